From an optimization exercise on the open Yosys and OpenROAD flow, aimed at small area; shortcuts taken in it are not production practice.
At most, simulation tests tie the RTL to the original design; equivalence was not proved.
Order is by start time. A run may have started before the one above it ended, and the first run may already hold edits.
The series may have gaps, and a smaller design here may also do less where the tests do not look.
Function not checked in runs 12, 15 to 17, 20, 21 and 26: the RTL went through the layout flow alone.
No activity file was given, so power comes from the tool's default toggle rates.

$ cat flow/config.mk
export PLATFORM = sky130hd
export DESIGN_NAME = cfu_mac
export DESIGN_NICKNAME = cfu_mac
export VERILOG_FILES = /design/flow/design.v
export SDC_FILE = /design/flow/constraint.sdc
export NUM_CORES = 4
export LEC_CHECK = 0
export CAP_MARGIN = 20
export CORE_MARGIN = 2
export CORE_UTILIZATION = 40
export SLEW_MARGIN = 20
$ cat flow/constraint.sdc
create_clock -name core_clock -period 10.0 [get_ports {clk_i}]
set_input_delay 2.0000 -clock core_clock [delete_from_list [all_inputs] [get_ports {clk_i}]]
set_output_delay 2.0000 -clock core_clock [all_outputs]
set_load 0.01 [all_outputs]
$ cat flow/design.v
package cfu_mac_pkg;
  typedef enum logic [2:0] {
    OP_NOP  = 3'd0,
    OP_MAC  = 3'd1,
    OP_MACU = 3'd2,
    OP_RDL  = 3'd3,
    OP_RDH  = 3'd4,
    OP_CLR  = 3'd5,
    OP_WR   = 3'd6,
    OP_RSVD = 3'd7
  } op_e;
  typedef enum logic [1:0] {
    StIdle,
    StBusy,
    StDone
  } state_e;
  localparam int unsigned CtrlOpLsb  = 0;
  localparam int unsigned CtrlOpW    = 3;
  localparam int unsigned CtrlIdxLsb = 3;
  localparam int unsigned CtrlIdxW   = 5;
endpackage
module cfu_mac_mul_iter (
  input  logic [32:0] win_i,      
  input  logic [31:0] mcand_i,    
  input  logic        msign_i,    
  input  logic        nz_i,       
  input  logic        neg_i,      
  input  logic [1:0]  pend_i,     
  input  logic        top_i,      
  output logic [32:0] win_o,      
  output logic [1:0]  pend_o      
);
  logic [31:0] z_lo;
  logic [2:0]  z_hi, q;
  logic [34:0] t;
  assign z_lo = {32{nz_i}} & (mcand_i ^ {32{neg_i}});
  assign z_hi = {3{nz_i & (msign_i ^ neg_i)}};
  assign q    = z_hi + {pend_i[1], pend_i} + {2'b00, top_i};
  assign t    = {2'b00, win_i} + {q, z_lo} + {34'd0, neg_i};
  assign win_o  = t[32:0];
  assign pend_o = t[34:33];
endmodule
module cfu_mac #(
  parameter int unsigned XLEN    = 32,
  parameter int unsigned NUM_ACC = 4,
  parameter int unsigned MUL_BPC = 4,
  parameter int unsigned CTRL_W  = 8
) (
  input  logic              clk_i,
  input  logic              rst_ni,
  input  logic              stall_i,
  input  logic              valid_i,
  input  logic [CTRL_W-1:0] cfu_ctrl_i,
  input  logic [XLEN-1:0]   src1_i,
  input  logic [XLEN-1:0]   src2_i,
  output logic              stall_o,
  output logic [XLEN-1:0]   rslt_o
);
  logic [2:0]  op;
  logic [1:0]  idx;
  logic        is_mac, is_macu, is_rdl, is_rdh, is_clr, is_wr;
  logic        multi, last, step, clean;
  logic [5:0]  cnt_q;
  logic [1:0]  pend_q, pend_new;
  logic [3:0]  zero_q;
  logic [63:0] acc_q [4];
  logic [32:0] win, win_m, win_new;
  logic [31:0] hi_rd;
  logic        bit_b, nz, neg, top;
  logic        unused;
  assign op  = cfu_ctrl_i[2:0];
  assign idx = cfu_ctrl_i[4:3];
  assign unused = ^{cfu_ctrl_i[7:5]};
  assign is_mac  = (op == 3'd1);
  assign is_macu = (op == 3'd2);
  assign is_rdl  = (op == 3'd3);
  assign is_rdh  = (op == 3'd4);
  assign is_clr  = (op == 3'd5);
  assign is_wr   = (op == 3'd6);
  assign multi   = is_mac | is_macu | is_rdl | is_clr | is_wr;
  assign last    = (cnt_q == 6'd63);
  assign step    = valid_i && multi && !(last && stall_i);
  assign stall_o = multi && !last;
  assign clean = zero_q[idx] | is_wr;
  assign win = acc_q[idx][32:0];
  assign win_m[31:0] = win[31:0] & {32{!(clean && cnt_q == 6'd0)}};
  assign win_m[32]   = win[32] & !(clean && !cnt_q[5]);
  assign bit_b = src2_i[cnt_q[4:0]];
  assign nz  = ((is_mac | is_macu) && !cnt_q[5] && bit_b) || (is_wr && cnt_q == 6'd0);
  assign neg = is_mac && (cnt_q == 6'd31) && bit_b;
  assign top = is_wr && !cnt_q[5] && bit_b;
  cfu_mac_mul_iter u_step (
    .win_i   (win_m),
    .mcand_i (src1_i),
    .msign_i (is_mac && src1_i[31]),
    .nz_i    (nz),
    .neg_i   (neg),
    .pend_i  (pend_q),
    .top_i   (top),
    .win_o   (win_new),
    .pend_o  (pend_new)
  );
  always_ff @(posedge clk_i or negedge rst_ni) begin
    if (!rst_ni) begin
      cnt_q  <= '0;
      pend_q <= '0;
      zero_q <= '1;
    end else begin
      if (step) begin
        cnt_q <= cnt_q + 6'd1;
      end
      pend_q <= (step && cnt_q < 6'd31) ? pend_new : 2'b00;
      if (step && cnt_q == 6'd31) begin
        zero_q[idx] <= 1'b0;
      end
      if (step && last && is_clr) begin
        zero_q[idx] <= 1'b1;
      end
    end
  end
  for (genvar k = 0; k < 4; k++) begin : g_acc
    always_ff @(posedge clk_i) begin
      if (step && idx == 2'(k)) begin
        acc_q[k] <= {win_new[0], acc_q[k][63:33], win_new[32:1]};
      end
    end
  end
  always_comb begin
    hi_rd = '0;
    for (int k = 0; k < 4; k++) begin
      if (is_rdh && idx == 2'(k) && !zero_q[k]) hi_rd = acc_q[k][63:32];
    end
  end
  assign rslt_o = (win[32:1] & {32{is_mac | is_macu | is_rdl | is_clr}}) | hi_rd;
endmodule
$ cat flow/run.sh
#!/bin/bash
# synth_recipe.tcl (not shown) runs the flow's synth.tcl, then flattens the netlist and writes it again
# the make line also repeats each setting of config.mk as NAME=value (left out here)
make -C /OpenROAD-flow-scripts/flow DESIGN_CONFIG=/design/flow/config.mk WORK_HOME=/design/flow/orfs CLKGATE_MAP_FILE= SYNTH_SCRIPT=/design/flow/synth_recipe.tcl finish
==> metrics.csv, run 1 <==
stage,metric,value,unit
route,1st-pass router iterations,7,
die,area of the die,0.0333,sq mm
placement,Placement Setup Slack,2.38,ns
final_layout,Layout Utilization,0.485,
yosys,Main synth FF type,edfxtp_1,
placement,# port buffers,105,
timing,Hold WS,0.447,ns
worst_setup_path,Worst Setup Start Kind,input pin,
worst_setup_path,r2r startpoint,cnt_q[0],
timing,fin crit period,7.13,ns
final_layout,ratio of cells with drive above 1 in the final layout,0.125,
clock_tree,Post-CTS Setup Bufs,0,
worst_setup_path,crit path capture type,register,
yosys,top post-synthesis cells by area,"edfxtp_1 60%, mux4_2 7.8%, ha_1 3.3%, xor2_1 3.0%, a222oi_1 2.5%",
clock_tree,clk sinks,268,
worst_setup_path,FF-to-FF End,acc_q[3][21],
route,wire length per cell,22.2,microns
clock_tree,clock buffer depth,3,
power,power per cell area,215,mW/mm^2
clock_tree,CTS buffer count,29,
timing,"Hold Vio Cnt, Final",0,
power,maximum VDD drop,125,uV
final_layout,Multi-input gate area,0.00454,sq mm
yosys,async set-reset flop share out of synthesis,0.0448,
global_routing,vias in the first global route,8289,
yosys,Mapped Avg Cell Area,14.4,sq um
die,die height,182,microns
flow_run,Max-Cap Viols,0,
route,drc violations,0,
timing,max-slew violations,0,
min_path,Worst Hold Launch,acc_q[0][62],
status,status,"complete, no violations",
worst_setup_path,Critical Path AT,7.47,ns
die,Horiz. Die Dim,182,microns
timing,Worst Skew,0.0163,ns
yosys,distinct cell type count after synthesis,60,
placement,dpl cells,1363,
final_layout,Final nets,1107,
final_layout,"most common cell after layout, fill and taps aside",edfxtp_1,
worst_setup_path,worst endpoint required time,10.34,ns
yosys,Mapped Nets,997,
final_layout,Area Growth Syn to Fin,19.8,%
global_routing,first-pass GRT wire length,48600,microns
clock_tree,Root Driver,clkbuf_16,
global_routing,initial antenna violation count,0,
route,Vias,8131,
final_layout,Layout fillers,2747,
min_path,worst hold path type,register to register,
timing,worst-margin pin slew,1.01,ns
timing,FMAX,140,MHz
final_layout,Post-Layout Cell Count,1417,
route,detailed-route vias per instance,5.74,
global_routing,total gr overflow,0,
timing,Max-slew headroom,0.326,
clock_tree,Worst-path clk slew,0.06,ns
global_routing,GR Util met2,0.316,
global_routing,met3 Usage GRT,0.0269,
route,final WL,31500,microns
final_layout,"commonest non-fill, non-tap cells in the layout","256 x edfxtp_1, 103 x clkdlybuf4s50_1, 75 x nand2_1",
clock_tree,clock latency on the worst-skew pair,0.55,ns
placement,GP Congestion,0.890,
clock_tree,htree depth,1,
route,drt initial violations,759,
worst_setup_path,R2R cell count,16,
die,IO Count,109,
min_path,Hold Path Cell Cnt,0,
global_routing,layer with the highest usage,met2,
clock_tree,CTS tree,done,
final_layout,antenna fix cells,0,
yosys,Synth Cell Area,0.0127,sq mm
yosys,Yosys Warn Count,2,
global_routing,All-Layer GR Usage,0.190,
power,Pleak,5.29,nW
timing,Final setup viols,0,
clock_tree,hold_buf cts,0,
route,ANT nets after route,0,
timing,crit share post-route,0.713,
die,Starting Density,0.405,
worst_setup_path,R2R Setup Slk,3.90,ns
global_routing,largest net degree at the start of global routing,65,
yosys,share of the synthesized area in the top cell type,0.603,
clock_tree,post-cts sizing count,0,
yosys,Synth area leader,edfxtp_1,
die,Core ar.,0.0315,sq mm
global_routing,met1 layer usage reported by global route,0.267,
min_path,worst hold endpoint,acc_q[0][61],
placement,Detailed Place HPWL,20900,microns
yosys,Synth Instances,882,
worst_setup_path,WS Path Type,input pin to register,
yosys,Post-synth EDFFs,256,
worst_setup_path,worst setup path start,src2_i[31],
final_layout,register area,0.00799,sq mm
die,row count,65,
yosys,register bit total from synthesis,268,
timing,RSZ-0062 raised after global routing,no,
timing,Fin Setup TNS,0,ns
timing,PnR worst setup slack,2.87,ns
yosys,register area share after synthesis,0.627,
worst_setup_path,"Max FO, Critical Path",33,
## per-layer routing
layer / wire length (microns) / part of all wire
met5: 0 / 0
met4: 490 / 0.016
met3: 2280 / 0.072
met2: 15000 / 0.48
met1: 13700 / 0.44
## power by group
part / switching, W / internal, W
registers: 0.0000493 / 0.00138
logic: 0.000435 / 0.000310
clock network: 0.000438 / 0.000659
## final cells by class
| cell class | count | area share |
|---|---|---|
| flip-flops and latches | 268 | 0.524 |
| multi-input cells | 551 | 0.298 |
| repair buffers | 122 | 0.0766 |
| clock buffers | 37 | 0.0515 |
| well taps | 402 | 0.0330 |
| clock inverters | 17 | 0.0129 |
| inverters | 20 | 0.00492 |
## worst max-delay path, cell delays in order
cell	delay (ns)
clkdlybuf4s50_1	0.39
mux4_2	0.51
mux4_2	0.48
mux2i_1	0.24
nor4_1	0.13
a31oi_4	0.17
buf_4	0.40
nor2_1	0.11
fa_1	0.44
fa_1	0.44
a21oi_1	0.23
o221ai_1	0.32
o22ai_1	0.35
o211ai_1	0.19
a221oi_1	0.49
o221ai_1	0.26
xor2_1	0.31
## worst max-delay path by stage
stage / end / slack [ns] / cells past startpoint
2_1_floorplan: acc_q[0][0] / 2.33 / 6
3_3_place_gp: pend_q[1] / 2.44 / 17
3_5_place_dp: pend_q[1] / 2.38 / 17
4_1_cts: pend_q[1] / 2.94 / 17
5_1_grt: acc_q[3][21] / 2.51 / 17
6_report: acc_q[3][21] / 2.87 / 17
## per-stage QoR
stage          instance area, sq um  total power, W
6_report                      15300         0.00327
2_1_floorplan                 12700         0.00197
4_1_cts                       15300         0.00330
5_1_grt                       15300         0.00342
3_3_place_gp                  14300         0.00218
3_5_place_dp                  14300         0.00220
## cell usage after synthesis, types with 2 or more instances
master    number
dfstp_2        4
a22oi_1       32
buf_1          4
nand2_1       75
edfxtp_1     256
fa_1           5
o211ai_1       7
mux2i_1        2
o31ai_1        3
nor2_1        48
and2_1        38
ha_1          34
inv_1         20
xnor2_1       24
o31a_1         2
nand3_1       10
a222oi_1      32
or4_1          4
buf_2          3
buf_6          3
o21bai_1       3
nand4_1        8
nor3_1        11
o21ai_0       22
o21a_1         5
dfrtp_1        8
a221oi_1       2
mux4_2        44
a21o_1        10
nor4_1         4
clkbuf_1      32
o221ai_1       3
nor2b_1        3
a31oi_1        5
nor3b_1        2
nand2b_1       4
a21oi_1       43
xor2_1        44
o22ai_1        2
## state kept, by name, summed over array words and instances, names as in the netlist
name	cells
pend_q	2
acc_q	256
zero_q	4
cnt_q	6
## logic make-up (layout without fill, tap and decap cells)
| kind of cell | Yosys count | after routing | synth area share |
|---|---|---|---|
| flops | 268 | 268 | 0.627 |
| simple gates | 214 | 214 | 0.0804 |
| compound gates | 184 | 184 | 0.104 |
| xor+xnor | 68 | 68 | 0.0467 |
| buf+inv | 63 | 196 | 0.0209 |
| mux | 46 | 46 | 0.0793 |
| fa+ha+maj | 39 | 39 | 0.0412 |
==> run 2: changes to the inputs <==
--- a/flow/config.mk
+++ b/flow/config.mk
@@ -7,5 +7,6 @@
 export LEC_CHECK = 0
 export CAP_MARGIN = 20
 export CORE_MARGIN = 2
-export CORE_UTILIZATION = 40
+export CORE_UTILIZATION = 60
+export CTS_BUF_LIST = sky130_fd_sc_hd__clkbuf_8
 export SLEW_MARGIN = 20
==> run 2 against run 1 <==
Effect of this change: worst setup slack got worse by 0.023 ns; final cell count shrank 7.4%; clock skew up 0.0086 ns; count of clock-buffer cells in the layout increased by 7; cell area decreased by 2.7%; global-route usage rose by 8.4 points; critical path type unchanged; power down 8.3%; routed wire length fell by 4.1%; sequential share of layout area grew 1.5 points; largest power group unchanged; non-clock buffer count down 2.
==> metrics.csv, run 2 <==
stage,metric,value,unit
die,die height,150,microns
final_layout,max FFs per register,256,
final_layout,antenna fix cells,0,
placement,Area after DPL,0.0141,sq mm
timing,Hold WS,0.442,ns
route,drt initial violations,857,
die,Core ar.,0.0210,sq mm
yosys,Synth area leader,edfxtp_1,
timing,Max-slew headroom,0.340,
timing,RSZ-0062 raised after global routing,no,
power,maximum VDD drop,136,uV
clock_tree,Root Driver,clkbuf_8,
power,Clk pwr share,0.276,
global_routing,GR Util met2,0.440,
clock_tree,Worst-path clk slew,0.07,ns
global_routing,initial antenna violation count,0,
clock_tree,hold_buf cts,0,
timing,max-slew violations,0,
yosys,register bit total from synthesis,268,
final_layout,Layout fillers,1469,
die,Horiz. Die Dim,150,microns
timing,Worst Skew,0.0249,ns
final_layout,Largest Register,acc_q,
die,IO Count,109,
clock_tree,CTS buffer count,44,
route,final WL,30200,microns
die,row count,53,
route,Vias,8285,
final_layout,Area Growth Syn to Fin,16.5,%
status,status,"complete, no violations",
yosys,async set-reset flop share out of synthesis,0.0448,
timing,PnR worst setup slack,2.85,ns
worst_setup_path,Critical Path AT,7.49,ns
timing,Fin Setup TNS,0,ns
die,area of the die,0.0224,sq mm
final_layout,Multi-input gate area,0.00454,sq mm
yosys,Synth Cell Area,0.0127,sq mm
worst_setup_path,"Max FO, Critical Path",33,
placement,Detailed Place HPWL,19400,microns
yosys,most frequent cell after synthesis,edfxtp_1,
yosys,Main synth FF type,edfxtp_1,
placement,# port buffers,105,
timing,FMAX,140,MHz
worst_setup_path,crit path capture type,register,
final_layout,register area,0.00799,sq mm
yosys,Post-synth EDFFs,256,
placement,GP Congestion,0.838,
route,drc violations,0,
min_path,worst hold path type,register to register,
global_routing,largest net degree at the start of global routing,65,
timing,"Hold Vio Cnt, Final",0,
power,sequential share of power,0.478,
clock_tree,htree depth,2,
worst_setup_path,WP buf/inv,2,
power,Net Sw Power,0.000899,W
global_routing,vias in the first global route,8515,
worst_setup_path,largest delay contributor family on the critical path,compound AO/OA/AOI/OAI gates,
route,wire length per cell,23.0,microns
power,Sw Share,0.299,
worst_setup_path,slowest stage cell on the critical path,a221oi_1,
global_routing,total gr overflow,0,
final_layout,ratio of cells with drive above 1 in the final layout,0.122,
yosys,distinct cell type count after synthesis,60,
worst_setup_path,worst endpoint required time,10.33,ns
global_routing,met1 layer usage reported by global route,0.393,
clock_tree,CTS tree,done,
clock_tree,clock buffer depth,3,
route,ANT nets after route,0,
die,Starting Density,0.608,
route,detailed-route vias per instance,6.31,
yosys,Synth top cells by count,"256 x edfxtp_1, 75 x nand2_1, 48 x nor2_1",
final_layout,"most common cell after layout, fill and taps aside",edfxtp_1,
yosys,Yosys Warn Count,2,
final_layout,"commonest non-fill, non-tap cells in the layout","256 x edfxtp_1, 103 x clkdlybuf4s50_1, 75 x nand2_1",
placement,Placement Setup Slack,2.42,ns
clock_tree,Post-CTS Setup Bufs,0,
timing,fin crit period,7.15,ns
timing,Final setup viols,0,
global_routing,All-Layer GR Usage,0.274,
clock_tree,clk sinks,268,
worst_setup_path,WS Path Type,input pin to register,
flow_run,Max-Cap Viols,0,
final_layout,post-route cell area,0.0148,sq mm
yosys,Mapped Avg Cell Area,14.4,sq um
worst_setup_path,CP max stage delay,0.55,ns
yosys,Synth Instances,882,
worst_setup_path,Worst Setup Start Kind,input pin,
yosys,share of the synthesized area in the top cell type,0.603,
power,P_int,0.00210,W
power,power per cell area,202,mW/mm^2
power,Comb power frac,0.246,
global_routing,layer with the highest usage,met2,
yosys,Mapped Nets,997,
power,Pleak,5.22,nW
final_layout,biggest regs,"acc_q: 256 flops, cnt_q: 6 flops, zero_q: 4 flops",
global_routing,met3 Usage GRT,0.0494,
clock_tree,clock latency on the worst-skew pair,0.55,ns
yosys,top post-synthesis cells by area,"edfxtp_1 60%, mux4_2 7.8%, ha_1 3.3%, xor2_1 3.0%, a222oi_1 2.5%",
route,1st-pass router iterations,6,
clock_tree,post-cts sizing count,0,
final_layout,Final nets,1120,
timing,crit share post-route,0.715,
global_routing,first-pass GRT wire length,46600,microns
worst_setup_path,"Critical Path, Cell by Cell",clkdlybuf4s50_1 > mux4_2 > mux4_2 > mux2i_1 > nor4_1 > a31oi_4 > buf_4 > nor2_1 > fa_1 > fa_1 > a21oi_1 > o221ai_1 > o22ai_1 > o211ai_1 > a221oi_1 > o221ai_1 > xor2_1,
yosys,register area share after synthesis,0.627,
timing,worst-margin pin slew,0.991,ns
[run 2: cell counts after synthesis]
No cell type changed its count.
[run 2: stage by stage]
stage,instances,total power [W],util
after floorplan,882,0.00197,-
after global placement,1234,0.00216,0.673
after detailed placement,1234,0.00218,0.673
after CTS,1312,0.00301,0.709
after global routing,1312,0.00313,0.709
final,1312,0.00300,0.709
[run 2: cell families (layout without fill, tap and decap cells)]
group | count (synthesis) | in the layout | synth area share
XOR/XNOR | 68 | 68 | 0.0467
AND/OR/NAND/NOR | 214 | 214 | 0.0804
AO/OA/AOI/OAI | 184 | 184 | 0.104
buffers and inverters | 63 | 218 | 0.0209
flip-flops | 268 | 268 | 0.627
multiplexers | 46 | 46 | 0.0793
adder cells (fa/ha/maj) | 39 | 39 | 0.0412
[run 2: layout make-up]
class,count,share of cell area
sequential,268,0.538
clock inverter,34,0.00927
inverter,20,0.00506
timing repair buffer,120,0.0777
multi-input combinational,551,0.306
tap,275,0.0232
clock buffer,44,0.0408
[run 2: power groups by stage]
| stage | combinational [W] | sequential [W] | clock [W] |
|---|---|---|---|
| 6_report | 0.000738 | 0.00143 | 0.000830 |
| 2_1_floorplan | 0.000543 | 0.00143 | 0 |
| 5_1_grt | 0.000806 | 0.00144 | 0.000886 |
| 4_1_cts | 0.000733 | 0.00143 | 0.000840 |
| 3_3_place_gp | 0.000705 | 0.00145 | 0 |
| 3_5_place_dp | 0.000727 | 0.00146 | 0 |
[run 2: final timing paths]
check                              from  cells past startpoint  slack (ns)      endpoint
hold reg to reg            acc_q[3][44]                      0        0.44  acc_q[3][43]
max in group asynchronous        rst_ni                      1        7.75     pend_q[1]
setup reg to reg               cnt_q[0]                     16        3.91  acc_q[2][21]
hold / removal             acc_q[3][44]                      0        0.44  acc_q[3][43]
min in group asynchronous        rst_ni                      1        1.85     pend_q[0]
setup / recovery             src2_i[31]                     17        2.85  acc_q[2][21]
[run 2: worst reg2reg max path, delay by kind of cell (launching register included)]
family / cells / cell delay (ns)
and+or+nand+nor: 2 / 0.22
AOI/OAI and AO/OA: 7 / 2.09
adders and majority gates: 2 / 0.85
buffers and inverters: 1 / 0.39
DFF: 1 / 0.70
muxes: 3 / 1.30
xor gates and xnor gates: 1 / 0.34
[run 2: metal layers]
metal | part of all wire | wire [microns] | vias up
li1 | - | - | 3738
met5 | 0 | 0 | -
met4 | 0.021 | 621 | 0
met1 | 0.43 | 12900 | 4101
met2 | 0.47 | 14100 | 402
met3 | 0.085 | 2550 | 44
==> run 3: changes to the inputs <==
--- a/flow/config.mk
+++ b/flow/config.mk
@@ -8,5 +8,5 @@
 export CAP_MARGIN = 20
 export CORE_MARGIN = 2
 export CORE_UTILIZATION = 60
-export CTS_BUF_LIST = sky130_fd_sc_hd__clkbuf_8
+export CTS_BUF_LIST = sky130_fd_sc_hd__clkbuf_4
 export SLEW_MARGIN = 20
==> run 3 against run 2 <==
Effect of this change: still clean; clock skew grew 0.0086 ns; clock power grew 14%; via count grew 2.6%; cell area grew 1.1%; count of clock-buffer cells in the layout grew 67; routed wire length grew 2.1%; flip-flop and latch count is the same; maximum frequency grew 0.70%; final cell count grew 3.8%; combinational power is essentially flat; synthesized cell count is the same; critical path type is now input pin to output port; critical endpoint is now rslt_o[16].
==> metrics.csv, run 3 <==
stage,metric,value,unit
final_layout,max FFs per register,256,
worst_setup_path,worst setup path start,cfu_ctrl_i[4],
clock_tree,CTS tree,done,
yosys,async set-reset flop share out of synthesis,0.0448,
final_layout,"most common cell after layout, fill and taps aside",edfxtp_1,
die,row count,53,
min_path,worst hold endpoint,acc_q[3][49],
die,area of the die,0.0224,sq mm
timing,"Hold Vio Cnt, Final",0,
final_layout,Post-Layout Cell Count,1362,
yosys,most frequent cell after synthesis,edfxtp_1,
clock_tree,clock buffer depth,3,
worst_setup_path,Critical Path AT,5.10,ns
final_layout,ratio of cells with drive above 1 in the final layout,0.180,
route,drt initial violations,803,
clock_tree,htree depth,3,
route,detailed-route vias per instance,6.24,
yosys,Post-synth EDFFs,256,
worst_setup_path,largest delay contributor family on the critical path,buffers and inverters,
timing,Fin Setup TNS,0,ns
global_routing,first-pass GRT wire length,47700,microns
worst_setup_path,WP buf/inv,4,
route,1st-pass router iterations,6,
clock_tree,hold_buf cts,0,
die,Horiz. Die Dim,150,microns
global_routing,initial antenna violation count,1,
yosys,fraction of synthesized cell area in xor and xnor cells,0.0467,
timing,PnR worst setup slack,2.90,ns
yosys,top post-synthesis cells by area,"edfxtp_1 60%, mux4_2 7.8%, ha_1 3.3%, xor2_1 3.0%, a222oi_1 2.5%",
power,P_int,0.00220,W
worst_setup_path,WS Path Type,input pin to output port,
worst_setup_path,CP most frequent cell,buf_4,
worst_setup_path,worst endpoint required time,8.00,ns
global_routing,largest net degree at the start of global routing,65,
power,maximum VDD drop,154,uV
yosys,Synth top cells by count,"256 x edfxtp_1, 75 x nand2_1, 48 x nor2_1",
worst_setup_path,Worst Setup Start Kind,input pin,
placement,GP Congestion,0.838,
route,drc violations,0,
yosys,Mapped Nets,997,
worst_setup_path,"Critical Path, Cell by Cell",buf_2 > buf_4 > nand2b_1 > nor3_2 > buf_4 > a222oi_1 > nand2_1 > clkdlybuf4s50_1,
global_routing,total gr overflow,0,
timing,max-slew violations,0,
worst_setup_path,R2R Setup Slk,3.88,ns
final_layout,biggest regs,"acc_q: 256 flops, cnt_q: 6 flops, zero_q: 4 flops",
worst_setup_path,"Max FO, Critical Path",41,
worst_setup_path,Stages on worst setup path,8,
clock_tree,Root Driver,clkbuf_4,
route,final WL,30800,microns
route,ANT nets after route,0,
yosys,Compound-Gate Fraction of Synth Area,0.104,
power,sequential share of power,0.459,
power,power per cell area,208,mW/mm^2
yosys,Yosys Warn Count,2,
power,Net Sw Power,0.000922,W
worst_setup_path,CP max stage delay,0.75,ns
timing,FMAX,141,MHz
die,die height,150,microns
yosys,Main synth FF type,edfxtp_1,
timing,Final setup viols,0,
clock_tree,clk sinks,268,
yosys,share of the synthesized area in the top cell type,0.603,
min_path,Worst Hold Launch,acc_q[3][50],
route,wire length per cell,22.6,microns
clock_tree,CTS buffer count,72,
final_layout,"commonest non-fill, non-tap cells in the layout","256 x edfxtp_1, 111 x clkbuf_4, 103 x clkdlybuf4s50_1",
worst_setup_path,r2r startpoint,cnt_q[0],
worst_setup_path,crit path capture type,output port,
worst_setup_path,R2R cell count,16,
yosys,Mapped Avg Cell Area,14.4,sq um
power,Pleak,5.35,nW
timing,RSZ-0062 raised after global routing,no,
yosys,largest family of logic cells by synthesized area,compound AO/OA/AOI/OAI gates,
power,Comb power frac,0.237,
die,Starting Density,0.608,
yosys,distinct cell type count after synthesis,60,
placement,Placement Setup Slack,2.42,ns
yosys,Synth area leader,edfxtp_1,
yosys,register area share after synthesis,0.627,
placement,Detailed Place HPWL,19400,microns
timing,Hold WS,0.437,ns
placement,# port buffers,105,
global_routing,vias in the first global route,8901,
min_path,Hold Path Cell Cnt,0,
clock_tree,post-cts sizing count,0,
final_layout,Area Growth Syn to Fin,17.8,%
flow_run,Max-Cap Viols,0,
clock_tree,clock latency on the worst-skew pair,0.67,ns
power,Clk pwr share,0.303,
yosys,synthesized-area fraction occupied by adder cells,0.0412,
power,Sw Share,0.296,
yosys,register bit total from synthesis,268,
route,Vias,8500,
final_layout,Largest Register,acc_q,
power,Pwr Total,0.00312,W
die,IO Count,109,
timing,Max-slew headroom,0.353,
placement,dpl cells,1234,
worst_setup_path,FF-to-FF End,acc_q[0][21],
yosys,Synth Instances,882,
worst_setup_path,slowest stage cell on the critical path,nor3_2,
min_path,worst hold path type,register to register,
timing,crit share post-route,0.710,
timing,worst-margin pin slew,0.971,ns
global_routing,All-Layer GR Usage,0.283,
yosys,Synth Cell Area,0.0127,sq mm
final_layout,Final nets,1148,
timing,Worst Skew,0.0335,ns
yosys,area share of and/or/nand/nor cells after synthesis,0.0804,
yosys,mux cell area share after synthesis,0.0793,
clock_tree,Worst-path clk slew,0.08,ns
clock_tree,Post-CTS Setup Bufs,0,
status,status,"complete, no violations",
timing,fin crit period,7.10,ns
die,Core ar.,0.0210,sq mm
-- run 3: cell counts after synthesis --
No cell type changed its count.
-- run 3: area by class of cell --
type | count | area (sq um)
tap | 275 | 344
clock inverter | 16 | 63.8
fill | 1492 | 5950
antenna | 1 | 2.50
timing repair buffer | 120 | 1150
inverter | 20 | 75.1
multi-input combinational | 551 | 4540
clock buffer | 111 | 833
sequential | 268 | 7990
-- run 3: worst max-delay path by stage --
stage	slack, ns	endpoint
2_1_floorplan	2.33	acc_q[0][0]
5_1_grt	2.66	rslt_o[15]
4_1_cts	2.88	rslt_o[12]
6_report	2.90	rslt_o[16]
3_3_place_gp	2.53	pend_q[1]
3_5_place_dp	2.42	acc_q[1][21]
-- run 3: cells by family after synthesis --
group	Yosys count
fa+ha+maj	39
compound gates	184
xor+xnor	68
buf+inv	63
flops	268
simple gates	214
mux	46
-- run 3: power by group through the flow --
stage	Clock, W	Combinational, W	Sequential [W]
3_5_place_dp	0	0.000727	0.00146
4_1_cts	0.000965	0.000735	0.00143
6_report	0.000947	0.000740	0.00143
2_1_floorplan	0	0.000543	0.00143
3_3_place_gp	0	0.000705	0.00145
5_1_grt	0.00102	0.000808	0.00144
-- run 3: routing by layer --
layer	global-route usage	vias to the layer above	wire length [microns]
met5	0	-	0
met1	0.390	4227	13200
met2	0.447	385	14400
met3	0.0698	52	2500
li1	-	3836	-
met4	0.0953	0	673
-- run 3: per-stage QoR --
step / util / cell area, sq um
floorplan: - / 12700
global placement: 0.673 / 14100
detailed placement: 0.673 / 14100
CTS: 0.716 / 15000
global route: 0.716 / 15000
finish: 0.716 / 15000
==> run 4: changes to the inputs <==
--- a/flow/design.v
+++ b/flow/design.v
@@ -30,15 +30,32 @@
   output logic [32:0] win_o,      
   output logic [1:0]  pend_o      
 );
-  logic [31:0] z_lo;
-  logic [2:0]  z_hi, q;
-  logic [34:0] t;
-  assign z_lo = {32{nz_i}} & (mcand_i ^ {32{neg_i}});
+  localparam int W = 36;   
+  logic [2:0]   z_hi, q;
+  logic [W-1:0] x, y, p, g, c, s;
+  logic [W/4:0] cb;
   assign z_hi = {3{nz_i & (msign_i ^ neg_i)}};
   assign q    = z_hi + {pend_i[1], pend_i} + {2'b00, top_i};
-  assign t    = {2'b00, win_i} + {q, z_lo} + {34'd0, neg_i};
-  assign win_o  = t[32:0];
-  assign pend_o = t[34:33];
+  assign x = {3'b000, win_i};
+  assign y = {q[2], q, {32{nz_i}} & (mcand_i ^ {32{neg_i}})};
+  assign p = x ^ y;
+  assign g = x & y;
+  assign cb[0] = neg_i;
+  for (genvar k = 0; k < W / 4; k++) begin : g_blk
+    logic gb, pb;
+    assign gb = g[4*k+3] | (p[4*k+3] & g[4*k+2]) | (p[4*k+3] & p[4*k+2] & g[4*k+1]) |
+                (p[4*k+3] & p[4*k+2] & p[4*k+1] & g[4*k]);
+    assign pb = &p[4*k+3:4*k];
+    assign cb[k+1] = gb | (pb & cb[k]);
+    assign c[4*k]   = cb[k];
+    assign c[4*k+1] = g[4*k] | (p[4*k] & cb[k]);
+    assign c[4*k+2] = g[4*k+1] | (p[4*k+1] & g[4*k]) | (p[4*k+1] & p[4*k] & cb[k]);
+    assign c[4*k+3] = g[4*k+2] | (p[4*k+2] & g[4*k+1]) | (p[4*k+2] & p[4*k+1] & g[4*k]) |
+                      (p[4*k+2] & p[4*k+1] & p[4*k] & cb[k]);
+  end
+  assign s = p ^ c;
+  assign win_o  = s[32:0];
+  assign pend_o = s[34:33];
 endmodule
 module cfu_mac #(
   parameter int unsigned XLEN    = 32,
@@ -64,9 +81,10 @@
   logic [1:0]  pend_q, pend_new;
   logic [3:0]  zero_q;
   logic [63:0] acc_q [4];
-  logic [32:0] win, win_m, win_new;
+  logic [3:0]  sel, sel_lo, sel_top, sel_hi;
+  logic [32:0] win_m, win_new;
   logic [31:0] hi_rd;
-  logic        bit_b, nz, neg, top;
+  logic        bit_b, bit_nx_q, nz, neg, top;
   logic        unused;
   assign op  = cfu_ctrl_i[2:0];
   assign idx = cfu_ctrl_i[4:3];
@@ -82,10 +100,21 @@
   assign step    = valid_i && multi && !(last && stall_i);
   assign stall_o = multi && !last;
   assign clean = zero_q[idx] | is_wr;
-  assign win = acc_q[idx][32:0];
-  assign win_m[31:0] = win[31:0] & {32{!(clean && cnt_q == 6'd0)}};
-  assign win_m[32]   = win[32] & !(clean && !cnt_q[5]);
-  assign bit_b = src2_i[cnt_q[4:0]];
+  for (genvar k = 0; k < 4; k++) begin : g_sel
+    assign sel[k]     = (idx == 2'(k));
+    assign sel_lo[k]  = sel[k] && !(clean && cnt_q == 6'd0);
+    assign sel_top[k] = sel[k] && !(clean && !cnt_q[5]);
+    assign sel_hi[k]  = sel[k] && is_rdh && !zero_q[k];
+  end
+  always_comb begin
+    win_m = '0;
+    hi_rd = '0;
+    for (int k = 0; k < 4; k++) begin
+      win_m = win_m | ({sel_top[k], {32{sel_lo[k]}}} & acc_q[k][32:0]);
+      hi_rd = hi_rd | ({32{sel_hi[k]}} & acc_q[k][63:32]);
+    end
+  end
+  assign bit_b = (cnt_q == 6'd0) ? src2_i[0] : bit_nx_q;
   assign nz  = ((is_mac | is_macu) && !cnt_q[5] && bit_b) || (is_wr && cnt_q == 6'd0);
   assign neg = is_mac && (cnt_q == 6'd31) && bit_b;
   assign top = is_wr && !cnt_q[5] && bit_b;
@@ -104,12 +133,14 @@
     if (!rst_ni) begin
       cnt_q  <= '0;
       pend_q <= '0;
+      bit_nx_q <= 1'b0;
       zero_q <= '1;
     end else begin
       if (step) begin
         cnt_q <= cnt_q + 6'd1;
       end
       pend_q <= (step && cnt_q < 6'd31) ? pend_new : 2'b00;
+      bit_nx_q <= src2_i[5'(cnt_q[4:0] + 5'd1)];
       if (step && cnt_q == 6'd31) begin
         zero_q[idx] <= 1'b0;
       end
@@ -120,16 +151,10 @@
   end
   for (genvar k = 0; k < 4; k++) begin : g_acc
     always_ff @(posedge clk_i) begin
-      if (step && idx == 2'(k)) begin
+      if (step && sel[k]) begin
         acc_q[k] <= {win_new[0], acc_q[k][63:33], win_new[32:1]};
       end
     end
   end
-  always_comb begin
-    hi_rd = '0;
-    for (int k = 0; k < 4; k++) begin
-      if (is_rdh && idx == 2'(k) && !zero_q[k]) hi_rd = acc_q[k][63:32];
-    end
-  end
-  assign rslt_o = (win[32:1] & {32{is_mac | is_macu | is_rdl | is_clr}}) | hi_rd;
+  assign rslt_o = (win_m[32:1] & {32{is_mac | is_macu | is_rdl | is_clr}}) | hi_rd;
 endmodule
==> flow/flow/run.sh (new file) <==
#!/bin/bash
# The standard layout (standard.sh), with two changes:
#  - synthesis maps the logic with an area-oriented ABC script (flow/synth.tcl);
#  - the port buffers are sky130_fd_sc_hd__buf_1 cells.
set -euo pipefail
here=$(pwd)
export MY_ABC_SCRIPT=$here/flow/abc_area.script
bash standard.sh SYNTH_SCRIPT=$here/flow/synth.tcl \
  "BUFFER_PORTS_ARGS=-buffer_cell sky130_fd_sc_hd__buf_1" finish > $here/flow_make.log 2>&1
==> flow/flow/abc_area.script (new file) <==
&get -n
&st
&syn2
&dch
&nf -R 1000
&put
topo
stime -c
==> flow/flow/synth.tcl (new file) <==
proc synth {args} { yosys synth -nofsm -noshare {*}$args }
proc abc {args} {
  set i [lsearch -exact $args -script]
  if {$i >= 0 && [info exists ::env(MY_ABC_SCRIPT)]} { lset args [expr {$i+1}] $::env(MY_ABC_SCRIPT) }
  yosys abc {*}$args
}
source $::env(SCRIPTS_DIR)/synth.tcl
# left out here: clear keep_hierarchy, flatten, clean up, hide names made inside functions, write 1_2_yosys.v
==> flow/standard.sh (new file) <==
#!/bin/bash
# synth_recipe.tcl (not shown) runs the flow's synth.tcl, then flattens the netlist and writes it again
# the make line also repeats each setting of config.mk as NAME=value (left out here)
make -C /OpenROAD-flow-scripts/flow DESIGN_CONFIG=/design/flow/config.mk WORK_HOME=/design/flow/orfs CLKGATE_MAP_FILE= SYNTH_SCRIPT=/design/flow/synth_recipe.tcl "${@:-finish}"
--- a/flow/config.mk
+++ b/flow/config.mk
@@ -8,5 +8,5 @@
 export CAP_MARGIN = 20
 export CORE_MARGIN = 2
 export CORE_UTILIZATION = 60
-export CTS_BUF_LIST = sky130_fd_sc_hd__clkbuf_4
+export CTS_BUF_LIST = sky130_fd_sc_hd__clkbuf_8
 export SLEW_MARGIN = 20
removed: flow/run.sh
==> run 4 against run 3 <==
Effect of this change: first-iteration DRC count is 20% lower; largest power group unchanged; critical path depth rose by 30; via count is 9.6% lower; clock power shrank 9.4%; sequential power fell by 4%; synthesized area shrank 8.3%; final cell count is 6.7% lower; global-route usage decreased by 1.1 points; worst setup slack got worse by 1.8 ns; cell area fell by 10%.
==> metrics.csv, run 4 <==
stage,metric,value,unit
status,status,"complete, no violations",
final_layout,Largest Register,acc_q,
worst_setup_path,Critical Path AT,9.37,ns
worst_setup_path,Worst Setup Start Kind,input pin,
clock_tree,clock latency on the worst-skew pair,0.56,ns
timing,fin crit period,8.94,ns
yosys,distinct cell type count after synthesis,36,
yosys,Yosys Warn Count,2,
yosys,most frequent cell after synthesis,edfxtp_1,
global_routing,total gr overflow,0,
yosys,top post-synthesis cells by area,"edfxtp_1 66%, nand2_1 4.1%, a222oi_1 3.9%, ha_1 3.7%, xnor2_1 3.4%",
clock_tree,Root Driver,clkbuf_8,
worst_setup_path,worst endpoint required time,10.43,ns
clock_tree,clk sinks,269,
route,ANT nets after route,0,
final_layout,Final nets,1097,
final_layout,register area,0.00802,sq mm
flow_run,Max-Cap Viols,0,
final_layout,ratio of cells with drive above 1 in the final layout,0.103,
yosys,register area share after synthesis,0.686,
route,final WL,27700,microns
final_layout,biggest regs,"acc_q: 256 flops, cnt_q: 6 flops, zero_q: 4 flops",
power,Pleak,4.72,nW
timing,"Hold Vio Cnt, Final",0,
timing,crit share post-route,0.894,
die,area of the die,0.0206,sq mm
timing,Worst Skew,0.0242,ns
clock_tree,post-cts sizing count,0,
power,maximum VDD drop,130,uV
final_layout,"most common cell after layout, fill and taps aside",edfxtp_1,
clock_tree,hold_buf cts,0,
yosys,Synth top cells by count,"256 x edfxtp_1, 127 x nand2_1, 59 x nor2_1",
timing,FMAX,112,MHz
worst_setup_path,crit path capture type,register,
placement,GP Congestion,0.850,
final_layout,Area Growth Syn to Fin,15.0,%
timing,PnR worst setup slack,1.06,ns
yosys,Synth Cell Area,0.0117,sq mm
final_layout,"commonest non-fill, non-tap cells in the layout","256 x edfxtp_1, 127 x nand2_1, 105 x buf_1",
yosys,async set-reset flop share out of synthesis,0.0483,
worst_setup_path,worst setup path start,cfu_ctrl_i[3],
timing,RSZ-0062 raised after global routing,no,
route,wire length per cell,21.8,microns
worst_setup_path,WP buf/inv,3,
worst_setup_path,CP max stage delay,0.44,ns
global_routing,initial antenna violation count,0,
yosys,Mapped Nets,925,
yosys,Post-synth EDFFs,256,
yosys,Synth Instances,802,
worst_setup_path,largest delay contributor family on the critical path,simple AND/OR/NAND/NOR gates,
worst_setup_path,R2R Setup Slk,1.66,ns
global_routing,vias in the first global route,7907,
clock_tree,Worst-path clk slew,0.06,ns
die,Starting Density,0.606,
power,power per cell area,196,mW/mm^2
final_layout,max FFs per register,256,
min_path,worst hold path type,register to register,
timing,Final setup viols,0,
clock_tree,CTS buffer count,43,
die,Horiz. Die Dim,144,microns
timing,max-slew violations,0,
placement,# port buffers,105,
route,drt initial violations,645,
yosys,share of the synthesized area in the top cell type,0.658,
yosys,Synth area leader,edfxtp_1,
die,IO Count,109,
worst_setup_path,"Max FO, Critical Path",6,
placement,Placement Setup Slack,0.553,ns
min_path,Hold Path Cell Cnt,0,
final_layout,Layout Utilization,0.697,
die,Core ar.,0.0193,sq mm
die,die height,144,microns
worst_setup_path,slowest stage cell on the critical path,fa_1,
worst_setup_path,r2r startpoint,cnt_q[0],
placement,Detailed Place HPWL,17300,microns
worst_setup_path,R2R cell count,37,
route,drc violations,0,
yosys,Main synth FF type,edfxtp_1,
yosys,Mapped Avg Cell Area,14.6,sq um
clock_tree,clock buffer depth,3,
final_layout,Multi-input gate area,0.00371,sq mm
route,detailed-route vias per instance,6.04,
worst_setup_path,CP endpoint,pend_q[0],
route,Vias,7680,
die,row count,51,
worst_setup_path,Stages on worst setup path,38,
final_layout,antenna fix cells,0,
timing,Max-slew headroom,0.339,
global_routing,All-Layer GR Usage,0.272,
timing,Fin Setup TNS,0,ns
clock_tree,htree depth,2,
clock_tree,Post-CTS Setup Bufs,0,
final_layout,Layout fillers,1369,
yosys,register bit total from synthesis,269,
global_routing,largest net degree at the start of global routing,60,
worst_setup_path,WS Path Type,input pin to register,
worst_setup_path,FF-to-FF End,pend_q[0],
global_routing,first-pass GRT wire length,42000,microns
timing,worst-margin pin slew,0.989,ns
clock_tree,CTS tree,done,
route,1st-pass router iterations,6,
run 4: changes by cell type after synthesis, sizes merged, moves of 20 or more:
cell / previous run / this run
mux4: 44 / 9
xor2: 44 / 15
a21oi: 43 / 23
inv: 20 / 0
xnor2: 24 / 46
nand3: 10 / 41
and2: 38 / 1
clkbuf: 32 / 0
nand2: 75 / 127
run 4: worst reg2reg max path: cells and delay by family, from the launching register on:
family,cells,cell delay (ns)
AND/OR/NAND/NOR,17,2.53
buffers and inverters,4,0.93
flip-flops,1,0.68
adder cells (fa/ha/maj),3,0.91
AO/OA/AOI/OAI,11,2.57
multiplexers,1,0.41
XOR/XNOR,1,0.18
run 4: logic make-up (layout without fill, tap and decap cells):
logic type / count (synthesis) / count (layout) / share of synthesized area
fa+ha+maj: 47 / 47 / 0.0580
buf+inv: 12 / 216 / 0.00385
mux: 13 / 13 / 0.0209
compound gates: 136 / 136 / 0.0891
flops: 269 / 269 / 0.686
xor+xnor: 61 / 61 / 0.0457
simple gates: 264 / 264 / 0.0965
run 4: cell type report:
| class | instances | area share |
|---|---|---|
| clock buffer | 43 | 0.0440 |
| tap | 265 | 0.0247 |
| timing repair buffer | 127 | 0.0416 |
| clock inverter | 34 | 0.0135 |
| sequential | 269 | 0.597 |
| inverter | 12 | 0.00335 |
| multi-input combinational | 521 | 0.276 |
run 4: how the worst min path moves through the flow:
stage                             from           end  slack (ns)
after floorplan           acc_q[0][34]  acc_q[0][33]        0.43
after global placement    acc_q[0][63]  acc_q[0][62]        0.43
after detailed placement  acc_q[3][44]  acc_q[3][43]        0.43
after CTS                 acc_q[3][46]  acc_q[3][45]        0.45
after global routing      acc_q[0][46]  acc_q[0][45]        0.46
final                     acc_q[3][46]  acc_q[3][45]        0.45
run 4: stage by stage:
stage               area (sq um)  instances  hold slack [ns]  total power (W)
floorplan                  11700        802            0.425          0.00167
global placement           12700       1194            0.432          0.00178
detailed placement         12700       1194            0.432          0.00180
CTS                        13400       1271            0.446          0.00265
global route               13400       1271            0.458          0.00275
finish                     13400       1271            0.450          0.00264
run 4: power breakdown:
group / internal [W] / switching [W] / total (W)
Sequential: 0.00132 / 0.0000422 / 0.00137
Combinational: 0.000168 / 0.000245 / 0.000413
Clock: 0.000432 / 0.000426 / 0.000858
Total: 0.00192 / 0.000714 / 0.00264
run 4: layer usage:
metal,global-route usage,vias up,share of wire
li1,-,3505,-
met1,0.349,3807,0.40
met2,0.475,307,0.51
met3,0.0430,61,0.066
met4,0.0934,0,0.025
met5,0,-,0
==> run 5: changes to the inputs <==
==> flow/design.v: back to that of run 1 <==
==> flow/run.sh (new file) <==
#!/bin/bash
# synth_recipe.tcl (not shown) runs the flow's synth.tcl, then flattens the netlist and writes it again
# the make line also repeats each setting of config.mk as NAME=value (left out here)
make -C /OpenROAD-flow-scripts/flow DESIGN_CONFIG=/design/flow/config.mk WORK_HOME=/design/flow/orfs CLKGATE_MAP_FILE= SYNTH_SCRIPT=/design/flow/synth_recipe.tcl finish
--- a/flow/config.mk
+++ b/flow/config.mk
@@ -8,5 +8,6 @@
 export CAP_MARGIN = 20
 export CORE_MARGIN = 2
 export CORE_UTILIZATION = 60
-export CTS_BUF_LIST = sky130_fd_sc_hd__clkbuf_8
+export CTS_CLUSTER_DIAMETER = 100
+export CTS_CLUSTER_SIZE = 30
 export SLEW_MARGIN = 20
removed: flow/flow/run.sh
removed: flow/flow/abc_area.script
removed: flow/flow/synth.tcl
removed: flow/standard.sh
==> run 5 against run 4 <==
Effect of this change: still clean; final cell count shrank 1.3%; non-clock buffer count down 7; synthesized cell count is 10% higher; register-to-register slack better by 2.2 ns; utilization is 0.68 points lower; critical path depth shrank 21; global-route usage down 0.28 points; routed wire length up 7.8%; hold slack better by 0.0037 ns; combinational power rose by 79%; largest cell class unchanged; highest routed layer unchanged.
==> metrics.csv, run 5 <==
stage,metric,value,unit
route,detailed-route vias per instance,6.42,
worst_setup_path,slowest stage cell on the critical path,a221oi_1,
yosys,register bit total from synthesis,268,
yosys,Synth top cells by count,"256 x edfxtp_1, 75 x nand2_1, 48 x nor2_1",
final_layout,max FFs per register,256,
clock_tree,CTS tree,done,
die,die height,150,microns
final_layout,antenna fix cells,0,
yosys,share of the synthesized area in the top cell type,0.603,
placement,GP Congestion,0.838,
worst_setup_path,Worst Setup Start Kind,input pin,
min_path,worst hold path type,register to register,
timing,crit share post-route,0.720,
worst_setup_path,WS Path Type,input pin to register,
global_routing,first-pass GRT wire length,45900,microns
yosys,Mapped Nets,997,
worst_setup_path,WP buf/inv,2,
timing,max-slew violations,0,
final_layout,ratio of cells with drive above 1 in the final layout,0.0950,
route,wire length per cell,23.8,microns
global_routing,total gr overflow,0,
placement,# port buffers,105,
die,Starting Density,0.608,
timing,Fin Setup TNS,0,ns
worst_setup_path,worst endpoint required time,10.28,ns
yosys,top post-synthesis cells by area,"edfxtp_1 60%, mux4_2 7.8%, ha_1 3.3%, xor2_1 3.0%, a222oi_1 2.5%",
die,row count,53,
worst_setup_path,CP max stage delay,0.53,ns
yosys,Synth Cell Area,0.0127,sq mm
final_layout,biggest regs,"acc_q: 256 flops, cnt_q: 6 flops, zero_q: 4 flops",
clock_tree,Worst-path clk slew,0.11,ns
clock_tree,post-cts sizing count,0,
timing,RSZ-0062 raised after global routing,no,
worst_setup_path,largest delay contributor family on the critical path,compound AO/OA/AOI/OAI gates,
final_layout,"commonest non-fill, non-tap cells in the layout","256 x edfxtp_1, 103 x clkdlybuf4s50_1, 75 x nand2_1",
die,IO Count,109,
global_routing,largest net degree at the start of global routing,65,
power,Pleak,4.98,nW
route,Vias,8051,
final_layout,register area,0.00799,sq mm
final_layout,"most common cell after layout, fill and taps aside",edfxtp_1,
status,status,"complete, no violations",
global_routing,initial antenna violation count,0,
route,ANT nets after route,0,
yosys,register area share after synthesis,0.627,
final_layout,Largest Register,acc_q,
clock_tree,Root Driver,clkbuf_16,
clock_tree,htree depth,1,
final_layout,Multi-input gate area,0.00454,sq mm
timing,"Hold Vio Cnt, Final",0,
timing,FMAX,139,MHz
clock_tree,clock latency on the worst-skew pair,0.50,ns
worst_setup_path,"Max FO, Critical Path",33,
flow_run,Max-Cap Viols,0,
timing,worst-margin pin slew,0.975,ns
power,power per cell area,190,mW/mm^2
clock_tree,CTS buffer count,12,
route,1st-pass router iterations,8,
timing,Final setup viols,0,
clock_tree,clk sinks,268,
route,drt initial violations,823,
power,Pwr Total,0.00275,W
die,Core ar.,0.0210,sq mm
worst_setup_path,Critical Path AT,7.47,ns
placement,Detailed Place HPWL,19400,microns
power,maximum VDD drop,151,uV
timing,Worst Skew,0.0299,ns
final_layout,Final nets,1088,
route,drc violations,0,
global_routing,All-Layer GR Usage,0.269,
final_layout,Layout fillers,1490,
yosys,async set-reset flop share out of synthesis,0.0448,
worst_setup_path,crit path capture type,register,
clock_tree,hold_buf cts,0,
yosys,Main synth FF type,edfxtp_1,
worst_setup_path,"Critical Path, Cell by Cell",clkdlybuf4s50_1 > mux4_2 > mux4_2 > mux2i_1 > nor4_1 > a31oi_4 > buf_4 > nor2_1 > fa_1 > fa_1 > a21oi_1 > o221ai_1 > o22ai_1 > o211ai_1 > a221oi_1 > o221ai_1 > xor2_1,
route,final WL,29800,microns
timing,Max-slew headroom,0.350,
yosys,Synth Instances,882,
yosys,Mapped Avg Cell Area,14.4,sq um
clock_tree,clock buffer depth,3,
worst_setup_path,R2R Setup Slk,3.90,ns
global_routing,vias in the first global route,8322,
yosys,Yosys Warn Count,2,
clock_tree,Post-CTS Setup Bufs,0,
die,Horiz. Die Dim,150,microns
final_layout,Area Growth Syn to Fin,13.5,%
yosys,most frequent cell after synthesis,edfxtp_1,
timing,fin crit period,7.20,ns
timing,Hold WS,0.454,ns
die,area of the die,0.0224,sq mm
yosys,distinct cell type count after synthesis,60,
yosys,Post-synth EDFFs,256,
yosys,Synth area leader,edfxtp_1,
==> run 5: cell types whose count changed after synthesis, moves of 20 or more <==
| cell | previous run | this run |
|---|---|---|
| nand2_1 | 127 | 75 |
| and2_1 | 0 | 38 |
| mux4_2 | 9 | 44 |
| clkbuf_1 | 0 | 32 |
| nand3_1 | 41 | 10 |
| xor2_1 | 15 | 44 |
| xnor2_1 | 46 | 24 |
| a21oi_1 | 23 | 43 |
| inv_1 | 0 | 20 |
==> run 5: cell families after synthesis <==
logic type,synth area share
mux,0.0793
compound gates,0.104
buf+inv,0.0209
fa+ha+maj,0.0412
simple gates,0.0804
xor+xnor,0.0467
flops,0.627
==> run 5: path summary, 6_finish.rpt <==
| path | to | cells after the start | from |
|---|---|---|---|
| worst max-delay path | acc_q[0][21] | 17 | src2_i[31] |
| worst min-delay path | acc_q[2][44] | 0 | acc_q[2][45] |
| worst max register to register | acc_q[0][21] | 16 | cnt_q[0] |
| worst min register to register | acc_q[2][44] | 0 | acc_q[2][45] |
| max in group asynchronous | cnt_q[0] | 1 | rst_ni |
| min in group asynchronous | pend_q[1] | 1 | rst_ni |
==> run 5: through the flow <==
| step | std cells | area (sq um) | util | worst slack, ns |
|---|---|---|---|---|
| after floorplan | 882 | 12700 | - | 2.33 |
| after global placement | 1234 | 14100 | 0.673 | 2.53 |
| after detailed placement | 1234 | 14100 | 0.673 | 2.42 |
| after CTS | 1254 | 14500 | 0.690 | 2.85 |
| after global routing | 1254 | 14500 | 0.690 | 2.52 |
| final | 1254 | 14500 | 0.690 | 2.80 |
==> run 5: cell type report <==
cell class | instances | share of cell area
well taps | 275 | 0.0238
clock buffers | 20 | 0.0250
repair buffers | 120 | 0.0797
multi-input cells | 551 | 0.314
inverters | 20 | 0.00519
flip-flops and latches | 268 | 0.552
==> run 5: report_power, final <==
| part | switching [W] | internal, W | total (W) |
|---|---|---|---|
| Clock | 0.000331 | 0.000253 | 0.000584 |
| Sequential | 0.0000501 | 0.00138 | 0.00143 |
| Combinational | 0.000429 | 0.000310 | 0.000739 |
==> run 5: layer usage <==
layer | part of all wire | track usage | wire length, microns | up-vias
met1 | 0.44 | 0.389 | 13100 | 4023
met3 | 0.074 | 0.0415 | 2220 | 34
met2 | 0.47 | 0.439 | 14100 | 348
met5 | 0 | 0 | 0 | -
li1 | - | - | - | 3646
met4 | 0.016 | 0.0632 | 467 | 0
==> run 6: changes to the inputs <==
==> flow/design.v: back to that of run 4 <==
--- a/flow/config.mk
+++ b/flow/config.mk
@@ -8,6 +8,7 @@
 export CAP_MARGIN = 20
 export CORE_MARGIN = 2
 export CORE_UTILIZATION = 60
-export CTS_CLUSTER_DIAMETER = 100
-export CTS_CLUSTER_SIZE = 30
+export CTS_BUF_LIST = sky130_fd_sc_hd__clkbuf_16
+export CTS_CLUSTER_DIAMETER = 80
+export CTS_CLUSTER_SIZE = 25
 export SLEW_MARGIN = 20
==> run 6 against run 5 <==
Effect of this change: still clean on timing, DRC and antenna; count of clock-buffer cells in the layout fell by 5; routed wire length shrank 7.5%; clock power up 8.4%; cell area fell by 2.9%; register-to-register slack improved by 0.15 ns; largest cell class unchanged.
==> metrics.csv, run 6 <==
stage,metric,value,unit
power,maximum VDD drop,134,uV
yosys,async set-reset flop share out of synthesis,0.0483,
power,Pleak,4.87,nW
clock_tree,CTS tree,done,
timing,Fin Setup TNS,0,ns
global_routing,initial antenna violation count,0,
yosys,register area share after synthesis,0.659,
yosys,Yosys Warn Count,2,
die,Horiz. Die Dim,146,microns
power,Clk pwr share,0.250,
clock_tree,Post-CTS Setup Bufs,0,
final_layout,Layout fillers,1374,
global_routing,total gr overflow,0,
power,Sw Share,0.269,
worst_setup_path,WP buf/inv,2,
global_routing,first-pass GRT wire length,43500,microns
timing,Worst Skew,0.0190,ns
route,detailed-route vias per instance,6.20,
final_layout,"most common cell after layout, fill and taps aside",edfxtp_1,
worst_setup_path,crit path capture type,output port,
yosys,Mapped Nets,983,
flow_run,Max-Cap Viols,0,
timing,worst-margin pin slew,0.998,ns
timing,Final setup viols,0,
timing,PnR worst setup slack,2.27,ns
clock_tree,Worst-path clk slew,0.10,ns
power,sequential share of power,0.543,
route,drc violations,0,
worst_setup_path,"Max FO, Critical Path",32,
clock_tree,post-cts sizing count,0,
yosys,share of the synthesized area in the top cell type,0.631,
yosys,distinct cell type count after synthesis,46,
final_layout,ratio of cells with drive above 1 in the final layout,0.0752,
final_layout,biggest regs,"acc_q: 256 flops, cnt_q: 6 flops, zero_q: 4 flops",
global_routing,vias in the first global route,8052,
die,die height,146,microns
clock_tree,CTS buffer count,15,
power,power per cell area,180,mW/mm^2
yosys,Mapped Avg Cell Area,14.2,sq um
final_layout,max FFs per register,256,
yosys,Post-synth EDFFs,256,
timing,FMAX,129,MHz
yosys,Main synth FF type,edfxtp_1,
placement,# port buffers,105,
placement,GP Congestion,0.817,
worst_setup_path,CP max stage delay,0.80,ns
global_routing,All-Layer GR Usage,0.261,
worst_setup_path,Worst Setup Start Kind,input pin,
clock_tree,clock buffer depth,3,
placement,dpl cells,1207,
worst_setup_path,slowest stage cell on the critical path,nor2_4,
yosys,register bit total from synthesis,269,
yosys,top post-synthesis cells by area,"edfxtp_1 63%, a22oi_1 7.6%, ha_1 3.6%, xnor2_1 3.4%, nand2_1 2.5%",
die,row count,52,
clock_tree,Root Driver,clkbuf_16,
final_layout,"commonest non-fill, non-tap cells in the layout","256 x edfxtp_1, 124 x a22oi_1, 105 x clkdlybuf4s50_1",
worst_setup_path,R2R Setup Slk,4.05,ns
die,Core ar.,0.0201,sq mm
final_layout,Post-Layout Cell Count,1228,
final_layout,Area Growth Syn to Fin,15.4,%
worst_setup_path,worst endpoint required time,8.00,ns
timing,crit share post-route,0.773,
final_layout,antenna fix cells,0,
placement,Detailed Place HPWL,17500,microns
clock_tree,clock latency on the worst-skew pair,0.50,ns
route,Vias,7609,
yosys,most frequent cell after synthesis,edfxtp_1,
final_layout,Largest Register,acc_q,
route,ANT nets after route,0,
final_layout,Final nets,1077,
min_path,worst hold path type,register to register,
power,P_int,0.00185,W
power,Comb power frac,0.206,
route,final WL,27600,microns
timing,Max-slew headroom,0.335,
die,Starting Density,0.606,
die,area of the die,0.0214,sq mm
yosys,Synth Instances,860,
yosys,Synth top cells by count,"256 x edfxtp_1, 124 x a22oi_1, 82 x nand2_1",
clock_tree,htree depth,1,
route,wire length per cell,22.5,microns
timing,RSZ-0062 raised after global routing,no,
worst_setup_path,"Critical Path, Cell by Cell",clkdlybuf4s50_1 > mux4_2 > a31oi_1 > nor3b_2 > nor2_4 > a22oi_1 > nand2_1 > nand2_1 > nand3_1 > clkdlybuf4s50_1,
timing,max-slew violations,0,
global_routing,largest net degree at the start of global routing,65,
yosys,Synth area leader,edfxtp_1,
yosys,Synth Cell Area,0.0122,sq mm
route,1st-pass router iterations,5,
worst_setup_path,largest delay contributor family on the critical path,simple AND/OR/NAND/NOR gates,
timing,"Hold Vio Cnt, Final",0,
worst_setup_path,WS Path Type,input pin to output port,
die,IO Count,109,
clock_tree,hold_buf cts,0,
clock_tree,clk sinks,269,
route,drt initial violations,589,
power,Net Sw Power,0.000680,W
timing,fin crit period,7.73,ns
placement,Placement Setup Slack,2.04,ns
status,status,"complete, no violations",
worst_setup_path,Critical Path AT,5.73,ns
run 6: changes by cell type in the layout (fill, tap and decap cells not counted), moves of 7 or more:
cell      previous run  this run
nand3_1              9        43
a222oi_1            32         0
xnor2_1             24        47
a21oi_1             43        20
nand2_1             75        82
o21ai_0             22        15
a22oi_1             32       124
and2_1              38         0
xor2_1              44        18
fa_1                 5        12
mux4_2              44        12
run 6: final timing paths:
path	startpoint	endpoint	cells past startpoint
max	cfu_ctrl_i[3]	rslt_o[2]	10
min	acc_q[0][51]	acc_q[0][50]	0
max reg2reg	cnt_q[0]	acc_q[0][31]	18
min reg2reg	acc_q[0][51]	acc_q[0][50]	0
max in group asynchronous	rst_ni	cnt_q[0]	1
min in group asynchronous	rst_ni	pend_q[0]	1
run 6: per-stage QoR:
stage               power, W  utilization  hold slack, ns  area [sq um]
global route         0.00263        0.699           0.455         14000
global placement     0.00190        0.677           0.430         13600
detailed placement   0.00192        0.677           0.434         13600
CTS                  0.00254        0.698           0.452         14000
finish               0.00253        0.699           0.443         14000
floorplan            0.00174            -           0.427         12200
run 6: power groups by stage:
stage | Clock (W) | Combinational, W | Sequential (W)
final | 0.000633 | 0.000522 | 0.00137
after floorplan | 0 | 0.000362 | 0.00138
after global placement | 0 | 0.000500 | 0.00140
after global routing | 0.000676 | 0.000571 | 0.00138
after detailed placement | 0 | 0.000519 | 0.00140
after CTS | 0.000642 | 0.000523 | 0.00137
run 6: per-layer routing:
| layer | routed length [microns] | GRT usage | vias up |
|---|---|---|---|
| met5 | 0 | 0 | - |
| met4 | 634 | 0.0723 | 0 |
| met3 | 1510 | 0.0319 | 47 |
| met2 | 13700 | 0.454 | 273 |
| met1 | 11800 | 0.351 | 3792 |
| li1 | - | - | 3497 |
run 6: cell type report:
class | instances | area, sq um | share of cell area
sequential | 269 | 8020 | 0.571
tap | 270 | 338 | 0.0240
timing repair buffer | 118 | 1150 | 0.0818
multi-input combinational | 534 | 4060 | 0.289
clock buffer | 15 | 375 | 0.0267
clock inverter | 6 | 50.0 | 0.00356
inverter | 16 | 60.1 | 0.00428
run 6: cells by family after synthesis:
logic type      after synthesis  synth area share
compound gates              198             0.120
buf+inv                      57            0.0176
xor+xnor                     65            0.0468
mux                          15            0.0249
fa+ha+maj                    47            0.0557
flops                       269             0.659
simple gates                209            0.0770
==> run 7: changes to the inputs <==
==> flow/flow/run.sh (new file) <==
#!/bin/bash
# The standard layout (standard.sh), with two changes:
#  - synthesis maps the logic with an area-oriented ABC script (flow/synth.tcl);
#  - the port buffers are sky130_fd_sc_hd__buf_1 cells.
set -euo pipefail
here=$(pwd)
export MY_ABC_SCRIPT=$here/flow/abc_area.script
bash standard.sh SYNTH_SCRIPT=$here/flow/synth.tcl \
  "BUFFER_PORTS_ARGS=-buffer_cell sky130_fd_sc_hd__buf_1" finish > $here/flow_make.log 2>&1
==> flow/flow/abc_area.script (new file) <==
&get -n
&st
&syn2
&dch
&nf -R 1000
&put
topo
stime -c
==> flow/flow/synth.tcl (new file) <==
proc synth {args} { yosys synth -nofsm -noshare {*}$args }
proc abc {args} {
  set i [lsearch -exact $args -script]
  if {$i >= 0 && [info exists ::env(MY_ABC_SCRIPT)]} { lset args [expr {$i+1}] $::env(MY_ABC_SCRIPT) }
  yosys abc {*}$args
}
source $::env(SCRIPTS_DIR)/synth.tcl
# left out here: clear keep_hierarchy, flatten, clean up, hide names made inside functions, write 1_2_yosys.v
==> flow/standard.sh (new file) <==
#!/bin/bash
# synth_recipe.tcl (not shown) runs the flow's synth.tcl, then flattens the netlist and writes it again
# the make line also repeats each setting of config.mk as NAME=value (left out here)
make -C /OpenROAD-flow-scripts/flow DESIGN_CONFIG=/design/flow/config.mk WORK_HOME=/design/flow/orfs CLKGATE_MAP_FILE= SYNTH_SCRIPT=/design/flow/synth_recipe.tcl "${@:-finish}"
removed: flow/run.sh
==> run 7 against run 6 <==
Effect of this change: sequential power hardly changed; register-to-register slack worse by 2.4 ns; first-iteration DRC count is 11% higher; synthesized cell count shrank 6.7%; still clean; critical path type is now input pin to register; critical endpoint is now pend_q[0]; utilization is 1.9 points lower.
==> metrics.csv, run 7 <==
stage,metric,value,unit
timing,Worst Skew,0.0133,ns
worst_setup_path,slowest stage cell on the critical path,fa_1,
placement,# port buffers,105,
worst_setup_path,CP endpoint,pend_q[0],
timing,crit share post-route,0.903,
power,Pwr Total,0.00243,W
timing,Max-slew headroom,0.346,
final_layout,biggest regs,"acc_q: 256 flops, cnt_q: 6 flops, zero_q: 4 flops",
clock_tree,CTS buffer count,15,
route,detailed-route vias per instance,6.13,
die,die height,144,microns
min_path,worst hold path type,register to register,
final_layout,Largest Register,acc_q,
clock_tree,CTS tree,done,
yosys,Main synth FF type,edfxtp_1,
yosys,Yosys Warn Count,2,
die,row count,51,
yosys,register bit total from synthesis,269,
route,drc violations,0,
timing,Fin Setup TNS,0,ns
worst_setup_path,R2R Setup Slk,1.65,ns
timing,max-slew violations,0,
yosys,Mapped Avg Cell Area,14.6,sq um
route,drt initial violations,656,
yosys,distinct cell type count after synthesis,36,
yosys,most frequent cell after synthesis,edfxtp_1,
global_routing,vias in the first global route,7646,
global_routing,total gr overflow,0,
clock_tree,Worst-path clk slew,0.09,ns
die,area of the die,0.0206,sq mm
clock_tree,Post-CTS Setup Bufs,0,
worst_setup_path,FF-to-FF End,pend_q[0],
worst_setup_path,worst endpoint required time,10.37,ns
timing,"Hold Vio Cnt, Final",0,
yosys,Synth top cells by count,"256 x edfxtp_1, 127 x nand2_1, 59 x nor2_1",
min_path,Hold Path Cell Cnt,0,
global_routing,All-Layer GR Usage,0.263,
power,maximum VDD drop,127,uV
route,Vias,7443,
yosys,share of the synthesized area in the top cell type,0.658,
global_routing,largest net degree at the start of global routing,60,
worst_setup_path,CP max stage delay,0.44,ns
yosys,register area share after synthesis,0.686,
timing,RSZ-0062 raised after global routing,no,
final_layout,Area Growth Syn to Fin,12.1,%
timing,FMAX,111,MHz
power,Pleak,4.50,nW
final_layout,antenna fix cells,0,
final_layout,max FFs per register,256,
worst_setup_path,"Max FO, Critical Path",6,
route,final WL,27100,microns
die,IO Count,109,
yosys,top post-synthesis cells by area,"edfxtp_1 66%, nand2_1 4.1%, a222oi_1 3.9%, ha_1 3.7%, xnor2_1 3.4%",
timing,Hold WS,0.455,ns
placement,Detailed Place HPWL,17300,microns
route,wire length per cell,22.3,microns
final_layout,ratio of cells with drive above 1 in the final layout,0.0737,
worst_setup_path,Worst Setup Start Kind,input pin,
timing,worst-margin pin slew,0.979,ns
route,1st-pass router iterations,8,
clock_tree,post-cts sizing count,0,
clock_tree,hold_buf cts,0,
clock_tree,Root Driver,clkbuf_16,
yosys,Synth Instances,802,
flow_run,Max-Cap Viols,0,
clock_tree,clock latency on the worst-skew pair,0.49,ns
clock_tree,clk sinks,269,
yosys,Mapped Nets,925,
timing,fin crit period,9.03,ns
clock_tree,htree depth,1,
timing,Final setup viols,0,
worst_setup_path,Critical Path AT,9.40,ns
die,Horiz. Die Dim,144,microns
worst_setup_path,WS Path Type,input pin to register,
global_routing,initial antenna violation count,0,
worst_setup_path,r2r startpoint,cnt_q[0],
placement,GP Congestion,0.850,
status,status,"complete, no violations",
yosys,Synth Cell Area,0.0117,sq mm
yosys,Post-synth EDFFs,256,
worst_setup_path,R2R cell count,37,
final_layout,"commonest non-fill, non-tap cells in the layout","256 x edfxtp_1, 127 x nand2_1, 105 x buf_1",
power,power per cell area,185,mW/mm^2
die,Starting Density,0.606,
global_routing,first-pass GRT wire length,41000,microns
final_layout,"most common cell after layout, fill and taps aside",edfxtp_1,
yosys,Synth area leader,edfxtp_1,
worst_setup_path,crit path capture type,register,
final_layout,Layout fillers,1387,
final_layout,Final nets,1069,
worst_setup_path,worst setup path start,cfu_ctrl_i[3],
die,Core ar.,0.0193,sq mm
yosys,async set-reset flop share out of synthesis,0.0483,
clock_tree,clock buffer depth,3,
route,ANT nets after route,0,
-- run 7: cell type report --
| type | instances | area, sq um | area share |
|---|---|---|---|
| multi-input combinational | 521 | 3710 | 0.283 |
| timing repair buffer | 127 | 559 | 0.0427 |
| clock buffer | 15 | 375 | 0.0286 |
| clock inverter | 6 | 67.6 | 0.00516 |
| sequential | 269 | 8020 | 0.612 |
| inverter | 12 | 45.0 | 0.00344 |
| tap | 265 | 332 | 0.0253 |
-- run 7: stage by stage --
| step | util | setup WS [ns] | area [sq um] | instances |
|---|---|---|---|---|
| floorplan | - | 0.912 | 11700 | 802 |
| global placement | 0.657 | 0.689 | 12700 | 1194 |
| detailed placement | 0.657 | 0.553 | 12700 | 1194 |
| CTS | 0.680 | 0.998 | 13100 | 1215 |
| global route | 0.680 | 0.377 | 13100 | 1215 |
| finish | 0.680 | 0.967 | 13100 | 1215 |
-- run 7: metal layers --
layer / GRT usage / wire length (microns)
met5: 0 / 0
met4: 0.0691 / 526
met3: 0.0237 / 1510
met2: 0.473 / 14000
met1: 0.347 / 11000
-- run 7: cell families (layout without fill, tap and decap cells) --
| family | Yosys count | in the layout | share of synthesized area |
|---|---|---|---|
| DFF | 269 | 269 | 0.686 |
| xor gates and xnor gates | 61 | 61 | 0.0457 |
| buffers and inverters | 12 | 160 | 0.00385 |
| muxes | 13 | 13 | 0.0209 |
| AOI/OAI and AO/OA | 136 | 136 | 0.0891 |
| and+or+nand+nor | 264 | 264 | 0.0965 |
| adders and majority gates | 47 | 47 | 0.0580 |
-- run 7: power by group --
group          switching, W  internal [W]  total (W)
Sequential        0.0000421       0.00132    0.00136
Clock              0.000346      0.000305   0.000651
Combinational      0.000245      0.000168   0.000413
-- run 7: worst min path at each step --
stage / from / end
global route: acc_q[2][48] / acc_q[2][47]
floorplan: acc_q[0][34] / acc_q[0][33]
CTS: acc_q[3][44] / acc_q[3][43]
finish: acc_q[3][46] / acc_q[3][45]
global placement: acc_q[0][63] / acc_q[0][62]
detailed placement: acc_q[3][44] / acc_q[3][43]
-- run 7: worst max-delay path: cells and delay by family --
kind / cells / cell delay (ns)
buffers and inverters: 3 / 0.52
AO/OA/AOI/OAI: 13 / 2.72
AND/OR/NAND/NOR: 19 / 3.16
adder cells (fa/ha/maj): 2 / 0.79
XOR/XNOR: 1 / 0.18
==> run 8: changes to the inputs <==
--- a/flow/config.mk
+++ b/flow/config.mk
@@ -5,10 +5,10 @@
 export SDC_FILE = /design/flow/constraint.sdc
 export NUM_CORES = 4
 export LEC_CHECK = 0
-export CAP_MARGIN = 20
+export CAP_MARGIN = 0
 export CORE_MARGIN = 2
 export CORE_UTILIZATION = 60
 export CTS_BUF_LIST = sky130_fd_sc_hd__clkbuf_16
 export CTS_CLUSTER_DIAMETER = 80
 export CTS_CLUSTER_SIZE = 25
-export SLEW_MARGIN = 20
+export SLEW_MARGIN = 0
==> run 8 against run 7 <==
Effect of this change: still clean on timing, DRC and antenna; non-clock buffer count is the same; die area stayed put; sequential share of layout area is the same; largest power group unchanged.
==> metrics.csv, run 8 <==
stage,metric,value,unit
status,status,"complete, no violations",
timing,PnR worst setup slack,0.967,ns
power,Pleak,4.50,nW
timing,RSZ-0062 raised after global routing,no,
route,1st-pass router iterations,8,
min_path,Hold Path Cell Cnt,0,
clock_tree,CTS tree,done,
yosys,Mapped Nets,925,
route,final WL,27100,microns
route,drt initial violations,656,
die,area of the die,0.0206,sq mm
yosys,register bit total from synthesis,269,
worst_setup_path,WS Path Type,input pin to register,
worst_setup_path,R2R cell count,37,
route,wire length per cell,22.3,microns
yosys,async set-reset flop share out of synthesis,0.0483,
final_layout,"most common cell after layout, fill and taps aside",edfxtp_1,
worst_setup_path,worst setup path start,cfu_ctrl_i[3],
final_layout,Layout fillers,1387,
route,drc violations,0,
global_routing,total gr overflow,0,
placement,# port buffers,105,
clock_tree,Post-CTS Setup Bufs,0,
timing,Fin Setup TNS,0,ns
clock_tree,hold_buf cts,0,
min_path,Worst Hold Launch,acc_q[3][46],
placement,GP Congestion,0.850,
yosys,Synth area leader,edfxtp_1,
global_routing,All-Layer GR Usage,0.263,
die,Core ar.,0.0193,sq mm
final_layout,biggest regs,"acc_q: 256 flops, cnt_q: 6 flops, zero_q: 4 flops",
power,power per cell area,185,mW/mm^2
placement,Area after DPL,0.0127,sq mm
yosys,Synth Cell Area,0.0117,sq mm
yosys,Post-synth EDFFs,256,
clock_tree,post-cts sizing count,0,
timing,crit share post-route,0.903,
timing,max-slew violations,0,
worst_setup_path,slowest stage cell on the critical path,fa_1,
yosys,distinct cell type count after synthesis,36,
worst_setup_path,worst endpoint required time,10.37,ns
global_routing,vias in the first global route,7646,
yosys,share of the synthesized area in the top cell type,0.658,
min_path,worst hold path type,register to register,
worst_setup_path,"Max FO, Critical Path",6,
clock_tree,clk sinks,269,
yosys,top post-synthesis cells by area,"edfxtp_1 66%, nand2_1 4.1%, a222oi_1 3.9%, ha_1 3.7%, xnor2_1 3.4%",
yosys,Main synth FF type,edfxtp_1,
timing,Max-slew headroom,0.346,
timing,Final setup viols,0,
global_routing,initial antenna violation count,0,
final_layout,post-route cell area,0.0131,sq mm
die,Starting Density,0.606,
final_layout,antenna fix cells,0,
yosys,Mapped Avg Cell Area,14.6,sq um
die,die height,144,microns
min_path,worst hold endpoint,acc_q[3][45],
route,ANT nets after route,0,
global_routing,first-pass GRT wire length,41000,microns
clock_tree,Worst-path clk slew,0.09,ns
die,row count,51,
die,IO Count,109,
yosys,register area share after synthesis,0.686,
final_layout,max FFs per register,256,
placement,Placement Setup Slack,0.553,ns
worst_setup_path,CP max stage delay,0.44,ns
timing,FMAX,111,MHz
timing,Worst Skew,0.0133,ns
timing,fin crit period,9.03,ns
clock_tree,CTS buffer count,15,
timing,"Hold Vio Cnt, Final",0,
clock_tree,htree depth,1,
worst_setup_path,r2r startpoint,cnt_q[0],
route,Vias,7443,
worst_setup_path,FF-to-FF End,pend_q[0],
global_routing,largest net degree at the start of global routing,60,
yosys,most frequent cell after synthesis,edfxtp_1,
clock_tree,clock latency on the worst-skew pair,0.49,ns
yosys,Synth Instances,802,
placement,Detailed Place HPWL,17300,microns
route,detailed-route vias per instance,6.13,
worst_setup_path,Worst Setup Start Kind,input pin,
worst_setup_path,Critical Path AT,9.40,ns
clock_tree,clock buffer depth,3,
flow_run,Max-Cap Viols,0,
yosys,Synth top cells by count,"256 x edfxtp_1, 127 x nand2_1, 59 x nor2_1",
final_layout,Area Growth Syn to Fin,12.1,%
timing,worst-margin pin slew,0.979,ns
power,maximum VDD drop,127,uV
final_layout,Final nets,1069,
worst_setup_path,crit path capture type,register,
die,Horiz. Die Dim,144,microns
final_layout,Largest Register,acc_q,
clock_tree,Root Driver,clkbuf_16,
worst_setup_path,R2R Setup Slk,1.65,ns
final_layout,"commonest non-fill, non-tap cells in the layout","256 x edfxtp_1, 127 x nand2_1, 105 x buf_1",
yosys,Yosys Warn Count,2,
final_layout,ratio of cells with drive above 1 in the final layout,0.0737,
run 8: worst max path at each step:
stage | endpoint | slack (ns)
6_report | pend_q[0] | 0.97
5_1_grt | pend_q[0] | 0.38
4_1_cts | pend_q[0] | 1.0
3_5_place_dp | pend_q[0] | 0.55
3_3_place_gp | pend_q[0] | 0.69
2_1_floorplan | pend_q[0] | 0.91
run 8: critical path, delay by kind of cell:
kind / cells / cell delay [ns]
buffers and inverters: 3 / 0.52
xor gates and xnor gates: 1 / 0.18
adders and majority gates: 2 / 0.79
AOI/OAI and AO/OA: 13 / 2.72
and+or+nand+nor: 19 / 3.16
run 8: cell type report:
class / count / area (sq um) / area share
clock inverters: 6 / 67.6 / 0.00516
repair buffers: 127 / 559 / 0.0427
clock buffers: 15 / 375 / 0.0286
flip-flops and latches: 269 / 8020 / 0.612
multi-input cells: 521 / 3710 / 0.283
well taps: 265 / 332 / 0.0253
inverters: 12 / 45.0 / 0.00344
run 8: layer usage:
metal / part of all wire / vias up / global-route usage / wire length (microns)
met3: 0.056 / 36 / 0.0237 / 1510
met4: 0.019 / 0 / 0.0691 / 526
met5: 0 / - / 0 / 0
met1: 0.41 / 3723 / 0.347 / 11000
met2: 0.52 / 261 / 0.473 / 14000
li1: - / 3423 / - / -
run 8: per-stage QoR:
stage / cells / utilization / power (W) / hold slack, ns
final: 1215 / 0.680 / 0.00243 / 0.455
after global routing: 1215 / 0.680 / 0.00253 / 0.463
after CTS: 1215 / 0.680 / 0.00244 / 0.455
after detailed placement: 1194 / 0.657 / 0.00180 / 0.432
after global placement: 1194 / 0.657 / 0.00178 / 0.432
after floorplan: 802 / - / 0.00167 / 0.425
run 8: power by group:
| part | internal, W | switching [W] | total [W] |
|---|---|---|---|
| Sequential | 0.00132 | 0.0000421 | 0.00136 |
| Combinational | 0.000168 | 0.000245 | 0.000413 |
| Clock | 0.000305 | 0.000346 | 0.000651 |
run 8: cell families (layout without fill, tap and decap cells):
family | Yosys count | after routing | synth area share
compound gates | 136 | 136 | 0.0891
buf+inv | 12 | 160 | 0.00385
xor+xnor | 61 | 61 | 0.0457
fa+ha+maj | 47 | 47 | 0.0580
mux | 13 | 13 | 0.0209
simple gates | 264 | 264 | 0.0965
flops | 269 | 269 | 0.686
==> run 9: changes to the inputs <==
--- a/flow/config.mk
+++ b/flow/config.mk
@@ -11,4 +11,5 @@
 export CTS_BUF_LIST = sky130_fd_sc_hd__clkbuf_16
 export CTS_CLUSTER_DIAMETER = 80
 export CTS_CLUSTER_SIZE = 25
+export GPL_TIMING_DRIVEN = 0
 export SLEW_MARGIN = 0
==> run 9 against run 8 <==
Effect of this change: critical path depth fell by 1; non-clock buffer count rose by 7; worst setup slack got worse by 0.31 ns; critical path type unchanged; die area did not move; count of clock-buffer cells in the layout did not move; sequential power barely moved; hold slack improved by 0.0029 ns; still clean on timing, DRC and antenna.
==> metrics.csv, run 9 <==
stage,metric,value,unit
status,status,"complete, no violations",
timing,PnR worst setup slack,0.662,ns
route,wire length per cell,22.5,microns
global_routing,vias in the first global route,7526,
route,detailed-route vias per instance,6.20,
yosys,most frequent cell after synthesis,edfxtp_1,
yosys,Post-synth EDFFs,256,
worst_setup_path,R2R Setup Slk,1.83,ns
yosys,Yosys Warn Count,2,
clock_tree,htree depth,1,
worst_setup_path,CP most frequent cell,nand3_1,
final_layout,"most common cell after layout, fill and taps aside",edfxtp_1,
yosys,top post-synthesis cells by area,"edfxtp_1 66%, nand2_1 4.1%, a222oi_1 3.9%, ha_1 3.7%, xnor2_1 3.4%",
die,Horiz. Die Dim,144,microns
worst_setup_path,R2R cell count,35,
final_layout,Layout fillers,1336,
die,IO Count,109,
yosys,Synth Cell Area,0.0117,sq mm
placement,dpl cells,1199,
yosys,distinct cell type count after synthesis,36,
worst_setup_path,worst endpoint required time,10.38,ns
global_routing,All-Layer GR Usage,0.267,
clock_tree,CTS buffer count,14,
worst_setup_path,Worst Setup Start Kind,input pin,
worst_setup_path,CP max stage delay,0.43,ns
power,Pleak,4.65,nW
worst_setup_path,Critical Path AT,9.71,ns
die,Starting Density,0.606,
global_routing,first-pass GRT wire length,41300,microns
timing,worst-margin pin slew,0.933,ns
final_layout,Final nets,1075,
power,power per cell area,178,mW/mm^2
worst_setup_path,worst setup path start,cfu_ctrl_i[3],
final_layout,biggest regs,"acc_q: 256 flops, cnt_q: 6 flops, zero_q: 4 flops",
min_path,worst hold path type,register to register,
final_layout,max FFs per register,256,
final_layout,Area Growth Syn to Fin,15.7,%
clock_tree,Worst-path clk slew,0.10,ns
timing,Max-slew headroom,0.377,
timing,RSZ-0062 raised after global routing,no,
clock_tree,clock latency on the worst-skew pair,0.49,ns
worst_setup_path,WS Path Type,input pin to register,
timing,Fin Setup TNS,0,ns
timing,"Hold Vio Cnt, Final",0,
route,1st-pass router iterations,8,
route,ANT nets after route,0,
timing,FMAX,107,MHz
placement,GP Congestion,0.862,
timing,Worst Skew,0.0135,ns
worst_setup_path,"Max FO, Critical Path",20,
placement,Placement Setup Slack,-0.796,ns
clock_tree,CTS tree,done,
timing,fin crit period,9.34,ns
final_layout,antenna fix cells,0,
die,die height,144,microns
worst_setup_path,CP endpoint,pend_q[0],
route,Vias,7587,
power,maximum VDD drop,147,uV
flow_run,Max-Cap Viols,0,
clock_tree,clock buffer depth,3,
timing,max-slew violations,0,
timing,Final setup viols,0,
route,final WL,27600,microns
final_layout,Post-Layout Cell Count,1224,
yosys,share of the synthesized area in the top cell type,0.658,
clock_tree,Root Driver,clkbuf_16,
clock_tree,clk sinks,269,
global_routing,largest net degree at the start of global routing,34,
die,Core ar.,0.0193,sq mm
yosys,register area share after synthesis,0.686,
global_routing,total gr overflow,0,
worst_setup_path,FF-to-FF End,pend_q[0],
route,drc violations,0,
final_layout,ratio of cells with drive above 1 in the final layout,0.0813,
worst_setup_path,slowest stage cell on the critical path,a2111oi_2,
die,row count,51,
placement,Detailed Place HPWL,19400,microns
placement,# port buffers,105,
yosys,register bit total from synthesis,269,
yosys,Synth top cells by count,"256 x edfxtp_1, 127 x nand2_1, 59 x nor2_1",
yosys,Synth area leader,edfxtp_1,
global_routing,initial antenna violation count,0,
timing,crit share post-route,0.934,
yosys,Mapped Nets,925,
final_layout,Largest Register,acc_q,
route,drt initial violations,701,
power,Pwr Total,0.00241,W
yosys,Mapped Avg Cell Area,14.6,sq um
yosys,Main synth FF type,edfxtp_1,
yosys,async set-reset flop share out of synthesis,0.0483,
final_layout,"commonest non-fill, non-tap cells in the layout","256 x edfxtp_1, 127 x nand2_1, 105 x buf_1",
worst_setup_path,r2r startpoint,cnt_q[0],
clock_tree,hold_buf cts,0,
die,area of the die,0.0206,sq mm
yosys,Synth Instances,802,
worst_setup_path,crit path capture type,register,
[run 9: cell counts after synthesis]
No cell type changed its count.
[run 9: report_power, final]
group	total, W	internal (W)	leakage [nW]	switching (W)
clock network	0.000608	0.000273	0.216	0.000334
registers	0.00136	0.00132	2.49	0.0000428
logic	0.000435	0.000182	1.95	0.000253
total	0.00241	0.00178	4.65	0.000630
[run 9: cell families (layout without fill, tap and decap cells)]
| family | Yosys count | in the layout | share of synthesized area |
|---|---|---|---|
| buffers and inverters | 12 | 169 | 0.00385 |
| adder cells (fa/ha/maj) | 47 | 47 | 0.0580 |
| multiplexers | 13 | 13 | 0.0209 |
| XOR/XNOR | 61 | 61 | 0.0457 |
| AND/OR/NAND/NOR | 264 | 264 | 0.0965 |
| AO/OA/AOI/OAI | 136 | 136 | 0.0891 |
| flip-flops | 269 | 269 | 0.686 |
[run 9: per-layer routing]
layer / vias to the layer above / GRT usage / wire [microns]
met3: 48 / 0.0307 / 2000
met4: 0 / 0.101 / 861
met5: - / 0 / 0
met2: 328 / 0.443 / 13500
met1: 3772 / 0.367 / 11200
li1: 3439 / - / -
[run 9: timing repair]
item                                   in CTS  in global routing
endpoints found under the hold margin       0                  0
pin swaps                                   0                  2
setup endpoints to repair                   6                 18
gates resized for setup                     2                  7
setup buffers                               0                  2
gates cloned                                0                  0
[run 9: layout make-up]
type	instances	area, sq um	area share
Clock inverter	8	30.0	0.00222
Timing Repair Buffer	134	951	0.0703
Multi-Input combinational cell	521	3770	0.279
Clock buffer	15	375	0.0278
Inverter	12	45.0	0.00333
Tap cell	265	332	0.0245
Sequential cell	269	8020	0.593
[run 9: worst max-delay path, delay by kind of cell]
| family | cells | cell delay (ns) |
|---|---|---|
| xor+xnor | 1 | 0.18 |
| fa+ha+maj | 2 | 0.81 |
| compound gates | 12 | 2.83 |
| simple gates | 20 | 3.42 |
| buf+inv | 2 | 0.46 |
[run 9: worst min path at each step]
stage,from,end,slack [ns],cells after the start
after floorplan,acc_q[0][34],acc_q[0][33],0.43,0
after global placement,acc_q[0][46],acc_q[0][45],0.43,0
after detailed placement,acc_q[0][46],acc_q[0][45],0.43,0
after CTS,acc_q[0][37],acc_q[0][36],0.46,0
after global routing,acc_q[1][38],acc_q[1][37],0.46,0
final,acc_q[2][40],acc_q[2][39],0.46,0
[run 9: metrics by stage]
stage | utilization | hold slack (ns) | instance area (sq um)
5_1_grt | 0.702 | 0.464 | 13500
3_3_place_gp | 0.645 | 0.432 | 12400
4_1_cts | 0.700 | 0.457 | 13500
6_report | 0.702 | 0.458 | 13500
2_1_floorplan | - | 0.425 | 11700
3_5_place_dp | 0.678 | 0.435 | 13100
==> run 10: changes to the inputs <==
==> flow/flow/run.sh (replaced) <==
#!/bin/bash
# The standard layout (standard.sh), with two changes:
#  - synthesis maps the logic with an area-oriented ABC script (flow/synth.tcl)
#    and leaves adders to ABC instead of mapping them to full-adder cells;
#  - the port buffers are sky130_fd_sc_hd__buf_1 cells.
set -euo pipefail
here=$(pwd)
export MY_ABC_SCRIPT=$here/flow/abc_area.script
bash standard.sh SYNTH_SCRIPT=$here/flow/synth.tcl ADDER_MAP_FILE= \
  "BUFFER_PORTS_ARGS=-buffer_cell sky130_fd_sc_hd__buf_1" finish > $here/flow_make.log 2>&1
==> flow/flow/abc_area.script (replaced) <==
&get -n
&st
&dc2
&dch -f
&nf -R 1000 -p -F 8 -A 4
&put
==> flow/config.mk (replaced) <==
export PLATFORM = sky130hd
export DESIGN_NAME = cfu_mac
export DESIGN_NICKNAME = cfu_mac
export VERILOG_FILES = /design/flow/design.v
export SDC_FILE = /design/flow/constraint.sdc
export NUM_CORES = 4
export LEC_CHECK = 0
export CAP_MARGIN = 20
export CORE_MARGIN = 2
export CORE_UTILIZATION = 60
export CTS_BUF_LIST = sky130_fd_sc_hd__clkbuf_16
export CTS_CLUSTER_DIAMETER = 80
export CTS_CLUSTER_SIZE = 25
export SLEW_MARGIN = 20
==> run 10 against run 9 <==
Effect of this change: still clean on timing, DRC and antenna; final cell count grew 0.74%; sequential power is essentially flat; worst setup slack lost 0.048 ns; global-route usage shrank 0.53 points; routed wire length shrank 4.1%; hold slack lost 0.0032 ns; critical path depth grew 4; largest power group unchanged; highest routed layer unchanged.
==> metrics.csv, run 10 <==
stage,metric,value,unit
status,status,"complete, no violations",
yosys,share of the synthesized area in the top cell type,0.670,
global_routing,first-pass GRT wire length,40800,microns
final_layout,post-route cell area,0.0129,sq mm
timing,max-slew violations,0,
power,Pleak,4.22,nW
placement,# port buffers,105,
timing,Max-slew headroom,0.340,
final_layout,Final nets,1071,
yosys,most frequent cell after synthesis,edfxtp_1,
yosys,Mapped Nets,915,
power,maximum VDD drop,153,uV
die,Core ar.,0.0187,sq mm
timing,fin crit period,9.39,ns
timing,RSZ-0062 raised after global routing,no,
clock_tree,CTS tree,done,
clock_tree,Root Driver,clkbuf_16,
clock_tree,clock latency on the worst-skew pair,0.49,ns
final_layout,Largest Register,acc_q,
timing,FMAX,107,MHz
final_layout,"commonest non-fill, non-tap cells in the layout","256 x edfxtp_1, 138 x nand2_1, 104 x buf_1",
worst_setup_path,CP max stage delay,0.41,ns
min_path,Worst Hold Launch,acc_q[1][63],
yosys,Synth Cell Area,0.0115,sq mm
die,Horiz. Die Dim,142,microns
worst_setup_path,CP most frequent cell,nand2_1,
global_routing,vias in the first global route,7741,
timing,Final setup viols,0,
global_routing,initial antenna violation count,0,
clock_tree,Post-CTS Setup Bufs,0,
worst_setup_path,r2r startpoint,cnt_q[1],
yosys,Post-synth EDFFs,256,
timing,Worst Skew,0.0162,ns
global_routing,All-Layer GR Usage,0.261,
route,final WL,26500,microns
worst_setup_path,WS Path Type,input pin to register,
final_layout,antenna fix cells,0,
clock_tree,Worst-path clk slew,0.10,ns
timing,worst-margin pin slew,0.990,ns
worst_setup_path,crit path capture type,register,
route,ANT nets after route,0,
timing,"Hold Vio Cnt, Final",0,
worst_setup_path,Critical Path AT,9.69,ns
worst_setup_path,slowest stage cell on the critical path,maj3_1,
flow_run,Max-Cap Viols,0,
worst_setup_path,worst endpoint required time,10.30,ns
final_layout,Layout fillers,1325,
power,Pwr Total,0.00246,W
die,row count,50,
yosys,Yosys Warn Count,2,
placement,Detailed Place HPWL,16400,microns
route,1st-pass router iterations,8,
clock_tree,clock buffer depth,3,
yosys,Synth Instances,839,
clock_tree,htree depth,1,
placement,Area after DPL,0.0125,sq mm
yosys,Synth top cells by count,"256 x edfxtp_1, 138 x nand2_1, 52 x xnor2_1",
route,drc violations,0,
yosys,Synth area leader,edfxtp_1,
die,IO Count,109,
route,Vias,7782,
final_layout,Area Growth Syn to Fin,12.8,%
timing,crit share post-route,0.939,
yosys,Mapped Avg Cell Area,13.7,sq um
worst_setup_path,Worst Setup Start Kind,input pin,
route,detailed-route vias per instance,6.31,
final_layout,"most common cell after layout, fill and taps aside",edfxtp_1,
die,area of the die,0.0202,sq mm
global_routing,largest net degree at the start of global routing,65,
yosys,top post-synthesis cells by area,"edfxtp_1 67%, nand2_1 4.5%, xnor2_1 4.0%, a222oi_1 3.7%, a22oi_1 3.2%",
yosys,register bit total from synthesis,269,
worst_setup_path,worst setup path start,cfu_ctrl_i[4],
min_path,worst hold path type,register to register,
route,wire length per cell,21.5,microns
route,drt initial violations,773,
power,power per cell area,190,mW/mm^2
final_layout,max FFs per register,256,
yosys,Main synth FF type,edfxtp_1,
clock_tree,clk sinks,269,
die,Starting Density,0.613,
yosys,register area share after synthesis,0.699,
clock_tree,hold_buf cts,0,
placement,GP Congestion,0.827,
global_routing,total gr overflow,0,
timing,Hold WS,0.455,ns
yosys,distinct cell type count after synthesis,43,
clock_tree,post-cts sizing count,0,
yosys,async set-reset flop share out of synthesis,0.0483,
final_layout,biggest regs,"acc_q: 256 flops, cnt_q: 6 flops, zero_q: 4 flops",
die,die height,142,microns
final_layout,Layout Utilization,0.692,
clock_tree,CTS buffer count,15,
final_layout,ratio of cells with drive above 1 in the final layout,0.0771,
worst_setup_path,"Max FO, Critical Path",6,
run 10: cells by family (layout without fill, tap and decap cells):
family                     Yosys count  in the layout  share of synthesized area
AOI/OAI and AO/OA                  204            204                      0.127
xor gates and xnor gates            75             75                     0.0573
adders and majority gates            9              9                    0.00785
buffers and inverters                9            169                    0.00294
DFF                                269            269                      0.699
muxes                                2              2                    0.00284
and+or+nand+nor                    271            271                      0.103
run 10: layout make-up:
cell class	count	area [sq um]	share of cell area
Inverter	9	33.8	0.00261
Multi-Input combinational cell	561	3530	0.273
Timing Repair Buffer	139	651	0.0503
Clock buffer	15	375	0.0290
Sequential cell	269	8020	0.620
Tap cell	234	293	0.0226
Clock inverter	6	43.8	0.00338
run 10: path summary, 6_finish.rpt:
path                                endpoint  slack [ns]  depth (start not counted)
min in group asynchronous          pend_q[1]        1.53                          1
worst max register to register  acc_q[1][30]        1.16                         39
worst min-delay path            acc_q[1][62]        0.45                          0
worst max-delay path            acc_q[1][30]        0.61                         41
max in group asynchronous           cnt_q[5]        8.00                          1
worst min register to register  acc_q[1][62]        0.45                          0
run 10: critical path, delay by kind of cell:
| kind | cells | cell delay (ns) |
|---|---|---|
| xor gates and xnor gates | 2 | 0.54 |
| AOI/OAI and AO/OA | 18 | 3.72 |
| adders and majority gates | 3 | 1.21 |
| and+or+nand+nor | 16 | 1.89 |
| buffers and inverters | 2 | 0.31 |
run 10: power by group:
group | leakage [nW] | switching, W | internal, W
logic | 1.52 | 0.000309 | 0.000163
clock network | 0.205 | 0.000349 | 0.000279
registers | 2.49 | 0.0000237 | 0.00134
run 10: through the flow:
stage,instances,setup TNS [ns],worst slack [ns]
6_report,1233,0,0.613
5_1_grt,1233,0,0.00577
4_1_cts,1233,0,0.236
3_5_place_dp,1212,-1.57,-0.211
3_3_place_gp,1212,-0.505,-0.0839
2_1_floorplan,839,0,0.277
run 10: per-layer routing:
| layer | vias to the layer above | routed length [microns] | GRT usage | share of wire |
|---|---|---|---|---|
| li1 | 3613 | - | - | - |
| met1 | 3805 | 11500 | 0.384 | 0.43 |
| met2 | 328 | 12300 | 0.417 | 0.46 |
| met3 | 36 | 2220 | 0.0410 | 0.084 |
| met4 | 0 | 432 | 0.0632 | 0.016 |
| met5 | - | 0 | 0 | 0 |
==> run 11: changes to the inputs <==
==> flow/flow/abc_area.script (replaced) <==
&get -n
&st
&dc2
&dc2
&dch -f
&nf -R 1000 -p -F 8 -A 4
&put
==> run 11 against run 10 <==
Effect of this change: power increased by 3.0%; non-clock buffer count shrank 5; critical path depth increased by 4; final cell count decreased by 0.81%; sequential share of layout area decreased by 0.11 points; global-route usage down 0.29 points; synthesized area fell by 0.22%; sequential power is essentially flat; combinational power up 9.6%; clock power shrank 0.6%; hold slack lost 0.0030 ns; synthesized cell count decreased by 0.83%; largest power group unchanged; highest routed layer unchanged.
==> metrics.csv, run 11 <==
stage,metric,value,unit
worst_setup_path,CP max stage delay,0.39,ns
clock_tree,htree depth,1,
clock_tree,clock latency on the worst-skew pair,0.48,ns
placement,Placement Setup Slack,0.111,ns
clock_tree,Worst-path clk slew,0.10,ns
global_routing,first-pass GRT wire length,40500,microns
die,area of the die,0.0202,sq mm
clock_tree,Root Driver,clkbuf_16,
timing,Fin Setup TNS,0,ns
clock_tree,CTS buffer count,15,
timing,max-slew violations,0,
timing,Final setup viols,0,
final_layout,biggest regs,"acc_q: 256 flops, cnt_q: 6 flops, zero_q: 4 flops",
final_layout,antenna fix cells,0,
route,ANT nets after route,0,
power,Pleak,4.25,nW
yosys,Mapped Avg Cell Area,13.8,sq um
worst_setup_path,slowest stage cell on the critical path,maj3_1,
yosys,Mapped Nets,908,
worst_setup_path,FF-to-FF End,acc_q[0][30],
timing,worst-margin pin slew,1.01,ns
timing,Worst Skew,0.0145,ns
route,drc violations,0,
status,status,"complete, no violations",
die,row count,50,
yosys,Synth area leader,edfxtp_1,
clock_tree,clk sinks,269,
yosys,async set-reset flop share out of synthesis,0.0483,
global_routing,All-Layer GR Usage,0.258,
placement,GP Congestion,0.889,
timing,"Hold Vio Cnt, Final",0,
yosys,Post-synth EDFFs,256,
worst_setup_path,Critical Path AT,9.71,ns
yosys,most frequent cell after synthesis,edfxtp_1,
yosys,top post-synthesis cells by area,"edfxtp_1 67%, nand2_1 4.4%, xnor2_1 4.0%, a222oi_1 3.6%, a22oi_1 3.3%",
final_layout,Area Growth Syn to Fin,13.3,%
yosys,Synth Instances,832,
clock_tree,clock buffer depth,3,
route,final WL,26200,microns
route,drt initial violations,778,
power,power per cell area,195,mW/mm^2
clock_tree,CTS tree,done,
worst_setup_path,crit path capture type,register,
route,detailed-route vias per instance,6.33,
worst_setup_path,R2R Setup Slk,1.43,ns
final_layout,"commonest non-fill, non-tap cells in the layout","256 x edfxtp_1, 134 x nand2_1, 104 x buf_1",
worst_setup_path,R2R cell count,41,
flow_run,Max-Cap Viols,0,
worst_setup_path,r2r startpoint,cnt_q[0],
worst_setup_path,worst setup path start,cfu_ctrl_i[4],
clock_tree,hold_buf cts,0,
global_routing,total gr overflow,0,
final_layout,Largest Register,acc_q,
worst_setup_path,CP endpoint,acc_q[0][30],
final_layout,"most common cell after layout, fill and taps aside",edfxtp_1,
route,wire length per cell,21.4,microns
final_layout,Final nets,1059,
die,Starting Density,0.612,
die,IO Count,109,
yosys,register bit total from synthesis,269,
yosys,distinct cell type count after synthesis,43,
timing,PnR worst setup slack,0.570,ns
timing,fin crit period,9.43,ns
worst_setup_path,"Max FO, Critical Path",6,
route,Vias,7746,
placement,# port buffers,105,
yosys,Yosys Warn Count,2,
global_routing,largest net degree at the start of global routing,65,
timing,crit share post-route,0.943,
placement,Detailed Place HPWL,16300,microns
timing,RSZ-0062 raised after global routing,no,
global_routing,vias in the first global route,7754,
yosys,share of the synthesized area in the top cell type,0.672,
power,maximum VDD drop,142,uV
yosys,Synth Cell Area,0.0114,sq mm
yosys,Synth top cells by count,"256 x edfxtp_1, 135 x nand2_1, 52 x xnor2_1",
final_layout,max FFs per register,256,
timing,Max-slew headroom,0.324,
min_path,worst hold path type,register to register,
route,1st-pass router iterations,7,
timing,FMAX,106,MHz
final_layout,ratio of cells with drive above 1 in the final layout,0.0900,
final_layout,Post-Layout Cell Count,1223,
worst_setup_path,CP most frequent cell,a21oi_2,
worst_setup_path,Worst Setup Start Kind,input pin,
timing,Hold WS,0.452,ns
die,Core ar.,0.0187,sq mm
yosys,Main synth FF type,edfxtp_1,
global_routing,initial antenna violation count,0,
worst_setup_path,WS Path Type,input pin to register,
yosys,register area share after synthesis,0.700,
die,Horiz. Die Dim,142,microns
placement,dpl cells,1200,
worst_setup_path,worst endpoint required time,10.28,ns
die,die height,142,microns
## run 11: changes by cell type after synthesis, sizes merged, moves of 4 or more
cell    delta
nand2b     -4
a21o       -5
a21oi      +8
o21ai      +8
xor2       -5
a221o      +4
clkinv     +6
and3       +8
nor3      -10
nor2      -11
## run 11: final cells by class
type / instances / area, sq um
Clock buffer: 15 / 375
Clock inverter: 8 / 50.0
Fill cell: 1377 / 5740
Inverter: 15 / 56.3
Multi-Input combinational cell: 548 / 3560
Sequential cell: 269 / 8020
Tap cell: 234 / 293
Timing Repair Buffer: 134 / 613
## run 11: how the worst min path moves through the flow
stage / slack (ns) / end / startpoint / cells past startpoint
after floorplan: 0.43 / acc_q[0][32] / acc_q[0][33] / 0
after global routing: 0.46 / acc_q[3][37] / acc_q[3][38] / 0
final: 0.45 / acc_q[2][42] / acc_q[2][43] / 0
after CTS: 0.45 / acc_q[2][42] / acc_q[2][43] / 0
after global placement: 0.43 / acc_q[1][39] / acc_q[1][40] / 0
after detailed placement: 0.43 / acc_q[3][40] / acc_q[3][41] / 0
## run 11: power by group
part           leakage (nW)  internal [W]  switching, W
clock                 0.222      0.000281      0.000343
sequential             2.50       0.00135     0.0000413
combinational          1.53      0.000186      0.000330
## run 11: cell families (layout without fill, tap and decap cells)
group           Yosys count  count (layout)  share of synthesized area
flops                   269             269                      0.700
simple gates            247             247                     0.0939
compound gates          217             217                      0.134
xor+xnor                 70              70                     0.0536
buf+inv                  15             172                    0.00492
fa+ha+maj                12              12                     0.0105
mux                       2               2                    0.00284
## run 11: stage by stage
stage	total power, W	util	area [sq um]
5_1_grt	0.00264	0.693	13000
4_1_cts	0.00255	0.693	13000
3_3_place_gp	0.00191	0.670	12500
3_5_place_dp	0.00193	0.670	12500
6_report	0.00253	0.693	13000
2_1_floorplan	0.00177	-	11600
## run 11: metal layers
| metal | vias up | wire, microns | GRT usage |
|---|---|---|---|
| li1 | 3594 | - | - |
| met5 | - | 0 | 0 |
| met2 | 304 | 13000 | 0.442 |
| met3 | 39 | 1630 | 0.0286 |
| met1 | 3809 | 11100 | 0.357 |
| met4 | 0 | 415 | 0.0711 |
## run 11: critical path, delay by kind of cell
kind / cells / cell delay [ns]
buffers and inverters: 4 / 0.58
xor gates and xnor gates: 1 / 0.28
adders and majority gates: 7 / 2.26
AOI/OAI and AO/OA: 21 / 3.30
and+or+nand+nor: 12 / 1.27
## run 11: what timing repair did
item                       CTS  global route
setup buffers                0             0
setup endpoints to repair    0             6
gates resized for setup      0             1
==> run 12: changes to the inputs <==
--- a/flow/design.v
+++ b/flow/design.v
@@ -20,42 +20,36 @@
   localparam int unsigned CtrlIdxW   = 5;
 endpackage
 module cfu_mac_mul_iter (
-  input  logic [32:0] win_i,      
-  input  logic [31:0] mcand_i,    
-  input  logic        msign_i,    
-  input  logic        nz_i,       
-  input  logic        neg_i,      
-  input  logic [1:0]  pend_i,     
-  input  logic        top_i,      
-  output logic [32:0] win_o,      
-  output logic [1:0]  pend_o      
+  input  logic [32:0] win_i,
+  input  logic [31:0] mcand_i,
+  input  logic        msign_i,
+  input  logic        nz_i,
+  input  logic        neg_i,
+  input  logic [1:0]  pend_i,
+  input  logic        top_i,
+  output logic [32:0] win_o,
+  output logic [1:0]  pend_o
 );
-  localparam int W = 36;   
-  logic [2:0]   z_hi, q;
-  logic [W-1:0] x, y, p, g, c, s;
-  logic [W/4:0] cb;
+  logic [31:0] z_lo;
+  logic [2:0]  z_hi, q;
+  logic [34:0] y;
+  logic [35:0] c;
+  assign z_lo = {32{nz_i}} & (mcand_i ^ {32{neg_i}});
   assign z_hi = {3{nz_i & (msign_i ^ neg_i)}};
   assign q    = z_hi + {pend_i[1], pend_i} + {2'b00, top_i};
-  assign x = {3'b000, win_i};
-  assign y = {q[2], q, {32{nz_i}} & (mcand_i ^ {32{neg_i}})};
-  assign p = x ^ y;
-  assign g = x & y;
-  assign cb[0] = neg_i;
-  for (genvar k = 0; k < W / 4; k++) begin : g_blk
-    logic gb, pb;
-    assign gb = g[4*k+3] | (p[4*k+3] & g[4*k+2]) | (p[4*k+3] & p[4*k+2] & g[4*k+1]) |
-                (p[4*k+3] & p[4*k+2] & p[4*k+1] & g[4*k]);
-    assign pb = &p[4*k+3:4*k];
-    assign cb[k+1] = gb | (pb & cb[k]);
-    assign c[4*k]   = cb[k];
-    assign c[4*k+1] = g[4*k] | (p[4*k] & cb[k]);
-    assign c[4*k+2] = g[4*k+1] | (p[4*k+1] & g[4*k]) | (p[4*k+1] & p[4*k] & cb[k]);
-    assign c[4*k+3] = g[4*k+2] | (p[4*k+2] & g[4*k+1]) | (p[4*k+2] & p[4*k+1] & g[4*k]) |
-                      (p[4*k+2] & p[4*k+1] & p[4*k] & cb[k]);
+  assign y = {q, z_lo};
+  assign c[0] = neg_i;
+  for (genvar i = 0; i < 35; i++) begin : g_rc
+    logic x;
+    assign x = (i < 33) ? win_i[i] : 1'b0;
+    logic p;
+    assign p = x ^ y[i];
+    assign c[i+1] = p ? c[i] : x;
+    assign win_o_t[i] = p ^ c[i];
   end
-  assign s = p ^ c;
-  assign win_o  = s[32:0];
-  assign pend_o = s[34:33];
+  logic [34:0] win_o_t;
+  assign win_o = win_o_t[32:0];
+  assign pend_o = win_o_t[34:33];
 endmodule
 module cfu_mac #(
   parameter int unsigned XLEN    = 32,
==> flow/flow/abc_area.script (replaced) <==
&get -n
&st
&dc2
&dch -f
&nf -R 1000 -p -F 8 -A 4
&put
==> run 12 against run 11 <==
Effect of this change: clock power about the same; highest routed layer unchanged; still clean; global-route usage increased by 0.74 points; clock skew increased by 0.00053 ns; hold slack improved by 0.0021 ns; via count increased by 0.25%; synthesized cell count increased by 1.9%; cell area decreased by 0.71%; final cell count increased by 1.3%; worst setup slack improved by 0.29 ns; routed wire length increased by 2.1%; largest power group unchanged.
==> metrics.csv, run 12 <==
stage,metric,value,unit
route,detailed-route vias per instance,6.27,
clock_tree,CTS tree,done,
yosys,Post-synth EDFFs,256,
clock_tree,clk sinks,269,
final_layout,"most common cell after layout, fill and taps aside",edfxtp_1,
timing,fin crit period,9.14,ns
yosys,share of the synthesized area in the top cell type,0.676,
global_routing,All-Layer GR Usage,0.266,
placement,Detailed Place HPWL,16300,microns
worst_setup_path,Critical Path AT,9.51,ns
timing,"Hold Vio Cnt, Final",0,
final_layout,register area,0.00802,sq mm
die,Starting Density,0.610,
yosys,Synth Cell Area,0.0114,sq mm
placement,GP Congestion,0.835,
min_path,worst hold path type,register to register,
yosys,distinct cell type count after synthesis,38,
placement,# port buffers,105,
clock_tree,CTS buffer count,15,
yosys,register bit total from synthesis,269,
worst_setup_path,crit path capture type,register,
die,row count,50,
worst_setup_path,slowest stage cell on the critical path,a2111oi_2,
global_routing,largest net degree at the start of global routing,65,
clock_tree,Root Driver,clkbuf_16,
clock_tree,htree depth,1,
final_layout,Final nets,1078,
final_layout,Area Growth Syn to Fin,13.2,%
final_layout,ratio of cells with drive above 1 in the final layout,0.0866,
power,maximum VDD drop,148,uV
yosys,top post-synthesis cells by area,"edfxtp_1 68%, nand2_1 6.1%, xnor2_1 5.2%, a222oi_1 4.2%, nand3_1 2.9%",
timing,Max-slew headroom,0.328,
final_layout,biggest regs,"acc_q: 256 flops, cnt_q: 6 flops, zero_q: 4 flops",
final_layout,Largest Register,acc_q,
global_routing,vias in the first global route,7736,
yosys,Yosys Warn Count,2,
yosys,Synth area leader,edfxtp_1,
route,drt initial violations,715,
timing,FMAX,109,MHz
die,area of the die,0.0201,sq mm
route,ANT nets after route,0,
yosys,register area share after synthesis,0.705,
yosys,Main synth FF type,edfxtp_1,
power,power per cell area,195,mW/mm^2
final_layout,Multi-input gate area,0.00348,sq mm
clock_tree,clock buffer depth,3,
yosys,Mapped Nets,924,
timing,worst-margin pin slew,1.01,ns
flow_run,Max-Cap Viols,0,
final_layout,"commonest non-fill, non-tap cells in the layout","256 x edfxtp_1, 181 x nand2_1, 102 x buf_1",
final_layout,max FFs per register,256,
yosys,Synth Instances,848,
timing,Final setup viols,0,
timing,crit share post-route,0.914,
power,Pwr Total,0.00251,W
timing,max-slew violations,0,
final_layout,antenna fix cells,0,
route,wire length per cell,21.6,microns
power,Pleak,4.34,nW
yosys,most frequent cell after synthesis,edfxtp_1,
yosys,Synth top cells by count,"256 x edfxtp_1, 186 x nand2_1, 68 x xnor2_1",
status,status,"complete, no violations",
worst_setup_path,CP max stage delay,0.35,ns
route,drc violations,0,
global_routing,initial antenna violation count,0,
worst_setup_path,worst endpoint required time,10.37,ns
yosys,async set-reset flop share out of synthesis,0.0483,
worst_setup_path,Worst Setup Start Kind,input pin,
route,1st-pass router iterations,5,
global_routing,total gr overflow,0,
die,Horiz. Die Dim,142,microns
worst_setup_path,WS Path Type,input pin to register,
yosys,Mapped Avg Cell Area,13.4,sq um
die,Core ar.,0.0186,sq mm
clock_tree,hold_buf cts,0,
final_layout,Layout fillers,1335,
die,die height,142,microns
route,Vias,7765,
clock_tree,Worst-path clk slew,0.09,ns
die,IO Count,109,
clock_tree,clock latency on the worst-skew pair,0.49,ns
timing,Worst Skew,0.0150,ns
timing,Hold WS,0.454,ns
route,final WL,26800,microns
global_routing,first-pass GRT wire length,41500,microns
worst_setup_path,CP most frequent cell,nand2_1,
worst_setup_path,"Max FO, Critical Path",11,
run 12: cell count changes after synthesis, sizes merged, moves of 7 or more:
| cell | delta |
|---|---|
| a22oi | -13 |
| nand3 | +24 |
| nand2 | +51 |
| maj3 | -10 |
| clkinv | -8 |
| xor2 | -15 |
| a222oi | +7 |
| xnor2 | +16 |
| a21oi | -10 |
| and3 | -8 |
run 12: kinds of logic after synthesis:
kind of cell | synth area share
AO/OA/AOI/OAI | 0.120
flip-flops | 0.705
XOR/XNOR | 0.0547
AND/OR/NAND/NOR | 0.113
adder cells (fa/ha/maj) | 0.00176
buffers and inverters | 0.00231
multiplexers | 0.00385
run 12: worst paths after layout:
path                                     from  depth (start not counted)           end  slack [ns]
worst min-delay path             acc_q[0][48]                          0  acc_q[0][47]        0.45
worst min register to register   acc_q[0][48]                          0  acc_q[0][47]        0.45
worst max register to register       cnt_q[0]                         71     pend_q[1]        1.17
max in group asynchronous              rst_ni                          1      cnt_q[1]        8.00
worst max-delay path            cfu_ctrl_i[4]                         75     pend_q[1]        0.86
min in group asynchronous              rst_ni                          1      cnt_q[5]        1.54
run 12: area by class of cell:
type / instances / area share
clock inverters: 5 / 0.00331
flip-flops and latches: 269 / 0.623
inverters: 7 / 0.00204
repair buffers: 137 / 0.0496
clock buffers: 15 / 0.0292
multi-input cells: 572 / 0.270
well taps: 234 / 0.0227
run 12: power by group:
group	leakage (nW)	internal [W]	switching (W)
sequential	2.48	0.00135	0.0000310
clock	0.210	0.000279	0.000348
combinational	1.64	0.000176	0.000321
total	4.34	0.00181	0.000699
run 12: routing by layer:
metal	wire length [microns]	share of wire	global-route usage	vias up
met5	0	0	0	-
met4	341	0.013	0.0695	0
met3	1870	0.070	0.0371	33
met2	12800	0.48	0.431	316
met1	11700	0.44	0.386	3791
li1	-	-	-	3625
run 12: what timing repair did:
item	4_1_cts	5_1_grt
resized for setup	0	21
endpoints found under the setup margin	0	10
setup buffers	0	1
run 12: critical path: cells and delay by family:
family | cells | cell delay, ns
AND/OR/NAND/NOR | 67 | 5.82
adder cells (fa/ha/maj) | 1 | 0.21
XOR/XNOR | 1 | 0.14
AO/OA/AOI/OAI | 3 | 0.73
buffers and inverters | 3 | 0.61
run 12: metrics by stage:
step | setup WS (ns) | TNS (ns) | cell area [sq um] | instances | utilization
floorplan | 0.507 | 0 | 11400 | 848 | -
detailed placement | 0.0432 | 0 | 12400 | 1218 | 0.665
global route | -0.0418 | -0.0418 | 12900 | 1239 | 0.690
global placement | 0.202 | 0 | 12400 | 1218 | 0.664
finish | 0.860 | 0 | 12900 | 1239 | 0.690
CTS | 0.468 | 0 | 12800 | 1238 | 0.687
==> run 13: changes to the inputs <==
--- a/flow/design.v
+++ b/flow/design.v
@@ -20,36 +20,42 @@
   localparam int unsigned CtrlIdxW   = 5;
 endpackage
 module cfu_mac_mul_iter (
-  input  logic [32:0] win_i,
-  input  logic [31:0] mcand_i,
-  input  logic        msign_i,
-  input  logic        nz_i,
-  input  logic        neg_i,
-  input  logic [1:0]  pend_i,
-  input  logic        top_i,
-  output logic [32:0] win_o,
-  output logic [1:0]  pend_o
+  input  logic [32:0] win_i,      
+  input  logic [31:0] mcand_i,    
+  input  logic        msign_i,    
+  input  logic        nz_i,       
+  input  logic        neg_i,      
+  input  logic [1:0]  pend_i,     
+  input  logic        top_i,      
+  output logic [32:0] win_o,      
+  output logic [1:0]  pend_o      
 );
-  logic [31:0] z_lo;
-  logic [2:0]  z_hi, q;
-  logic [34:0] y;
-  logic [35:0] c;
-  assign z_lo = {32{nz_i}} & (mcand_i ^ {32{neg_i}});
+  localparam int W = 36;   
+  logic [2:0]   z_hi, q;
+  logic [W-1:0] x, y, p, g, c, s;
+  logic [W/4:0] cb;
   assign z_hi = {3{nz_i & (msign_i ^ neg_i)}};
   assign q    = z_hi + {pend_i[1], pend_i} + {2'b00, top_i};
-  assign y = {q, z_lo};
-  assign c[0] = neg_i;
-  for (genvar i = 0; i < 35; i++) begin : g_rc
-    logic x;
-    assign x = (i < 33) ? win_i[i] : 1'b0;
-    logic p;
-    assign p = x ^ y[i];
-    assign c[i+1] = p ? c[i] : x;
-    assign win_o_t[i] = p ^ c[i];
+  assign x = {3'b000, win_i};
+  assign y = {q[2], q, {32{nz_i}} & (mcand_i ^ {32{neg_i}})};
+  assign p = x ^ y;
+  assign g = x & y;
+  assign cb[0] = neg_i;
+  for (genvar k = 0; k < W / 4; k++) begin : g_blk
+    logic gb, pb;
+    assign gb = g[4*k+3] | (p[4*k+3] & g[4*k+2]) | (p[4*k+3] & p[4*k+2] & g[4*k+1]) |
+                (p[4*k+3] & p[4*k+2] & p[4*k+1] & g[4*k]);
+    assign pb = &p[4*k+3:4*k];
+    assign cb[k+1] = gb | (pb & cb[k]);
+    assign c[4*k]   = cb[k];
+    assign c[4*k+1] = g[4*k] | (p[4*k] & cb[k]);
+    assign c[4*k+2] = g[4*k+1] | (p[4*k+1] & g[4*k]) | (p[4*k+1] & p[4*k] & cb[k]);
+    assign c[4*k+3] = g[4*k+2] | (p[4*k+2] & g[4*k+1]) | (p[4*k+2] & p[4*k+1] & g[4*k]) |
+                      (p[4*k+2] & p[4*k+1] & p[4*k] & cb[k]);
   end
-  logic [34:0] win_o_t;
-  assign win_o = win_o_t[32:0];
-  assign pend_o = win_o_t[34:33];
+  assign s = p ^ c;
+  assign win_o  = s[32:0];
+  assign pend_o = s[34:33];
 endmodule
 module cfu_mac #(
   parameter int unsigned XLEN    = 32,
--- a/flow/config.mk
+++ b/flow/config.mk
@@ -7,8 +7,9 @@
 export LEC_CHECK = 0
 export CAP_MARGIN = 20
 export CORE_MARGIN = 2
-export CORE_UTILIZATION = 60
+export CORE_UTILIZATION = 75
 export CTS_BUF_LIST = sky130_fd_sc_hd__clkbuf_16
 export CTS_CLUSTER_DIAMETER = 80
 export CTS_CLUSTER_SIZE = 25
+export PLACE_DENSITY = 0.8
 export SLEW_MARGIN = 20
==> run 13 against run 12 <==
Effect of this change: synthesized cell count fell by 1.1%; routed wire length increased by 1.3%; count of clock-buffer cells in the layout stayed put; highest routed layer unchanged.
==> metrics.csv, run 13 <==
stage,metric,value,unit
status,status,"complete, no violations",
route,detailed-route vias per instance,6.94,
worst_setup_path,R2R cell count,40,
route,wire length per cell,22.8,microns
route,Vias,8235,
global_routing,vias in the first global route,8131,
worst_setup_path,slowest stage cell on the critical path,maj3_1,
final_layout,biggest regs,"acc_q: 256 flops, cnt_q: 6 flops, zero_q: 4 flops",
timing,Worst Skew,0.0301,ns
route,final WL,27100,microns
power,power per cell area,192,mW/mm^2
worst_setup_path,Worst Setup Start Kind,input pin,
final_layout,post-route cell area,0.0129,sq mm
clock_tree,htree depth,1,
worst_setup_path,R2R Setup Slk,1.19,ns
yosys,most frequent cell after synthesis,edfxtp_1,
route,drt initial violations,1162,
timing,Fin Setup TNS,0,ns
worst_setup_path,crit path capture type,register,
global_routing,largest net degree at the start of global routing,65,
yosys,Synth Cell Area,0.0115,sq mm
worst_setup_path,WS Path Type,input pin to register,
flow_run,Max-Cap Viols,0,
worst_setup_path,CP most frequent cell,nand2_1,
worst_setup_path,CP endpoint,acc_q[2][30],
yosys,Synth top cells by count,"256 x edfxtp_1, 138 x nand2_1, 52 x xnor2_1",
route,ANT nets after route,0,
final_layout,ratio of cells with drive above 1 in the final layout,0.0791,
timing,max-slew violations,0,
yosys,Main synth FF type,edfxtp_1,
timing,crit share post-route,0.929,
yosys,top post-synthesis cells by area,"edfxtp_1 67%, nand2_1 4.5%, xnor2_1 4.0%, a222oi_1 3.7%, a22oi_1 3.2%",
global_routing,total gr overflow,0,
placement,# port buffers,105,
power,Pwr Total,0.00248,W
worst_setup_path,worst setup path start,cfu_ctrl_i[4],
route,drc violations,0,
final_layout,Largest Register,acc_q,
timing,fin crit period,9.29,ns
worst_setup_path,r2r startpoint,cnt_q[1],
timing,worst-margin pin slew,1.01,ns
placement,Area after DPL,0.0124,sq mm
placement,dpl cells,1164,
placement,Detailed Place HPWL,16800,microns
die,Horiz. Die Dim,128,microns
final_layout,"most common cell after layout, fill and taps aside",edfxtp_1,
timing,"Hold Vio Cnt, Final",0,
final_layout,"commonest non-fill, non-tap cells in the layout","256 x edfxtp_1, 138 x nand2_1, 104 x buf_1",
placement,GP Congestion,0.854,
die,IO Count,109,
timing,FMAX,108,MHz
power,maximum VDD drop,178,uV
yosys,Synth Instances,839,
worst_setup_path,"Max FO, Critical Path",7,
clock_tree,clock latency on the worst-skew pair,0.51,ns
worst_setup_path,FF-to-FF End,acc_q[2][30],
die,Core ar.,0.0151,sq mm
clock_tree,clock buffer depth,3,
timing,Final setup viols,0,
final_layout,antenna fix cells,0,
global_routing,first-pass GRT wire length,41500,microns
final_layout,Layout Utilization,0.856,
worst_setup_path,Critical Path AT,9.56,ns
route,1st-pass router iterations,5,
final_layout,Final nets,1071,
yosys,Yosys Warn Count,2,
clock_tree,clk sinks,269,
die,die height,128,microns
global_routing,initial antenna violation count,0,
final_layout,Post-Layout Cell Count,1187,
yosys,register bit total from synthesis,269,
final_layout,Area Growth Syn to Fin,12.7,%
yosys,Post-synth EDFFs,256,
final_layout,max FFs per register,256,
min_path,worst hold path type,register to register,
clock_tree,CTS buffer count,15,
worst_setup_path,CP max stage delay,0.42,ns
die,Starting Density,0.760,
worst_setup_path,worst endpoint required time,10.27,ns
yosys,register area share after synthesis,0.699,
yosys,Synth area leader,edfxtp_1,
die,row count,45,
yosys,Mapped Nets,915,
yosys,Mapped Avg Cell Area,13.7,sq um
global_routing,All-Layer GR Usage,0.330,
timing,Max-slew headroom,0.325,
min_path,Hold Path Cell Cnt,0,
clock_tree,CTS tree,done,
power,Pleak,4.23,nW
yosys,distinct cell type count after synthesis,43,
clock_tree,Root Driver,clkbuf_16,
yosys,share of the synthesized area in the top cell type,0.670,
clock_tree,Worst-path clk slew,0.09,ns
die,area of the die,0.0163,sq mm
yosys,async set-reset flop share out of synthesis,0.0483,
## run 13: cells by family after synthesis
logic type / after synthesis / synth area share
flip-flops: 269 / 0.699
AO/OA/AOI/OAI: 204 / 0.127
adder cells (fa/ha/maj): 9 / 0.00785
XOR/XNOR: 75 / 0.0573
AND/OR/NAND/NOR: 271 / 0.103
multiplexers: 2 / 0.00284
buffers and inverters: 9 / 0.00294
## run 13: worst min-delay path by stage
stage,startpoint,slack [ns],end
2_1_floorplan,acc_q[2][38],0.43,acc_q[2][37]
3_3_place_gp,acc_q[2][45],0.43,acc_q[2][44]
3_5_place_dp,acc_q[2][38],0.44,acc_q[2][37]
4_1_cts,acc_q[2][38],0.45,acc_q[2][37]
5_1_grt,acc_q[2][53],0.46,acc_q[2][52]
6_report,acc_q[1][43],0.45,acc_q[1][42]
## run 13: where the power goes
part           internal (W)  total [W]  leakage (nW)  switching, W
Clock              0.000282   0.000631         0.218      0.000349
Combinational      0.000165   0.000487          1.52      0.000322
Sequential          0.00134    0.00136          2.49     0.0000253
Total               0.00179    0.00248          4.23      0.000696
## run 13: metal layers
layer | vias up | wire (microns) | GRT usage
li1 | 3601 | - | -
met1 | 3981 | 10300 | 0.458
met2 | 561 | 13200 | 0.543
met3 | 92 | 2750 | 0.0484
met4 | 0 | 901 | 0.122
met5 | - | 0 | 0
## run 13: cell type report
type | instances | area, sq um
clock buffers | 15 | 375
well taps | 188 | 235
flip-flops and latches | 269 | 8020
clock inverters | 6 | 58.8
repair buffers | 139 | 651
inverters | 9 | 33.8
fillers | 710 | 2170
multi-input cells | 561 | 3550
## run 13: through the flow
stage               hold WS (ns)  worst slack, ns
floorplan                  0.425            0.277
global placement           0.430            0.111
detailed placement         0.435           -0.437
CTS                        0.454           0.0599
global route               0.464          -0.0162
finish                     0.454            0.710
## run 13: what timing repair did
| action | CTS | global route |
|---|---|---|
| endpoints found under the setup margin | 5 | 22 |
| endpoints found under the hold margin | 0 | 0 |
| hold buffers | 0 | 0 |
| gates resized for setup | 1 | 12 |
| pin swaps | 0 | 2 |
| setup buffers | 0 | 2 |
## run 13: worst max-delay path: cells and delay by family
kind / cells / cell delay (ns)
xor+xnor: 2 / 0.55
buf+inv: 2 / 0.30
compound gates: 18 / 3.51
fa+ha+maj: 3 / 1.22
simple gates: 16 / 1.96
==> run 14: changes to the inputs <==
--- a/flow/design.v
+++ b/flow/design.v
@@ -30,30 +30,21 @@
   output logic [32:0] win_o,      
   output logic [1:0]  pend_o      
 );
-  localparam int W = 36;   
-  logic [2:0]   z_hi, q;
-  logic [W-1:0] x, y, p, g, c, s;
-  logic [W/4:0] cb;
+  logic [31:0] z_lo;
+  logic [2:0]  z_hi, q;
+  logic [34:0] x, y, p, s;
+  logic [35:0] c;
+  assign z_lo = {32{nz_i}} & (mcand_i ^ {32{neg_i}});
   assign z_hi = {3{nz_i & (msign_i ^ neg_i)}};
   assign q    = z_hi + {pend_i[1], pend_i} + {2'b00, top_i};
-  assign x = {3'b000, win_i};
-  assign y = {q[2], q, {32{nz_i}} & (mcand_i ^ {32{neg_i}})};
+  assign x = {2'b00, win_i};
+  assign y = {q, z_lo};
   assign p = x ^ y;
-  assign g = x & y;
-  assign cb[0] = neg_i;
-  for (genvar k = 0; k < W / 4; k++) begin : g_blk
-    logic gb, pb;
-    assign gb = g[4*k+3] | (p[4*k+3] & g[4*k+2]) | (p[4*k+3] & p[4*k+2] & g[4*k+1]) |
-                (p[4*k+3] & p[4*k+2] & p[4*k+1] & g[4*k]);
-    assign pb = &p[4*k+3:4*k];
-    assign cb[k+1] = gb | (pb & cb[k]);
-    assign c[4*k]   = cb[k];
-    assign c[4*k+1] = g[4*k] | (p[4*k] & cb[k]);
-    assign c[4*k+2] = g[4*k+1] | (p[4*k+1] & g[4*k]) | (p[4*k+1] & p[4*k] & cb[k]);
-    assign c[4*k+3] = g[4*k+2] | (p[4*k+2] & g[4*k+1]) | (p[4*k+2] & p[4*k+1] & g[4*k]) |
-                      (p[4*k+2] & p[4*k+1] & p[4*k] & cb[k]);
+  assign c[0] = neg_i;
+  for (genvar i = 0; i < 35; i++) begin : g_rc
+    assign c[i+1] = p[i] ? c[i] : x[i];
   end
-  assign s = p ^ c;
+  assign s = p ^ c[34:0];
   assign win_o  = s[32:0];
   assign pend_o = s[34:33];
 endmodule
--- a/flow/config.mk
+++ b/flow/config.mk
@@ -7,9 +7,8 @@
 export LEC_CHECK = 0
 export CAP_MARGIN = 20
 export CORE_MARGIN = 2
-export CORE_UTILIZATION = 75
+export CORE_UTILIZATION = 60
 export CTS_BUF_LIST = sky130_fd_sc_hd__clkbuf_16
 export CTS_CLUSTER_DIAMETER = 80
 export CTS_CLUSTER_SIZE = 25
-export PLACE_DENSITY = 0.8
 export SLEW_MARGIN = 20
==> run 14 against run 13 <==
Effect of this change: now fails the layout checks on setup timing; final cell count rose by 8.9%; count of clock-buffer cells in the layout did not move; power rose by 6.2%; routed wire length rose by 2.6%; critical path type unchanged; largest cell class unchanged.
==> metrics.csv, run 14 <==
stage,metric,value,unit
worst_setup_path,Worst Setup Start Kind,input pin,
worst_setup_path,crit path capture type,register,
timing,Final setup viols,50,
global_routing,first-pass GRT wire length,42900,microns
timing,Hold WS,0.452,ns
final_layout,Final nets,1129,
final_layout,Area Growth Syn to Fin,23.9,%
route,ANT nets after route,0,
yosys,Post-synth EDFFs,256,
worst_setup_path,slowest stage cell on the critical path,maj3_2,
global_routing,vias in the first global route,8091,
die,area of the die,0.0201,sq mm
timing,"Hold Vio Cnt, Final",0,
flow_run,Max-Cap Viols,0,
die,die height,142,microns
timing,PnR worst setup slack,-3.52,ns
placement,# port buffers,105,
placement,Detailed Place HPWL,17200,microns
yosys,Yosys Warn Count,2,
yosys,Synth area leader,edfxtp_1,
placement,GP Congestion,0.886,
route,final WL,27800,microns
global_routing,initial antenna violation count,0,
timing,RSZ-0062 raised after global routing,yes,
timing,crit share post-route,1.35,
global_routing,All-Layer GR Usage,0.275,
final_layout,max FFs per register,256,
route,detailed-route vias per instance,6.19,
route,Vias,8008,
worst_setup_path,"Max FO, Critical Path",4,
status,violated checks,setup timing,
timing,fin crit period,13.52,ns
worst_setup_path,CP max stage delay,0.34,ns
final_layout,"most common cell after layout, fill and taps aside",edfxtp_1,
yosys,Synth top cells by count,"256 x edfxtp_1, 97 x nand2_1, 68 x xnor2_1",
power,Pwr Total,0.00263,W
yosys,Mapped Nets,863,
clock_tree,Root Driver,clkbuf_16,
clock_tree,clock latency on the worst-skew pair,0.48,ns
min_path,worst hold path type,register to register,
yosys,share of the synthesized area in the top cell type,0.676,
route,wire length per cell,21.5,microns
final_layout,Largest Register,acc_q,
placement,Area after DPL,0.0131,sq mm
yosys,top post-synthesis cells by area,"edfxtp_1 68%, xnor2_1 5.2%, a222oi_1 4.5%, nand2_1 3.2%, maj3_1 2.7%",
final_layout,biggest regs,"acc_q: 256 flops, cnt_q: 6 flops, zero_q: 4 flops",
worst_setup_path,WS Path Type,input pin to register,
die,Starting Density,0.610,
timing,worst-margin pin slew,1.01,ns
power,Pleak,4.63,nW
clock_tree,CTS buffer count,15,
timing,max-slew violations,0,
die,IO Count,109,
status,status,finished with violations,
die,row count,50,
yosys,Synth Cell Area,0.0114,sq mm
yosys,async set-reset flop share out of synthesis,0.0483,
route,drc violations,0,
final_layout,Layout fillers,1183,
route,drt initial violations,774,
worst_setup_path,CP most frequent cell,maj3_2,
yosys,register area share after synthesis,0.705,
clock_tree,hold_buf cts,0,
timing,FMAX,74.0,MHz
timing,Max-slew headroom,0.328,
final_layout,ratio of cells with drive above 1 in the final layout,0.229,
power,maximum VDD drop,130,uV
final_layout,antenna fix cells,0,
global_routing,total gr overflow,0,
yosys,Main synth FF type,edfxtp_1,
yosys,distinct cell type count after synthesis,37,
power,power per cell area,187,mW/mm^2
clock_tree,htree depth,1,
die,Core ar.,0.0186,sq mm
worst_setup_path,Critical Path AT,13.92,ns
route,1st-pass router iterations,6,
yosys,Synth Instances,787,
clock_tree,Worst-path clk slew,0.10,ns
yosys,Mapped Avg Cell Area,14.4,sq um
final_layout,post-route cell area,0.0141,sq mm
clock_tree,CTS tree,done,
clock_tree,clock buffer depth,3,
die,Horiz. Die Dim,142,microns
timing,Worst Skew,0.00972,ns
final_layout,"commonest non-fill, non-tap cells in the layout","256 x edfxtp_1, 136 x buf_4, 101 x buf_1",
clock_tree,clk sinks,269,
global_routing,largest net degree at the start of global routing,65,
worst_setup_path,worst endpoint required time,10.41,ns
yosys,register bit total from synthesis,269,
yosys,most frequent cell after synthesis,edfxtp_1,
## run 14: area by class of cell
class	count	area, sq um	area share
sequential	269	8020	0.569
clock buffer	15	375	0.0267
multi-input combinational	479	3640	0.258
clock inverter	8	56.3	0.00400
tap	234	293	0.0208
inverter	39	149	0.0106
timing repair buffer	249	1550	0.110
## run 14: what timing repair did
action / CTS / global route
pin swaps: 44 / 49
cloned: 0 / 0
endpoints found under the setup margin: 54 / 54
resized for setup: 45 / 15
setup buffers: 18 / 12
## run 14: final timing paths
check	startpoint	endpoint	slack [ns]	depth (start not counted)
max	cfu_ctrl_i[2]	pend_q[0]	-3.52	44
min	acc_q[3][43]	acc_q[3][42]	0.45	0
max reg2reg	cnt_q[3]	pend_q[0]	-2.61	43
min reg2reg	acc_q[3][43]	acc_q[3][42]	0.45	0
max in group asynchronous	rst_ni	bit_nx_q	7.99	1
min in group asynchronous	rst_ni	cnt_q[4]	1.55	1
## run 14: where the power goes
group          total [W]  switching (W)  internal (W)  leakage [nW]
clock network   0.000626       0.000345      0.000281         0.222
logic           0.000645       0.000357      0.000287          1.91
registers        0.00136      0.0000220       0.00134          2.49
total            0.00263       0.000724       0.00191          4.63
## run 14: kinds of logic after synthesis
family	Yosys count	synth area share
DFF	269	0.705
AOI/OAI and AO/OA	224	0.141
and+or+nand+nor	150	0.0556
xor gates and xnor gates	72	0.0555
buffers and inverters	39	0.0129
adders and majority gates	31	0.0273
muxes	2	0.00286
## run 14: critical path, delay by kind of cell
| kind | cells | cell delay, ns |
|---|---|---|
| buffers and inverters | 1 | 0.08 |
| adder cells (fa/ha/maj) | 31 | 10.16 |
| AO/OA/AOI/OAI | 7 | 1.06 |
| AND/OR/NAND/NOR | 5 | 0.61 |
## run 14: metal layers
layer	wire length, microns	track usage	vias up
met2	13900	0.474	342
met3	2040	0.0283	41
met4	542	0.0747	0
met5	0	0	-
li1	-	-	3681
met1	11300	0.379	3944
## run 14: stage by stage
stage	util	setup TNS, ns	setup WS [ns]	cells
floorplan	-	-163.59	-4.88	787
global placement	0.702	-121.57	-4.02	1244
detailed placement	0.703	-137.94	-4.34	1245
CTS	0.748	-96.67	-3.57	1284
global route	0.755	-109.96	-3.88	1293
finish	0.755	-94.38	-3.52	1293
==> run 15: changes to the inputs <==
--- a/flow/design.v
+++ b/flow/design.v
@@ -30,23 +30,187 @@
   output logic [32:0] win_o,      
   output logic [1:0]  pend_o      
 );
-  logic [31:0] z_lo;
   logic [2:0]  z_hi, q;
-  logic [34:0] x, y, p, s;
-  logic [35:0] c;
-  assign z_lo = {32{nz_i}} & (mcand_i ^ {32{neg_i}});
+  logic [35:0] x, y, p, g, c, s;
+  logic [6:0]  cb;
   assign z_hi = {3{nz_i & (msign_i ^ neg_i)}};
   assign q    = z_hi + {pend_i[1], pend_i} + {2'b00, top_i};
-  assign x = {2'b00, win_i};
-  assign y = {q, z_lo};
+  assign x = {3'd0, win_i};
+  assign y = {{2{q[2]}}, q, {32{nz_i}} & (mcand_i ^ {32{neg_i}})};
   assign p = x ^ y;
-  assign c[0] = neg_i;
-  for (genvar i = 0; i < 35; i++) begin : g_rc
-    assign c[i+1] = p[i] ? c[i] : x[i];
-  end
-  assign s = p ^ c[34:0];
+  assign g = x & y;
+  assign s = p ^ c;
   assign win_o  = s[32:0];
   assign pend_o = s[34:33];
+  assign cb[0] = neg_i;
+  assign c[0] = cb[0];
+  assign c[1] = (g[0]) |
+                    (p[0] & cb[0]);
+  assign c[2] = (g[0] & p[1]) |
+                    (g[1]) |
+                    (p[0] & p[1] & cb[0]);
+  assign c[3] = (g[0] & p[1] & p[2]) |
+                    (g[1] & p[2]) |
+                    (g[2]) |
+                    (p[0] & p[1] & p[2] & cb[0]);
+  assign c[4] = (g[0] & p[1] & p[2] & p[3]) |
+                    (g[1] & p[2] & p[3]) |
+                    (g[2] & p[3]) |
+                    (g[3]) |
+                    (p[0] & p[1] & p[2] & p[3] & cb[0]);
+  assign c[5] = (g[0] & p[1] & p[2] & p[3] & p[4]) |
+                    (g[1] & p[2] & p[3] & p[4]) |
+                    (g[2] & p[3] & p[4]) |
+                    (g[3] & p[4]) |
+                    (g[4]) |
+                    (p[0] & p[1] & p[2] & p[3] & p[4] & cb[0]);
+  assign cb[1] = (g[0] & p[1] & p[2] & p[3] & p[4] & p[5]) |
+                    (g[1] & p[2] & p[3] & p[4] & p[5]) |
+                    (g[2] & p[3] & p[4] & p[5]) |
+                    (g[3] & p[4] & p[5]) |
+                    (g[4] & p[5]) |
+                    (g[5]) |
+                    (p[0] & p[1] & p[2] & p[3] & p[4] & p[5] & cb[0]);
+  assign c[6] = cb[1];
+  assign c[7] = (g[6]) |
+                    (p[6] & cb[1]);
+  assign c[8] = (g[6] & p[7]) |
+                    (g[7]) |
+                    (p[6] & p[7] & cb[1]);
+  assign c[9] = (g[6] & p[7] & p[8]) |
+                    (g[7] & p[8]) |
+                    (g[8]) |
+                    (p[6] & p[7] & p[8] & cb[1]);
+  assign c[10] = (g[6] & p[7] & p[8] & p[9]) |
+                    (g[7] & p[8] & p[9]) |
+                    (g[8] & p[9]) |
+                    (g[9]) |
+                    (p[6] & p[7] & p[8] & p[9] & cb[1]);
+  assign c[11] = (g[6] & p[7] & p[8] & p[9] & p[10]) |
+                    (g[7] & p[8] & p[9] & p[10]) |
+                    (g[8] & p[9] & p[10]) |
+                    (g[9] & p[10]) |
+                    (g[10]) |
+                    (p[6] & p[7] & p[8] & p[9] & p[10] & cb[1]);
+  assign cb[2] = (g[6] & p[7] & p[8] & p[9] & p[10] & p[11]) |
+                    (g[7] & p[8] & p[9] & p[10] & p[11]) |
+                    (g[8] & p[9] & p[10] & p[11]) |
+                    (g[9] & p[10] & p[11]) |
+                    (g[10] & p[11]) |
+                    (g[11]) |
+                    (p[6] & p[7] & p[8] & p[9] & p[10] & p[11] & cb[1]);
+  assign c[12] = cb[2];
+  assign c[13] = (g[12]) |
+                    (p[12] & cb[2]);
+  assign c[14] = (g[12] & p[13]) |
+                    (g[13]) |
+                    (p[12] & p[13] & cb[2]);
+  assign c[15] = (g[12] & p[13] & p[14]) |
+                    (g[13] & p[14]) |
+                    (g[14]) |
+                    (p[12] & p[13] & p[14] & cb[2]);
+  assign c[16] = (g[12] & p[13] & p[14] & p[15]) |
+                    (g[13] & p[14] & p[15]) |
+                    (g[14] & p[15]) |
+                    (g[15]) |
+                    (p[12] & p[13] & p[14] & p[15] & cb[2]);
+  assign c[17] = (g[12] & p[13] & p[14] & p[15] & p[16]) |
+                    (g[13] & p[14] & p[15] & p[16]) |
+                    (g[14] & p[15] & p[16]) |
+                    (g[15] & p[16]) |
+                    (g[16]) |
+                    (p[12] & p[13] & p[14] & p[15] & p[16] & cb[2]);
+  assign cb[3] = (g[12] & p[13] & p[14] & p[15] & p[16] & p[17]) |
+                    (g[13] & p[14] & p[15] & p[16] & p[17]) |
+                    (g[14] & p[15] & p[16] & p[17]) |
+                    (g[15] & p[16] & p[17]) |
+                    (g[16] & p[17]) |
+                    (g[17]) |
+                    (p[12] & p[13] & p[14] & p[15] & p[16] & p[17] & cb[2]);
+  assign c[18] = cb[3];
+  assign c[19] = (g[18]) |
+                    (p[18] & cb[3]);
+  assign c[20] = (g[18] & p[19]) |
+                    (g[19]) |
+                    (p[18] & p[19] & cb[3]);
+  assign c[21] = (g[18] & p[19] & p[20]) |
+                    (g[19] & p[20]) |
+                    (g[20]) |
+                    (p[18] & p[19] & p[20] & cb[3]);
+  assign c[22] = (g[18] & p[19] & p[20] & p[21]) |
+                    (g[19] & p[20] & p[21]) |
+                    (g[20] & p[21]) |
+                    (g[21]) |
+                    (p[18] & p[19] & p[20] & p[21] & cb[3]);
+  assign c[23] = (g[18] & p[19] & p[20] & p[21] & p[22]) |
+                    (g[19] & p[20] & p[21] & p[22]) |
+                    (g[20] & p[21] & p[22]) |
+                    (g[21] & p[22]) |
+                    (g[22]) |
+                    (p[18] & p[19] & p[20] & p[21] & p[22] & cb[3]);
+  assign cb[4] = (g[18] & p[19] & p[20] & p[21] & p[22] & p[23]) |
+                    (g[19] & p[20] & p[21] & p[22] & p[23]) |
+                    (g[20] & p[21] & p[22] & p[23]) |
+                    (g[21] & p[22] & p[23]) |
+                    (g[22] & p[23]) |
+                    (g[23]) |
+                    (p[18] & p[19] & p[20] & p[21] & p[22] & p[23] & cb[3]);
+  assign c[24] = cb[4];
+  assign c[25] = (g[24]) |
+                    (p[24] & cb[4]);
+  assign c[26] = (g[24] & p[25]) |
+                    (g[25]) |
+                    (p[24] & p[25] & cb[4]);
+  assign c[27] = (g[24] & p[25] & p[26]) |
+                    (g[25] & p[26]) |
+                    (g[26]) |
+                    (p[24] & p[25] & p[26] & cb[4]);
+  assign c[28] = (g[24] & p[25] & p[26] & p[27]) |
+                    (g[25] & p[26] & p[27]) |
+                    (g[26] & p[27]) |
+                    (g[27]) |
+                    (p[24] & p[25] & p[26] & p[27] & cb[4]);
+  assign c[29] = (g[24] & p[25] & p[26] & p[27] & p[28]) |
+                    (g[25] & p[26] & p[27] & p[28]) |
+                    (g[26] & p[27] & p[28]) |
+                    (g[27] & p[28]) |
+                    (g[28]) |
+                    (p[24] & p[25] & p[26] & p[27] & p[28] & cb[4]);
+  assign cb[5] = (g[24] & p[25] & p[26] & p[27] & p[28] & p[29]) |
+                    (g[25] & p[26] & p[27] & p[28] & p[29]) |
+                    (g[26] & p[27] & p[28] & p[29]) |
+                    (g[27] & p[28] & p[29]) |
+                    (g[28] & p[29]) |
+                    (g[29]) |
+                    (p[24] & p[25] & p[26] & p[27] & p[28] & p[29] & cb[4]);
+  assign c[30] = cb[5];
+  assign c[31] = (g[30]) |
+                    (p[30] & cb[5]);
+  assign c[32] = (g[30] & p[31]) |
+                    (g[31]) |
+                    (p[30] & p[31] & cb[5]);
+  assign c[33] = (g[30] & p[31] & p[32]) |
+                    (g[31] & p[32]) |
+                    (g[32]) |
+                    (p[30] & p[31] & p[32] & cb[5]);
+  assign c[34] = (g[30] & p[31] & p[32] & p[33]) |
+                    (g[31] & p[32] & p[33]) |
+                    (g[32] & p[33]) |
+                    (g[33]) |
+                    (p[30] & p[31] & p[32] & p[33] & cb[5]);
+  assign c[35] = (g[30] & p[31] & p[32] & p[33] & p[34]) |
+                    (g[31] & p[32] & p[33] & p[34]) |
+                    (g[32] & p[33] & p[34]) |
+                    (g[33] & p[34]) |
+                    (g[34]) |
+                    (p[30] & p[31] & p[32] & p[33] & p[34] & cb[5]);
+  assign cb[6] = (g[30] & p[31] & p[32] & p[33] & p[34] & p[35]) |
+                    (g[31] & p[32] & p[33] & p[34] & p[35]) |
+                    (g[32] & p[33] & p[34] & p[35]) |
+                    (g[33] & p[34] & p[35]) |
+                    (g[34] & p[35]) |
+                    (g[35]) |
+                    (p[30] & p[31] & p[32] & p[33] & p[34] & p[35] & cb[5]);
 endmodule
 module cfu_mac #(
   parameter int unsigned XLEN    = 32,
==> run 15 against run 14 <==
Effect of this change: hold slack improved by 0.0024 ns; final cell count grew 3.3%; the layout still fails its checks (setup timing); routed wire length is 4.1% higher; largest cell class unchanged; synthesized area up 0.45%; global-route usage rose by 1.4 points; die area up 0.44%; highest routed layer unchanged; clock power is essentially flat; clock skew rose by 0.015 ns; flip-flop and latch count stayed put; critical path type unchanged; register-to-register slack improved by 2.6 ns; combinational power shrank 15%.
==> metrics.csv, run 15 <==
stage,metric,value,unit
status,status,finished with violations,
status,violated checks,setup timing,
die,row count,50,
route,detailed-route vias per instance,6.14,
route,ANT nets after route,0,
worst_setup_path,CP max stage delay,0.36,ns
clock_tree,htree depth,1,
timing,FMAX,90.8,MHz
timing,fin crit period,11.01,ns
timing,Worst Skew,0.0245,ns
route,drc violations,0,
yosys,register bit total from synthesis,269,
global_routing,GR Util met2,0.469,
placement,Detailed Place HPWL,16800,microns
die,Core ar.,0.0187,sq mm
timing,Max-slew headroom,0.320,
global_routing,first-pass GRT wire length,44900,microns
final_layout,Final nets,1172,
global_routing,vias in the first global route,8353,
clock_tree,hold_buf cts,0,
clock_tree,clock buffer depth,3,
worst_setup_path,Worst Setup Start Kind,input pin,
final_layout,Area Growth Syn to Fin,24.0,%
placement,# port buffers,105,
route,Vias,8207,
die,area of the die,0.0202,sq mm
power,power per cell area,178,mW/mm^2
clock_tree,Worst-path clk slew,0.10,ns
die,die height,142,microns
worst_setup_path,worst endpoint required time,10.30,ns
global_routing,met1 layer usage reported by global route,0.393,
route,drt initial violations,945,
yosys,Yosys Warn Count,2,
worst_setup_path,CP most frequent cell,maj3_2,
yosys,Synth top cells by count,"256 x edfxtp_1, 127 x nand2_1, 76 x xnor2_1",
placement,GP Congestion,0.832,
final_layout,ratio of cells with drive above 1 in the final layout,0.227,
yosys,Synth Cell Area,0.0114,sq mm
worst_setup_path,"Max FO, Critical Path",4,
global_routing,met3 Usage GRT,0.0592,
die,Starting Density,0.611,
final_layout,Multi-input gate area,0.00361,sq mm
power,Pleak,4.81,nW
timing,PnR worst setup slack,-1.01,ns
flow_run,Max-Cap Viols,0,
die,Horiz. Die Dim,142,microns
timing,RSZ-0062 raised after global routing,yes,
yosys,Mapped Avg Cell Area,14.1,sq um
worst_setup_path,crit path capture type,register,
final_layout,Layout Utilization,0.757,
global_routing,initial antenna violation count,0,
die,IO Count,109,
final_layout,Largest Register,acc_q,
timing,"Hold Vio Cnt, Final",0,
route,1st-pass router iterations,6,
power,maximum VDD drop,137,uV
final_layout,"most common cell after layout, fill and taps aside",edfxtp_1,
clock_tree,Root Driver,clkbuf_16,
worst_setup_path,slowest stage cell on the critical path,maj3_2,
global_routing,All-Layer GR Usage,0.289,
yosys,distinct cell type count after synthesis,41,
route,wire length per cell,21.7,microns
final_layout,"commonest non-fill, non-tap cells in the layout","256 x edfxtp_1, 146 x buf_4, 126 x nand2_1",
yosys,top post-synthesis cells by area,"edfxtp_1 67%, xnor2_1 5.8%, a222oi_1 5.2%, nand2_1 4.2%, dfrtp_1 2.0%",
final_layout,Layout fillers,1200,
yosys,Post-synth EDFFs,256,
timing,Fin Setup TNS,-18.69,ns
clock_tree,clk sinks,269,
global_routing,layer with the highest usage,met2,
route,final WL,28900,microns
yosys,share of the synthesized area in the top cell type,0.673,
min_path,worst hold path type,register to register,
timing,Final setup viols,27,
final_layout,antenna fix cells,0,
clock_tree,CTS tree,done,
final_layout,max FFs per register,256,
yosys,most frequent cell after synthesis,edfxtp_1,
yosys,register area share after synthesis,0.702,
timing,max-slew violations,0,
worst_setup_path,WS Path Type,input pin to register,
global_routing,largest net degree at the start of global routing,65,
final_layout,register area,0.00802,sq mm
yosys,Synth Instances,811,
worst_setup_path,Critical Path AT,11.31,ns
final_layout,biggest regs,"acc_q: 256 flops, cnt_q: 6 flops, zero_q: 4 flops",
clock_tree,CTS buffer count,15,
clock_tree,clock latency on the worst-skew pair,0.49,ns
yosys,Synth area leader,edfxtp_1,
timing,crit share post-route,1.10,
timing,worst-margin pin slew,1.02,ns
yosys,Main synth FF type,edfxtp_1,
yosys,async set-reset flop share out of synthesis,0.0483,
global_routing,total gr overflow,0,
yosys,Mapped Nets,887,
-- run 15: cell count changes after synthesis, moves of 11 or more --
cell	change
nand3_1	+14
nand2_1	+30
maj3_1	-11
nor2_1	+18
o211ai_1	-13
o21ai_0	-18
-- run 15: final cells by class --
class                   count  share of cell area
flip-flops and latches    269               0.566
multi-input cells         512               0.255
repair buffers            268               0.120
clock buffers              15              0.0265
well taps                 234              0.0207
inverters                  30             0.00830
clock inverters             8             0.00380
-- run 15: through the flow --
step	total power [W]	setup slack [ns]	hold slack, ns	std cells	instance area [sq um]
final	0.00252	-1.01	0.454	1336	14200
after global routing	0.00263	-1.52	0.460	1336	14200
after CTS	0.00250	-0.929	0.454	1324	13900
after detailed placement	0.00186	-1.61	0.432	1241	12900
after global placement	0.00184	-1.47	0.430	1241	12900
after floorplan	0.00168	-2.39	0.425	811	11500
-- run 15: layer usage --
layer | up-vias | share of wire | routed length [microns]
li1 | 3751 | - | -
met1 | 3978 | 0.40 | 11700
met2 | 403 | 0.47 | 13700
met3 | 75 | 0.091 | 2620
met4 | 0 | 0.032 | 915
met5 | - | 0 | 0
-- run 15: timing repair --
item,CTS,global route
endpoints found under the hold margin,0,0
setup buffers,60,13
cloned,0,0
pin swaps,11,14
resized for setup,21,36
setup endpoints to repair,26,35
-- run 15: worst paths after layout --
check                      depth (start not counted)          start  slack [ns]           end
max in group asynchronous                          1         rst_ni        7.94      bit_nx_q
min reg2reg                                        0   acc_q[0][42]        0.45  acc_q[0][41]
max reg2reg                                       46       cnt_q[5]       -0.02  acc_q[2][31]
min                                                0   acc_q[0][42]        0.45  acc_q[0][41]
max                                               47  cfu_ctrl_i[3]       -1.01  acc_q[2][31]
min in group asynchronous                          1         rst_ni        1.56      cnt_q[0]
-- run 15: critical path, delay by kind of cell --
kind            cells  cell delay (ns)
fa+ha+maj          18             5.30
compound gates     15             2.14
xor+xnor            1             0.28
simple gates        9             1.26
buf+inv             4             0.34
-- run 15: logic make-up after synthesis --
family	count (synthesis)	synth area share
XOR/XNOR	82	0.0629
AND/OR/NAND/NOR	222	0.0835
adder cells (fa/ha/maj)	20	0.0175
multiplexers	3	0.00285
AO/OA/AOI/OAI	185	0.121
flip-flops	269	0.702
buffers and inverters	30	0.00986
-- run 15: power by group --
group	internal [W]	switching, W	leakage (nW)
combinational	0.000232	0.000319	2.10
clock	0.000280	0.000344	0.217
sequential	0.00133	0.0000223	2.49
==> run 16: changes to the inputs <==
==> flow/design.v (replaced) <==
package cfu_mac_pkg;
  typedef enum logic [2:0] {
    OP_NOP  = 3'd0,
    OP_MAC  = 3'd1,
    OP_MACU = 3'd2,
    OP_RDL  = 3'd3,
    OP_RDH  = 3'd4,
    OP_CLR  = 3'd5,
    OP_WR   = 3'd6,
    OP_RSVD = 3'd7
  } op_e;
  typedef enum logic [1:0] {
    StIdle,
    StBusy,
    StDone
  } state_e;
  localparam int unsigned CtrlOpLsb  = 0;
  localparam int unsigned CtrlOpW    = 3;
  localparam int unsigned CtrlIdxLsb = 3;
  localparam int unsigned CtrlIdxW   = 5;
endpackage
module cfu_mac_mul_iter (
  input  logic [32:0] win_i,      
  input  logic [31:0] mcand_i,    
  input  logic        msign_i,    
  input  logic        nz_i,       
  input  logic        neg_i,      
  input  logic [1:0]  pend_i,     
  input  logic        top_i,      
  output logic [32:0] win_o,      
  output logic [1:0]  pend_o      
);
  logic [2:0]  z_hi, q;
  logic [35:0] x, y, p, g, c, s;
  logic [18:0]  cb;
  assign z_hi = {3{nz_i & (msign_i ^ neg_i)}};
  assign q    = z_hi + {pend_i[1], pend_i} + {2'b00, top_i};
  assign x = {3'd0, win_i};
  assign y = {{2{q[2]}}, q, {32{nz_i}} & (mcand_i ^ {32{neg_i}})};
  assign p = x ^ y;
  assign g = x & y;
  assign s = p ^ c;
  assign win_o  = s[32:0];
  assign pend_o = s[34:33];
  assign cb[0] = neg_i;
  assign c[0] = cb[0];
  assign c[1] = (g[0]) |
                    (p[0] & cb[0]);
  assign cb[1] = (g[0] & p[1]) |
                    (g[1]) |
                    (p[0] & p[1] & cb[0]);
  assign c[2] = cb[1];
  assign c[3] = (g[2]) |
                    (p[2] & cb[1]);
  assign cb[2] = (g[2] & p[3]) |
                    (g[3]) |
                    (p[2] & p[3] & cb[1]);
  assign c[4] = cb[2];
  assign c[5] = (g[4]) |
                    (p[4] & cb[2]);
  assign cb[3] = (g[4] & p[5]) |
                    (g[5]) |
                    (p[4] & p[5] & cb[2]);
  assign c[6] = cb[3];
  assign c[7] = (g[6]) |
                    (p[6] & cb[3]);
  assign cb[4] = (g[6] & p[7]) |
                    (g[7]) |
                    (p[6] & p[7] & cb[3]);
  assign c[8] = cb[4];
  assign c[9] = (g[8]) |
                    (p[8] & cb[4]);
  assign cb[5] = (g[8] & p[9]) |
                    (g[9]) |
                    (p[8] & p[9] & cb[4]);
  assign c[10] = cb[5];
  assign c[11] = (g[10]) |
                    (p[10] & cb[5]);
  assign cb[6] = (g[10] & p[11]) |
                    (g[11]) |
                    (p[10] & p[11] & cb[5]);
  assign c[12] = cb[6];
  assign c[13] = (g[12]) |
                    (p[12] & cb[6]);
  assign cb[7] = (g[12] & p[13]) |
                    (g[13]) |
                    (p[12] & p[13] & cb[6]);
  assign c[14] = cb[7];
  assign c[15] = (g[14]) |
                    (p[14] & cb[7]);
  assign cb[8] = (g[14] & p[15]) |
                    (g[15]) |
                    (p[14] & p[15] & cb[7]);
  assign c[16] = cb[8];
  assign c[17] = (g[16]) |
                    (p[16] & cb[8]);
  assign cb[9] = (g[16] & p[17]) |
                    (g[17]) |
                    (p[16] & p[17] & cb[8]);
  assign c[18] = cb[9];
  assign c[19] = (g[18]) |
                    (p[18] & cb[9]);
  assign cb[10] = (g[18] & p[19]) |
                    (g[19]) |
                    (p[18] & p[19] & cb[9]);
  assign c[20] = cb[10];
  assign c[21] = (g[20]) |
                    (p[20] & cb[10]);
  assign cb[11] = (g[20] & p[21]) |
                    (g[21]) |
                    (p[20] & p[21] & cb[10]);
  assign c[22] = cb[11];
  assign c[23] = (g[22]) |
                    (p[22] & cb[11]);
  assign cb[12] = (g[22] & p[23]) |
                    (g[23]) |
                    (p[22] & p[23] & cb[11]);
  assign c[24] = cb[12];
  assign c[25] = (g[24]) |
                    (p[24] & cb[12]);
  assign cb[13] = (g[24] & p[25]) |
                    (g[25]) |
                    (p[24] & p[25] & cb[12]);
  assign c[26] = cb[13];
  assign c[27] = (g[26]) |
                    (p[26] & cb[13]);
  assign cb[14] = (g[26] & p[27]) |
                    (g[27]) |
                    (p[26] & p[27] & cb[13]);
  assign c[28] = cb[14];
  assign c[29] = (g[28]) |
                    (p[28] & cb[14]);
  assign cb[15] = (g[28] & p[29]) |
                    (g[29]) |
                    (p[28] & p[29] & cb[14]);
  assign c[30] = cb[15];
  assign c[31] = (g[30]) |
                    (p[30] & cb[15]);
  assign cb[16] = (g[30] & p[31]) |
                    (g[31]) |
                    (p[30] & p[31] & cb[15]);
  assign c[32] = cb[16];
  assign c[33] = (g[32]) |
                    (p[32] & cb[16]);
  assign cb[17] = (g[32] & p[33]) |
                    (g[33]) |
                    (p[32] & p[33] & cb[16]);
  assign c[34] = cb[17];
  assign c[35] = (g[34]) |
                    (p[34] & cb[17]);
  assign cb[18] = (g[34] & p[35]) |
                    (g[35]) |
                    (p[34] & p[35] & cb[17]);
endmodule
module cfu_mac #(
  parameter int unsigned XLEN    = 32,
  parameter int unsigned NUM_ACC = 4,
  parameter int unsigned MUL_BPC = 4,
  parameter int unsigned CTRL_W  = 8
) (
  input  logic              clk_i,
  input  logic              rst_ni,
  input  logic              stall_i,
  input  logic              valid_i,
  input  logic [CTRL_W-1:0] cfu_ctrl_i,
  input  logic [XLEN-1:0]   src1_i,
  input  logic [XLEN-1:0]   src2_i,
  output logic              stall_o,
  output logic [XLEN-1:0]   rslt_o
);
  logic [2:0]  op;
  logic [1:0]  idx;
  logic        is_mac, is_macu, is_rdl, is_rdh, is_clr, is_wr;
  logic        multi, last, step, clean;
  logic [5:0]  cnt_q;
  logic [1:0]  pend_q, pend_new;
  logic [3:0]  zero_q;
  logic [63:0] acc_q [4];
  logic [3:0]  sel, sel_lo, sel_top, sel_hi;
  logic [32:0] win_m, win_new;
  logic [31:0] hi_rd;
  logic        bit_b, bit_nx_q, nz, neg, top;
  logic        unused;
  assign op  = cfu_ctrl_i[2:0];
  assign idx = cfu_ctrl_i[4:3];
  assign unused = ^{cfu_ctrl_i[7:5]};
  assign is_mac  = (op == 3'd1);
  assign is_macu = (op == 3'd2);
  assign is_rdl  = (op == 3'd3);
  assign is_rdh  = (op == 3'd4);
  assign is_clr  = (op == 3'd5);
  assign is_wr   = (op == 3'd6);
  assign multi   = is_mac | is_macu | is_rdl | is_clr | is_wr;
  assign last    = (cnt_q == 6'd63);
  assign step    = valid_i && multi && !(last && stall_i);
  assign stall_o = multi && !last;
  assign clean = zero_q[idx] | is_wr;
  for (genvar k = 0; k < 4; k++) begin : g_sel
    assign sel[k]     = (idx == 2'(k));
    assign sel_lo[k]  = sel[k] && !(clean && cnt_q == 6'd0);
    assign sel_top[k] = sel[k] && !(clean && !cnt_q[5]);
    assign sel_hi[k]  = sel[k] && is_rdh && !zero_q[k];
  end
  always_comb begin
    win_m = '0;
    hi_rd = '0;
    for (int k = 0; k < 4; k++) begin
      win_m = win_m | ({sel_top[k], {32{sel_lo[k]}}} & acc_q[k][32:0]);
      hi_rd = hi_rd | ({32{sel_hi[k]}} & acc_q[k][63:32]);
    end
  end
  assign bit_b = (cnt_q == 6'd0) ? src2_i[0] : bit_nx_q;
  assign nz  = ((is_mac | is_macu) && !cnt_q[5] && bit_b) || (is_wr && cnt_q == 6'd0);
  assign neg = is_mac && (cnt_q == 6'd31) && bit_b;
  assign top = is_wr && !cnt_q[5] && bit_b;
  cfu_mac_mul_iter u_step (
    .win_i   (win_m),
    .mcand_i (src1_i),
    .msign_i (is_mac && src1_i[31]),
    .nz_i    (nz),
    .neg_i   (neg),
    .pend_i  (pend_q),
    .top_i   (top),
    .win_o   (win_new),
    .pend_o  (pend_new)
  );
  always_ff @(posedge clk_i or negedge rst_ni) begin
    if (!rst_ni) begin
      cnt_q  <= '0;
      pend_q <= '0;
      bit_nx_q <= 1'b0;
      zero_q <= '1;
    end else begin
      if (step) begin
        cnt_q <= cnt_q + 6'd1;
      end
      pend_q <= (step && cnt_q < 6'd31) ? pend_new : 2'b00;
      bit_nx_q <= src2_i[5'(cnt_q[4:0] + 5'd1)];
      if (step && cnt_q == 6'd31) begin
        zero_q[idx] <= 1'b0;
      end
      if (step && last && is_clr) begin
        zero_q[idx] <= 1'b1;
      end
    end
  end
  for (genvar k = 0; k < 4; k++) begin : g_acc
    always_ff @(posedge clk_i) begin
      if (step && sel[k]) begin
        acc_q[k] <= {win_new[0], acc_q[k][63:33], win_new[32:1]};
      end
    end
  end
  assign rslt_o = (win_m[32:1] & {32{is_mac | is_macu | is_rdl | is_clr}}) | hi_rd;
endmodule
==> run 16 against run 15 <==
Effect of this change: still fails the layout checks on setup timing; hold slack got worse by 0.0053 ns; utilization decreased by 1.7 points; sequential power about the same; clock power increased by 2%; cell area decreased by 2.3%; final cell count decreased by 2.2%; power decreased by 1.1%; sequential share of layout area increased by 1.3 points; highest routed layer unchanged; count of clock-buffer cells in the layout unchanged; clock skew decreased by 0.0069 ns; flip-flop and latch count unchanged.
==> metrics.csv, run 16 <==
stage,metric,value,unit
status,status,finished with violations,
status,violated checks,setup timing,
route,1st-pass router iterations,6,
final_layout,biggest regs,"acc_q: 256 flops, cnt_q: 6 flops, zero_q: 4 flops",
worst_setup_path,Critical Path AT,10.71,ns
worst_setup_path,"Max FO, Critical Path",8,
clock_tree,CTS buffer count,15,
timing,fin crit period,10.33,ns
timing,max-slew violations,0,
power,Net Sw Power,0.000688,W
yosys,Post-synth EDFFs,256,
clock_tree,hold_buf cts,0,
worst_setup_path,CP most frequent cell,maj3_2,
global_routing,largest net degree at the start of global routing,65,
worst_setup_path,FF-to-FF End,pend_q[0],
clock_tree,Worst-path clk slew,0.09,ns
die,area of the die,0.0202,sq mm
global_routing,All-Layer GR Usage,0.277,
route,ANT nets after route,0,
power,power per cell area,180,mW/mm^2
final_layout,Layout fillers,1230,
timing,Hold WS,0.449,ns
yosys,async set-reset flop share out of synthesis,0.0483,
yosys,Mapped Nets,903,
worst_setup_path,Worst Setup Start Kind,input pin,
route,drt initial violations,929,
clock_tree,clock latency on the worst-skew pair,0.50,ns
global_routing,initial antenna violation count,0,
timing,Final setup viols,14,
route,drc violations,0,
yosys,distinct cell type count after synthesis,39,
final_layout,max FFs per register,256,
yosys,Yosys Warn Count,2,
power,Sw Share,0.276,
global_routing,GR Util met2,0.482,
timing,Max-slew headroom,0.314,
global_routing,met1 layer usage reported by global route,0.365,
die,IO Count,109,
worst_setup_path,largest delay contributor family on the critical path,adder cells,
final_layout,Area Growth Syn to Fin,21.0,%
power,Pleak,4.73,nW
yosys,register bit total from synthesis,269,
power,Clk pwr share,0.256,
worst_setup_path,crit path capture type,register,
timing,Fin Setup TNS,-3.22,ns
route,Vias,8161,
power,Pwr Total,0.00249,W
final_layout,"commonest non-fill, non-tap cells in the layout","256 x edfxtp_1, 132 x nand2_1, 109 x buf_4",
route,wire length per cell,21.8,microns
final_layout,ratio of cells with drive above 1 in the final layout,0.192,
route,detailed-route vias per instance,6.25,
yosys,most frequent cell after synthesis,edfxtp_1,
die,Horiz. Die Dim,142,microns
worst_setup_path,CP max stage delay,0.35,ns
route,final WL,28500,microns
die,row count,50,
global_routing,met3 Usage GRT,0.0279,
timing,Worst Skew,0.0176,ns
die,Core ar.,0.0187,sq mm
worst_setup_path,WS Path Type,input pin to register,
worst_setup_path,WP buf/inv,5,
clock_tree,htree depth,1,
yosys,Synth top cells by count,"256 x edfxtp_1, 132 x nand2_1, 69 x xnor2_1",
power,P_int,0.00181,W
timing,FMAX,96.8,MHz
placement,GP Congestion,0.899,
timing,PnR worst setup slack,-0.332,ns
flow_run,Max-Cap Viols,0,
global_routing,vias in the first global route,8071,
yosys,Synth Cell Area,0.0114,sq mm
yosys,register area share after synthesis,0.701,
worst_setup_path,R2R cell count,47,
timing,RSZ-0062 raised after global routing,yes,
power,sequential share of power,0.543,
clock_tree,clock buffer depth,3,
die,die height,142,microns
yosys,Synth area leader,edfxtp_1,
worst_setup_path,slowest stage cell on the critical path,maj3_2,
clock_tree,CTS tree,done,
yosys,Mapped Avg Cell Area,13.8,sq um
worst_setup_path,CP endpoint,pend_q[0],
clock_tree,clk sinks,269,
timing,"Hold Vio Cnt, Final",0,
clock_tree,Root Driver,clkbuf_16,
timing,crit share post-route,1.03,
power,maximum VDD drop,128,uV
worst_setup_path,R2R Setup Slk,0.27,ns
global_routing,layer with the highest usage,met2,
timing,worst-margin pin slew,1.03,ns
placement,# port buffers,105,
worst_setup_path,Stages on worst setup path,51,
die,Starting Density,0.612,
global_routing,total gr overflow,0,
worst_setup_path,r2r startpoint,cnt_q[0],
yosys,top post-synthesis cells by area,"edfxtp_1 67%, xnor2_1 5.3%, nand2_1 4.3%, a222oi_1 4.1%, a22oi_1 2.8%",
placement,Detailed Place HPWL,17600,microns
worst_setup_path,worst endpoint required time,10.38,ns
min_path,worst hold path type,register to register,
final_layout,antenna fix cells,0,
final_layout,"most common cell after layout, fill and taps aside",edfxtp_1,
yosys,Synth Instances,827,
yosys,share of the synthesized area in the top cell type,0.672,
final_layout,Largest Register,acc_q,
power,Comb power frac,0.202,
final_layout,Final nets,1141,
worst_setup_path,worst setup path start,cfu_ctrl_i[4],
global_routing,first-pass GRT wire length,42800,microns
yosys,Main synth FF type,edfxtp_1,
run 16: cell families (layout without fill, tap and decap cells):
logic type | after synthesis | after routing | synth area share
flops | 269 | 269 | 0.701
compound gates | 188 | 188 | 0.121
fa+ha+maj | 16 | 16 | 0.0140
xor+xnor | 79 | 79 | 0.0605
mux | 1 | 1 | 0.000875
buf+inv | 22 | 267 | 0.00722
simple gates | 252 | 252 | 0.0957
run 16: metal layers:
metal | vias to the layer above | share of wire | wire [microns]
met1 | 4055 | 0.40 | 11300
met3 | 55 | 0.061 | 1750
met5 | - | 0 | 0
met2 | 341 | 0.51 | 14600
li1 | 3710 | - | -
met4 | 0 | 0.030 | 852
run 16: layout make-up:
type / count / area, sq um / share of cell area
Sequential cell: 269 / 8020 / 0.579
Multi-Input combinational cell: 536 / 3700 / 0.267
Timing Repair Buffer: 221 / 1310 / 0.0946
Clock buffer: 15 / 375 / 0.0271
Tap cell: 234 / 293 / 0.0211
Inverter: 22 / 90.1 / 0.00651
Clock inverter: 9 / 61.3 / 0.00443
run 16: power groups by stage:
stage	clock network, W	registers, W	logic [W]
after global placement	0	0.00137	0.000436
after global routing	0.000685	0.00136	0.000546
final	0.000637	0.00135	0.000503
after floorplan	0	0.00137	0.000303
after detailed placement	0	0.00138	0.000459
after CTS	0.000647	0.00135	0.000481
run 16: repair_timing:
action / 4_1_cts / 5_1_grt
setup buffers: 21 / 14
pin swaps: 34 / 37
endpoints found under the setup margin: 18 / 30
gates resized for setup: 27 / 18
run 16: worst min-delay path by stage:
| stage | from | cells past startpoint | endpoint |
|---|---|---|---|
| floorplan | acc_q[2][37] | 0 | acc_q[2][36] |
| global placement | acc_q[3][48] | 0 | acc_q[3][47] |
| detailed placement | acc_q[0][33] | 0 | acc_q[0][32] |
| CTS | acc_q[3][46] | 0 | acc_q[3][45] |
| global route | acc_q[2][41] | 0 | acc_q[2][40] |
| finish | acc_q[3][46] | 0 | acc_q[3][45] |
run 16: per-stage QoR:
step                std cells  instance area, sq um  worst slack, ns  utilization
finish                   1306                 13800           -0.332        0.740
global route             1306                 13800           -0.734        0.740
CTS                      1292                 13600           -0.514        0.729
detailed placement       1248                 12900            -1.14        0.691
global placement         1248                 12900           -0.934        0.691
floorplan                 827                 11600            -1.37            -
==> run 17: changes to the inputs <==
--- a/flow/design.v
+++ b/flow/design.v
@@ -32,7 +32,7 @@
 );
   logic [2:0]  z_hi, q;
   logic [35:0] x, y, p, g, c, s;
-  logic [18:0]  cb;
+  logic [12:0]  cb;
   assign z_hi = {3{nz_i & (msign_i ^ neg_i)}};
   assign q    = z_hi + {pend_i[1], pend_i} + {2'b00, top_i};
   assign x = {3'd0, win_i};
@@ -46,111 +46,123 @@
   assign c[0] = cb[0];
   assign c[1] = (g[0]) |
                     (p[0] & cb[0]);
-  assign cb[1] = (g[0] & p[1]) |
+  assign c[2] = (g[0] & p[1]) |
                     (g[1]) |
                     (p[0] & p[1] & cb[0]);
-  assign c[2] = cb[1];
-  assign c[3] = (g[2]) |
-                    (p[2] & cb[1]);
-  assign cb[2] = (g[2] & p[3]) |
-                    (g[3]) |
-                    (p[2] & p[3] & cb[1]);
-  assign c[4] = cb[2];
-  assign c[5] = (g[4]) |
-                    (p[4] & cb[2]);
-  assign cb[3] = (g[4] & p[5]) |
+  assign cb[1] = (g[0] & p[1] & p[2]) |
+                    (g[1] & p[2]) |
+                    (g[2]) |
+                    (p[0] & p[1] & p[2] & cb[0]);
+  assign c[3] = cb[1];
+  assign c[4] = (g[3]) |
+                    (p[3] & cb[1]);
+  assign c[5] = (g[3] & p[4]) |
+                    (g[4]) |
+                    (p[3] & p[4] & cb[1]);
+  assign cb[2] = (g[3] & p[4] & p[5]) |
+                    (g[4] & p[5]) |
                     (g[5]) |
-                    (p[4] & p[5] & cb[2]);
-  assign c[6] = cb[3];
+                    (p[3] & p[4] & p[5] & cb[1]);
+  assign c[6] = cb[2];
   assign c[7] = (g[6]) |
-                    (p[6] & cb[3]);
-  assign cb[4] = (g[6] & p[7]) |
+                    (p[6] & cb[2]);
+  assign c[8] = (g[6] & p[7]) |
                     (g[7]) |
-                    (p[6] & p[7] & cb[3]);
-  assign c[8] = cb[4];
-  assign c[9] = (g[8]) |
-                    (p[8] & cb[4]);
-  assign cb[5] = (g[8] & p[9]) |
-                    (g[9]) |
-                    (p[8] & p[9] & cb[4]);
-  assign c[10] = cb[5];
-  assign c[11] = (g[10]) |
-                    (p[10] & cb[5]);
-  assign cb[6] = (g[10] & p[11]) |
+                    (p[6] & p[7] & cb[2]);
+  assign cb[3] = (g[6] & p[7] & p[8]) |
+                    (g[7] & p[8]) |
+                    (g[8]) |
+                    (p[6] & p[7] & p[8] & cb[2]);
+  assign c[9] = cb[3];
+  assign c[10] = (g[9]) |
+                    (p[9] & cb[3]);
+  assign c[11] = (g[9] & p[10]) |
+                    (g[10]) |
+                    (p[9] & p[10] & cb[3]);
+  assign cb[4] = (g[9] & p[10] & p[11]) |
+                    (g[10] & p[11]) |
                     (g[11]) |
-                    (p[10] & p[11] & cb[5]);
-  assign c[12] = cb[6];
+                    (p[9] & p[10] & p[11] & cb[3]);
+  assign c[12] = cb[4];
   assign c[13] = (g[12]) |
-                    (p[12] & cb[6]);
-  assign cb[7] = (g[12] & p[13]) |
+                    (p[12] & cb[4]);
+  assign c[14] = (g[12] & p[13]) |
                     (g[13]) |
-                    (p[12] & p[13] & cb[6]);
-  assign c[14] = cb[7];
-  assign c[15] = (g[14]) |
-                    (p[14] & cb[7]);
-  assign cb[8] = (g[14] & p[15]) |
-                    (g[15]) |
-                    (p[14] & p[15] & cb[7]);
-  assign c[16] = cb[8];
-  assign c[17] = (g[16]) |
-                    (p[16] & cb[8]);
-  assign cb[9] = (g[16] & p[17]) |
+                    (p[12] & p[13] & cb[4]);
+  assign cb[5] = (g[12] & p[13] & p[14]) |
+                    (g[13] & p[14]) |
+                    (g[14]) |
+                    (p[12] & p[13] & p[14] & cb[4]);
+  assign c[15] = cb[5];
+  assign c[16] = (g[15]) |
+                    (p[15] & cb[5]);
+  assign c[17] = (g[15] & p[16]) |
+                    (g[16]) |
+                    (p[15] & p[16] & cb[5]);
+  assign cb[6] = (g[15] & p[16] & p[17]) |
+                    (g[16] & p[17]) |
                     (g[17]) |
-                    (p[16] & p[17] & cb[8]);
-  assign c[18] = cb[9];
+                    (p[15] & p[16] & p[17] & cb[5]);
+  assign c[18] = cb[6];
   assign c[19] = (g[18]) |
-                    (p[18] & cb[9]);
-  assign cb[10] = (g[18] & p[19]) |
+                    (p[18] & cb[6]);
+  assign c[20] = (g[18] & p[19]) |
                     (g[19]) |
-                    (p[18] & p[19] & cb[9]);
-  assign c[20] = cb[10];
-  assign c[21] = (g[20]) |
-                    (p[20] & cb[10]);
-  assign cb[11] = (g[20] & p[21]) |
-                    (g[21]) |
-                    (p[20] & p[21] & cb[10]);
-  assign c[22] = cb[11];
-  assign c[23] = (g[22]) |
-                    (p[22] & cb[11]);
-  assign cb[12] = (g[22] & p[23]) |
+                    (p[18] & p[19] & cb[6]);
+  assign cb[7] = (g[18] & p[19] & p[20]) |
+                    (g[19] & p[20]) |
+                    (g[20]) |
+                    (p[18] & p[19] & p[20] & cb[6]);
+  assign c[21] = cb[7];
+  assign c[22] = (g[21]) |
+                    (p[21] & cb[7]);
+  assign c[23] = (g[21] & p[22]) |
+                    (g[22]) |
+                    (p[21] & p[22] & cb[7]);
+  assign cb[8] = (g[21] & p[22] & p[23]) |
+                    (g[22] & p[23]) |
                     (g[23]) |
-                    (p[22] & p[23] & cb[11]);
-  assign c[24] = cb[12];
+                    (p[21] & p[22] & p[23] & cb[7]);
+  assign c[24] = cb[8];
   assign c[25] = (g[24]) |
-                    (p[24] & cb[12]);
-  assign cb[13] = (g[24] & p[25]) |
+                    (p[24] & cb[8]);
+  assign c[26] = (g[24] & p[25]) |
                     (g[25]) |
-                    (p[24] & p[25] & cb[12]);
-  assign c[26] = cb[13];
-  assign c[27] = (g[26]) |
-                    (p[26] & cb[13]);
-  assign cb[14] = (g[26] & p[27]) |
-                    (g[27]) |
-                    (p[26] & p[27] & cb[13]);
-  assign c[28] = cb[14];
-  assign c[29] = (g[28]) |
-                    (p[28] & cb[14]);
-  assign cb[15] = (g[28] & p[29]) |
+                    (p[24] & p[25] & cb[8]);
+  assign cb[9] = (g[24] & p[25] & p[26]) |
+                    (g[25] & p[26]) |
+                    (g[26]) |
+                    (p[24] & p[25] & p[26] & cb[8]);
+  assign c[27] = cb[9];
+  assign c[28] = (g[27]) |
+                    (p[27] & cb[9]);
+  assign c[29] = (g[27] & p[28]) |
+                    (g[28]) |
+                    (p[27] & p[28] & cb[9]);
+  assign cb[10] = (g[27] & p[28] & p[29]) |
+                    (g[28] & p[29]) |
                     (g[29]) |
-                    (p[28] & p[29] & cb[14]);
-  assign c[30] = cb[15];
+                    (p[27] & p[28] & p[29] & cb[9]);
+  assign c[30] = cb[10];
   assign c[31] = (g[30]) |
-                    (p[30] & cb[15]);
-  assign cb[16] = (g[30] & p[31]) |
+                    (p[30] & cb[10]);
+  assign c[32] = (g[30] & p[31]) |
                     (g[31]) |
-                    (p[30] & p[31] & cb[15]);
-  assign c[32] = cb[16];
-  assign c[33] = (g[32]) |
-                    (p[32] & cb[16]);
-  assign cb[17] = (g[32] & p[33]) |
-                    (g[33]) |
-                    (p[32] & p[33] & cb[16]);
-  assign c[34] = cb[17];
-  assign c[35] = (g[34]) |
-                    (p[34] & cb[17]);
-  assign cb[18] = (g[34] & p[35]) |
+                    (p[30] & p[31] & cb[10]);
+  assign cb[11] = (g[30] & p[31] & p[32]) |
+                    (g[31] & p[32]) |
+                    (g[32]) |
+                    (p[30] & p[31] & p[32] & cb[10]);
+  assign c[33] = cb[11];
+  assign c[34] = (g[33]) |
+                    (p[33] & cb[11]);
+  assign c[35] = (g[33] & p[34]) |
+                    (g[34]) |
+                    (p[33] & p[34] & cb[11]);
+  assign cb[12] = (g[33] & p[34] & p[35]) |
+                    (g[34] & p[35]) |
                     (g[35]) |
-                    (p[34] & p[35] & cb[17]);
+                    (p[33] & p[34] & p[35] & cb[11]);
 endmodule
 module cfu_mac #(
   parameter int unsigned XLEN    = 32,
==> run 17 against run 16 <==
Effect of this change: still fails the layout checks on setup timing; clock power is 1% higher; global-route usage is 0.17 points higher; clock skew is 0.016 ns higher; utilization is 0.89 points lower; power is 1.0% higher.
==> metrics.csv, run 17 <==
stage,metric,value,unit
yosys,top post-synthesis cells by area,"edfxtp_1 67%, xnor2_1 4.9%, nand2_1 4.4%, a222oi_1 4.4%, a22oi_1 2.2%",
min_path,Hold Path Cell Cnt,0,
yosys,Mapped Nets,909,
final_layout,max FFs per register,256,
final_layout,biggest regs,"acc_q: 256 flops, cnt_q: 6 flops, zero_q: 4 flops",
yosys,area share of and/or/nand/nor cells after synthesis,0.103,
status,status,finished with violations,
route,1st-pass router iterations,8,
timing,worst-margin pin slew,1.05,ns
route,drt initial violations,799,
die,area of the die,0.0202,sq mm
worst_setup_path,CP most frequent cell,a21oi_2,
timing,Max-slew headroom,0.296,
worst_setup_path,worst endpoint required time,10.22,ns
clock_tree,hold_buf cts,0,
worst_setup_path,R2R cell count,49,
yosys,Mapped Avg Cell Area,13.8,sq um
yosys,Compound-Gate Fraction of Synth Area,0.116,
yosys,Yosys Warn Count,2,
placement,Detailed Place HPWL,17600,microns
yosys,largest family of logic cells by synthesized area,compound AO/OA/AOI/OAI gates,
worst_setup_path,Critical Path AT,10.31,ns
route,ANT nets after route,0,
yosys,register area share after synthesis,0.700,
yosys,Synth Cell Area,0.0115,sq mm
final_layout,post-route cell area,0.0137,sq mm
timing,crit share post-route,1.01,
die,Horiz. Die Dim,142,microns
route,drc violations,0,
min_path,Worst Hold Launch,acc_q[2][49],
yosys,async set-reset flop share out of synthesis,0.0483,
worst_setup_path,WS Path Type,input pin to register,
power,power per cell area,184,mW/mm^2
flow_run,Max-Cap Viols,0,
timing,"Hold Vio Cnt, Final",0,
min_path,worst hold endpoint,acc_q[2][48],
die,IO Count,109,
final_layout,Multi-input gate area,0.00373,sq mm
timing,Hold WS,0.452,ns
global_routing,total gr overflow,0,
power,Pleak,4.63,nW
clock_tree,Worst-path clk slew,0.10,ns
timing,Final setup viols,8,
final_layout,"commonest non-fill, non-tap cells in the layout","256 x edfxtp_1, 134 x nand2_1, 103 x buf_1",
worst_setup_path,"Max FO, Critical Path",5,
die,Core ar.,0.0187,sq mm
yosys,mux cell area share after synthesis,0.00382,
status,violated checks,setup timing,
global_routing,first-pass GRT wire length,43200,microns
timing,RSZ-0062 raised after global routing,yes,
placement,GP Congestion,0.857,
clock_tree,Root Driver,clkbuf_16,
placement,Area after DPL,0.0128,sq mm
timing,Worst Skew,0.0334,ns
yosys,Main synth FF type,edfxtp_1,
clock_tree,clock buffer depth,3,
yosys,Post-synth EDFFs,256,
yosys,synthesized-area fraction occupied by adder cells,0.00786,
clock_tree,CTS tree,done,
yosys,Synth area leader,edfxtp_1,
placement,# port buffers,105,
clock_tree,clk sinks,269,
timing,FMAX,99.0,MHz
timing,fin crit period,10.10,ns
yosys,Synth top cells by count,"256 x edfxtp_1, 135 x nand2_1, 64 x xnor2_1",
worst_setup_path,Worst Setup Start Kind,input pin,
global_routing,largest net degree at the start of global routing,65,
final_layout,Final nets,1126,
final_layout,ratio of cells with drive above 1 in the final layout,0.169,
route,final WL,28500,microns
yosys,distinct cell type count after synthesis,45,
final_layout,register area,0.00802,sq mm
worst_setup_path,R2R Setup Slk,0.44,ns
worst_setup_path,crit path capture type,register,
die,die height,142,microns
final_layout,"most common cell after layout, fill and taps aside",edfxtp_1,
power,Pwr Total,0.00252,W
worst_setup_path,CP max stage delay,0.36,ns
worst_setup_path,FF-to-FF End,acc_q[3][31],
die,Starting Density,0.613,
worst_setup_path,slowest stage cell on the critical path,maj3_2,
final_layout,Layout fillers,1294,
yosys,Synth Instances,833,
die,row count,50,
yosys,most frequent cell after synthesis,edfxtp_1,
clock_tree,CTS buffer count,15,
route,detailed-route vias per instance,6.23,
final_layout,antenna fix cells,0,
route,Vias,8058,
yosys,fraction of synthesized cell area in xor and xnor cells,0.0634,
yosys,share of the synthesized area in the top cell type,0.671,
min_path,worst hold path type,register to register,
power,maximum VDD drop,160,uV
timing,max-slew violations,0,
final_layout,Layout Utilization,0.731,
clock_tree,htree depth,1,
final_layout,Area Growth Syn to Fin,19.4,%
timing,PnR worst setup slack,-0.0977,ns
global_routing,All-Layer GR Usage,0.279,
global_routing,initial antenna violation count,0,
route,wire length per cell,22.0,microns
clock_tree,clock latency on the worst-skew pair,0.51,ns
final_layout,Largest Register,acc_q,
yosys,register bit total from synthesis,269,
worst_setup_path,r2r startpoint,cnt_q[1],
global_routing,vias in the first global route,8051,
run 17: changes by cell type in the layout (fill, tap and decap cells not counted), moves of 4 or more:
cell     delta
a21oi_2     +6
a22oi_1     -7
inv_1       +4
maj3_2      -6
buf_6       -7
nor2_1      +6
xor2_1      +8
a21o_1      -4
buf_4      -15
run 17: worst max-delay path: cells and delay by family:
kind,cells,cell delay (ns)
AOI/OAI and AO/OA,22,2.75
and+or+nand+nor,16,2.09
buffers and inverters,2,0.30
xor gates and xnor gates,2,0.33
adders and majority gates,9,2.81
run 17: layout make-up:
type / instances / share of cell area
flip-flops and latches: 269 / 0.586
multi-input cells: 547 / 0.273
repair buffers: 200 / 0.0821
clock buffers: 15 / 0.0274
well taps: 234 / 0.0214
clock inverters: 11 / 0.00549
inverters: 17 / 0.00466
run 17: logic make-up after synthesis:
| logic type | count (synthesis) |
|---|---|
| muxes | 3 |
| and+or+nand+nor | 271 |
| adders and majority gates | 9 |
| xor gates and xnor gates | 83 |
| buffers and inverters | 17 |
| DFF | 269 |
| AOI/OAI and AO/OA | 181 |
run 17: timing repair:
item,in CTS,in global routing
gates resized for setup,12,29
setup endpoints to repair,14,18
setup buffers,9,14
pin swaps,2,12
run 17: where the power goes:
group          internal (W)  leakage [nW]  switching (W)  total (W)
logic              0.000197          1.89       0.000318   0.000515
registers           0.00133          2.49      0.0000314    0.00136
clock network      0.000285         0.249       0.000358   0.000644
total               0.00181          4.63       0.000708    0.00252
run 17: how the worst max path moves through the flow:
stage,from,end,slack (ns)
6_report,cfu_ctrl_i[4],acc_q[3][31],-0.1
5_1_grt,cfu_ctrl_i[4],acc_q[3][31],-0.43
4_1_cts,cfu_ctrl_i[4],acc_q[3][31],-0.05
3_5_place_dp,cfu_ctrl_i[4],acc_q[3][31],-0.73
3_3_place_gp,cfu_ctrl_i[4],acc_q[3][31],-0.64
2_1_floorplan,cfu_ctrl_i[1],acc_q[0][31],-0.87
run 17: metrics by stage:
stage	std cells	setup WS, ns	setup TNS [ns]
after floorplan	833	-0.871	-11.39
after global placement	1244	-0.642	-7.90
after detailed placement	1244	-0.730	-9.38
after CTS	1279	-0.0519	-0.376
after global routing	1293	-0.433	-5.05
final	1293	-0.0977	-0.546
run 17: routing by layer:
layer	vias to the layer above	global-route usage	wire length [microns]
li1	3699	-	-
met1	3949	0.385	11300
met2	363	0.472	14400
met3	47	0.0330	2140
met4	0	0.0837	722
met5	-	0	0
==> run 18: changes to the inputs <==
==> flow/design.v: back to that of run 4 <==
--- a/flow/config.mk
+++ b/flow/config.mk
@@ -9,6 +9,6 @@
 export CORE_MARGIN = 2
 export CORE_UTILIZATION = 60
 export CTS_BUF_LIST = sky130_fd_sc_hd__clkbuf_16
-export CTS_CLUSTER_DIAMETER = 80
-export CTS_CLUSTER_SIZE = 25
+export CTS_CLUSTER_DIAMETER = 70
+export CTS_CLUSTER_SIZE = 30
 export SLEW_MARGIN = 20
==> run 18 against run 17 <==
Effect of this change: the run now finishes clean; final cell count down 4.3%; cell area down 4.8%; die area up 0.12%; clock skew down 0.013 ns; hold slack better by 0.0033 ns; sequential share of layout area up 3.0 points; routed wire length down 7.3%; global-route usage down 1.8 points; combinational power down 8.2%; sequential power about the same; count of clock-buffer cells in the layout unchanged; critical path type unchanged; largest cell class unchanged.
==> metrics.csv, run 18 <==
stage,metric,value,unit
yosys,register bit total from synthesis,269,
worst_setup_path,"Max FO, Critical Path",6,
global_routing,total gr overflow,0,
worst_setup_path,WS Path Type,input pin to register,
yosys,register area share after synthesis,0.699,
route,drt initial violations,938,
timing,crit share post-route,0.937,
final_layout,post-route cell area,0.0130,sq mm
worst_setup_path,FF-to-FF End,pend_q[0],
route,drc violations,0,
clock_tree,clock latency on the worst-skew pair,0.50,ns
global_routing,vias in the first global route,7719,
die,die height,142,microns
final_layout,Layout Utilization,0.696,
placement,Placement Setup Slack,-0.211,ns
timing,Worst Skew,0.0202,ns
timing,worst-margin pin slew,1.00,ns
clock_tree,Worst-path clk slew,0.11,ns
worst_setup_path,CP max stage delay,0.41,ns
yosys,share of the synthesized area in the top cell type,0.670,
yosys,Post-synth EDFFs,256,
worst_setup_path,Critical Path AT,9.77,ns
route,Vias,7795,
worst_setup_path,CP most frequent cell,nand2_1,
yosys,most frequent cell after synthesis,edfxtp_1,
worst_setup_path,slowest stage cell on the critical path,maj3_1,
clock_tree,clk sinks,269,
min_path,worst hold path type,register to register,
die,Starting Density,0.613,
final_layout,Largest Register,acc_q,
global_routing,first-pass GRT wire length,40900,microns
final_layout,biggest regs,"acc_q: 256 flops, cnt_q: 6 flops, zero_q: 4 flops",
final_layout,Layout fillers,1322,
yosys,Synth Instances,839,
die,Core ar.,0.0187,sq mm
final_layout,Final nets,1071,
yosys,Mapped Avg Cell Area,13.7,sq um
final_layout,"most common cell after layout, fill and taps aside",edfxtp_1,
power,Pwr Total,0.00252,W
route,final WL,26400,microns
clock_tree,clock buffer depth,3,
global_routing,largest net degree at the start of global routing,65,
final_layout,Area Growth Syn to Fin,13.5,%
status,status,"complete, no violations",
route,1st-pass router iterations,6,
final_layout,max FFs per register,256,
worst_setup_path,r2r startpoint,cnt_q[1],
placement,GP Congestion,0.827,
yosys,distinct cell type count after synthesis,43,
power,maximum VDD drop,137,uV
worst_setup_path,R2R Setup Slk,1.19,ns
clock_tree,Post-CTS Setup Bufs,0,
timing,FMAX,107,MHz
timing,Max-slew headroom,0.331,
global_routing,initial antenna violation count,1,
final_layout,"commonest non-fill, non-tap cells in the layout","256 x edfxtp_1, 138 x nand2_1, 104 x buf_1",
route,detailed-route vias per instance,6.30,
yosys,Synth area leader,edfxtp_1,
timing,max-slew violations,0,
clock_tree,CTS tree,done,
route,ANT nets after route,0,
yosys,Synth top cells by count,"256 x edfxtp_1, 138 x nand2_1, 52 x xnor2_1",
final_layout,ratio of cells with drive above 1 in the final layout,0.0828,
yosys,Yosys Warn Count,2,
clock_tree,Root Driver,clkbuf_16,
min_path,Hold Path Cell Cnt,0,
clock_tree,htree depth,1,
die,Horiz. Die Dim,142,microns
worst_setup_path,Worst Setup Start Kind,input pin,
power,Pleak,4.25,nW
worst_setup_path,CP endpoint,pend_q[0],
worst_setup_path,worst setup path start,cfu_ctrl_i[2],
die,area of the die,0.0202,sq mm
timing,Final setup viols,0,
die,IO Count,109,
worst_setup_path,R2R cell count,40,
power,power per cell area,193,mW/mm^2
yosys,Main synth FF type,edfxtp_1,
worst_setup_path,crit path capture type,register,
placement,Area after DPL,0.0125,sq mm
timing,Hold WS,0.455,ns
timing,"Hold Vio Cnt, Final",0,
worst_setup_path,worst endpoint required time,10.40,ns
yosys,async set-reset flop share out of synthesis,0.0483,
timing,fin crit period,9.37,ns
die,row count,50,
placement,Detailed Place HPWL,16400,microns
yosys,Mapped Nets,915,
clock_tree,CTS buffer count,15,
global_routing,All-Layer GR Usage,0.261,
yosys,top post-synthesis cells by area,"edfxtp_1 67%, nand2_1 4.5%, xnor2_1 4.0%, a222oi_1 3.7%, a22oi_1 3.2%",
yosys,Synth Cell Area,0.0115,sq mm
timing,PnR worst setup slack,0.629,ns
placement,# port buffers,105,
flow_run,Max-Cap Viols,0,
route,wire length per cell,21.3,microns
## run 18: changes by cell type after synthesis, moves of 4 or more
cell and delta:
nor3_1 +7, a22oi_1 +15, nor2_1 -5, xor2_1 +4, xnor2_1 -12, a21o_1 +5, nand2b_1 +5, o21ai_0 +15
and3_1 -5, a21boi_0 -4, clkinv_1 -8, a222oi_1 -8
## run 18: timing repair
action / 4_1_cts / 5_1_grt
resized for setup: 0 / 7
endpoints found under the setup margin: 0 / 18
hold endpoints to repair: 0 / 0
hold buffers: 0 / 0
## run 18: cell type report
cell class              count  area (sq um)  share of cell area
clock inverters             9           116             0.00893
flip-flops and latches    269          8020               0.616
multi-input cells         561          3530               0.271
clock buffers              15           375              0.0288
repair buffers            139           651              0.0500
well taps                 234           293              0.0225
inverters                   9          33.8             0.00259
diodes                      1          2.50            0.000192
## run 18: critical path: cells and delay by family
kind / cells / cell delay, ns
AO/OA/AOI/OAI: 20 / 3.94
AND/OR/NAND/NOR: 16 / 1.98
adder cells (fa/ha/maj): 3 / 1.21
buffers and inverters: 2 / 0.40
XOR/XNOR: 1 / 0.22
## run 18: layer usage
layer / share of wire / global-route usage
met1: 0.44 / 0.385
met2: 0.46 / 0.418
met3: 0.083 / 0.0370
met4: 0.016 / 0.0621
met5: 0 / 0
## run 18: worst min path at each step
stage	slack [ns]	endpoint	startpoint
2_1_floorplan	0.43	acc_q[2][37]	acc_q[2][38]
3_3_place_gp	0.43	acc_q[1][62]	acc_q[1][63]
3_5_place_dp	0.43	acc_q[2][36]	acc_q[2][37]
4_1_cts	0.45	acc_q[2][39]	acc_q[2][40]
5_1_grt	0.47	acc_q[0][37]	acc_q[0][38]
6_report	0.46	acc_q[2][39]	acc_q[2][40]
## run 18: cell families (layout without fill, tap and decap cells)
kind of cell    count (synthesis)  count (layout)  synth area share
other cells                     0               1                 0
fa+ha+maj                       9               9           0.00785
flops                         269             269             0.699
simple gates                  271             271             0.103
mux                             2               2           0.00284
compound gates                204             204             0.127
xor+xnor                       75              75            0.0573
buf+inv                         9             172           0.00294
## run 18: power by group
group / total, W / internal [W] / switching (W)
Combinational: 0.000473 / 0.000163 / 0.000310
Clock: 0.000682 / 0.000299 / 0.000383
Sequential: 0.00136 / 0.00134 / 0.0000239
## run 18: per-stage QoR
stage                     cells  TNS [ns]
after floorplan             839         0
after global placement     1212    -0.505
after detailed placement   1212     -1.57
after CTS                  1236         0
after global routing       1237   -0.0258
final                      1237         0
==> run 19: changes to the inputs <==
--- a/flow/config.mk
+++ b/flow/config.mk
@@ -7,8 +7,8 @@
 export LEC_CHECK = 0
 export CAP_MARGIN = 20
 export CORE_MARGIN = 2
-export CORE_UTILIZATION = 60
+export CORE_UTILIZATION = 55
 export CTS_BUF_LIST = sky130_fd_sc_hd__clkbuf_16
-export CTS_CLUSTER_DIAMETER = 70
-export CTS_CLUSTER_SIZE = 30
+export CTS_CLUSTER_DIAMETER = 80
+export CTS_CLUSTER_SIZE = 25
 export SLEW_MARGIN = 20
==> run 19 against run 18 <==
Effect of this change: hold slack lost 0.0031 ns; final cell count rose by 3.0%; power is 2.1% lower; largest power group unchanged; critical path depth unchanged; count of clock-buffer cells in the layout is the same; worst setup slack improved by 0.14 ns; largest cell class unchanged; critical endpoint unchanged.
==> metrics.csv, run 19 <==
stage,metric,value,unit
status,status,"complete, no violations",
die,Horiz. Die Dim,148,microns
min_path,Worst Hold Launch,acc_q[3][63],
yosys,register bit total from synthesis,269,
power,maximum VDD drop,155,uV
clock_tree,htree depth,1,
route,Vias,7822,
timing,worst-margin pin slew,1.01,ns
yosys,async set-reset flop share out of synthesis,0.0483,
yosys,Main synth FF type,edfxtp_1,
global_routing,All-Layer GR Usage,0.245,
final_layout,post-route cell area,0.0130,sq mm
global_routing,vias in the first global route,7799,
die,Core ar.,0.0204,sq mm
clock_tree,hold_buf cts,0,
final_layout,ratio of cells with drive above 1 in the final layout,0.0827,
yosys,Yosys Warn Count,2,
global_routing,first-pass GRT wire length,42100,microns
timing,FMAX,108,MHz
clock_tree,clock buffer depth,3,
yosys,register area share after synthesis,0.699,
placement,Area after DPL,0.0126,sq mm
final_layout,biggest regs,"acc_q: 256 flops, cnt_q: 6 flops, zero_q: 4 flops",
yosys,most frequent cell after synthesis,edfxtp_1,
timing,Fin Setup TNS,0,ns
clock_tree,clk sinks,269,
clock_tree,Post-CTS Setup Bufs,0,
route,drt initial violations,758,
timing,fin crit period,9.23,ns
clock_tree,Root Driver,clkbuf_16,
clock_tree,Worst-path clk slew,0.10,ns
timing,Max-slew headroom,0.330,
worst_setup_path,worst endpoint required time,10.37,ns
route,final WL,27000,microns
worst_setup_path,worst setup path start,cfu_ctrl_i[1],
timing,crit share post-route,0.923,
clock_tree,post-cts sizing count,0,
yosys,Mapped Avg Cell Area,13.7,sq um
timing,RSZ-0062 raised after global routing,no,
global_routing,largest net degree at the start of global routing,65,
die,IO Count,109,
yosys,Synth top cells by count,"256 x edfxtp_1, 138 x nand2_1, 52 x xnor2_1",
route,1st-pass router iterations,5,
clock_tree,CTS buffer count,15,
final_layout,Final nets,1076,
power,power per cell area,189,mW/mm^2
global_routing,initial antenna violation count,0,
die,Starting Density,0.563,
clock_tree,CTS tree,done,
worst_setup_path,WS Path Type,input pin to register,
worst_setup_path,r2r startpoint,cnt_q[1],
die,die height,148,microns
route,drc violations,0,
yosys,Synth Instances,839,
final_layout,"most common cell after layout, fill and taps aside",edfxtp_1,
worst_setup_path,"Max FO, Critical Path",6,
route,wire length per cell,21.2,microns
final_layout,Largest Register,acc_q,
placement,GP Congestion,0.847,
yosys,Synth Cell Area,0.0115,sq mm
worst_setup_path,crit path capture type,register,
final_layout,Area Growth Syn to Fin,13.5,%
worst_setup_path,CP most frequent cell,nand2_1,
timing,Worst Skew,0.0338,ns
min_path,worst hold path type,register to register,
power,Pleak,4.24,nW
timing,max-slew violations,0,
timing,Final setup viols,0,
worst_setup_path,Critical Path AT,9.61,ns
route,detailed-route vias per instance,6.14,
die,area of the die,0.0220,sq mm
timing,"Hold Vio Cnt, Final",0,
placement,# port buffers,105,
die,row count,52,
yosys,Mapped Nets,915,
final_layout,max FFs per register,256,
yosys,share of the synthesized area in the top cell type,0.670,
worst_setup_path,Worst Setup Start Kind,input pin,
clock_tree,clock latency on the worst-skew pair,0.50,ns
route,ANT nets after route,0,
yosys,Synth area leader,edfxtp_1,
placement,Detailed Place HPWL,17100,microns
worst_setup_path,slowest stage cell on the critical path,maj3_1,
final_layout,"commonest non-fill, non-tap cells in the layout","256 x edfxtp_1, 138 x nand2_1, 104 x buf_1",
yosys,Post-synth EDFFs,256,
worst_setup_path,R2R Setup Slk,1.37,ns
yosys,distinct cell type count after synthesis,43,
worst_setup_path,CP max stage delay,0.42,ns
yosys,top post-synthesis cells by area,"edfxtp_1 67%, nand2_1 4.5%, xnor2_1 4.0%, a222oi_1 3.7%, a22oi_1 3.2%",
flow_run,Max-Cap Viols,0,
global_routing,total gr overflow,0,
final_layout,antenna fix cells,0,
run 19: metal layers:
layer | routed length, microns | share of wire | vias up | GRT usage
li1 | - | - | 3624 | -
met1 | 11900 | 0.44 | 3851 | 0.355
met2 | 12800 | 0.47 | 311 | 0.405
met3 | 1840 | 0.068 | 36 | 0.0322
met4 | 512 | 0.019 | 0 | 0.0538
met5 | 0 | 0 | - | 0
run 19: worst paths after layout:
| check | cells after the start | endpoint |
|---|---|---|
| worst min-delay path | 0 | acc_q[3][62] |
| worst min register to register | 0 | acc_q[3][62] |
| worst max-delay path | 42 | pend_q[0] |
| worst max register to register | 41 | pend_q[0] |
| min in group asynchronous | 1 | cnt_q[5] |
| max in group asynchronous | 1 | cnt_q[1] |
run 19: critical path, delay by kind of cell:
family,cells,cell delay (ns)
simple gates,16,1.95
compound gates,20,3.83
fa+ha+maj,3,1.23
buf+inv,2,0.38
xor+xnor,1,0.22
run 19: layout make-up:
class	instances	area (sq um)
sequential	269	8020
timing repair buffer	144	688
fill	1572	7340
tap	270	338
clock buffer	15	375
clock inverter	6	50.0
inverter	9	33.8
multi-input combinational	561	3520
run 19: kinds of logic after synthesis:
group / count (synthesis) / synth area share
xor gates and xnor gates: 75 / 0.0573
muxes: 2 / 0.00284
AOI/OAI and AO/OA: 204 / 0.127
DFF: 269 / 0.699
buffers and inverters: 9 / 0.00294
and+or+nand+nor: 271 / 0.103
adders and majority gates: 9 / 0.00785
run 19: per-stage QoR:
stage	setup WS, ns	hold slack (ns)	utilization	power, W	std cells
floorplan	0.277	0.425	-	0.00171	839
global placement	0.0558	0.430	0.618	0.00183	1253
detailed placement	-0.0927	0.432	0.618	0.00186	1253
CTS	0.340	0.452	0.639	0.00248	1274
global route	0.0129	0.459	0.639	0.00257	1274
finish	0.768	0.452	0.639	0.00246	1274
run 19: where the power goes:
group / internal [W] / switching, W / leakage, nW / total [W]
combinational: 0.000165 / 0.000311 / 1.54 / 0.000476
clock: 0.000280 / 0.000346 / 0.206 / 0.000626
sequential: 0.00134 / 0.0000236 / 2.49 / 0.00136
==> run 20: changes to the inputs <==
--- a/flow/design.v
+++ b/flow/design.v
@@ -30,30 +30,21 @@
   output logic [32:0] win_o,      
   output logic [1:0]  pend_o      
 );
-  localparam int W = 36;   
-  logic [2:0]   z_hi, q;
-  logic [W-1:0] x, y, p, g, c, s;
-  logic [W/4:0] cb;
+  logic [31:0] z_lo;
+  logic [2:0]  z_hi, q;
+  logic [34:0] x, y, p, s;
+  logic [35:0] c;
+  assign z_lo = {32{nz_i}} & (mcand_i ^ {32{neg_i}});
   assign z_hi = {3{nz_i & (msign_i ^ neg_i)}};
   assign q    = z_hi + {pend_i[1], pend_i} + {2'b00, top_i};
-  assign x = {3'b000, win_i};
-  assign y = {q[2], q, {32{nz_i}} & (mcand_i ^ {32{neg_i}})};
+  assign x = {2'b00, win_i};
+  assign y = {q, z_lo};
   assign p = x ^ y;
-  assign g = x & y;
-  assign cb[0] = neg_i;
-  for (genvar k = 0; k < W / 4; k++) begin : g_blk
-    logic gb, pb;
-    assign gb = g[4*k+3] | (p[4*k+3] & g[4*k+2]) | (p[4*k+3] & p[4*k+2] & g[4*k+1]) |
-                (p[4*k+3] & p[4*k+2] & p[4*k+1] & g[4*k]);
-    assign pb = &p[4*k+3:4*k];
-    assign cb[k+1] = gb | (pb & cb[k]);
-    assign c[4*k]   = cb[k];
-    assign c[4*k+1] = g[4*k] | (p[4*k] & cb[k]);
-    assign c[4*k+2] = g[4*k+1] | (p[4*k+1] & g[4*k]) | (p[4*k+1] & p[4*k] & cb[k]);
-    assign c[4*k+3] = g[4*k+2] | (p[4*k+2] & g[4*k+1]) | (p[4*k+2] & p[4*k+1] & g[4*k]) |
-                      (p[4*k+2] & p[4*k+1] & p[4*k] & cb[k]);
+  assign c[0] = neg_i;
+  for (genvar i = 0; i < 35; i++) begin : g_rc
+    assign c[i+1] = p[i] ? c[i] : x[i];
   end
-  assign s = p ^ c;
+  assign s = p ^ c[34:0];
   assign win_o  = s[32:0];
   assign pend_o = s[34:33];
 endmodule
@@ -76,7 +67,7 @@
   logic [2:0]  op;
   logic [1:0]  idx;
   logic        is_mac, is_macu, is_rdl, is_rdh, is_clr, is_wr;
-  logic        multi, last, step, clean;
+  logic        multi, last, step;
   logic [5:0]  cnt_q;
   logic [1:0]  pend_q, pend_new;
   logic [3:0]  zero_q;
@@ -99,8 +90,9 @@
   assign last    = (cnt_q == 6'd63);
   assign step    = valid_i && multi && !(last && stall_i);
   assign stall_o = multi && !last;
-  assign clean = zero_q[idx] | is_wr;
   for (genvar k = 0; k < 4; k++) begin : g_sel
+    logic clean;
+    assign clean      = zero_q[k] | is_wr;
     assign sel[k]     = (idx == 2'(k));
     assign sel_lo[k]  = sel[k] && !(clean && cnt_q == 6'd0);
     assign sel_top[k] = sel[k] && !(clean && !cnt_q[5]);
--- a/flow/config.mk
+++ b/flow/config.mk
@@ -7,7 +7,7 @@
 export LEC_CHECK = 0
 export CAP_MARGIN = 20
 export CORE_MARGIN = 2
-export CORE_UTILIZATION = 55
+export CORE_UTILIZATION = 60
 export CTS_BUF_LIST = sky130_fd_sc_hd__clkbuf_16
 export CTS_CLUSTER_DIAMETER = 80
 export CTS_CLUSTER_SIZE = 25
==> run 20 against run 19 <==
Effect of this change: final cell count decreased by 3.8%; power increased by 4.2%; count of clock-buffer cells in the layout unchanged; cell area decreased by 0.55%; clock skew decreased by 0.0066 ns; synthesized cell count decreased by 1.5%; flip-flop and latch count unchanged; register-to-register slack got worse by 0.16 ns; largest power group unchanged; highest routed layer unchanged.
==> metrics.csv, run 20 <==
stage,metric,value,unit
final_layout,Post-Layout Cell Count,1225,
worst_setup_path,largest delay contributor family on the critical path,simple AND/OR/NAND/NOR gates,
die,IO Count,109,
global_routing,initial antenna violation count,0,
yosys,Main synth FF type,edfxtp_1,
route,drt initial violations,723,
global_routing,first-pass GRT wire length,40900,microns
placement,# port buffers,105,
die,area of the die,0.0201,sq mm
yosys,Synth Cell Area,0.0114,sq mm
power,power per cell area,198,mW/mm^2
die,row count,50,
yosys,Post-synth EDFFs,256,
die,Starting Density,0.610,
timing,max-slew violations,0,
yosys,Synth area leader,edfxtp_1,
worst_setup_path,Worst Setup Start Kind,input pin,
clock_tree,Root Driver,clkbuf_16,
yosys,largest family of logic cells by synthesized area,compound AO/OA/AOI/OAI gates,
yosys,Mapped Avg Cell Area,13.8,sq um
timing,Max-slew headroom,0.334,
worst_setup_path,crit path capture type,register,
yosys,Synth top cells by count,"256 x edfxtp_1, 157 x nand2_1, 73 x xnor2_1",
placement,Detailed Place HPWL,15800,microns
yosys,register area share after synthesis,0.705,
worst_setup_path,WP buf/inv,4,
die,Horiz. Die Dim,142,microns
clock_tree,Post-CTS Setup Bufs,0,
yosys,area share of and/or/nand/nor cells after synthesis,0.101,
route,1st-pass router iterations,6,
route,wire length per cell,21.1,microns
clock_tree,clock latency on the worst-skew pair,0.50,ns
placement,GP Congestion,0.845,
worst_setup_path,worst endpoint required time,10.37,ns
timing,worst-margin pin slew,0.999,ns
global_routing,total gr overflow,0,
route,ANT nets after route,0,
yosys,top post-synthesis cells by area,"edfxtp_1 68%, xnor2_1 5.6%, nand2_1 5.2%, a222oi_1 4.2%, a22oi_1 2.5%",
final_layout,"commonest non-fill, non-tap cells in the layout","256 x edfxtp_1, 157 x nand2_1, 104 x buf_1",
final_layout,Area Growth Syn to Fin,13.9,%
yosys,synthesized-area fraction occupied by adder cells,0.00528,
yosys,async set-reset flop share out of synthesis,0.0483,
final_layout,max FFs per register,256,
route,Vias,7580,
worst_setup_path,Critical Path AT,9.57,ns
timing,fin crit period,9.20,ns
final_layout,Final nets,1058,
placement,Placement Setup Slack,0.0973,ns
route,drc violations,0,
final_layout,ratio of cells with drive above 1 in the final layout,0.107,
die,die height,142,microns
timing,FMAX,109,MHz
final_layout,biggest regs,"acc_q: 256 flops, cnt_q: 6 flops, zero_q: 4 flops",
worst_setup_path,slowest stage cell on the critical path,or4b_4,
yosys,share of the synthesized area in the top cell type,0.676,
timing,Fin Setup TNS,0,ns
clock_tree,Worst-path clk slew,0.10,ns
worst_setup_path,"Max FO, Critical Path",6,
clock_tree,htree depth,1,
timing,PnR worst setup slack,0.805,ns
placement,dpl cells,1199,
yosys,fraction of synthesized cell area in xor and xnor cells,0.0778,
timing,Hold WS,0.430,ns
final_layout,Largest Register,acc_q,
yosys,mux cell area share after synthesis,0.000881,
yosys,most frequent cell after synthesis,edfxtp_1,
timing,"Hold Vio Cnt, Final",0,
clock_tree,clock buffer depth,3,
yosys,Yosys Warn Count,2,
status,status,"complete, no violations",
global_routing,vias in the first global route,7786,
die,Core ar.,0.0186,sq mm
timing,crit share post-route,0.920,
global_routing,largest net degree at the start of global routing,65,
worst_setup_path,WS Path Type,input pin to register,
clock_tree,CTS tree,done,
final_layout,antenna fix cells,0,
timing,Worst Skew,0.0272,ns
yosys,distinct cell type count after synthesis,38,
final_layout,"most common cell after layout, fill and taps aside",edfxtp_1,
yosys,Synth Instances,826,
min_path,worst hold path type,register to register,
route,detailed-route vias per instance,6.19,
clock_tree,clk sinks,269,
clock_tree,hold_buf cts,0,
power,Pleak,4.32,nW
yosys,register bit total from synthesis,269,
flow_run,Max-Cap Viols,0,
global_routing,All-Layer GR Usage,0.259,
yosys,Mapped Nets,902,
route,final WL,25800,microns
yosys,Compound-Gate Fraction of Synth Area,0.108,
timing,Final setup viols,0,
worst_setup_path,CP max stage delay,0.52,ns
clock_tree,CTS buffer count,15,
power,maximum VDD drop,196,uV
-- run 20: cell count changes after synthesis, moves of 14 or more --
cell      before  now
nand2b_1      16    2
a21oi_1       41    9
xnor2_1       52   73
nor2_1        40   65
nand2_1      138  157
-- run 20: repair_timing --
action	4_1_cts	5_1_grt
gates resized for setup	0	7
setup endpoints to repair	0	10
hold endpoints to repair	0	0
-- run 20: area by class of cell --
cell class,instances,area [sq um]
clock buffer,15,375
multi-input combinational,551,3520
sequential,269,8020
timing repair buffer,139,651
inverter,6,22.5
fill,1350,5690
clock inverter,11,67.6
tap,234,293
-- run 20: stage by stage --
| stage | total power (W) | cell area, sq um | utilization |
|---|---|---|---|
| detailed placement | 0.00195 | 12500 | 0.670 |
| CTS | 0.00257 | 12900 | 0.693 |
| floorplan | 0.00180 | 11500 | - |
| global placement | 0.00193 | 12500 | 0.670 |
| global route | 0.00268 | 12900 | 0.695 |
| finish | 0.00257 | 12900 | 0.695 |
-- run 20: path summary, 6_finish.rpt --
| path | slack [ns] | startpoint | depth (start not counted) | endpoint |
|---|---|---|---|---|
| max in group asynchronous | 7.97 | rst_ni | 1 | cnt_q[2] |
| max reg2reg | 1.21 | cnt_q[5] | 69 | pend_q[0] |
| max | 0.80 | cfu_ctrl_i[2] | 69 | pend_q[0] |
| min in group asynchronous | 1.55 | rst_ni | 1 | pend_q[1] |
| min | 0.43 | acc_q[1][53] | 0 | acc_q[1][52] |
| min reg2reg | 0.43 | acc_q[1][53] | 0 | acc_q[1][52] |
-- run 20: power by group --
part / total, W / switching (W) / internal, W
clock network: 0.000635 / 0.000351 / 0.000284
registers: 0.00140 / 0.0000337 / 0.00137
logic: 0.000531 / 0.000339 / 0.000192
-- run 20: layer usage --
metal / track usage / wire length, microns / up-vias
met1: 0.360 / 10900 / 3720
met5: 0 / 0 / -
met3: 0.0385 / 1840 / 32
li1: - / - / 3510
met2: 0.436 / 12700 / 318
met4: 0.0695 / 415 / 0
-- run 20: kinds of logic (layout without fill, tap and decap cells) --
logic type,after synthesis,in the layout
flops,269,269
xor+xnor,101,101
simple gates,279,279
buf+inv,6,171
fa+ha+maj,6,6
compound gates,164,164
mux,1,1
==> run 21: changes to the inputs <==
--- a/flow/design.v
+++ b/flow/design.v
@@ -30,21 +30,30 @@
   output logic [32:0] win_o,      
   output logic [1:0]  pend_o      
 );
-  logic [31:0] z_lo;
-  logic [2:0]  z_hi, q;
-  logic [34:0] x, y, p, s;
-  logic [35:0] c;
-  assign z_lo = {32{nz_i}} & (mcand_i ^ {32{neg_i}});
+  localparam int W = 36;   
+  logic [2:0]   z_hi, q;
+  logic [W-1:0] x, y, p, g, c, s;
+  logic [W/4:0] cb;
   assign z_hi = {3{nz_i & (msign_i ^ neg_i)}};
   assign q    = z_hi + {pend_i[1], pend_i} + {2'b00, top_i};
-  assign x = {2'b00, win_i};
-  assign y = {q, z_lo};
+  assign x = {3'b000, win_i};
+  assign y = {q[2], q, {32{nz_i}} & (mcand_i ^ {32{neg_i}})};
   assign p = x ^ y;
-  assign c[0] = neg_i;
-  for (genvar i = 0; i < 35; i++) begin : g_rc
-    assign c[i+1] = p[i] ? c[i] : x[i];
+  assign g = x & y;
+  assign cb[0] = neg_i;
+  for (genvar k = 0; k < W / 4; k++) begin : g_blk
+    logic gb, pb;
+    assign gb = g[4*k+3] | (p[4*k+3] & g[4*k+2]) | (p[4*k+3] & p[4*k+2] & g[4*k+1]) |
+                (p[4*k+3] & p[4*k+2] & p[4*k+1] & g[4*k]);
+    assign pb = &p[4*k+3:4*k];
+    assign cb[k+1] = gb | (pb & cb[k]);
+    assign c[4*k]   = cb[k];
+    assign c[4*k+1] = g[4*k] | (p[4*k] & cb[k]);
+    assign c[4*k+2] = g[4*k+1] | (p[4*k+1] & g[4*k]) | (p[4*k+1] & p[4*k] & cb[k]);
+    assign c[4*k+3] = g[4*k+2] | (p[4*k+2] & g[4*k+1]) | (p[4*k+2] & p[4*k+1] & g[4*k]) |
+                      (p[4*k+2] & p[4*k+1] & p[4*k] & cb[k]);
   end
-  assign s = p ^ c[34:0];
+  assign s = p ^ c;
   assign win_o  = s[32:0];
   assign pend_o = s[34:33];
 endmodule
==> run 21 against run 20 <==
Effect of this change: still clean on timing, DRC and antenna; non-clock buffer count rose by 26; register-to-register slack worse by 0.52 ns; routed wire length up 6.2%; count of clock-buffer cells in the layout is the same; flip-flop and latch count unchanged; clock skew shrank 0.0059 ns; critical path depth shrank 29; maximum frequency shrank 3.8%; utilization up 1.5 points; largest cell class unchanged; largest power group unchanged.
==> metrics.csv, run 21 <==
stage,metric,value,unit
status,status,"complete, no violations",
timing,Hold WS,0.444,ns
route,ANT nets after route,0,
clock_tree,Post-CTS Setup Bufs,0,
global_routing,All-Layer GR Usage,0.272,
power,power per cell area,186,mW/mm^2
final_layout,biggest regs,"acc_q: 256 flops, cnt_q: 6 flops, zero_q: 4 flops",
die,area of the die,0.0204,sq mm
yosys,Synth Instances,844,
timing,worst-margin pin slew,1.12,ns
worst_setup_path,Worst Setup Start Kind,input pin,
global_routing,initial antenna violation count,0,
timing,max-slew violations,0,
global_routing,vias in the first global route,7773,
yosys,Synth Cell Area,0.0115,sq mm
timing,FMAX,105,MHz
die,IO Count,109,
yosys,Post-synth EDFFs,256,
timing,Worst Skew,0.0213,ns
timing,fin crit period,9.56,ns
yosys,register bit total from synthesis,269,
final_layout,max FFs per register,256,
placement,# port buffers,105,
timing,Fin Setup TNS,0,ns
global_routing,largest net degree at the start of global routing,65,
timing,"Hold Vio Cnt, Final",0,
yosys,top post-synthesis cells by area,"edfxtp_1 67%, nand2_1 4.6%, xnor2_1 4.2%, a222oi_1 4.2%, xor2_1 3.0%",
flow_run,Max-Cap Viols,0,
yosys,register area share after synthesis,0.695,
power,Pleak,4.41,nW
final_layout,ratio of cells with drive above 1 in the final layout,0.123,
die,die height,143,microns
clock_tree,htree depth,1,
final_layout,antenna fix cells,0,
worst_setup_path,CP max stage delay,0.40,ns
worst_setup_path,"Max FO, Critical Path",5,
yosys,Mapped Nets,920,
route,wire length per cell,21.7,microns
route,Vias,7792,
timing,Max-slew headroom,0.245,
worst_setup_path,Critical Path AT,9.95,ns
route,1st-pass router iterations,6,
min_path,Hold Path Cell Cnt,0,
worst_setup_path,WS Path Type,input pin to register,
final_layout,"most common cell after layout, fill and taps aside",edfxtp_1,
yosys,Mapped Avg Cell Area,13.7,sq um
clock_tree,Worst-path clk slew,0.10,ns
timing,Final setup viols,0,
placement,GP Congestion,0.834,
worst_setup_path,R2R cell count,43,
min_path,worst hold path type,register to register,
yosys,Main synth FF type,edfxtp_1,
worst_setup_path,CP most frequent cell,maj3_2,
clock_tree,clock buffer depth,3,
clock_tree,clk sinks,269,
yosys,Synth top cells by count,"256 x edfxtp_1, 140 x nand2_1, 58 x nor2_1",
power,maximum VDD drop,154,uV
clock_tree,CTS tree,done,
worst_setup_path,crit path capture type,register,
yosys,share of the synthesized area in the top cell type,0.666,
route,final WL,27500,microns
clock_tree,clock latency on the worst-skew pair,0.49,ns
route,drc violations,0,
die,Core ar.,0.0188,sq mm
die,Starting Density,0.615,
yosys,Synth area leader,edfxtp_1,
timing,RSZ-0062 raised after global routing,yes,
final_layout,Area Growth Syn to Fin,15.4,%
route,drt initial violations,692,
worst_setup_path,R2R Setup Slk,0.69,ns
placement,Detailed Place HPWL,17700,microns
clock_tree,Root Driver,clkbuf_16,
worst_setup_path,Stages on worst setup path,40,
timing,crit share post-route,0.956,
worst_setup_path,slowest stage cell on the critical path,o32a_1,
power,Pwr Total,0.00248,W
yosys,Yosys Warn Count,2,
die,Horiz. Die Dim,143,microns
yosys,async set-reset flop share out of synthesis,0.0483,
yosys,distinct cell type count after synthesis,45,
global_routing,first-pass GRT wire length,42100,microns
worst_setup_path,worst endpoint required time,10.39,ns
final_layout,Largest Register,acc_q,
worst_setup_path,largest delay contributor family on the critical path,adder cells,
die,row count,50,
final_layout,"commonest non-fill, non-tap cells in the layout","256 x edfxtp_1, 140 x nand2_1, 105 x buf_1",
worst_setup_path,WP buf/inv,2,
clock_tree,hold_buf cts,0,
yosys,most frequent cell after synthesis,edfxtp_1,
clock_tree,CTS buffer count,15,
route,detailed-route vias per instance,6.15,
global_routing,total gr overflow,0,
final_layout,Final nets,1102,
-- run 21: layout make-up --
type                       instances  area, sq um
tap                              234          293
timing repair buffer             165          845
inverter                          16         61.3
clock inverter                     8         52.6
sequential                       269         8020
clock buffer                      15          375
multi-input combinational        559         3680
fill                            1345         5450
-- run 21: worst reg2reg max path, delay by kind of cell, from the launching register on --
| kind | cells | cell delay, ns |
|---|---|---|
| AO/OA/AOI/OAI | 15 | 2.14 |
| buffers and inverters | 2 | 0.25 |
| XOR/XNOR | 1 | 0.14 |
| flip-flops | 1 | 0.52 |
| multiplexers | 1 | 0.32 |
| AND/OR/NAND/NOR | 13 | 2.36 |
| adder cells (fa/ha/maj) | 11 | 3.42 |
-- run 21: worst paths after layout --
check / startpoint / to
max: cfu_ctrl_i[2] / pend_q[0]
min reg2reg: acc_q[3][43] / acc_q[3][42]
max reg2reg: cnt_q[0] / pend_q[0]
max in group asynchronous: rst_ni / cnt_q[5]
min: acc_q[3][43] / acc_q[3][42]
min in group asynchronous: rst_ni / bit_nx_q
-- run 21: kinds of logic after synthesis --
logic type,synth area share
xor gates and xnor gates,0.0721
AOI/OAI and AO/OA,0.112
adders and majority gates,0.0121
buffers and inverters,0.00520
DFF,0.695
and+or+nand+nor,0.103
muxes,0.00184
-- run 21: timing repair --
item                                    4_1_cts  5_1_grt
resized for setup                             0        8
endpoints found under the setup margin        0        2
endpoints found under the hold margin         0        0
-- run 21: per-stage QoR --
stage | instance area (sq um) | setup slack [ns] | utilization | instances
global placement | 12900 | -0.0127 | 0.685 | 1243
detailed placement | 12900 | -0.128 | 0.685 | 1243
CTS | 13300 | 0.333 | 0.708 | 1266
global route | 13300 | -0.0499 | 0.710 | 1266
floorplan | 11600 | -0.778 | - | 844
finish | 13300 | 0.438 | 0.710 | 1266
-- run 21: report_power, final --
part / total (W) / leakage [nW] / switching, W / internal [W]
Clock: 0.000628 / 0.221 / 0.000347 / 0.000281
Combinational: 0.000479 / 1.69 / 0.000303 / 0.000176
Sequential: 0.00138 / 2.50 / 0.0000373 / 0.00134
Total: 0.00248 / 4.41 / 0.000688 / 0.00180
-- run 21: metal layers --
metal / wire length, microns / vias up / part of all wire / global-route usage
met1: 11500 / 3792 / 0.42 / 0.372
li1: - / 3639 / - / -
met3: 1780 / 44 / 0.065 / 0.0298
met4: 677 / 0 / 0.025 / 0.0844
met2: 13500 / 317 / 0.49 / 0.464
met5: 0 / - / 0 / 0
==> run 22: changes to the inputs <==
--- a/flow/design.v
+++ b/flow/design.v
@@ -76,7 +76,7 @@
   logic [2:0]  op;
   logic [1:0]  idx;
   logic        is_mac, is_macu, is_rdl, is_rdh, is_clr, is_wr;
-  logic        multi, last, step;
+  logic        multi, last, step, clean;
   logic [5:0]  cnt_q;
   logic [1:0]  pend_q, pend_new;
   logic [3:0]  zero_q;
@@ -99,9 +99,8 @@
   assign last    = (cnt_q == 6'd63);
   assign step    = valid_i && multi && !(last && stall_i);
   assign stall_o = multi && !last;
+  assign clean = zero_q[idx] | is_wr;
   for (genvar k = 0; k < 4; k++) begin : g_sel
-    logic clean;
-    assign clean      = zero_q[k] | is_wr;
     assign sel[k]     = (idx == 2'(k));
     assign sel_lo[k]  = sel[k] && !(clean && cnt_q == 6'd0);
     assign sel_top[k] = sel[k] && !(clean && !cnt_q[5]);
--- a/flow/config.mk
+++ b/flow/config.mk
@@ -8,7 +8,7 @@
 export CAP_MARGIN = 20
 export CORE_MARGIN = 2
 export CORE_UTILIZATION = 60
-export CTS_BUF_LIST = sky130_fd_sc_hd__clkbuf_16
-export CTS_CLUSTER_DIAMETER = 80
-export CTS_CLUSTER_SIZE = 25
+export CTS_BUF_LIST = sky130_fd_sc_hd__clkbuf_8 sky130_fd_sc_hd__clkbuf_16
+export CTS_CLUSTER_DIAMETER = 50
+export CTS_CLUSTER_SIZE = 15
 export SLEW_MARGIN = 20
==> run 22 against run 21 <==
Effect of this change: still clean; via count up 1.7%; count of clock-buffer cells in the layout up 12; utilization up 0.30 points; synthesized area down 0.63%; first-iteration DRC count up 26%; final cell count down 0.79%; clock skew down 0.0042 ns; hold slack better by 0.0024 ns; routed wire length down 2.4%; sequential power about the same; critical endpoint unchanged; largest power group unchanged.
==> metrics.csv, run 22 <==
stage,metric,value,unit
status,status,"complete, no violations",
final_layout,max FFs per register,256,
route,drt initial violations,875,
clock_tree,clock buffer depth,3,
yosys,share of the synthesized area in the top cell type,0.670,
timing,fin crit period,9.28,ns
route,ANT nets after route,0,
route,detailed-route vias per instance,6.31,
yosys,Synth top cells by count,"256 x edfxtp_1, 138 x nand2_1, 52 x xnor2_1",
yosys,Main synth FF type,edfxtp_1,
timing,PnR worst setup slack,0.725,ns
min_path,worst hold path type,register to register,
placement,# port buffers,105,
final_layout,Area Growth Syn to Fin,16.2,%
final_layout,biggest regs,"acc_q: 256 flops, cnt_q: 6 flops, zero_q: 4 flops",
route,1st-pass router iterations,6,
clock_tree,Worst-path clk slew,0.06,ns
power,P_int,0.00202,W
timing,Max-slew headroom,0.329,
timing,FMAX,108,MHz
worst_setup_path,"Max FO, Critical Path",6,
global_routing,met3 Usage GRT,0.0448,
die,Horiz. Die Dim,142,microns
timing,crit share post-route,0.928,
clock_tree,hold_buf cts,0,
yosys,register bit total from synthesis,269,
final_layout,post-route cell area,0.0133,sq mm
die,Core ar.,0.0187,sq mm
min_path,Hold Path Cell Cnt,0,
clock_tree,clock latency on the worst-skew pair,0.53,ns
die,IO Count,109,
final_layout,Final nets,1082,
final_layout,Largest Register,acc_q,
timing,max-slew violations,0,
global_routing,layer with the highest usage,met2,
yosys,Mapped Avg Cell Area,13.7,sq um
die,row count,50,
global_routing,total gr overflow,0,
clock_tree,CTS buffer count,26,
worst_setup_path,r2r startpoint,cnt_q[1],
worst_setup_path,crit path capture type,register,
final_layout,ratio of cells with drive above 1 in the final layout,0.0950,
yosys,top post-synthesis cells by area,"edfxtp_1 67%, nand2_1 4.5%, xnor2_1 4.0%, a222oi_1 3.7%, a22oi_1 3.2%",
power,Pleak,4.41,nW
timing,Final setup viols,0,
yosys,Post-synth EDFFs,256,
worst_setup_path,worst endpoint required time,10.43,ns
min_path,Worst Hold Launch,acc_q[2][37],
worst_setup_path,R2R cell count,40,
yosys,Synth Cell Area,0.0115,sq mm
die,die height,142,microns
clock_tree,CTS tree,done,
worst_setup_path,Critical Path AT,9.71,ns
yosys,Yosys Warn Count,2,
power,maximum VDD drop,138,uV
power,Net Sw Power,0.000750,W
clock_tree,Root Driver,clkbuf_16,
final_layout,"most common cell after layout, fill and taps aside",edfxtp_1,
global_routing,met1 layer usage reported by global route,0.384,
worst_setup_path,slowest stage cell on the critical path,maj3_1,
global_routing,GR Util met2,0.424,
worst_setup_path,CP most frequent cell,nand2_1,
clock_tree,clk sinks,269,
worst_setup_path,WS Path Type,input pin to register,
worst_setup_path,CP max stage delay,0.41,ns
placement,Area after DPL,0.0125,sq mm
power,Sw Share,0.271,
power,power per cell area,208,mW/mm^2
yosys,Mapped Nets,915,
final_layout,"commonest non-fill, non-tap cells in the layout","256 x edfxtp_1, 138 x nand2_1, 104 x buf_1",
die,area of the die,0.0202,sq mm
global_routing,initial antenna violation count,1,
placement,Detailed Place HPWL,16400,microns
power,sequential share of power,0.492,
route,drc violations,0,
clock_tree,htree depth,1,
worst_setup_path,R2R Setup Slk,1.23,ns
global_routing,largest net degree at the start of global routing,65,
yosys,Synth Instances,839,
placement,GP Congestion,0.827,
yosys,Synth area leader,edfxtp_1,
worst_setup_path,Worst Setup Start Kind,input pin,
global_routing,first-pass GRT wire length,41400,microns
timing,worst-margin pin slew,1.01,ns
flow_run,Max-Cap Viols,0,
route,final WL,26800,microns
power,Comb power frac,0.171,
yosys,distinct cell type count after synthesis,43,
yosys,register area share after synthesis,0.699,
timing,Worst Skew,0.0171,ns
route,wire length per cell,21.3,microns
die,Starting Density,0.613,
placement,Placement Setup Slack,-0.211,ns
global_routing,vias in the first global route,7844,
global_routing,All-Layer GR Usage,0.265,
min_path,worst hold endpoint,acc_q[2][36],
yosys,async set-reset flop share out of synthesis,0.0483,
power,Clk pwr share,0.337,
timing,RSZ-0062 raised after global routing,no,
route,Vias,7925,
timing,"Hold Vio Cnt, Final",0,
yosys,most frequent cell after synthesis,edfxtp_1,
worst_setup_path,FF-to-FF End,pend_q[0],
run 22: final cells by class:
class | instances | area [sq um]
fillers | 1289 | 5370
clock inverters | 16 | 134
flip-flops and latches | 269 | 8020
multi-input cells | 561 | 3530
well taps | 234 | 293
diodes | 1 | 2.50
inverters | 9 | 33.8
repair buffers | 139 | 651
clock buffers | 27 | 676
run 22: cell families after synthesis:
| kind of cell | Yosys count | share of synthesized area |
|---|---|---|
| buffers and inverters | 9 | 0.00294 |
| flip-flops | 269 | 0.699 |
| AND/OR/NAND/NOR | 271 | 0.103 |
| AO/OA/AOI/OAI | 204 | 0.127 |
| XOR/XNOR | 75 | 0.0573 |
| adder cells (fa/ha/maj) | 9 | 0.00785 |
| multiplexers | 2 | 0.00284 |
run 22: worst max-delay path, delay by kind of cell:
family	cells	cell delay, ns
xor gates and xnor gates	1	0.25
buffers and inverters	2	0.30
adders and majority gates	3	1.21
AOI/OAI and AO/OA	20	3.99
and+or+nand+nor	16	1.93
run 22: power by group through the flow:
stage          clock network (W)  registers [W]  logic, W
5_1_grt                 0.000989        0.00137  0.000524
3_3_place_gp                   0        0.00138  0.000444
6_report                0.000935        0.00136  0.000473
2_1_floorplan                  0        0.00138  0.000326
4_1_cts                 0.000950        0.00136  0.000467
3_5_place_dp                   0        0.00139  0.000464
run 22: routing by layer:
layer  up-vias  wire length, microns
met5         -                     0
met4         0                   574
met3        50                  2360
met2       385                 12500
met1      3840                 11400
li1       3650                     -
run 22: stage by stage:
stage	util	power [W]	hold WS [ns]	std cells	setup TNS (ns)
after floorplan	-	0.00171	0.425	839	0
after global placement	0.668	0.00183	0.429	1212	-0.505
after detailed placement	0.668	0.00185	0.433	1212	-1.57
after CTS	0.712	0.00278	0.446	1255	0
after global routing	0.713	0.00288	0.454	1256	0
final	0.713	0.00277	0.446	1256	0
run 22: how the worst max path moves through the flow:
stage | from | endpoint | slack [ns]
2_1_floorplan | cfu_ctrl_i[4] | acc_q[0][30] | 0.28
3_3_place_gp | cfu_ctrl_i[3] | pend_q[0] | -0.08
3_5_place_dp | cfu_ctrl_i[3] | pend_q[0] | -0.21
4_1_cts | cfu_ctrl_i[3] | pend_q[0] | 0.28
5_1_grt | cfu_ctrl_i[4] | pend_q[0] | 0.01
6_report | cfu_ctrl_i[4] | pend_q[0] | 0.72
run 22: timing repair:
action / 4_1_cts / 5_1_grt
setup buffers: 0 / 0
endpoints found under the setup margin: 0 / 18
resized for setup: 0 / 6
==> run 23: changes to the inputs <==
--- a/flow/config.mk
+++ b/flow/config.mk
@@ -9,6 +9,6 @@
 export CORE_MARGIN = 2
 export CORE_UTILIZATION = 60
 export CTS_BUF_LIST = sky130_fd_sc_hd__clkbuf_8 sky130_fd_sc_hd__clkbuf_16
-export CTS_CLUSTER_DIAMETER = 50
-export CTS_CLUSTER_SIZE = 15
+export CTS_CLUSTER_DIAMETER = 80
+export CTS_CLUSTER_SIZE = 25
 export SLEW_MARGIN = 20
==> run 23 against run 22 <==
Effect of this change: power down 11%; worst setup slack lost 0.11 ns; clock skew fell by 0.00090 ns; utilization decreased by 2.1 points; first-iteration DRC count shrank 12%; count of clock-buffer cells in the layout decreased by 12; register-to-register slack worse by 0.07 ns; synthesized cell count is the same; via count down 1.8%; cell area decreased by 2.9%; critical path depth fell by 1; final cell count fell by 1.8%; critical endpoint is now acc_q[1][30]; highest routed layer unchanged.
==> metrics.csv, run 23 <==
stage,metric,value,unit
clock_tree,CTS buffer count,15,
clock_tree,hold_buf cts,0,
worst_setup_path,crit path capture type,register,
power,P_int,0.00178,W
power,power per cell area,190,mW/mm^2
power,sequential share of power,0.553,
placement,Detailed Place HPWL,16400,microns
power,Comb power frac,0.192,
route,detailed-route vias per instance,6.31,
worst_setup_path,WS Path Type,input pin to register,
yosys,Synth Cell Area,0.0115,sq mm
yosys,Mapped Nets,915,
timing,FMAX,107,MHz
global_routing,total gr overflow,0,
final_layout,antenna fix cells,0,
final_layout,Layout Utilization,0.692,
clock_tree,Post-CTS Setup Bufs,0,
yosys,async set-reset flop share out of synthesis,0.0483,
die,IO Count,109,
power,Net Sw Power,0.000681,W
flow_run,Max-Cap Viols,0,
global_routing,All-Layer GR Usage,0.261,
yosys,Synth top cells by count,"256 x edfxtp_1, 138 x nand2_1, 52 x xnor2_1",
timing,max-slew violations,0,
timing,worst-margin pin slew,0.990,ns
final_layout,Largest Register,acc_q,
final_layout,ratio of cells with drive above 1 in the final layout,0.0771,
worst_setup_path,CP max stage delay,0.41,ns
power,maximum VDD drop,153,uV
route,drt initial violations,773,
clock_tree,htree depth,1,
route,ANT nets after route,0,
timing,"Hold Vio Cnt, Final",0,
route,drc violations,0,
route,Vias,7782,
yosys,most frequent cell after synthesis,edfxtp_1,
yosys,register bit total from synthesis,269,
power,Pwr Total,0.00246,W
yosys,Main synth FF type,edfxtp_1,
die,row count,50,
worst_setup_path,"Max FO, Critical Path",6,
timing,crit share post-route,0.939,
yosys,share of the synthesized area in the top cell type,0.670,
yosys,Mapped Avg Cell Area,13.7,sq um
yosys,top post-synthesis cells by area,"edfxtp_1 67%, nand2_1 4.5%, xnor2_1 4.0%, a222oi_1 3.7%, a22oi_1 3.2%",
final_layout,max FFs per register,256,
yosys,Yosys Warn Count,2,
final_layout,Area Growth Syn to Fin,12.8,%
final_layout,"most common cell after layout, fill and taps aside",edfxtp_1,
worst_setup_path,Worst Setup Start Kind,input pin,
worst_setup_path,worst endpoint required time,10.30,ns
timing,Max-slew headroom,0.340,
clock_tree,clock buffer depth,3,
worst_setup_path,Critical Path AT,9.69,ns
route,wire length per cell,21.5,microns
clock_tree,Worst-path clk slew,0.10,ns
worst_setup_path,slowest stage cell on the critical path,maj3_1,
yosys,Post-synth EDFFs,256,
yosys,distinct cell type count after synthesis,43,
clock_tree,clk sinks,269,
final_layout,biggest regs,"acc_q: 256 flops, cnt_q: 6 flops, zero_q: 4 flops",
timing,fin crit period,9.39,ns
clock_tree,CTS tree,done,
route,1st-pass router iterations,8,
final_layout,Final nets,1071,
clock_tree,clock latency on the worst-skew pair,0.49,ns
global_routing,initial antenna violation count,0,
timing,Worst Skew,0.0162,ns
die,Starting Density,0.613,
min_path,worst hold path type,register to register,
die,Core ar.,0.0187,sq mm
yosys,Synth Instances,839,
die,area of the die,0.0202,sq mm
final_layout,Layout fillers,1325,
yosys,Synth area leader,edfxtp_1,
die,Horiz. Die Dim,142,microns
global_routing,vias in the first global route,7741,
status,status,"complete, no violations",
timing,PnR worst setup slack,0.613,ns
timing,RSZ-0062 raised after global routing,no,
placement,# port buffers,105,
power,Clk pwr share,0.255,
worst_setup_path,R2R Setup Slk,1.16,ns
die,die height,142,microns
clock_tree,Root Driver,clkbuf_16,
timing,Final setup viols,0,
final_layout,"commonest non-fill, non-tap cells in the layout","256 x edfxtp_1, 138 x nand2_1, 104 x buf_1",
global_routing,largest net degree at the start of global routing,65,
power,Sw Share,0.277,
power,Pleak,4.22,nW
route,final WL,26500,microns
placement,Placement Setup Slack,-0.211,ns
yosys,register area share after synthesis,0.699,
global_routing,first-pass GRT wire length,40800,microns
placement,GP Congestion,0.827,
worst_setup_path,CP most frequent cell,nand2_1,
-- run 23: cell counts after synthesis --
Identical to the previous run, type by type.
-- run 23: critical path, delay by kind of cell --
family | cells | cell delay, ns
and+or+nand+nor | 16 | 1.89
adders and majority gates | 3 | 1.21
buffers and inverters | 2 | 0.31
AOI/OAI and AO/OA | 18 | 3.72
xor gates and xnor gates | 2 | 0.54
-- run 23: metrics by stage --
stage	hold WS, ns	std cells	cell area (sq um)	setup TNS [ns]
CTS	0.452	1233	12900	0
global placement	0.429	1212	12500	-0.505
floorplan	0.425	839	11500	0
global route	0.462	1233	12900	0
finish	0.455	1233	12900	0
detailed placement	0.433	1212	12500	-1.57
-- run 23: power by group through the flow --
stage | Clock [W] | Combinational, W | Sequential, W
after floorplan | 0 | 0.000326 | 0.00138
after global placement | 0 | 0.000444 | 0.00138
after detailed placement | 0 | 0.000464 | 0.00139
after CTS | 0.000634 | 0.000467 | 0.00136
after global routing | 0.000675 | 0.000523 | 0.00137
final | 0.000628 | 0.000471 | 0.00136
-- run 23: cell families after synthesis --
kind of cell               count (synthesis)  synth area share
AOI/OAI and AO/OA                        204             0.127
xor gates and xnor gates                  75            0.0573
adders and majority gates                  9           0.00785
buffers and inverters                      9           0.00294
DFF                                      269             0.699
muxes                                      2           0.00284
and+or+nand+nor                          271             0.103
-- run 23: path summary, 6_finish.rpt --
check                                    from           end  cells past startpoint
worst max-delay path            cfu_ctrl_i[4]  acc_q[1][30]                     41
worst min-delay path             acc_q[1][63]  acc_q[1][62]                      0
min in group asynchronous              rst_ni     pend_q[1]                      1
worst max register to register       cnt_q[1]  acc_q[1][30]                     39
max in group asynchronous              rst_ni      cnt_q[5]                      1
worst min register to register   acc_q[1][63]  acc_q[1][62]                      0
-- run 23: metal layers --
layer	vias to the layer above	GRT usage	wire length, microns
met1	3805	0.384	11500
met4	0	0.0632	432
met2	328	0.417	12300
met5	-	0	0
met3	36	0.0410	2220
li1	3613	-	-
-- run 23: final cells by class --
type / count / area [sq um] / area share
clock buffers: 15 / 375 / 0.0290
multi-input cells: 561 / 3530 / 0.273
clock inverters: 6 / 43.8 / 0.00338
inverters: 9 / 33.8 / 0.00261
repair buffers: 139 / 651 / 0.0503
well taps: 234 / 293 / 0.0226
flip-flops and latches: 269 / 8020 / 0.620
-- run 23: timing repair --
action	4_1_cts	5_1_grt
resized for setup	0	6
endpoints found under the setup margin	0	18
endpoints found under the hold margin	0	0
==> run 24: changes to the inputs <==
--- a/flow/config.mk
+++ b/flow/config.mk
@@ -8,7 +8,8 @@
 export CAP_MARGIN = 20
 export CORE_MARGIN = 2
 export CORE_UTILIZATION = 60
-export CTS_BUF_LIST = sky130_fd_sc_hd__clkbuf_8 sky130_fd_sc_hd__clkbuf_16
+export CTS_BUF_LIST = sky130_fd_sc_hd__clkbuf_16
 export CTS_CLUSTER_DIAMETER = 80
 export CTS_CLUSTER_SIZE = 25
+export PLACE_DENSITY = 0.75
 export SLEW_MARGIN = 20
==> run 24 against run 23 <==
Effect of this change: utilization about the same; worst setup slack better by 0.20 ns; cell area about the same; synthesized area unchanged; global-route usage down 0.78 points; clock power about the same; flip-flop and latch count unchanged.
==> metrics.csv, run 24 <==
stage,metric,value,unit
yosys,Yosys Warn Count,2,
timing,Hold WS,0.453,ns
yosys,distinct cell type count after synthesis,43,
placement,Area after DPL,0.0125,sq mm
worst_setup_path,R2R Setup Slk,1.38,ns
yosys,most frequent cell after synthesis,edfxtp_1,
global_routing,first-pass GRT wire length,40000,microns
clock_tree,CTS tree,done,
final_layout,antenna fix cells,0,
timing,crit share post-route,0.918,
worst_setup_path,worst endpoint required time,10.38,ns
min_path,worst hold path type,register to register,
placement,Detailed Place HPWL,16000,microns
worst_setup_path,WS Path Type,input pin to register,
final_layout,"most common cell after layout, fill and taps aside",edfxtp_1,
final_layout,Layout fillers,1308,
worst_setup_path,slowest stage cell on the critical path,maj3_1,
yosys,register bit total from synthesis,269,
route,Vias,7775,
global_routing,All-Layer GR Usage,0.253,
route,drt initial violations,860,
yosys,Mapped Nets,915,
global_routing,initial antenna violation count,0,
final_layout,Largest Register,acc_q,
clock_tree,clock buffer depth,3,
worst_setup_path,Critical Path AT,9.56,ns
route,1st-pass router iterations,7,
clock_tree,clock latency on the worst-skew pair,0.49,ns
power,Pleak,4.20,nW
route,wire length per cell,20.6,microns
timing,worst-margin pin slew,1.03,ns
timing,FMAX,109,MHz
power,maximum VDD drop,132,uV
yosys,Synth Instances,839,
power,power per cell area,189,mW/mm^2
worst_setup_path,CP max stage delay,0.43,ns
placement,GP Congestion,0.818,
yosys,Synth area leader,edfxtp_1,
worst_setup_path,Worst Setup Start Kind,input pin,
final_layout,Layout Utilization,0.692,
worst_setup_path,"Max FO, Critical Path",8,
die,IO Count,109,
route,detailed-route vias per instance,6.32,
route,ANT nets after route,0,
final_layout,biggest regs,"acc_q: 256 flops, cnt_q: 6 flops, zero_q: 4 flops",
clock_tree,Worst-path clk slew,0.09,ns
clock_tree,clk sinks,269,
die,Starting Density,0.613,
yosys,share of the synthesized area in the top cell type,0.670,
placement,Placement Setup Slack,-0.336,ns
yosys,async set-reset flop share out of synthesis,0.0483,
die,Horiz. Die Dim,142,microns
timing,PnR worst setup slack,0.818,ns
timing,Worst Skew,0.0175,ns
yosys,top post-synthesis cells by area,"edfxtp_1 67%, nand2_1 4.5%, xnor2_1 4.0%, a222oi_1 3.7%, a22oi_1 3.2%",
worst_setup_path,largest delay contributor family on the critical path,compound AO/OA/AOI/OAI gates,
yosys,Main synth FF type,edfxtp_1,
yosys,Synth top cells by count,"256 x edfxtp_1, 138 x nand2_1, 52 x xnor2_1",
global_routing,vias in the first global route,7713,
final_layout,max FFs per register,256,
placement,# port buffers,105,
yosys,Synth Cell Area,0.0115,sq mm
global_routing,largest net degree at the start of global routing,65,
worst_setup_path,CP most frequent cell,nand2_1,
final_layout,"commonest non-fill, non-tap cells in the layout","256 x edfxtp_1, 138 x nand2_1, 104 x buf_1",
clock_tree,CTS buffer count,15,
worst_setup_path,WP buf/inv,2,
timing,Max-slew headroom,0.312,
flow_run,Max-Cap Viols,0,
final_layout,post-route cell area,0.0129,sq mm
clock_tree,Root Driver,clkbuf_16,
worst_setup_path,crit path capture type,register,
timing,fin crit period,9.18,ns
yosys,Post-synth EDFFs,256,
die,area of the die,0.0202,sq mm
die,die height,142,microns
status,status,"complete, no violations",
timing,Final setup viols,0,
die,row count,50,
final_layout,Area Growth Syn to Fin,12.9,%
yosys,Mapped Avg Cell Area,13.7,sq um
final_layout,Final nets,1070,
timing,RSZ-0062 raised after global routing,no,
die,Core ar.,0.0187,sq mm
route,drc violations,0,
timing,"Hold Vio Cnt, Final",0,
timing,max-slew violations,0,
final_layout,ratio of cells with drive above 1 in the final layout,0.0792,
route,final WL,25400,microns
clock_tree,htree depth,1,
global_routing,total gr overflow,0,
yosys,register area share after synthesis,0.699,
## run 24: cell counts after synthesis
No cell type changed its count.
## run 24: what timing repair did
| action | in CTS | in global routing |
|---|---|---|
| hold buffers | 0 | 0 |
| setup buffers | 0 | 0 |
| resized for setup | 0 | 10 |
| endpoints found under the setup margin | 0 | 22 |
## run 24: stage by stage
stage | cells | power (W) | setup TNS [ns]
final | 1231 | 0.00245 | 0
after detailed placement | 1211 | 0.00184 | -2.66
after CTS | 1231 | 0.00245 | 0
after global placement | 1211 | 0.00183 | -0.887
after global routing | 1231 | 0.00256 | 0
after floorplan | 839 | 0.00171 | 0
## run 24: worst paths after layout
check | start | endpoint | depth (start not counted)
max | cfu_ctrl_i[4] | pend_q[0] | 40
min | acc_q[2][37] | acc_q[2][36] | 0
max reg2reg | cnt_q[1] | pend_q[0] | 40
min reg2reg | acc_q[2][37] | acc_q[2][36] | 0
max in group asynchronous | rst_ni | cnt_q[4] | 1
min in group asynchronous | rst_ni | pend_q[1] | 1
## run 24: worst reg2reg max path: cells and delay by family (launching register included)
family,cells,cell delay (ns)
compound gates,17,3.21
xor+xnor,1,0.26
flops,1,0.37
buf+inv,2,0.66
fa+ha+maj,3,1.27
simple gates,17,2.74
## run 24: kinds of logic after synthesis
kind of cell	count (synthesis)	share of synthesized area
flip-flops	269	0.699
multiplexers	2	0.00284
AO/OA/AOI/OAI	204	0.127
adder cells (fa/ha/maj)	9	0.00785
XOR/XNOR	75	0.0573
AND/OR/NAND/NOR	271	0.103
buffers and inverters	9	0.00294
## run 24: layout make-up
type,instances,area (sq um),area share
multi-input combinational,561,3550,0.274
clock buffer,15,375,0.0290
sequential,269,8020,0.619
clock inverter,5,41.3,0.00319
tap,234,293,0.0226
timing repair buffer,138,643,0.0497
inverter,9,33.8,0.00261
## run 24: metal layers
| metal | part of all wire | GRT usage |
|---|---|---|
| met5 | 0 | 0 |
| met4 | 0.019 | 0.0647 |
| met3 | 0.064 | 0.0320 |
| met2 | 0.48 | 0.424 |
| met1 | 0.44 | 0.359 |
## run 24: report_power, final
group | total, W | internal [W] | switching [W]
logic | 0.000466 | 0.000162 | 0.000304
clock network | 0.000626 | 0.000279 | 0.000347
registers | 0.00136 | 0.00134 | 0.0000232
total | 0.00245 | 0.00178 | 0.000674
==> run 25: changes to the inputs <==
--- a/flow/config.mk
+++ b/flow/config.mk
@@ -7,9 +7,8 @@
 export LEC_CHECK = 0
 export CAP_MARGIN = 20
 export CORE_MARGIN = 2
-export CORE_UTILIZATION = 60
+export CORE_UTILIZATION = 65
 export CTS_BUF_LIST = sky130_fd_sc_hd__clkbuf_16
 export CTS_CLUSTER_DIAMETER = 80
 export CTS_CLUSTER_SIZE = 25
-export PLACE_DENSITY = 0.75
 export SLEW_MARGIN = 20
==> run 25 against run 24 <==
Effect of this change: count of clock-buffer cells in the layout unchanged; cell area increased by 0.32%; synthesized cell count unchanged; routed wire length rose by 3.9%; clock skew increased by 0.0052 ns; largest cell class unchanged.
==> metrics.csv, run 25 <==
stage,metric,value,unit
status,status,"complete, no violations",
timing,fin crit period,9.39,ns
worst_setup_path,FF-to-FF End,pend_q[1],
timing,Max-slew headroom,0.333,
yosys,most frequent cell after synthesis,edfxtp_1,
power,Net Sw Power,0.000684,W
timing,FMAX,107,MHz
yosys,Compound-Gate Fraction of Synth Area,0.127,
clock_tree,htree depth,1,
final_layout,Area Growth Syn to Fin,13.3,%
yosys,Mapped Avg Cell Area,13.7,sq um
global_routing,vias in the first global route,7887,
final_layout,ratio of cells with drive above 1 in the final layout,0.0809,
timing,Worst Skew,0.0226,ns
final_layout,Final nets,1073,
power,Comb power frac,0.195,
power,P_int,0.00178,W
global_routing,initial antenna violation count,0,
die,area of the die,0.0187,sq mm
yosys,Mapped Nets,915,
route,Vias,7967,
clock_tree,Root Driver,clkbuf_16,
power,maximum VDD drop,146,uV
route,drt initial violations,652,
power,sequential share of power,0.552,
die,Core ar.,0.0173,sq mm
global_routing,largest net degree at the start of global routing,65,
global_routing,first-pass GRT wire length,40400,microns
global_routing,total gr overflow,0,
worst_setup_path,Critical Path AT,9.79,ns
worst_setup_path,CP max stage delay,0.40,ns
final_layout,Largest Register,acc_q,
placement,Area after DPL,0.0125,sq mm
route,final WL,26400,microns
yosys,largest family of logic cells by synthesized area,compound AO/OA/AOI/OAI gates,
final_layout,Multi-input gate area,0.00356,sq mm
flow_run,Max-Cap Viols,0,
final_layout,antenna fix cells,0,
yosys,async set-reset flop share out of synthesis,0.0483,
yosys,Post-synth EDFFs,256,
timing,crit share post-route,0.939,
min_path,worst hold path type,register to register,
yosys,Main synth FF type,edfxtp_1,
final_layout,Layout fillers,1142,
worst_setup_path,R2R Setup Slk,1.33,ns
yosys,register bit total from synthesis,269,
route,ANT nets after route,0,
route,1st-pass router iterations,8,
clock_tree,clock latency on the worst-skew pair,0.50,ns
clock_tree,clock buffer depth,3,
yosys,Synth Cell Area,0.0115,sq mm
final_layout,"commonest non-fill, non-tap cells in the layout","256 x edfxtp_1, 138 x nand2_1, 105 x buf_1",
die,die height,137,microns
final_layout,biggest regs,"acc_q: 256 flops, cnt_q: 6 flops, zero_q: 4 flops",
timing,PnR worst setup slack,0.611,ns
yosys,distinct cell type count after synthesis,43,
power,power per cell area,190,mW/mm^2
clock_tree,clk sinks,269,
yosys,top post-synthesis cells by area,"edfxtp_1 67%, nand2_1 4.5%, xnor2_1 4.0%, a222oi_1 3.7%, a22oi_1 3.2%",
yosys,mux cell area share after synthesis,0.00284,
placement,# port buffers,105,
yosys,area share of and/or/nand/nor cells after synthesis,0.103,
power,Sw Share,0.277,
worst_setup_path,CP endpoint,pend_q[0],
worst_setup_path,R2R cell count,42,
worst_setup_path,crit path capture type,register,
die,IO Count,109,
yosys,share of the synthesized area in the top cell type,0.670,
yosys,Synth Instances,839,
worst_setup_path,largest delay contributor family on the critical path,compound AO/OA/AOI/OAI gates,
worst_setup_path,r2r startpoint,cnt_q[0],
timing,"Hold Vio Cnt, Final",0,
power,Clk pwr share,0.253,
placement,GP Congestion,0.812,
die,row count,48,
worst_setup_path,Worst Setup Start Kind,input pin,
timing,max-slew violations,0,
worst_setup_path,WP buf/inv,4,
worst_setup_path,worst setup path start,cfu_ctrl_i[0],
worst_setup_path,worst endpoint required time,10.40,ns
worst_setup_path,"Max FO, Critical Path",7,
timing,worst-margin pin slew,1.00,ns
placement,Detailed Place HPWL,16600,microns
clock_tree,Worst-path clk slew,0.10,ns
die,Starting Density,0.663,
power,Pleak,4.25,nW
route,drc violations,0,
timing,Final setup viols,0,
clock_tree,CTS tree,done,
worst_setup_path,slowest stage cell on the critical path,maj3_1,
yosys,synthesized-area fraction occupied by adder cells,0.00785,
yosys,Yosys Warn Count,2,
yosys,Synth top cells by count,"256 x edfxtp_1, 138 x nand2_1, 52 x xnor2_1",
die,Horiz. Die Dim,137,microns
global_routing,All-Layer GR Usage,0.280,
worst_setup_path,CP most frequent cell,nand2_1,
final_layout,register area,0.00802,sq mm
yosys,register area share after synthesis,0.699,
placement,Placement Setup Slack,-0.204,ns
clock_tree,CTS buffer count,15,
final_layout,"most common cell after layout, fill and taps aside",edfxtp_1,
worst_setup_path,Stages on worst setup path,42,
worst_setup_path,WS Path Type,input pin to register,
final_layout,post-route cell area,0.0130,sq mm
yosys,fraction of synthesized cell area in xor and xnor cells,0.0573,
route,wire length per cell,21.5,microns
final_layout,max FFs per register,256,
yosys,Synth area leader,edfxtp_1,
route,detailed-route vias per instance,6.50,
[run 25: kinds of logic after synthesis]
logic type                 count (synthesis)
and+or+nand+nor                          271
DFF                                      269
AOI/OAI and AO/OA                        204
xor gates and xnor gates                  75
buffers and inverters                      9
adders and majority gates                  9
muxes                                      2
[run 25: power by group through the flow]
stage / clock, W / sequential [W] / combinational (W)
global route: 0.000668 / 0.00137 / 0.000526
finish: 0.000625 / 0.00136 / 0.000481
detailed placement: 0 / 0.00139 / 0.000462
global placement: 0 / 0.00138 / 0.000440
CTS: 0.000632 / 0.00136 / 0.000466
floorplan: 0 / 0.00138 / 0.000326
[run 25: worst min-delay path by stage]
stage,from,endpoint,cells after the start
after global routing,acc_q[2][40],acc_q[2][39],0
after floorplan,acc_q[2][38],acc_q[2][37],0
final,acc_q[1][36],acc_q[1][35],0
after global placement,acc_q[0][39],acc_q[0][38],0
after CTS,acc_q[1][42],acc_q[1][41],0
after detailed placement,acc_q[0][39],acc_q[0][38],0
[run 25: metal layers]
layer  vias to the layer above  global-route usage  routed length (microns)
met5                         -                   0                        0
met4                         0              0.0876                      501
met3                        50              0.0385                     2470
met2                       421               0.457                    12600
met1                      3889               0.398                    10800
li1                       3607                   -                        -
[run 25: worst register-to-register path: cells and delay by family, from the launching register on]
kind | cells | cell delay (ns)
simple gates | 19 | 3.69
flops | 1 | 0.40
compound gates | 19 | 3.33
fa+ha+maj | 3 | 0.79
buf+inv | 1 | 0.32
[run 25: layout make-up]
class,instances,share of cell area
sequential,269,0.617
multi-input combinational,561,0.274
timing repair buffer,141,0.0521
clock buffer,15,0.0289
tap,225,0.0217
clock inverter,6,0.00376
inverter,9,0.00260
[run 25: stage by stage]
| step | util | setup TNS, ns | cells | power, W | hold WS, ns |
|---|---|---|---|---|---|
| floorplan | - | 0 | 839 | 0.00171 | 0.425 |
| global placement | 0.722 | 0 | 1202 | 0.00182 | 0.429 |
| detailed placement | 0.722 | -1.45 | 1202 | 0.00185 | 0.433 |
| CTS | 0.747 | 0 | 1223 | 0.00246 | 0.441 |
| global route | 0.751 | -0.0960 | 1226 | 0.00256 | 0.461 |
| finish | 0.751 | 0 | 1226 | 0.00247 | 0.437 |
[run 25: repair_timing]
item                       in CTS  in global routing
setup buffers                   0                  3
setup endpoints to repair       0                 18
resized for setup               0                 11
hold buffers                    0                  0
==> run 26: changes to the inputs <==
--- a/flow/design.v
+++ b/flow/design.v
@@ -84,7 +84,7 @@
   logic [3:0]  sel, sel_lo, sel_top, sel_hi;
   logic [32:0] win_m, win_new;
   logic [31:0] hi_rd;
-  logic        bit_b, bit_nx_q, nz, neg, top;
+  logic        bit_b, nz, neg, top;
   logic        unused;
   assign op  = cfu_ctrl_i[2:0];
   assign idx = cfu_ctrl_i[4:3];
@@ -114,7 +114,7 @@
       hi_rd = hi_rd | ({32{sel_hi[k]}} & acc_q[k][63:32]);
     end
   end
-  assign bit_b = (cnt_q == 6'd0) ? src2_i[0] : bit_nx_q;
+  assign bit_b = src2_i[cnt_q[4:0]];
   assign nz  = ((is_mac | is_macu) && !cnt_q[5] && bit_b) || (is_wr && cnt_q == 6'd0);
   assign neg = is_mac && (cnt_q == 6'd31) && bit_b;
   assign top = is_wr && !cnt_q[5] && bit_b;
@@ -133,14 +133,12 @@
     if (!rst_ni) begin
       cnt_q  <= '0;
       pend_q <= '0;
-      bit_nx_q <= 1'b0;
       zero_q <= '1;
     end else begin
       if (step) begin
         cnt_q <= cnt_q + 6'd1;
       end
       pend_q <= (step && cnt_q < 6'd31) ? pend_new : 2'b00;
-      bit_nx_q <= src2_i[5'(cnt_q[4:0] + 5'd1)];
       if (step && cnt_q == 6'd31) begin
         zero_q[idx] <= 1'b0;
       end
--- a/flow/config.mk
+++ b/flow/config.mk
@@ -7,7 +7,7 @@
 export LEC_CHECK = 0
 export CAP_MARGIN = 20
 export CORE_MARGIN = 2
-export CORE_UTILIZATION = 65
+export CORE_UTILIZATION = 60
 export CTS_BUF_LIST = sky130_fd_sc_hd__clkbuf_16
 export CTS_CLUSTER_DIAMETER = 80
 export CTS_CLUSTER_SIZE = 25
==> run 26 against run 25 <==
Effect of this change: global-route usage fell by 1.5 points; cell area is 5.3% higher; worst setup slack got worse by 0.50 ns; first-iteration DRC count grew 17%; via count decreased by 0.46%; largest power group unchanged; routed wire length rose by 1.4%; critical endpoint unchanged; combinational power increased by 21%; register-to-register slack worse by 0.65 ns.
==> metrics.csv, run 26 <==
stage,metric,value,unit
yosys,Yosys Warn Count,2,
min_path,worst hold path type,register to register,
placement,GP Congestion,0.826,
route,1st-pass router iterations,6,
worst_setup_path,CP most frequent cell,a21oi_4,
worst_setup_path,Critical Path AT,10.23,ns
clock_tree,Worst-path clk slew,0.09,ns
global_routing,largest net degree at the start of global routing,65,
timing,max-slew violations,0,
worst_setup_path,slowest stage cell on the critical path,a222oi_1,
final_layout,max FFs per register,256,
worst_setup_path,worst setup path start,src2_i[21],
yosys,Main synth FF type,edfxtp_1,
die,die height,142,microns
global_routing,vias in the first global route,7950,
route,Vias,7930,
yosys,Synth Cell Area,0.0115,sq mm
worst_setup_path,CP max stage delay,0.36,ns
worst_setup_path,r2r startpoint,cnt_q[0],
yosys,Synth Instances,831,
yosys,Synth top cells by count,"256 x edfxtp_1, 124 x nand2_1, 64 x nor2_1",
route,drt initial violations,766,
final_layout,Final nets,1122,
yosys,Post-synth EDFFs,256,
timing,worst-margin pin slew,1.03,ns
yosys,share of the synthesized area in the top cell type,0.670,
power,power per cell area,190,mW/mm^2
yosys,most frequent cell after synthesis,edfxtp_1,
global_routing,initial antenna violation count,0,
die,Core ar.,0.0187,sq mm
final_layout,"commonest non-fill, non-tap cells in the layout","256 x edfxtp_1, 123 x nand2_1, 105 x buf_1",
worst_setup_path,worst endpoint required time,10.35,ns
route,final WL,26800,microns
power,maximum VDD drop,147,uV
yosys,Mapped Nets,907,
timing,crit share post-route,0.989,
timing,FMAX,101,MHz
timing,RSZ-0062 raised after global routing,yes,
placement,Detailed Place HPWL,17000,microns
final_layout,antenna fix cells,0,
final_layout,Area Growth Syn to Fin,19.2,%
timing,fin crit period,9.89,ns
route,ANT nets after route,0,
final_layout,biggest regs,"acc_q: 256 flops, cnt_q: 6 flops, zero_q: 4 flops",
clock_tree,htree depth,1,
route,detailed-route vias per instance,6.18,
placement,# port buffers,105,
global_routing,layer with the highest usage,met2,
status,status,"complete, no violations",
clock_tree,Root Driver,clkbuf_16,
flow_run,Max-Cap Viols,0,
route,drc violations,0,
die,IO Count,109,
clock_tree,clock latency on the worst-skew pair,0.49,ns
final_layout,Layout Utilization,0.731,
final_layout,Layout fillers,1284,
clock_tree,CTS buffer count,15,
timing,Worst Skew,0.0171,ns
die,Horiz. Die Dim,142,microns
yosys,top post-synthesis cells by area,"edfxtp_1 67%, a222oi_1 4.1%, nand2_1 4.1%, xnor2_1 3.8%, a22oi_1 3.3%",
global_routing,GR Util met2,0.465,
worst_setup_path,crit path capture type,register,
timing,Max-slew headroom,0.316,
clock_tree,CTS tree,done,
yosys,register bit total from synthesis,268,
yosys,async set-reset flop share out of synthesis,0.0448,
global_routing,met3 Usage GRT,0.0357,
min_path,Worst Hold Launch,acc_q[3][44],
clock_tree,clock buffer depth,3,
clock_tree,clk sinks,268,
power,Pwr Total,0.00259,W
global_routing,total gr overflow,0,
yosys,Synth area leader,edfxtp_1,
global_routing,met1 layer usage reported by global route,0.353,
final_layout,Largest Register,acc_q,
worst_setup_path,Worst Setup Start Kind,input pin,
yosys,distinct cell type count after synthesis,37,
timing,"Hold Vio Cnt, Final",0,
yosys,register area share after synthesis,0.697,
final_layout,"most common cell after layout, fill and taps aside",edfxtp_1,
die,Starting Density,0.613,
timing,Final setup viols,0,
final_layout,ratio of cells with drive above 1 in the final layout,0.166,
global_routing,first-pass GRT wire length,41900,microns
power,Pleak,4.62,nW
die,row count,50,
global_routing,All-Layer GR Usage,0.266,
die,area of the die,0.0202,sq mm
worst_setup_path,WS Path Type,input pin to register,
route,wire length per cell,20.9,microns
worst_setup_path,"Max FO, Critical Path",2,
yosys,Mapped Avg Cell Area,13.8,sq um
run 26: changes by cell type after synthesis, sizes merged, moves of 8 or more:
cell | before | now
and3 | 1 | 9
clkinv | 9 | 18
nand2 | 138 | 124
nor2 | 40 | 64
nor3 | 19 | 6
o21ai | 37 | 8
xor2 | 23 | 43
run 26: logic make-up after synthesis:
| kind of cell | Yosys count | share of synthesized area |
|---|---|---|
| AOI/OAI and AO/OA | 168 | 0.113 |
| xor gates and xnor gates | 93 | 0.0710 |
| adders and majority gates | 12 | 0.0105 |
| buffers and inverters | 18 | 0.00589 |
| DFF | 268 | 0.697 |
| and+or+nand+nor | 272 | 0.103 |
run 26: metrics by stage:
stage	setup TNS [ns]	cells	worst slack [ns]	area, sq um	hold slack [ns]
after floorplan	-4.52	831	-0.379	11600	0.425
after global placement	-8.71	1250	-0.562	13000	0.431
after detailed placement	-11.82	1250	-0.705	13000	0.437
after CTS	0	1277	0.00568	13500	0.455
after global routing	-3.10	1284	-0.280	13700	0.464
final	0	1284	0.114	13700	0.458
run 26: what timing repair did:
| action | 4_1_cts | 5_1_grt |
|---|---|---|
| hold buffers | 0 | 0 |
| pin swaps | 20 | 15 |
| setup endpoints to repair | 14 | 18 |
| gates resized for setup | 12 | 12 |
| setup buffers | 6 | 7 |
run 26: metal layers:
layer / up-vias / wire, microns
met5: - / 0
met4: 0 / 442
met3: 40 / 2020
met2: 326 / 13400
met1: 3901 / 11000
li1: 3663 / -
run 26: report_power, final:
part,internal (W),switching (W),total (W)
clock network,0.000281,0.000344,0.000625
logic,0.000234,0.000348,0.000583
registers,0.00135,0.0000352,0.00139
total,0.00187,0.000727,0.00259
run 26: critical path: cells and delay by family:
kind                       cells  cell delay, ns
adders and majority gates      6            1.85
buffers and inverters          1            0.07
xor gates and xnor gates       1            0.16
AOI/OAI and AO/OA             23            3.40
and+or+nand+nor               13            2.75
run 26: path summary, 6_finish.rpt:
check | end | slack (ns) | depth (start not counted)
min in group asynchronous | cnt_q[4] | 1.52 | 1
worst min-delay path | acc_q[3][43] | 0.46 | 0
worst min register to register | acc_q[3][43] | 0.46 | 0
worst max-delay path | pend_q[0] | 0.11 | 44
worst max register to register | pend_q[0] | 0.68 | 43
max in group asynchronous | pend_q[0] | 8.04 | 1
run 26: area by class of cell:
cell class                      instances  area, sq um  area share
Sequential cell                       268         7990       0.584
Multi-Input combinational cell        545         3790       0.277
Timing Repair Buffer                  198         1110      0.0811
Clock buffer                           15          375      0.0274
Tap cell                              234          293      0.0214
Inverter                               18         67.6     0.00494
Clock inverter                          6         52.6     0.00384
==> run 27: changes to the inputs <==
--- a/flow/design.v
+++ b/flow/design.v
@@ -84,7 +84,7 @@
   logic [3:0]  sel, sel_lo, sel_top, sel_hi;
   logic [32:0] win_m, win_new;
   logic [31:0] hi_rd;
-  logic        bit_b, nz, neg, top;
+  logic        bit_b, bit_nx_q, nz, neg, top;
   logic        unused;
   assign op  = cfu_ctrl_i[2:0];
   assign idx = cfu_ctrl_i[4:3];
@@ -114,7 +114,7 @@
       hi_rd = hi_rd | ({32{sel_hi[k]}} & acc_q[k][63:32]);
     end
   end
-  assign bit_b = src2_i[cnt_q[4:0]];
+  assign bit_b = (cnt_q == 6'd0) ? src2_i[0] : bit_nx_q;
   assign nz  = ((is_mac | is_macu) && !cnt_q[5] && bit_b) || (is_wr && cnt_q == 6'd0);
   assign neg = is_mac && (cnt_q == 6'd31) && bit_b;
   assign top = is_wr && !cnt_q[5] && bit_b;
@@ -133,12 +133,14 @@
     if (!rst_ni) begin
       cnt_q  <= '0;
       pend_q <= '0;
+      bit_nx_q <= 1'b0;
       zero_q <= '1;
     end else begin
       if (step) begin
         cnt_q <= cnt_q + 6'd1;
       end
       pend_q <= (step && cnt_q < 6'd31) ? pend_new : 2'b00;
+      bit_nx_q <= src2_i[5'(cnt_q[4:0] + 5'd1)];
       if (step && cnt_q == 6'd31) begin
         zero_q[idx] <= 1'b0;
       end
==> flow/flow/abc_area.script (replaced) <==
&get -n
&st
&dc2
&dch -f
&nf -R 1000 -p -F 8 -A 4 -E 50
&put
==> run 27 against run 26 <==
Effect of this change: largest cell class unchanged; global-route usage decreased by 1.3 points; combinational power decreased by 19%; register-to-register slack improved by 0.21 ns.
==> metrics.csv, run 27 <==
stage,metric,value,unit
global_routing,largest net degree at the start of global routing,65,
final_layout,Largest Register,acc_q,
route,detailed-route vias per instance,6.47,
timing,crit share post-route,0.973,
route,1st-pass router iterations,5,
final_layout,"most common cell after layout, fill and taps aside",edfxtp_1,
yosys,area share of and/or/nand/nor cells after synthesis,0.0594,
placement,Placement Setup Slack,-0.281,ns
final_layout,max FFs per register,256,
yosys,Mapped Avg Cell Area,14.8,sq um
route,ANT nets after route,0,
power,Net Sw Power,0.000669,W
worst_setup_path,Worst Setup Start Kind,input pin,
placement,GP Congestion,0.867,
clock_tree,CTS buffer count,15,
placement,Area after DPL,0.0127,sq mm
yosys,top post-synthesis cells by area,"edfxtp_1 67%, a22o_1 4.2%, xnor2_1 4.1%, a221oi_1 4.0%, o21ai_0 2.6%",
die,row count,50,
yosys,share of the synthesized area in the top cell type,0.674,
final_layout,biggest regs,"acc_q: 256 flops, cnt_q: 6 flops, zero_q: 4 flops",
timing,Worst Skew,0.0199,ns
timing,fin crit period,9.73,ns
power,P_int,0.00179,W
clock_tree,CTS tree,done,
die,IO Count,109,
yosys,register bit total from synthesis,269,
worst_setup_path,worst endpoint required time,10.27,ns
global_routing,first-pass GRT wire length,39700,microns
yosys,distinct cell type count after synthesis,43,
yosys,Yosys Warn Count,2,
power,sequential share of power,0.554,
die,Starting Density,0.610,
power,Sw Share,0.272,
global_routing,initial antenna violation count,1,
die,area of the die,0.0201,sq mm
timing,Max-slew headroom,0.344,
timing,PnR worst setup slack,0.274,ns
timing,worst-margin pin slew,0.984,ns
yosys,Synth area leader,edfxtp_1,
worst_setup_path,Critical Path AT,9.99,ns
final_layout,Layout Utilization,0.713,
power,Pleak,4.22,nW
clock_tree,htree depth,1,
die,die height,142,microns
power,Comb power frac,0.193,
power,Clk pwr share,0.253,
final_layout,Area Growth Syn to Fin,16.8,%
final_layout,Post-Layout Cell Count,1196,
yosys,Compound-Gate Fraction of Synth Area,0.171,
yosys,synthesized-area fraction occupied by adder cells,0.00614,
route,final WL,26300,microns
final_layout,"commonest non-fill, non-tap cells in the layout","256 x edfxtp_1, 103 x buf_1, 60 x buf_4",
yosys,mux cell area share after synthesis,0.00285,
timing,FMAX,103,MHz
route,drt initial violations,725,
final_layout,Final nets,1032,
clock_tree,hold_buf cts,0,
placement,Detailed Place HPWL,16200,microns
yosys,register area share after synthesis,0.703,
worst_setup_path,slowest stage cell on the critical path,o41ai_4,
placement,# port buffers,105,
yosys,Mapped Nets,846,
global_routing,All-Layer GR Usage,0.252,
timing,"Hold Vio Cnt, Final",0,
worst_setup_path,CP most frequent cell,a21boi_2,
yosys,async set-reset flop share out of synthesis,0.0483,
flow_run,Max-Cap Viols,0,
yosys,Synth top cells by count,"256 x edfxtp_1, 60 x o21ai_0, 55 x a22o_1",
clock_tree,clock latency on the worst-skew pair,0.48,ns
clock_tree,Worst-path clk slew,0.10,ns
die,Core ar.,0.0187,sq mm
yosys,largest family of logic cells by synthesized area,compound AO/OA/AOI/OAI gates,
route,wire length per cell,22.0,microns
global_routing,total gr overflow,0,
yosys,fraction of synthesized cell area in xor and xnor cells,0.0537,
final_layout,antenna fix cells,0,
worst_setup_path,"Max FO, Critical Path",4,
clock_tree,clk sinks,269,
yosys,most frequent cell after synthesis,edfxtp_1,
yosys,Main synth FF type,edfxtp_1,
worst_setup_path,WS Path Type,input pin to register,
status,status,"complete, no violations",
placement,dpl cells,1161,
timing,Final setup viols,0,
power,maximum VDD drop,158,uV
yosys,Synth Cell Area,0.0114,sq mm
yosys,Post-synth EDFFs,256,
die,Horiz. Die Dim,142,microns
worst_setup_path,CP max stage delay,0.44,ns
timing,max-slew violations,0,
yosys,Synth Instances,770,
min_path,worst hold path type,register to register,
route,drc violations,0,
timing,Fin Setup TNS,0,ns
final_layout,ratio of cells with drive above 1 in the final layout,0.139,
power,power per cell area,184,mW/mm^2
route,Vias,7741,
worst_setup_path,crit path capture type,register,
clock_tree,Root Driver,clkbuf_16,
global_routing,vias in the first global route,7471,
final_layout,post-route cell area,0.0133,sq mm
clock_tree,clock buffer depth,3,
## run 27: routing by layer
| metal | share of wire | wire length, microns | global-route usage |
|---|---|---|---|
| met5 | 0 | 0 | 0 |
| met4 | 0.017 | 445 | 0.0684 |
| met3 | 0.065 | 1700 | 0.0253 |
| met2 | 0.48 | 12600 | 0.411 |
| met1 | 0.44 | 11500 | 0.370 |
## run 27: cells by family after synthesis
group / count (synthesis)
flops: 269
compound gates: 266
simple gates: 143
xor+xnor: 70
buf+inv: 13
fa+ha+maj: 7
mux: 2
## run 27: worst max-delay path, delay by kind of cell
family / cells / cell delay [ns]
adder cells (fa/ha/maj): 4 / 1.43
buffers and inverters: 3 / 0.49
AO/OA/AOI/OAI: 20 / 3.90
AND/OR/NAND/NOR: 13 / 1.84
XOR/XNOR: 1 / 0.32
## run 27: final cells by class
| cell class | count | area, sq um |
|---|---|---|
| sequential | 269 | 8020 |
| fill | 1245 | 5370 |
| multi-input combinational | 488 | 3630 |
| timing repair buffer | 169 | 915 |
| clock buffer | 15 | 375 |
| tap | 234 | 293 |
| clock inverter | 8 | 53.8 |
| inverter | 13 | 48.8 |
## run 27: final timing paths
check                               from      endpoint  slack, ns  cells past startpoint
max                        cfu_ctrl_i[4]  acc_q[0][30]       0.27                     41
min                         acc_q[0][47]  acc_q[0][46]       0.45                      0
max reg2reg                     cnt_q[5]  acc_q[0][30]       0.89                     37
min reg2reg                 acc_q[0][47]  acc_q[0][46]       0.45                      0
max in group asynchronous         rst_ni      bit_nx_q       7.96                      1
min in group asynchronous         rst_ni      cnt_q[0]       1.56                      1
## run 27: stage by stage
step / hold WS [ns] / total power (W)
final: 0.449 / 0.00245
after CTS: 0.454 / 0.00244
after global routing: 0.463 / 0.00255
after global placement: 0.428 / 0.00181
after floorplan: 0.425 / 0.00169
after detailed placement: 0.433 / 0.00183
## run 27: power by group through the flow
stage / Combinational, W / Sequential (W) / Clock, W
detailed placement: 0.000446 / 0.00138 / 0
finish: 0.000473 / 0.00136 / 0.000621
floorplan: 0.000309 / 0.00138 / 0
CTS: 0.000449 / 0.00136 / 0.000630
global route: 0.000517 / 0.00137 / 0.000671
global placement: 0.000429 / 0.00138 / 0
## run 27: timing repair
action | in CTS | in global routing
setup endpoints to repair | 0 | 14
setup buffers | 0 | 11
resized for setup | 0 | 32

[port drivers added, routing unchanged]
No port has a modelled driver above. Below, the same layouts with a new extraction and two added sets of constraints.
Step 1 (the two cells are an assumption about what drives the block):
set clk [get_ports {clk_i}]
set_driving_cell -lib_cell sky130_fd_sc_hd__clkbuf_16 $clk
set_driving_cell -lib_cell sky130_fd_sc_hd__buf_2 [delete_from_list [all_inputs] $clk]
Step 2 also shifts input and output timing later by t, the mid clock arrival at the registers, as if the neighbouring blocks saw the same clock.
Three values: ideal ports, drivers, drivers and shift; two values: the first two.
run	t, ns	setup WS [ns]	worst setup path after step 2	worst data-port slew with drivers (ns)	cell pins on the clock port's net
run 1	0.591	2.870 / 2.889 / 2.298	input to register	0.08	1
run 2	0.581	2.847 / 2.853 / 2.284	input to register	0.04	1
run 3	0.699	2.897 / 2.861 / 2.260	input to register	0.04	1
run 4	0.593	1.060 / 1.078 / 0.485	input to register	0.04	1
run 5	0.529	2.803 / 2.824 / 2.295	input to register	0.04	1
run 6	0.535	2.267 / 2.240 / 2.041	input to register	0.05	1
run 7	0.524	0.967 / 0.987 / 0.463	input to register	0.04	1
run 8	0.524	0.967 / 0.987 / 0.463	input to register	0.04	1
run 9	0.526	0.662 / 0.682 / 0.156	input to register	0.04	1
run 10	0.530	0.613 / 0.638 / 0.108	input to register	0.07	1
run 11	0.524	0.570 / 0.589 / 0.064	input to register	0.05	1
run 12	0.528	0.860 / 0.881 / 0.352	input to register	0.04	1
run 13	0.538	0.710 / 0.733 / 0.194	input to register	0.05	1
run 14	0.524	-3.515 / -3.505 / -4.029	input to register	0.09	1
run 15	0.525	-1.013 / -1.012 / -1.537	input to register	0.06	1
run 16	0.533	-0.332 / -0.321 / -0.854	input to register	0.05	1
run 17	0.532	-0.098 / -0.102 / -0.634	input to register	0.07	1
run 18	0.537	0.629 / 0.649 / 0.112	input to register	0.08	1
run 19	0.536	0.768 / 0.789 / 0.253	input to register	0.06	1
run 20	0.528	0.805 / 0.828 / 0.299	input to register	0.05	1
run 21	0.530	0.438 / 0.463 / -0.067	input to register	0.04	1
run 22	0.571	0.725 / 0.748 / 0.177	input to register	0.09	1
run 23	0.530	0.613 / 0.638 / 0.108	input to register	0.07	1
run 24	0.536	0.818 / 0.848 / 0.311	input to register	0.04	1
run 25	0.530	0.611 / 0.638 / 0.108	input to register	0.05	1
run 26	0.520	0.114 / 0.129 / -0.391	input to register	0.04	1
run 27	0.506	0.274 / 0.290 / -0.216	input to register	0.07	1
Met with ideal ports but missed after step 2: setup timing in run 21, run 26 and run 27. The setup slack of run 3, which loses most, moves by -0.036 ns with the drivers and by -0.637 ns with both steps.
